Background: an optimization exercise with open tools, aiming at small area. Do not read the settings as production practice.
Where RTL was checked, it was by simulation tests only, not by an equivalence proof against the original.
The runs stand in the order in which they began. Some may have run side by side, so a run need not build on the results above it, and the first need not be the original design.
Some runs may be left out. An edit can pass the tests and still lose a function that they never use.
Only the layout flow was run in runs 6, 7 and 26; the RTL was not checked for function there.
The flow treats the clock pin as an ideal source, which a real chip does not have.
Power and IR drop assume default switching activity.

[flow/config.mk]
export PLATFORM = sky130hd
export DESIGN_NAME = cpu_top
export DESIGN_NICKNAME = cpu_top
export VERILOG_FILES = /design/flow/design.v
export SDC_FILE = /design/flow/constraint.sdc
export NUM_CORES = 4
export LEC_CHECK = 0
export CAP_MARGIN = 20
export CORE_MARGIN = 2
export CORE_UTILIZATION = 40
export SLEW_MARGIN = 20
[flow/constraint.sdc]
create_clock -name core_clock -period 8.0 [get_ports {clk}]
set_input_delay 1.6000 -clock core_clock [delete_from_list [all_inputs] [get_ports {clk}]]
set_output_delay 1.6000 -clock core_clock [all_outputs]
set_load 0.01 [all_outputs]
[flow/design.v]
package cpu_pkg;
    typedef logic [32-1:0] word_t;
    typedef logic [5-1:0] reg_addr_t;
    typedef enum logic [6:0] {
        OP_REG    = 7'b0110011,
        OP_IMM    = 7'b0010011,
        OP_LUI    = 7'b0110111,
        OP_JAL    = 7'b1101111,
        OP_BRANCH = 7'b1100011,
        OP_LOAD   = 7'b0000011,
        OP_STORE  = 7'b0100011
    } opcode_e;
    typedef enum logic [3:0] {
        ALU_ADD,
        ALU_SUB,
        ALU_AND,
        ALU_OR,
        ALU_XOR,
        ALU_SLT,
        ALU_SLTU,
        ALU_SLL,
        ALU_SRL,
        ALU_SRA
    } alu_op_e;
    typedef enum logic [2:0] {
        BR_NONE,
        BR_EQ,
        BR_NE,
        BR_LT,
        BR_GE,
        BR_LTU,
        BR_GEU
    } branch_e;
    typedef enum logic [2:0] {
        ST_IF,
        ST_IW,
        ST_ID,
        ST_EXE,
        ST_WB,
        ST_ST,
        ST_LD,
        ST_RDW
    } state_e;
    typedef struct packed {
        reg_addr_t rs1;
        reg_addr_t rs2;
        reg_addr_t rd;
        word_t     imm;
        alu_op_e   alu_op;
        logic      use_imm;
        branch_e   branch;
        logic      is_jal;
        logic      is_lui;
        logic      is_load;
        logic      is_store;
        logic      reg_write;
    } ctrl_t;
    typedef struct packed {
        word_t                  addr;
        word_t                  wdata;
        logic [32/8-1:0] wstrb;
        logic                   write;
        logic                   read;
    } mem_req_t;
    typedef struct packed {
        logic      valid;
        logic      wen;
        reg_addr_t waddr;
        word_t     wdata;
        word_t     pc;
    } retire_t;
    typedef struct packed {
        logic zero;
        logic neg_signed;
        logic lt_unsigned;
    } alu_flags_t;
endpackage
module cpu_decoder (
    input  cpu_pkg::word_t instruction,
    output cpu_pkg::ctrl_t ctrl
);
    logic [2:0]       funct3;
    logic             is_reg_op;
    cpu_pkg::word_t   imm_i;
    cpu_pkg::word_t   imm_s;
    cpu_pkg::word_t   imm_b;
    cpu_pkg::word_t   imm_j;
    cpu_pkg::word_t   imm_u;
    cpu_pkg::alu_op_e arith_op;
    cpu_pkg::branch_e branch_kind;
    assign funct3    = instruction[14:12];
    assign is_reg_op = (instruction[6:0] == cpu_pkg::OP_REG);
    assign imm_i = {{20{instruction[31]}}, instruction[31:20]};
    assign imm_s = {{20{instruction[31]}}, instruction[31:25], instruction[11:7]};
    assign imm_b = {{19{instruction[31]}}, instruction[31], instruction[7],
                    instruction[30:25], instruction[11:8], 1'b0};
    assign imm_j = {{11{instruction[31]}}, instruction[31], instruction[19:12],
                    instruction[20], instruction[30:21], 1'b0};
    assign imm_u = {instruction[31:12], 12'b0};
    always_comb begin
        case (funct3)
            3'b000:  arith_op = (is_reg_op && instruction[30]) ? cpu_pkg::ALU_SUB
                                                                : cpu_pkg::ALU_ADD;
            3'b001:  arith_op = cpu_pkg::ALU_SLL;
            3'b010:  arith_op = cpu_pkg::ALU_SLT;
            3'b011:  arith_op = cpu_pkg::ALU_SLTU;
            3'b100:  arith_op = cpu_pkg::ALU_XOR;
            3'b101:  arith_op = instruction[30] ? cpu_pkg::ALU_SRA : cpu_pkg::ALU_SRL;
            3'b110:  arith_op = cpu_pkg::ALU_OR;
            default: arith_op = cpu_pkg::ALU_AND;
        endcase
    end
    always_comb begin
        case (funct3)
            3'b000:  branch_kind = cpu_pkg::BR_EQ;
            3'b001:  branch_kind = cpu_pkg::BR_NE;
            3'b100:  branch_kind = cpu_pkg::BR_LT;
            3'b101:  branch_kind = cpu_pkg::BR_GE;
            3'b110:  branch_kind = cpu_pkg::BR_LTU;
            3'b111:  branch_kind = cpu_pkg::BR_GEU;
            default: branch_kind = cpu_pkg::BR_NONE;
        endcase
    end
    always_comb begin
        ctrl        = '0;
        ctrl.rs1    = instruction[19:15];
        ctrl.rs2    = instruction[24:20];
        ctrl.rd     = instruction[11:7];
        ctrl.imm    = imm_i;
        ctrl.alu_op = cpu_pkg::ALU_ADD;
        ctrl.branch = cpu_pkg::BR_NONE;
        case (instruction[6:0])
            cpu_pkg::OP_REG: begin
                ctrl.alu_op    = arith_op;
                ctrl.reg_write = 1'b1;
            end
            cpu_pkg::OP_IMM: begin
                ctrl.alu_op    = arith_op;
                ctrl.use_imm   = 1'b1;
                ctrl.reg_write = 1'b1;
            end
            cpu_pkg::OP_LUI: begin
                ctrl.imm       = imm_u;
                ctrl.is_lui    = 1'b1;
                ctrl.reg_write = 1'b1;
            end
            cpu_pkg::OP_JAL: begin
                ctrl.imm       = imm_j;
                ctrl.is_jal    = 1'b1;
                ctrl.reg_write = 1'b1;
            end
            cpu_pkg::OP_BRANCH: begin
                ctrl.imm    = imm_b;
                ctrl.alu_op = cpu_pkg::ALU_SUB;
                ctrl.branch = branch_kind;
            end
            cpu_pkg::OP_LOAD: begin
                if (funct3 == 3'b010) begin
                    ctrl.use_imm   = 1'b1;
                    ctrl.is_load   = 1'b1;
                    ctrl.reg_write = 1'b1;
                end
            end
            cpu_pkg::OP_STORE: begin
                if (funct3 == 3'b010) begin
                    ctrl.imm      = imm_s;
                    ctrl.use_imm  = 1'b1;
                    ctrl.is_store = 1'b1;
                end
            end
            default: ;
        endcase
    end
endmodule
module cpu_alu (
    input  cpu_pkg::word_t      a,
    input  cpu_pkg::word_t      b,
    input  cpu_pkg::alu_op_e    op,
    output cpu_pkg::word_t      result,
    output cpu_pkg::alu_flags_t flags
);
    logic [32:0] diff;
    logic               overflow;
    logic [4:0]         shamt;
    assign diff     = {1'b0, a} - {1'b0, b};
    assign overflow = (a[32-1] ^ b[32-1]) & (a[32-1] ^ diff[32-1]);
    assign shamt    = b[4:0];
    assign flags.zero        = (diff[32-1:0] == '0);
    assign flags.neg_signed  = diff[32-1] ^ overflow;
    assign flags.lt_unsigned = diff[32];
    always_comb begin
        case (op)
            cpu_pkg::ALU_ADD:  result = a + b;
            cpu_pkg::ALU_SUB:  result = diff[32-1:0];
            cpu_pkg::ALU_AND:  result = a & b;
            cpu_pkg::ALU_OR:   result = a | b;
            cpu_pkg::ALU_XOR:  result = a ^ b;
            cpu_pkg::ALU_SLT:  result = {{(32-1){1'b0}}, flags.neg_signed};
            cpu_pkg::ALU_SLTU: result = {{(32-1){1'b0}}, flags.lt_unsigned};
            cpu_pkg::ALU_SLL:  result = a << shamt;
            cpu_pkg::ALU_SRL:  result = a >> shamt;
            cpu_pkg::ALU_SRA:  result = $signed(a) >>> shamt;
            default:           result = '0;
        endcase
    end
endmodule
module cpu_regfile (
    input  logic               clk,
    input  cpu_pkg::reg_addr_t raddr1,
    input  cpu_pkg::reg_addr_t raddr2,
    output cpu_pkg::word_t     rdata1,
    output cpu_pkg::word_t     rdata2,
    input  logic               wen,
    input  cpu_pkg::reg_addr_t waddr,
    input  cpu_pkg::word_t     wdata
);
    cpu_pkg::word_t regs [32];
    always_ff @(posedge clk) begin
        if (wen && waddr != '0) begin
            regs[waddr] <= wdata;
        end
    end
    assign rdata1 = (raddr1 == '0) ? '0 : regs[raddr1];
    assign rdata2 = (raddr2 == '0) ? '0 : regs[raddr2];
endmodule
module cpu_control (
    input  logic                clk,
    input  logic                rst,
    input  logic                inst_req_ready,
    input  logic                inst_valid,
    input  cpu_pkg::word_t      instruction,
    output cpu_pkg::word_t      pc,
    output logic                inst_req_valid,
    output logic                inst_ready,
    output cpu_pkg::word_t      inst_word,
    input  cpu_pkg::ctrl_t      ctrl,
    input  cpu_pkg::word_t      rdata1,
    input  cpu_pkg::word_t      rdata2,
    output cpu_pkg::word_t      alu_a,
    output cpu_pkg::word_t      alu_b,
    output cpu_pkg::alu_op_e    alu_op,
    input  cpu_pkg::word_t      alu_result,
    input  cpu_pkg::alu_flags_t alu_flags,
    output logic                rf_wen,
    output cpu_pkg::reg_addr_t  rf_waddr,
    output cpu_pkg::word_t      rf_wdata,
    output cpu_pkg::mem_req_t   mem_req,
    input  logic                mem_req_ready,
    input  cpu_pkg::word_t      read_data,
    input  logic                read_data_valid,
    output logic                read_data_ready,
    output cpu_pkg::retire_t    retire
);
    cpu_pkg::state_e state_q;
    cpu_pkg::state_e state_d;
    cpu_pkg::word_t  pc_q;
    logic            req_valid_q;
    cpu_pkg::word_t  inst_q;
    cpu_pkg::word_t  inst_pc_q;
    cpu_pkg::ctrl_t  ctrl_q;
    cpu_pkg::word_t  op1_q;
    cpu_pkg::word_t  op2_q;
    cpu_pkg::word_t  res_q;
    cpu_pkg::word_t  load_q;
    logic            taken;
    logic            redirect;
    always_comb begin
        case (ctrl_q.branch)
            cpu_pkg::BR_EQ:  taken = alu_flags.zero;
            cpu_pkg::BR_NE:  taken = !alu_flags.zero;
            cpu_pkg::BR_LT:  taken = alu_flags.neg_signed;
            cpu_pkg::BR_GE:  taken = !alu_flags.neg_signed;
            cpu_pkg::BR_LTU: taken = alu_flags.lt_unsigned;
            cpu_pkg::BR_GEU: taken = !alu_flags.lt_unsigned;
            default:         taken = 1'b0;
        endcase
    end
    assign redirect = taken || ctrl_q.is_jal;
    always_comb begin
        state_d = state_q;
        case (state_q)
            cpu_pkg::ST_IF:  if (inst_req_valid && inst_req_ready) state_d = cpu_pkg::ST_IW;
            cpu_pkg::ST_IW:  if (inst_valid) state_d = cpu_pkg::ST_ID;
            cpu_pkg::ST_ID:  state_d = cpu_pkg::ST_EXE;
            cpu_pkg::ST_EXE: begin
                if (ctrl_q.is_store) begin
                    state_d = cpu_pkg::ST_ST;
                end else if (ctrl_q.is_load) begin
                    state_d = cpu_pkg::ST_LD;
                end else if (ctrl_q.reg_write) begin
                    state_d = cpu_pkg::ST_WB;
                end else begin
                    state_d = cpu_pkg::ST_IF;
                end
            end
            cpu_pkg::ST_ST:  if (mem_req_ready) state_d = cpu_pkg::ST_IF;
            cpu_pkg::ST_LD:  if (mem_req_ready) state_d = cpu_pkg::ST_RDW;
            cpu_pkg::ST_RDW: if (read_data_valid) state_d = cpu_pkg::ST_WB;
            default:         state_d = cpu_pkg::ST_IF;
        endcase
    end
    always_ff @(posedge clk) begin
        if (rst) begin
            state_q     <= cpu_pkg::ST_IF;
            pc_q        <= 32'h0000_0000;
            req_valid_q <= 1'b0;
        end else begin
            state_q     <= state_d;
            req_valid_q <= (state_d == cpu_pkg::ST_IF);
            if (inst_req_valid && inst_req_ready) begin
                pc_q <= pc_q + 32'd4;
            end else if (state_q == cpu_pkg::ST_EXE && redirect) begin
                pc_q <= inst_pc_q + ctrl_q.imm;
            end
        end
    end
    always_ff @(posedge clk) begin
        if (state_q == cpu_pkg::ST_IW && inst_valid) begin
            inst_q    <= instruction;
            inst_pc_q <= pc_q - 32'd4;
        end
        if (state_q == cpu_pkg::ST_ID) begin
            ctrl_q <= ctrl;
            op1_q  <= rdata1;
            op2_q  <= rdata2;
        end
        if (state_q == cpu_pkg::ST_EXE) begin
            res_q <= alu_result;
        end
        if (state_q == cpu_pkg::ST_RDW && read_data_valid) begin
            load_q <= read_data;
        end
    end
    assign pc              = pc_q;
    assign inst_req_valid  = req_valid_q;
    assign inst_ready      = (state_q == cpu_pkg::ST_IW);
    assign inst_word       = inst_q;
    assign read_data_ready = (state_q == cpu_pkg::ST_RDW);
    assign alu_a  = op1_q;
    assign alu_b  = ctrl_q.use_imm ? ctrl_q.imm : op2_q;
    assign alu_op = ctrl_q.alu_op;
    assign mem_req.addr  = {res_q[32-1:2], 2'b00};
    assign mem_req.wdata = op2_q;
    assign mem_req.wstrb = '1;
    assign mem_req.write = (state_q == cpu_pkg::ST_ST);
    assign mem_req.read  = (state_q == cpu_pkg::ST_LD);
    always_comb begin
        if (ctrl_q.is_lui) begin
            rf_wdata = ctrl_q.imm;
        end else if (ctrl_q.is_jal) begin
            rf_wdata = inst_pc_q + 32'd4;
        end else if (ctrl_q.is_load) begin
            rf_wdata = load_q;
        end else begin
            rf_wdata = res_q;
        end
    end
    assign rf_wen   = (state_q == cpu_pkg::ST_WB) && ctrl_q.reg_write;
    assign rf_waddr = ctrl_q.rd;
    assign retire.valid = (state_q == cpu_pkg::ST_WB) ||
                          (state_q == cpu_pkg::ST_EXE && state_d == cpu_pkg::ST_IF) ||
                          (state_q == cpu_pkg::ST_ST && mem_req_ready);
    assign retire.wen   = rf_wen;
    assign retire.waddr = rf_waddr;
    assign retire.wdata = rf_wdata;
    assign retire.pc    = inst_pc_q;
endmodule
module cpu_core (
    input  logic              clk,
    input  logic              rst,
    output cpu_pkg::word_t    pc,
    output logic              inst_req_valid,
    input  logic              inst_req_ready,
    input  cpu_pkg::word_t    instruction,
    input  logic              inst_valid,
    output logic              inst_ready,
    output cpu_pkg::mem_req_t mem_req,
    input  logic              mem_req_ready,
    input  cpu_pkg::word_t    read_data,
    input  logic              read_data_valid,
    output logic              read_data_ready,
    output cpu_pkg::retire_t  retire
);
    cpu_pkg::word_t      inst_word;
    cpu_pkg::ctrl_t      ctrl;
    cpu_pkg::word_t      rdata1;
    cpu_pkg::word_t      rdata2;
    cpu_pkg::word_t      alu_a;
    cpu_pkg::word_t      alu_b;
    cpu_pkg::alu_op_e    alu_op;
    cpu_pkg::word_t      alu_result;
    cpu_pkg::alu_flags_t alu_flags;
    logic                rf_wen;
    cpu_pkg::reg_addr_t  rf_waddr;
    cpu_pkg::word_t      rf_wdata;
    cpu_control u_control (
        .clk             (clk),
        .rst             (rst),
        .inst_req_ready  (inst_req_ready),
        .inst_valid      (inst_valid),
        .instruction     (instruction),
        .pc              (pc),
        .inst_req_valid  (inst_req_valid),
        .inst_ready      (inst_ready),
        .inst_word       (inst_word),
        .ctrl            (ctrl),
        .rdata1          (rdata1),
        .rdata2          (rdata2),
        .alu_a           (alu_a),
        .alu_b           (alu_b),
        .alu_op          (alu_op),
        .alu_result      (alu_result),
        .alu_flags       (alu_flags),
        .rf_wen          (rf_wen),
        .rf_waddr        (rf_waddr),
        .rf_wdata        (rf_wdata),
        .mem_req         (mem_req),
        .mem_req_ready   (mem_req_ready),
        .read_data       (read_data),
        .read_data_valid (read_data_valid),
        .read_data_ready (read_data_ready),
        .retire          (retire)
    );
    cpu_decoder u_decoder (
        .instruction (inst_word),
        .ctrl        (ctrl)
    );
    cpu_regfile u_regfile (
        .clk    (clk),
        .raddr1 (ctrl.rs1),
        .raddr2 (ctrl.rs2),
        .rdata1 (rdata1),
        .rdata2 (rdata2),
        .wen    (rf_wen),
        .waddr  (rf_waddr),
        .wdata  (rf_wdata)
    );
    cpu_alu u_alu (
        .a      (alu_a),
        .b      (alu_b),
        .op     (alu_op),
        .result (alu_result),
        .flags  (alu_flags)
    );
endmodule
module cpu_top (
    input  logic        clk,
    input  logic        rst,
    output logic [31:0] pc,
    output logic        inst_req_valid,
    input  logic        inst_req_ready,
    input  logic [31:0] instruction,
    input  logic        inst_valid,
    output logic        inst_ready,
    output logic [31:0] mem_addr,
    output logic [31:0] mem_wdata,
    output logic [3:0]  mem_wstrb,
    output logic        mem_write,
    output logic        mem_read,
    input  logic        mem_req_ready,
    input  logic [31:0] read_data,
    input  logic        read_data_valid,
    output logic        read_data_ready,
    output logic        retire_valid,
    output logic        retire_wen,
    output logic [4:0]  retire_waddr,
    output logic [31:0] retire_wdata,
    output logic [31:0] retire_pc
);
    cpu_pkg::mem_req_t mem_req;
    cpu_pkg::retire_t  retire;
    cpu_core u_core (
        .clk             (clk),
        .rst             (rst),
        .pc              (pc),
        .inst_req_valid  (inst_req_valid),
        .inst_req_ready  (inst_req_ready),
        .instruction     (instruction),
        .inst_valid      (inst_valid),
        .inst_ready      (inst_ready),
        .mem_req         (mem_req),
        .mem_req_ready   (mem_req_ready),
        .read_data       (read_data),
        .read_data_valid (read_data_valid),
        .read_data_ready (read_data_ready),
        .retire          (retire)
    );
    assign mem_addr     = mem_req.addr;
    assign mem_wdata    = mem_req.wdata;
    assign mem_wstrb    = mem_req.wstrb;
    assign mem_write    = mem_req.write;
    assign mem_read     = mem_req.read;
    assign retire_valid = retire.valid;
    assign retire_wen   = retire.wen;
    assign retire_waddr = retire.waddr;
    assign retire_wdata = retire.wdata;
    assign retire_pc    = retire.pc;
endmodule
[flow/run.sh]
#!/bin/bash
# synth_recipe.tcl (not shown) runs the flow's synth.tcl, then flattens the netlist and writes it again
# the make line also repeats each setting of config.mk as NAME=value (left out here)
make -C /OpenROAD-flow-scripts/flow DESIGN_CONFIG=/design/flow/config.mk WORK_HOME=/design/flow/orfs CLKGATE_MAP_FILE= SYNTH_SCRIPT=/design/flow/synth_recipe.tcl finish
==> results.txt, run 1 <==
- Hold Path Cell Cnt: 0
- Clock buffer depth: 3
- GRT Util Overall: 0.2860
- Met1 usage: 0.3908
- Unique masters post-synth: 105
- RSZ-0062 raised after global routing: false
- Crit Path Max Fanout: 32
- Std cell rows: 153
- Worst r2r path cells: 28
- CTS sink cnt: 1,302
- Initial antenna violation count: 19
- Post-synth top area cell: edfxtp_1
- Cell family with most CP delay: compound AO/OA/AOI/OAI gates
- Proportion of layout cells with a drive suffix above 1: 0.2250
- Ys async rst share: 0
- Nets: 5,102
- Clock Skew: 0.05526 ns
- Crit path DAT: 8.15 ns
- Post-synth EDFFs: 1,266
- Met3 Use GR: 0.04978
- Post-CTS setup buffer count: 0
- Initial Util: 0.4026
- Pin count of the biggest net entering global routing: 110
- DR vias/cell: 6.428
- Biggest register: u_core.u_regfile.regs
- Root Buffer: clkbuf_16
- Peak VDD IR: 0.1549 mV
- Setup TNS: 0 ns
- Final Slew Violations: 0
- Final number of setup-violating endpoints: 0
- First-pass GRT wire length: 361,400 um
- DRC viols: 0
- Status: complete, no violations
- Gr busiest metal: met2
- Mapped Cells: 4,669
- Slew @ Worst Pin: 1.159 ns
- IO Count: 246
- WP buf/inv: 3
- Power per cell area: 234.6 nW/um^2
- Worst stage delay on the critical path: 0.58 ns
- CTS Buf Count: 147
- Largest register FFs: 1,024
- Vias in the first global route: 46,250
- Post-synth top area share: 0.5432
- Slew margin rel.: 0.2193
- Clk latency of the worst-skew pair: 0.83 ns
- DRT Pass-1 Iters: 9
- CP Depth: 28
- CP Launch Type: register
- Post-DP HPWL: 170,600 um
- Core region area: 173,800 um^2
- CTS tree: built
- Die area: 178,300 um^2
- Fmax: 134.8 MHz
- WS Path Type: register to register
- Pleak: 26.73 nW
- Input/output buffers: 239
- Most common flop cell mapped by yosys: edfxtp_1
- GR Overflow Total: 0
- Placer Congestion: 1.012
- CTS clk-pin slew, worst paths: 0.07 ns
- Mapped Area: 69,980 um^2
- Routed via count: 47,100
- GRT met2 Usage: 0.4572
- Drt wl/cell: 35.24 um
- Max Cap Violations: 0
- Hold Crit Class: register to register
- Post-Syn Area per Cell: 14.99 um^2
- Final WL: 258,300 um
- Regs by FF count: u_core.u_regfile.regs x1024, u_core.u_control.ctrl_q x50
- CTS resizes: 0
- WP data required: 8.74 ns
- Ranking of synthesized cells by area: edfxtp_1 54%, mux4_2 21%, mux2i_1 3.2%
- Die height: 422.3 um
- Final core area utilization: 0.4611
- Synthesis-to-finish area growth: 14.53%
- DIE WIDTH: 422.3 um
- Post-route ant nets: 0
- Period utilization: 0.9273
- Final Hold Vio Count: 0
- Syn. warnings: 4
- Sequential element share of the synthesized area: 0.5535
- Htree depth: 4
- Flops & latches, synth: 1,302
- Register-to-register setup slack: 0.58 ns
- Crit-path slowest cell: fa_1
- Hold-fix buffers at CTS: 0
- Crit path time final: 7.418 ns
- Crit end category: register
- Drt initial violations: 6,344
[layout make-up]
| type | instances | area (um^2) |
|---|---|---|
| flip-flops and latches | 1302 | 38740 |
| diodes | 3 | 7.507 |
| clock buffers | 175 | 3784 |
| inverters | 112 | 421.7 |
| clock inverters | 77 | 706.9 |
| multi-input cells | 2932 | 29860 |
| fillers | 15330 | 93670 |
| well taps | 2325 | 2909 |
| repair buffers | 402 | 3729 |
[per-layer routing]
metal  vias up  wire [um]
met3       482      22600
li1      19270          -
met5         -         34
met4         6      11430
met2      2625     122100
met1     24720     102100
[power by group]
group	switching [mW]	internal, mW
Combinational	2.78	1.54
Sequential	0.201	7.86
Clock	2.89	3.53
Total	5.87	12.9
[through the flow]
stage / std cells / hold slack (ns) / instance area [um^2] / worst slack (ns) / power, mW
2_1_floorplan: 4705 / 0.4268 / 70120 / 0.9742 / 10.72
3_3_place_gp: 7073 / 0.4511 / 75650 / 0.8416 / 12.46
3_5_place_dp: 7073 / 0.4497 / 75650 / 0.7313 / 12.44
4_1_cts: 7325 / 0.4949 / 80140 / 0.7073 / 18.85
5_1_grt: 7325 / 0.4930 / 80140 / 0.06725 / 19.41
6_report: 7328 / 0.4829 / 80150 / 0.5818 / 18.81
[synthesized netlist by cell type, types with 48 or more instances]
cell	n
nor2_1	375
edfxtp_1	1266
buf_1	70
mux4_2	641
nor3_1	74
ha_1	131
inv_1	105
a21oi_1	192
nand3_1	68
xnor2_1	79
o21ai_0	209
clkbuf_1	225
nand2_1	215
mux2i_1	227
buf_4	48
a21o_1	55
[layout by cell type (no fill, tap or decap), types with 21 or more instances in the layout]
master / n
a211oi_1: 39
a21o_1: 55
a21oi_1: 192
a31oi_1: 41
buf_4: 154
clkbuf_1: 28
clkbuf_16: 147
clkdlybuf4s50_1: 239
clkinv_1: 35
conb_1: 38
dfxtp_1: 36
edfxtp_1: 1266
ha_1: 131
inv_1: 105
mux2i_1: 222
mux4_2: 641
nand2_1: 215
nand3_1: 67
nand4_1: 21
nor2_1: 345
nor2_4: 31
nor2b_1: 38
nor3_1: 71
o211ai_1: 39
o21ai_0: 177
o21ai_2: 32
o31ai_1: 22
xnor2_1: 79
xor2_1: 42
[cells by family after synthesis]
group	after synthesis	share of synthesized area
flops	1302	0.5535
simple gates	956	0.06419
mux	870	0.2391
compound gates	812	0.07506
buf+inv	471	0.02832
fa+ha+maj	135	0.02457
xor+xnor	121	0.01514
other cells	2	0.0001073
[worst register-to-register path, delay by kind of cell (launching register included)]
family	cells	cell delay [ns]
and+or+nand+nor	12	2.57
DFF	1	0.37
AOI/OAI and AO/OA	10	2.62
muxes	1	0.38
adders and majority gates	2	0.82
buffers and inverters	3	0.57
[worst paths after layout]
path	from	end
worst max-delay path	u_core.u_control.ctrl_q[8]$_DFFE_PP_	u_core.u_control.pc_q[3]$_SDFFE_PP0P_
worst max register to register	u_core.u_control.ctrl_q[8]$_DFFE_PP_	u_core.u_control.pc_q[3]$_SDFFE_PP0P_
worst min-delay path	u_core.u_control.inst_q[10]$_DFFE_PP_	u_core.u_control.ctrl_q[48]$_DFFE_PP_
worst min register to register	u_core.u_control.inst_q[10]$_DFFE_PP_	u_core.u_control.ctrl_q[48]$_DFFE_PP_
==> run 2: changes to the inputs <==
==> flow/design.v (replaced) <==
package cpu_pkg;
    typedef logic [32-1:0] word_t;
    typedef struct packed {
        word_t                  addr;
        word_t                  wdata;
        logic [32/8-1:0] wstrb;
        logic                   write;
        logic                   read;
    } mem_req_t;
    typedef struct packed {
        logic       valid;
        logic       wen;
        logic [4:0] waddr;
        word_t      wdata;
        word_t      pc;
    } retire_t;
endpackage
module cpu_regfile (
    input  logic       clk,
    input  logic [4:0] raddr1,
    input  logic [4:0] raddr2,
    output logic       rbit1,
    output logic       rbit2,
    input  logic       wen,
    input  logic [4:0] waddr,
    input  logic       wbit
);
    logic [31:0] regs [1:31];
    logic [31:0] lsb;
    assign lsb[0] = 1'b0;
    genvar r;
    generate
        for (r = 1; r < 32; r++) begin : g_reg
            always_ff @(posedge clk) begin
                regs[r] <= {(wen && waddr == r) ? wbit : regs[r][0], regs[r][31:1]};
            end
            assign lsb[r] = regs[r][0];
        end
    endgenerate
    assign rbit1 = lsb[raddr1];
    assign rbit2 = lsb[raddr2];
endmodule
module cpu_core (
    input  logic              clk,
    input  logic              rst,
    output cpu_pkg::word_t    pc,
    output logic              inst_req_valid,
    input  logic              inst_req_ready,
    input  cpu_pkg::word_t    instruction,
    input  logic              inst_valid,
    output logic              inst_ready,
    output cpu_pkg::mem_req_t mem_req,
    input  logic              mem_req_ready,
    input  cpu_pkg::word_t    read_data,
    input  logic              read_data_valid,
    output logic              read_data_ready,
    output cpu_pkg::retire_t  retire
);
    localparam logic [2:0] S_BOOT  = 3'd0;
    localparam logic [2:0] S_FETCH = 3'd1;
    localparam logic [2:0] S_SLT2  = 3'd2;
    localparam logic [2:0] S_SH2   = 3'd3;
    localparam logic [2:0] S_SH3   = 3'd4;
    localparam logic [2:0] S_LDW   = 3'd5;
    localparam logic [2:0] S_STW   = 3'd6;
    localparam logic [2:0] S_RD2   = 3'd7;
    localparam logic [3:0] M_IDLE = 4'd0;
    localparam logic [3:0] M_BOOT = 4'd1;
    localparam logic [3:0] M_EX1  = 4'd2;
    localparam logic [3:0] M_SLT2 = 4'd3;
    localparam logic [3:0] M_SH2  = 4'd4;
    localparam logic [3:0] M_SH3  = 4'd5;
    localparam logic [3:0] M_LD2  = 4'd6;
    localparam logic [3:0] M_ST2  = 4'd7;
    localparam logic [3:0] M_RD2  = 4'd8;
    logic [4:0]  ph;
    logic        ph0;
    logic        ph2;
    logic        ph31;
    logic [2:0]  st;
    logic [3:0]  mode_q;
    logic [3:0]  mode_start;
    logic [3:0]  mode;
    logic        st_done_q;
    logic        rdreq_q;
    logic        req_q;
    logic        ipc_inc4;
    assign ph0  = (ph == 5'd0);
    assign ph2  = (ph == 5'd2);
    assign ph31 = (ph == 5'd31);
    logic [31:0] ir;
    logic [6:0]  opc;
    logic [2:0]  f3;
    logic        is_op, is_opi, is_alu, is_lui, is_jal, is_br, is_lw, is_sw;
    logic        is_shift, is_slt, reg_write, is_sub, use_imm;
    assign ir        = instruction;
    assign opc       = ir[6:0];
    assign f3        = ir[14:12];
    assign is_op     = (opc == 7'b0110011);
    assign is_opi    = (opc == 7'b0010011);
    assign is_alu    = is_op | is_opi;
    assign is_lui    = (opc == 7'b0110111);
    assign is_jal    = (opc == 7'b1101111);
    assign is_br     = (opc == 7'b1100011);
    assign is_lw     = (opc == 7'b0000011) && (f3 == 3'b010);
    assign is_sw     = (opc == 7'b0100011) && (f3 == 3'b010);
    assign is_shift  = is_alu && (f3[1:0] == 2'b01);
    assign is_slt    = is_alu && (f3[2:1] == 2'b01);
    assign reg_write = is_alu | is_lui | is_jal | is_lw;
    assign is_sub    = (is_op && f3 == 3'b000 && ir[30]) | is_br | is_slt;
    assign use_imm   = is_opi | is_lw | is_sw | is_lui;
    logic [31:0] imm;
    always_comb begin
        if (opc == 7'b0100011)
            imm = {{20{ir[31]}}, ir[31:25], ir[11:7]};
        else if (is_br)
            imm = {{19{ir[31]}}, ir[31], ir[7], ir[30:25], ir[11:8], 1'b0};
        else if (is_jal)
            imm = {{11{ir[31]}}, ir[31], ir[19:12], ir[20], ir[30:21], 1'b0};
        else if (is_lui)
            imm = {ir[31:12], 12'b0};
        else
            imm = {{20{ir[31]}}, ir[31:20]};
    end
    logic imm_bit;
    assign imm_bit = imm[ph];
    always_comb begin
        case (st)
            S_BOOT:  mode_start = M_BOOT;
            S_FETCH: mode_start = inst_valid ? M_EX1 : M_IDLE;
            S_SLT2:  mode_start = M_SLT2;
            S_SH2:   mode_start = M_SH2;
            S_SH3:   mode_start = M_SH3;
            S_LDW:   mode_start = read_data_valid ? M_LD2 : M_IDLE;
            S_STW:   mode_start = (st_done_q || mem_req_ready) ? M_ST2 : M_IDLE;
            default: mode_start = M_RD2;
        endcase
    end
    assign mode = ph0 ? mode_start : mode_q;
    logic m_boot, m_ex1, m_slt2, m_sh2, m_sh3, m_ld2, m_st2, m_rd2;
    assign m_boot = (mode == M_BOOT);
    assign m_ex1  = (mode == M_EX1);
    assign m_slt2 = (mode == M_SLT2);
    assign m_sh2  = (mode == M_SH2);
    assign m_sh3  = (mode == M_SH3);
    assign m_ld2  = (mode == M_LD2);
    assign m_st2  = (mode == M_ST2);
    assign m_rd2  = (mode == M_RD2);
    logic rs1_bit, rs2_bit, rf_wen, wbit;
    cpu_regfile u_regfile (
        .clk    (clk),
        .raddr1 (ir[19:15]),
        .raddr2 (ir[24:20]),
        .rbit1  (rs1_bit),
        .rbit2  (rs2_bit),
        .wen    (rf_wen),
        .waddr  (ir[11:7]),
        .wbit   (wbit)
    );
    logic [31:0] ipc;
    logic        ipc_c, ipc_a, ipc_add, ipc_ci, ipc_sum;
    assign ipc_a   = m_boot ? 1'b0 : ipc[0];
    assign ipc_add = m_ex1 ? (ipc_inc4 & ph2) : (m_rd2 & imm_bit);
    assign ipc_ci  = ph0 ? 1'b0 : ipc_c;
    assign ipc_sum = ipc_a ^ ipc_add ^ ipc_ci;
    always_ff @(posedge clk) begin
        ipc   <= {ipc_sum, ipc[31:1]};
        ipc_c <= (ipc_a & ipc_add) | (ipc_a & ipc_ci) | (ipc_add & ipc_ci);
    end
    logic a, b_raw, b, cin, sum, cout, alu_c, alu_out;
    logic eq_q, eq, lt, ltu, taken, redirect, lt_q, sign_q;
    logic [4:0] s_reg;
    assign a     = is_jal ? ipc_sum : (is_lui ? 1'b0 : rs1_bit);
    assign b_raw = is_jal ? ph2 : (use_imm ? imm_bit : rs2_bit);
    assign b     = b_raw ^ is_sub;
    assign cin   = ph0 ? is_sub : alu_c;
    assign sum   = a ^ b ^ cin;
    assign cout  = (a & b) | (a & cin) | (b & cin);
    always_comb begin
        alu_out = sum;
        if (is_alu) begin
            case (f3)
                3'b100:  alu_out = a ^ b_raw;
                3'b110:  alu_out = a | b_raw;
                3'b111:  alu_out = a & b_raw;
                default: alu_out = sum;
            endcase
        end
    end
    assign ltu = ~cout;
    assign lt  = (a ^ b_raw) ? a : ltu;
    assign eq  = eq_q & ~(a ^ b_raw);
    always_comb begin
        case (f3)
            3'b000:  taken = eq;
            3'b001:  taken = ~eq;
            3'b100:  taken = lt;
            3'b101:  taken = ~lt;
            3'b110:  taken = ltu;
            3'b111:  taken = ~ltu;
            default: taken = 1'b0;
        endcase
    end
    assign redirect = is_jal | (is_br & taken);
    always_ff @(posedge clk) begin
        alu_c <= cout;
        eq_q  <= (ph0 | eq_q) & ~(a ^ b_raw);
        if (m_ex1 && ph31) begin
            lt_q   <= f3[0] ? ltu : lt;
            sign_q <= a;
        end
        if (m_ex1 && ph < 5'd5) begin
            s_reg <= {b_raw, s_reg[4:1]};
        end
    end
    logic [31:0] t;
    logic        sll, sh_mask, sh_out, rot, t_en, t_in;
    logic [5:0]  ps;
    assign sll     = ~f3[2];
    assign ps      = {1'b0, ph} + {1'b0, s_reg};
    assign sh_mask = sll ? (ph < s_reg) : ps[5];
    assign sh_out  = sh_mask ? (~sll & ir[30] & sign_q) : t[0];
    assign rot     = sll ? (ph >= s_reg) : (ph < s_reg);
    always_comb begin
        if (m_slt2)
            wbit = ph0 & lt_q;
        else if (m_sh3)
            wbit = sh_out;
        else if (m_ld2)
            wbit = read_data[ph];
        else
            wbit = alu_out;
    end
    assign rf_wen = (m_ex1 & ((is_alu & ~is_shift & ~is_slt) | is_lui | is_jal)) |
                    m_slt2 | m_sh3 | m_ld2;
    assign t_en = m_ex1 | m_slt2 | m_sh3 | m_ld2 | (m_sh2 & rot);
    always_comb begin
        if (m_ex1)
            t_in = is_sw ? rs2_bit : (is_shift ? rs1_bit : alu_out);
        else if (m_sh2)
            t_in = t[0];
        else
            t_in = wbit;
    end
    always_ff @(posedge clk) begin
        if (t_en) t <= {t_in, t[31:1]};
    end
    logic [31:2] preg;
    logic        p_c, p_add, p_ci, p_sum, pbit, pwe, p31;
    assign p_add = ph2 & ~m_rd2 & ~m_boot;
    assign p_ci  = ph0 ? 1'b0 : p_c;
    assign p_sum = ipc_sum ^ p_add ^ p_ci;
    assign pbit  = (m_ex1 & (is_lw | is_sw)) ? sum : p_sum;
    assign pwe   = m_ex1 | m_ld2 | m_st2 | m_rd2 | m_boot;
    assign p31   = (ph31 & pwe) ? pbit : preg[31];
    always_ff @(posedge clk) begin
        p_c <= (ipc_sum & p_add) | (ipc_sum & p_ci) | (p_add & p_ci);
    end
    genvar gi;
    generate
        for (gi = 2; gi < 32; gi++) begin : g_preg
            always_ff @(posedge clk) begin
                if (pwe && ph == gi) preg[gi] <= pbit;
            end
        end
    endgenerate
    logic done_now, req_now, ret_now, rdreq_now;
    assign done_now  = ph31 & ((m_ex1 & ~(is_slt | is_shift | is_lw | is_sw | redirect)) |
                               m_slt2 | m_sh3 | m_ld2 | m_st2 | m_rd2);
    assign ret_now   = ph31 & ((m_ex1 & ~(is_slt | is_shift | is_lw | is_sw)) |
                               m_slt2 | m_sh3 | m_ld2 | m_st2);
    assign req_now   = done_now | (ph31 & m_boot);
    assign rdreq_now = ph31 & m_ex1 & is_lw;
    assign inst_req_valid  = req_now | req_q;
    assign inst_ready      = done_now;
    assign read_data_ready = ph31 & m_ld2;
    assign pc              = {p31, preg[30:2], 2'b00};
    assign mem_req.addr  = {p31, preg[30:2], 2'b00};
    assign mem_req.wdata = t;
    assign mem_req.wstrb = '1;
    assign mem_req.read  = rdreq_now | rdreq_q;
    assign mem_req.write = (st == S_STW) & ~st_done_q;
    assign retire.valid = ret_now;
    assign retire.wen   = reg_write;
    assign retire.waddr = ir[11:7];
    assign retire.wdata = {wbit, t[31:1]};
    assign retire.pc    = {ipc_sum, ipc[31:1]};
    always_ff @(posedge clk) begin
        if (rst) begin
            ph        <= 5'd0;
            st        <= S_BOOT;
            mode_q    <= M_IDLE;
            st_done_q <= 1'b0;
            rdreq_q   <= 1'b0;
            req_q     <= 1'b0;
            ipc_inc4  <= 1'b0;
        end else begin
            ph      <= ph + 5'd1;
            mode_q  <= mode;
            rdreq_q <= mem_req.read & ~mem_req_ready;
            req_q   <= inst_req_valid & ~inst_req_ready;
            if (mem_req.write && mem_req_ready) st_done_q <= 1'b1;
            if (done_now) ipc_inc4 <= ~m_rd2;
            if (ph31) begin
                case (mode)
                    M_BOOT: st <= S_FETCH;
                    M_EX1: begin
                        if (is_slt)        st <= S_SLT2;
                        else if (is_shift) st <= S_SH2;
                        else if (is_lw)    st <= S_LDW;
                        else if (is_sw)    st <= S_STW;
                        else if (redirect) st <= S_RD2;
                        else               st <= S_FETCH;
                    end
                    M_SH2: st <= S_SH3;
                    M_SLT2, M_SH3, M_LD2, M_RD2: st <= S_FETCH;
                    M_ST2: begin
                        st        <= S_FETCH;
                        st_done_q <= 1'b0;
                    end
                    default: ;
                endcase
            end
        end
    end
endmodule
module cpu_top (
    input  logic        clk,
    input  logic        rst,
    output logic [31:0] pc,
    output logic        inst_req_valid,
    input  logic        inst_req_ready,
    input  logic [31:0] instruction,
    input  logic        inst_valid,
    output logic        inst_ready,
    output logic [31:0] mem_addr,
    output logic [31:0] mem_wdata,
    output logic [3:0]  mem_wstrb,
    output logic        mem_write,
    output logic        mem_read,
    input  logic        mem_req_ready,
    input  logic [31:0] read_data,
    input  logic        read_data_valid,
    output logic        read_data_ready,
    output logic        retire_valid,
    output logic        retire_wen,
    output logic [4:0]  retire_waddr,
    output logic [31:0] retire_wdata,
    output logic [31:0] retire_pc
);
    cpu_pkg::mem_req_t mem_req;
    cpu_pkg::retire_t  retire;
    cpu_core u_core (
        .clk             (clk),
        .rst             (rst),
        .pc              (pc),
        .inst_req_valid  (inst_req_valid),
        .inst_req_ready  (inst_req_ready),
        .instruction     (instruction),
        .inst_valid      (inst_valid),
        .inst_ready      (inst_ready),
        .mem_req         (mem_req),
        .mem_req_ready   (mem_req_ready),
        .read_data       (read_data),
        .read_data_valid (read_data_valid),
        .read_data_ready (read_data_ready),
        .retire          (retire)
    );
    assign mem_addr     = mem_req.addr;
    assign mem_wdata    = mem_req.wdata;
    assign mem_wstrb    = mem_req.wstrb;
    assign mem_write    = mem_req.write;
    assign mem_read     = mem_req.read;
    assign retire_valid = retire.valid;
    assign retire_wen   = retire.wen;
    assign retire_waddr = retire.waddr;
    assign retire_wdata = retire.wdata;
    assign retire_pc    = retire.pc;
endmodule
==> run 2 against run 1 <==
Still clean on timing, DRC and antenna. Fmax fell by 4.5%. Routed wire length fell by 81%. Total power fell by 43%. Sequential share of layout area rose by 18 points. Non-clock buffer count fell by 51.
==> results.txt, run 2 <==
- Status: complete, no violations
- Fmax: 128.8 MHz
- Crit Path Max Fanout: 7
- Initial Util: 0.4057
- GR Overflow Total: 0
- Max Cap Violations: 0
- Vias in the first global route: 13,390
- Syn. warnings: 3
- Most common cell after layout, fill and taps aside: dfxtp_1
- Initial antenna violation count: 2
- Internal Power: 8.578 mW
- Die area: 72,060 um^2
- Top-count cell post-synth: dfxtp_1
- Power per cell area: 310.7 nW/um^2
- RSZ-0062 raised after global routing: false
- CTS Buf Count: 98
- Biggest register: u_core.u_regfile.regs
- Sw Pwr: 2.207 mW
- Post-synthesis adder-cell area fraction: 0.01020
- Final worst slack: 0.2361 ns
- Crit end category: output port
- IO Count: 246
- Post-Syn Area per Cell: 15.44 um^2
- Post-synth top area share: 0.7472
- DRT Pass-1 Iters: 5
- Compound-Gate Fraction of Synth Area: 0.04013
- Unique masters post-synth: 80
- Mapped Area: 27,970 um^2
- Regs by FF count: u_core.u_regfile.regs x992, u_core.ipc x32, u_core.t x32
- CTS clk-pin slew, worst paths: 0.06 ns
- Post-synth top area cell: dfxtp_1
- Largest register FFs: 992
- Clock buffer depth: 3
- Drt wl/cell: 16.09 um
- CP Launch Type: primary input
- Final WL: 49,970 um
- DR vias/cell: 4.296
- Sequential element share of the synthesized area: 0.8213
- Pleak: 13.56 nW
- Ranking of synthesized cells by area: dfxtp_1 75%, edfxtp_1 7.4%, buf_4 3.7%
- WP data required: 6.40 ns
- Clock share of power: 0.438
- GRT Util Overall: 0.1379
- CTS tree: built
- Hold Crit Class: register to register
- Clock Skew: 0.03127 ns
- Crit path time final: 7.764 ns
- Final number of setup-violating endpoints: 0
- Synthesis-to-finish area growth: 24.08%
- Slew @ Worst Pin: 1.077 ns
- Flops & latches, synth: 1,113
- Final core area utilization: 0.5034
- Period utilization: 0.9705
- Commonest cells after routing, fill and taps aside: 1,044 x dfxtp_1, 230 x clkdlybuf4s50_1, 111 x buf_4
- DRC viols: 0
- Final Hold Vio Count: 0
- Drt initial violations: 824
- Htree depth: 3
- Final Slew Violations: 0
- Setup TNS: 0 ns
- Post-Place Worst Slack: -0.7730 ns
- WS Path Type: primary input to output port
- Core region area: 68,950 um^2
- Post-route ant nets: 0
- Pin count of the biggest net entering global routing: 33
- Main combinational cell family by area after synthesis: buffers and inverters
- Nets: 2,182
- Sw Share: 0.2046
- Clk latency of the worst-skew pair: 0.65 ns
- Root Buffer: clkbuf_16
- DIE WIDTH: 268.4 um
- Routed via count: 13,340
- CTS sink cnt: 1,113
- Hold-fix buffers at CTS: 0
- Most common flop cell mapped by yosys: dfxtp_1
- Placer Congestion: 0.8558
- Peak VDD IR: 0.3063 mV
- Power share of the sequential group: 0.524
- XOR/XNOR Fraction of Synth Area: 0.001879
- Slew margin rel.: 0.2816
- Post-synthesis simple-gate area fraction: 0.04536
- Power share of the combinational group: 0.038
- Ys async rst share: 0
- Std cell rows: 96
- Mapped Cells: 1,812
- Post-synth EDFFs: 69
- Proportion of layout cells with a drive suffix above 1: 0.1620
- Multiplexer area fraction after synthesis: 0.03373
- Fill count: 5,834
- Post-synth top cells: 1,044 x dfxtp_1, 137 x buf_4, 69 x edfxtp_1
- Die height: 268.4 um
- Input/output buffers: 237
- Crit path DAT: 6.16 ns
- First-pass GRT wire length: 76,200 um
- Post-DP HPWL: 34,080 um
[run 2: changes by cell type in the layout (fill, tap and decap cells not counted), moves of 169 or more]
cell	before	now
edfxtp_1	1266	69
dfxtp_1	36	1044
nor2_1	345	62
mux2i_1	222	28
nand2_1	215	46
mux4_2	641	22
a21oi_1	192	21
[run 2: final cells by class]
| type | instances | area (um^2) | area share |
|---|---|---|---|
| clock buffers | 141 | 2919 | 0.08411 |
| multi-input cells | 504 | 3846 | 0.1108 |
| diodes | 2 | 5.005 | 0.0001442 |
| well taps | 931 | 1165 | 0.03356 |
| repair buffers | 351 | 3233 | 0.09315 |
| inverters | 23 | 86.33 | 0.002487 |
| clock inverters | 41 | 480.5 | 0.01384 |
| flip-flops and latches | 1113 | 22970 | 0.6619 |
[run 2: power groups by stage]
stage / registers (mW) / clock network, mW / logic (mW)
finish: 5.65 / 4.72 / 0.413
floorplan: 5.77 / 0 / 0.213
global placement: 5.77 / 0 / 0.401
global route: 5.65 / 5.08 / 0.444
detailed placement: 5.77 / 0 / 0.402
CTS: 5.65 / 4.86 / 0.411
[run 2: per-layer routing]
layer / share of wire / vias up / routed length, um / global-route usage
met4: 0.040 / 2 / 1993 / 0.06802
met5: 0.00020 / - / 10 / 0
met2: 0.45 / 345 / 22410 / 0.2187
li1: - / 6496 / - / -
met3: 0.050 / 116 / 2495 / 0.03087
met1: 0.46 / 6383 / 23060 / 0.1789
[run 2: what timing repair did]
action / CTS / global route
setup buffers: 7 / 5
resized for setup: 31 / 22
pin swaps: 9 / 14
setup endpoints to repair: 3 / 5
[run 2: final timing paths]
kind	startpoint	end	slack, ns	depth (start not counted)
worst max-delay path	instruction[18]	inst_req_valid	0.24	22
worst min-delay path	u_core.u_regfile.regs[22][24]$_DFF_P_	u_core.u_regfile.regs[22][23]$_DFF_P_	0.31	0
worst max register to register	u_core.ph[0]$_SDFF_PP0_	u_core.u_regfile.regs[14][31]$_DFF_P_	2.18	21
worst min register to register	u_core.u_regfile.regs[22][24]$_DFF_P_	u_core.u_regfile.regs[22][23]$_DFF_P_	0.31	0
[run 2: worst max-delay path, cell delays in order]
cell	delay [ns]
clkdlybuf4s50_1	0.44
mux4_2	0.52
a2111oi_4	0.34
a221oi_1	0.09
o211ai_1	0.31
o21ai_2	0.14
a32oi_2	0.21
fa_1	0.48
inv_2	0.07
a21oi_1	0.05
buf_4	0.16
ha_4	0.27
buf_6	0.11
nand2b_1	0.07
nand3_1	0.09
o31ai_1	0.07
a221oi_1	0.34
buf_4	0.18
o311ai_1	0.09
o21a_2	0.26
o21ai_1	0.12
buf_2	0.14
[run 2: logic make-up (layout without fill, tap and decap cells)]
logic type	Yosys count	after routing
XOR/XNOR	6	6
buffers and inverters	201	556
AND/OR/NAND/NOR	241	241
flip-flops	1113	1113
multiplexers	65	65
other	2	10
adder cells (fa/ha/maj)	21	21
AO/OA/AOI/OAI	163	163
[run 2: metrics by stage]
step / std cells / power [mW] / area (um^2) / hold WS [ns]
after detailed placement: 2910 / 6.174 / 31070 / 0.3121
final: 3106 / 10.78 / 34710 / 0.3112
after global routing: 3104 / 11.18 / 34700 / 0.3147
after floorplan: 1818 / 5.982 / 27990 / 0.3096
after global placement: 2910 / 6.173 / 31070 / 0.3096
after CTS: 3099 / 10.91 / 34590 / 0.3139
==> run 3: changes to the inputs <==
--- a/flow/config.mk
+++ b/flow/config.mk
@@ -10,2 +10,3 @@
 export CORE_UTILIZATION = 40
+export CTS_BUF_LIST = sky130_fd_sc_hd__clkbuf_4
 export SLEW_MARGIN = 20
==> run 3 against run 2 <==
Still clean. Critical path depth did not move. Area after synthesis did not move. Clock power fell by about 10%. Routed wire length rose by 3.2%. Synthesized cell count did not move. Critical path type unchanged. Largest power group unchanged.
==> results.txt, run 3 <==
- Syn. warnings: 3
- Placed cells: 2,910
- Final WL: 51,580 um
- Worst stage delay on the critical path: 0.48 ns
- Period utilization: 0.9661
- Input/output buffers: 237
- DRC viols: 0
- Std cell rows: 96
- Sequential element share of the synthesized area: 0.8213
- Vias in the first global route: 15,200
- Most common flop cell mapped by yosys: dfxtp_1
- Met2 WL: 23,740 um
- Status: complete, no violations
- Crit Path Max Fanout: 7
- Crit-path slowest cell: fa_1
- Routed via count: 14,410
- Post-synth EDFFs: 69
- Ranking of synthesized cells by area: dfxtp_1 75%, edfxtp_1 7.4%, buf_4 3.7%
- Multi-input gate area: 3847 um^2
- Placer Congestion: 0.8558
- Unique masters post-synth: 80
- GR Overflow Total: 0
- Start point of the worst hold path: u_core.u_regfile.regs[5][23]$_DFF_P_
- Most common cell after layout, fill and taps aside: dfxtp_1
- Slew margin rel.: 0.2777
- Mapped Cells: 1,812
- Fill count: 6,007
- Final Hold Vio Count: 0
- Drt initial violations: 687
- DRT Pass-1 Iters: 7
- Regs by FF count: u_core.u_regfile.regs x992, u_core.ipc x32, u_core.t x32
- Synthesis-to-finish area growth: 23.37%
- Post-synth top area share: 0.7472
- Top layer reached by signal wires: met4
- Fin cells: 3,371
- Met1 WL: 23,020 um
- Worst r2r path cells: 21
- Clk latency of the worst-skew pair: 1.02 ns
- Post-DP HPWL: 34,080 um
- WS Path Type: primary input to output port
- R2R Path End: u_core.u_regfile.regs[14][31]$_DFF_P_
- Crit path DAT: 6.13 ns
- Core region area: 68,950 um^2
- Slew @ Worst Pin: 1.082 ns
- Top-count cell post-synth: dfxtp_1
- Htree depth: 5
- Pleak: 13.82 nW
- Biggest register: u_core.u_regfile.regs
- Flops & latches, synth: 1,113
- Hold Path Cell Cnt: 0
- Drt wl/cell: 15.30 um
- Critical Path Most Common Cell: buf_4
- Worst-path cell chain: clkdlybuf4s50_1 > or3b_4 > a2111oi_4 > a221oi_2 > o211ai_1 > o21ai_2 > a32oi_2 > fa_1 > inv_2 > a21oi_1 > buf_4 > ha_4 > buf_6 > nand2b_1 > nand3_1 > o31ai_1 > a221oi_1 > buf_4 > o311ai_1 > o21a_2 > o21ai_1 > buf_2
- Final Slew Violations: 0
- Crit path time final: 7.729 ns
- Clock buffer depth: 4
- CTS clk-pin slew, worst paths: 0.06 ns
- Commonest cells after routing, fill and taps aside: 1,044 x dfxtp_1, 393 x clkbuf_4, 229 x clkdlybuf4s50_1
- CP Launch Type: primary input
- Post-route ant nets: 0
- Post-synth top cells: 1,044 x dfxtp_1, 137 x buf_4, 69 x edfxtp_1
- Hold-fix buffers at CTS: 0
- Storage cell area: 22,970 um^2
- Mapped Area: 27,970 um^2
- Power per cell area: 298.2 nW/um^2
- CTS tree: built
- Hold Crit Class: register to register
- DIE WIDTH: 268.4 um
- Initial Util: 0.4057
- Die height: 268.4 um
- CTS Buf Count: 281
- Pin count of the biggest net entering global routing: 33
- IO Count: 246
- Final number of setup-violating endpoints: 0
- Peak VDD IR: 0.1862 mV
- Max Cap Violations: 0
- Root Buffer: clkbuf_4
- First-pass GRT wire length: 80,330 um
- Fmax: 129.4 MHz
- Clock Skew: 0.08521 ns
- WHS Endpoint: u_core.u_regfile.regs[5][22]$_DFF_P_
- Post-Syn Area per Cell: 15.44 um^2
- Nets: 2,366
- DR vias/cell: 4.273
- Proportion of layout cells with a drive suffix above 1: 0.2436
- Setup TNS: 0 ns
- Post-synth top area cell: dfxtp_1
- Die area: 72,060 um^2
- CTS sink cnt: 1,113
- GRT Util Overall: 0.1457
- Ys async rst share: 0
- Register-to-register setup slack: 2.18 ns
- WP data required: 6.40 ns
- Met3 routed WL: 2973 um
- Crit end category: output port
- Initial antenna violation count: 5
- Worst r2r src: u_core.ph[0]$_SDFF_PP0_
- Largest register FFs: 992
[run 3: per-layer routing]
metal / global-route usage / vias up
met5: 0 / -
met4: 0.09234 / 0
met3: 0.04539 / 115
met2: 0.2261 / 447
met1: 0.1767 / 6821
li1: - / 7022
[run 3: how the worst max path moves through the flow]
stage                         from  cells past startpoint              to  slack, ns
CTS                 instruction[0]                     25      inst_ready       0.03
floorplan           instruction[6]                     17    mem_addr[31]       0.46
finish              instruction[6]                     22  inst_req_valid       0.27
global route        instruction[6]                     25  inst_req_valid     -0.004
global placement    instruction[0]                     23      inst_ready      -0.81
detailed placement  instruction[4]                     22      inst_ready      -0.77
[run 3: worst max-delay path, delay by kind of cell]
kind | cells | cell delay [ns]
buffers and inverters | 6 | 1.12
AND/OR/NAND/NOR | 3 | 0.62
adder cells (fa/ha/maj) | 2 | 0.75
AO/OA/AOI/OAI | 11 | 2.04
[run 3: layout make-up]
cell class / count / area share
sequential: 1113 / 0.6657
multi-input combinational: 504 / 0.1115
timing repair buffer: 352 / 0.09420
clock buffer: 393 / 0.08550
tap: 931 / 0.03376
clock inverter: 49 / 0.006418
inverter: 23 / 0.002502
antenna: 6 / 0.0004351
[run 3: what timing repair did]
action | CTS | global route
setup endpoints to repair | 3 | 5
resized for setup | 30 | 26
setup buffers | 7 | 6
hold endpoints to repair | 0 | 0
pin swaps | 9 | 15
[run 3: power by group]
group | internal (mW) | switching, mW | total, mW
Clock | 2.27 | 1.96 | 4.23
Sequential | 5.63 | 0.0188 | 5.65
Combinational | 0.190 | 0.225 | 0.415
[run 3: cells by family after synthesis]
group           count (synthesis)  synth area share
flops                        1113            0.8213
simple gates                  241           0.04536
buf+inv                       201           0.04715
compound gates                163           0.04013
mux                            65           0.03373
fa+ha+maj                      21           0.01020
xor+xnor                        6          0.001879
other cells                     2         0.0002685
[run 3: stage by stage]
step | utilization | instance area (um^2) | hold slack [ns] | setup slack [ns] | power [mW]
floorplan | - | 27990 | 0.3096 | 0.4622 | 5.982
detailed placement | 0.4506 | 31070 | 0.3121 | -0.7730 | 6.174
global placement | 0.4506 | 31070 | 0.3096 | -0.8078 | 6.173
finish | 0.5005 | 34510 | 0.2683 | 0.2713 | 10.29
global route | 0.5004 | 34500 | 0.2601 | -0.004256 | 10.84
CTS | 0.4983 | 34360 | 0.2532 | 0.03222 | 10.49
==> run 4: changes to the inputs <==
--- a/flow/config.mk
+++ b/flow/config.mk
@@ -10,3 +10,4 @@
 export CORE_UTILIZATION = 40
-export CTS_BUF_LIST = sky130_fd_sc_hd__clkbuf_4
+export CTS_BUF_LIST = sky130_fd_sc_hd__clkbuf_2 sky130_fd_sc_hd__clkbuf_4
+export GPL_TIMING_DRIVEN = 0
 export SLEW_MARGIN = 20
==> run 4 against run 3 <==
Final area rose by 3.0%. Count of clock-buffer cells in the layout grew 14. Non-clock buffer count is 93 higher. Worst setup slack got worse by 0.083 ns. First-iteration DRC count down 6.0%. Sequential power is essentially flat. Synthesized cell count did not move. Still clean on timing, DRC and antenna. Largest power group unchanged. Register-to-register slack got worse by 0.36 ns.
==> results.txt, run 4 <==
- Status: complete, no violations
- Post-synth top cells: 1,044 x dfxtp_1, 137 x buf_4, 69 x edfxtp_1
- Clock buffer depth: 4
- Post-Syn Area per Cell: 15.44 um^2
- Post-route ant nets: 0
- Post-Place Worst Slack: -1.923 ns
- Peak VDD IR: 0.2001 mV
- First-pass GRT wire length: 81,350 um
- Die height: 268.4 um
- Routed via count: 14,900
- CP Launch Type: primary input
- Internal Power: 8.326 mW
- Fmax: 128.0 MHz
- Largest register FFs: 992
- Total power: 10.55 mW
- Crit path time final: 7.812 ns
- Ranking of synthesized cells by area: dfxtp_1 75%, edfxtp_1 7.4%, buf_4 3.7%
- Post-synth top area cell: dfxtp_1
- Storage cell area: 22,980 um^2
- Die area: 72,060 um^2
- Biggest register: u_core.u_regfile.regs
- Crit Path Max Fanout: 6
- Mapped Area: 27,970 um^2
- Final number of setup-violating endpoints: 0
- Multi-input gate area: 3981 um^2
- Post-DP HPWL: 34,250 um
- Syn. warnings: 3
- Clock Skew: 0.1110 ns
- Post-DP Area: 31,500 um^2
- Drt wl/cell: 15.03 um
- WP data required: 6.40 ns
- Proportion of layout cells with a drive suffix above 1: 0.2828
- Fill count: 5,859
- Mapped Cells: 1,812
- Hold-fix buffers at CTS: 0
- Post-synth top area share: 0.7472
- Max Cap Violations: 0
- Sw Share: 0.2109
- Power per cell area: 296.9 nW/um^2
- Htree depth: 5
- Period utilization: 0.9764
- CTS Buf Count: 280
- Pleak: 14.47 nW
- CTS tree: built
- Most common flop cell mapped by yosys: dfxtp_1
- Core region area: 68,950 um^2
- Flops & latches, synth: 1,113
- Top-count cell post-synth: dfxtp_1
- Std cell rows: 96
- Post-synth EDFFs: 69
- Clk latency of the worst-skew pair: 1.03 ns
- Initial antenna violation count: 7
- Final Hold Vio Count: 0
- Input/output buffers: 232
- Placer Congestion: 0.8780
- IO Count: 246
- Vias in the first global route: 15,610
- Slew margin rel.: 0.3730
- DRC viols: 0
- DR vias/cell: 4.276
- Crit-path slowest cell: fa_2
- DRT Pass-1 Iters: 5
- Commonest cells after routing, fill and taps aside: 1,042 x dfxtp_1, 408 x clkbuf_4, 210 x clkdlybuf4s50_1
- Drt initial violations: 646
- WS Path Type: primary input to output port
- CTS clk-pin slew, worst paths: 0.07 ns
- Final WL: 52,360 um
- Slew @ Worst Pin: 0.9326 ns
- Hold Crit Class: register to register
- Synthesis-to-finish area growth: 27.04%
- Power share of the combinational group: 0.043
- Worst stage delay on the critical path: 0.59 ns
- Sw Pwr: 2.225 mW
- Critical Path Most Common Cell: fa_2
- Crit path DAT: 6.21 ns
- Worst Hold Slack: 0.2608 ns
- Final Slew Violations: 0
- Regs by FF count: u_core.u_regfile.regs x992, u_core.ipc x32, u_core.t x32
- Setup TNS: 0 ns
- Ys async rst share: 0
- Power share of the sequential group: 0.535
- GR Overflow Total: 0
- Crit end category: output port
- Most common cell after layout, fill and taps aside: dfxtp_1
- Final Cell Area: 35,530 um^2
- Clock share of power: 0.422
- Sequential element share of the synthesized area: 0.8213
- Pin count of the biggest net entering global routing: 33
- Initial Util: 0.4057
- Nets: 2,459
- Final worst slack: 0.1885 ns
- GRT Util Overall: 0.1472
- Unique masters post-synth: 80
- Worst-path cell chain: dlygate4sd2_1 > or3b_4 > or2_2 > o221ai_1 > o211ai_1 > o21ai_2 > a32oi_2 > fa_2 > clkinvlp_4 > a21oi_4 > inv_2 > fa_2 > nand3_1 > o31ai_1 > a221oi_2 > o311ai_1 > o21a_2 > o21ai_0 > clkdlybuf4s15_2
- CTS sink cnt: 1,113
- Root Buffer: clkbuf_4
- DIE WIDTH: 268.4 um
==> run 4: cell types whose count changed in the layout (fill, tap and decap cells not counted), moves of 3 or more <==
cell,change
dlymetal6s2s_1,+7
clkbuf_4,+15
clkdlybuf4s50_1,-19
buf_4,+67
bufinv_16,+4
clkbuf_1,+13
buf_2,+3
buf_6,+3
clkbuf_2,+10
inv_4,+3
==> run 4: cells by family (layout without fill, tap and decap cells) <==
group	Yosys count	after routing	synth area share
AOI/OAI and AO/OA	163	163	0.04013
xor gates and xnor gates	6	6	0.001879
adders and majority gates	21	21	0.01020
buffers and inverters	201	928	0.04715
DFF	1113	1113	0.8213
muxes	65	65	0.03373
other	2	15	0.0002685
and+or+nand+nor	241	242	0.04536
==> run 4: path summary, 6_finish.rpt <==
check,from,to,slack [ns],depth (start not counted)
max,instruction[3],inst_req_valid,0.19,19
min,u_core.u_regfile.regs[5][24]$_DFF_P_,u_core.u_regfile.regs[5][23]$_DFF_P_,0.26,0
max reg2reg,u_core.ph[1]$_SDFF_PP0_,u_core.u_regfile.regs[14][31]$_DFF_P_,1.82,24
min reg2reg,u_core.u_regfile.regs[5][24]$_DFF_P_,u_core.u_regfile.regs[5][23]$_DFF_P_,0.26,0
==> run 4: stage by stage <==
step	utilization	std cells
detailed placement	0.4568	2982
finish	0.5154	3484
CTS	0.5124	3469
floorplan	-	1818
global placement	0.4566	2981
global route	0.5153	3482
==> run 4: power by group through the flow <==
| stage | clock [mW] | combinational, mW | sequential [mW] |
|---|---|---|---|
| 6_report | 4.45 | 0.456 | 5.65 |
| 5_1_grt | 4.98 | 0.490 | 5.64 |
| 4_1_cts | 4.66 | 0.440 | 5.64 |
| 3_5_place_dp | 0 | 0.384 | 5.77 |
| 3_3_place_gp | 0 | 0.380 | 5.77 |
| 2_1_floorplan | 0 | 0.213 | 5.77 |
==> run 4: timing repair <==
item	in CTS	in global routing
pin swaps	14	18
setup buffers	31	8
gates resized for setup	87	59
setup endpoints to repair	5	5
gates cloned	0	1
==> run 4: cell type report <==
cell class / count / area share
multi-input cells: 505 / 0.1120
inverters: 23 / 0.002747
well taps: 931 / 0.03278
clock inverters: 53 / 0.009437
repair buffers: 272 / 0.07373
diodes: 7 / 0.0004930
clock buffers: 407 / 0.08599
flip-flops and latches: 1113 / 0.6467
plain buffers: 173 / 0.03606
==> run 4: layer usage <==
layer,share of wire,vias up,wire (um),GRT usage
li1,-,7226,-,-
met1,0.44,7055,23170,0.1787
met2,0.47,488,24490,0.2334
met3,0.060,128,3128,0.04658
met4,0.030,2,1553,0.08093
met5,0.00025,-,13,0
==> run 4: critical path, delay by kind of cell <==
kind | cells | cell delay, ns
fa+ha+maj | 2 | 0.99
buf+inv | 4 | 0.80
compound gates | 10 | 1.88
simple gates | 3 | 0.93
==> run 5: changes to the inputs <==
==> flow/flow/run.sh (new file) <==
#!/bin/bash
# Standard layout with buf_1 port buffers and a clock tree without dummy loads.
export BUFFER_PORTS_ARGS="-buffer_cell sky130_fd_sc_hd__buf_1"
export CTS_ARGS="-sink_clustering_enable -repair_clock_nets -dont_use_dummy_load -buf_list sky130_fd_sc_hd__clkbuf_8 -sink_clustering_size 20 -sink_clustering_max_diameter 60"
bash standard.sh > standard.log 2>&1
==> flow/standard.sh (new file) <==
#!/bin/bash
# synth_recipe.tcl (not shown) runs the flow's synth.tcl, then flattens the netlist and writes it again
# the make line also repeats each setting of config.mk as NAME=value (left out here)
make -C /OpenROAD-flow-scripts/flow DESIGN_CONFIG=/design/flow/config.mk WORK_HOME=/design/flow/orfs CLKGATE_MAP_FILE= SYNTH_SCRIPT=/design/flow/synth_recipe.tcl "${@:-finish}"
--- a/flow/config.mk
+++ b/flow/config.mk
@@ -10,4 +10,2 @@
 export CORE_UTILIZATION = 40
-export CTS_BUF_LIST = sky130_fd_sc_hd__clkbuf_2 sky130_fd_sc_hd__clkbuf_4
-export GPL_TIMING_DRIVEN = 0
 export SLEW_MARGIN = 20
removed: flow/run.sh
==> run 5 against run 4 <==
Fmax up 1.5%. Area after synthesis stayed put. Critical endpoint unchanged. Clock skew decreased by 0.012 ns. Die area unchanged. Non-clock buffer count is 154 lower. Largest power group unchanged.
==> results.txt, run 5 <==
- WS Path Type: primary input to output port
- Final worst slack: 0.3010 ns
- GRT Util Overall: 0.1323
- Worst-path cell chain: buf_1 > nand4_1 > buf_4 > a21o_1 > a221oi_1 > o311ai_1 > nand2_1 > o21ai_0 > buf_4 > a32oi_1 > fa_1 > inv_1 > a21oi_4 > ha_1 > nor2b_1 > xnor2_1 > o21ai_0 > a221oi_2 > buf_4 > o311ai_0 > o21a_1 > o21ai_0 > buf_1
- DIE WIDTH: 268.4 um
- Std cell rows: 96
- Regs by FF count: u_core.u_regfile.regs x992, u_core.ipc x32, u_core.t x32
- Register-to-register setup slack: 1.95 ns
- DRT Pass-1 Iters: 4
- Routed via count: 12,810
- CTS Buf Count: 72
- Synthesis-to-finish area growth: 8.262%
- Storage cell area: 22,970 um^2
- Sequential element share of the synthesized area: 0.8213
- Clk latency of the worst-skew pair: 0.68 ns
- Post-synth EDFFs: 69
- Total power: 8.280 mW
- Max Cap Violations: 0
- Post-route ant nets: 0
- Worst Hold Slack: 0.2671 ns
- Input/output buffers: 237
- Fill count: 6,106
- Core region area: 68,950 um^2
- Initial Util: 0.4057
- Nets: 2,096
- Hold-fix buffers at CTS: 0
- Start point of the worst hold path: u_core.u_regfile.regs[18][16]$_DFF_P_
- Proportion of layout cells with a drive suffix above 1: 0.09236
- Final WL: 47,940 um
- Slew @ Worst Pin: 1.060 ns
- Biggest register: u_core.u_regfile.regs
- Slew margin rel.: 0.2927
- Worst r2r src: u_core.ph[0]$_SDFF_PP0_
- GR Overflow Total: 0
- CTS clk-pin slew, worst paths: 0.10 ns
- Status: complete, no violations
- Final number of setup-violating endpoints: 0
- Hold Crit Class: register to register
- Die area: 72,060 um^2
- Htree depth: 3
- Commonest cells after routing, fill and taps aside: 1,044 x dfxtp_1, 236 x buf_1, 72 x clkbuf_8
- Post-DP Area: 29,220 um^2
- CP Launch Type: primary input
- IO Count: 246
- Ys async rst share: 0
- Multi-input gate area: 3764 um^2
- RSZ-0062 raised after global routing: false
- Die height: 268.4 um
- Most common flop cell mapped by yosys: dfxtp_1
- Pin count of the biggest net entering global routing: 33
- Most common cell after layout, fill and taps aside: dfxtp_1
- WP data required: 6.40 ns
- First-pass GRT wire length: 72,190 um
- Largest register FFs: 992
- Syn. warnings: 3
- Placer Congestion: 0.8461
- Drt initial violations: 634
- Worst stage delay on the critical path: 0.47 ns
- Setup TNS: 0 ns
- Post-DP HPWL: 33,270 um
- Fmax: 129.9 MHz
- Ranking of synthesized cells by area: dfxtp_1 75%, edfxtp_1 7.4%, buf_4 3.7%
- Cell family with most CP delay: compound AO/OA/AOI/OAI gates
- Crit path DAT: 6.10 ns
- DRC viols: 0
- Worst setup path startpoint: instruction[2]
- Post-Place Worst Slack: -0.1144 ns
- Final Slew Violations: 0
- Clock Skew: 0.09872 ns
- Post-synth top area cell: dfxtp_1
- Final Cell Area: 30,280 um^2
- Mapped Cells: 1,812
- Post-synth top area share: 0.7472
- Pleak: 11.47 nW
- Drt wl/cell: 16.33 um
- Period utilization: 0.9624
- Power per cell area: 273.4 nW/um^2
- Peak VDD IR: 0.1791 mV
- Clock buffer depth: 3
- Root Buffer: clkbuf_8
- CTS tree: built
- Post-Syn Area per Cell: 15.44 um^2
- Flops & latches, synth: 1,113
- DR vias/cell: 4.363
- Unique masters post-synth: 80
- CTS sink cnt: 1,113
- Crit path time final: 7.699 ns
- Final Hold Vio Count: 0
- Top-count cell post-synth: dfxtp_1
- Post-synth top cells: 1,044 x dfxtp_1, 137 x buf_4, 69 x edfxtp_1
- Crit Path Max Fanout: 5
- Initial antenna violation count: 7
- WP buf/inv: 6
- Crit-path slowest cell: fa_1
- Vias in the first global route: 12,550
- Crit end category: output port
- Mapped Area: 27,970 um^2
-- run 5: cell types whose count changed in the layout (fill, tap and decap cells not counted), moves of 10 or more --
cell and change:
buf_1 +235, buf_4 -122, clkbuf_1 -13, clkbuf_2 -10, clkbuf_4 -408, clkbuf_8 +72, clkdlybuf4s50_1 -210, clkinv_1 -39
dlymetal6s2s_1 -10
-- run 5: cell type report --
type,instances,area share
Tap cell,931,0.03847
Sequential cell,1113,0.7586
Multi-Input combinational cell,504,0.1243
Inverter,23,0.002851
Antenna cell,2,0.0001653
Timing Repair Buffer,291,0.04289
Clock buffer,72,0.03272
-- run 5: stage by stage --
| stage | cells | util |
|---|---|---|
| floorplan | 1818 | - |
| global placement | 2861 | 0.4238 |
| detailed placement | 2861 | 0.4238 |
| CTS | 2933 | 0.4384 |
| global route | 2934 | 0.4391 |
| finish | 2936 | 0.4392 |
-- run 5: path summary, 6_finish.rpt --
path                            cells past startpoint                               endpoint
worst min-delay path                                0  u_core.u_regfile.regs[18][15]$_DFF_P_
worst max register to register                     19  u_core.u_regfile.regs[10][31]$_DFF_P_
worst max-delay path                               23                         inst_req_valid
worst min register to register                      0  u_core.u_regfile.regs[18][15]$_DFF_P_
-- run 5: cells by family after synthesis --
family	share of synthesized area
muxes	0.03373
AOI/OAI and AO/OA	0.04013
buffers and inverters	0.04715
adders and majority gates	0.01020
xor gates and xnor gates	0.001879
DFF	0.8213
other	0.0002685
and+or+nand+nor	0.04536
-- run 5: per-layer routing --
metal,track usage,up-vias,routed length (um)
li1,-,6237,-
met1,0.1731,6135,22160
met2,0.2145,338,21860
met3,0.03032,97,2464
met4,0.04970,2,1443
met5,0,-,14
-- run 5: power by group --
group / total, mW / internal, mW / switching (mW)
registers: 5.64 / 5.63 / 0.0175
logic: 0.330 / 0.117 / 0.213
clock network: 2.31 / 0.813 / 1.49
-- run 5: what timing repair did --
| action | in CTS | in global routing |
|---|---|---|
| setup buffers | 0 | 1 |
| endpoints found under the setup margin | 4 | 5 |
| resized for setup | 2 | 11 |
| endpoints found under the hold margin | 0 | 0 |
| cloned | 0 | 0 |
==> run 6: changes to the inputs <==
--- a/flow/design.v
+++ b/flow/design.v
@@ -58,10 +58,11 @@
 );
-    localparam logic [2:0] S_BOOT  = 3'd0;
-    localparam logic [2:0] S_FETCH = 3'd1;
-    localparam logic [2:0] S_SLT2  = 3'd2;
-    localparam logic [2:0] S_SH2   = 3'd3;
-    localparam logic [2:0] S_SH3   = 3'd4;
-    localparam logic [2:0] S_LDW   = 3'd5;
-    localparam logic [2:0] S_STW   = 3'd6;
-    localparam logic [2:0] S_RD2   = 3'd7;
+    localparam logic [3:0] S_BOOT  = 4'd0;
+    localparam logic [3:0] S_FETCH = 4'd1;
+    localparam logic [3:0] S_SLT2  = 4'd2;
+    localparam logic [3:0] S_SH2   = 4'd3;
+    localparam logic [3:0] S_SH3   = 4'd4;
+    localparam logic [3:0] S_LDW   = 4'd5;
+    localparam logic [3:0] S_STW   = 4'd6;
+    localparam logic [3:0] S_RD2   = 4'd7;
+    localparam logic [3:0] S_RDB   = 4'd8;
     localparam logic [3:0] M_IDLE = 4'd0;
@@ -75,2 +76,3 @@
     localparam logic [3:0] M_RD2  = 4'd8;
+    localparam logic [3:0] M_RDB  = 4'd9;
     logic [4:0]  ph;
@@ -79,3 +81,3 @@
     logic        ph31;
-    logic [2:0]  st;
+    logic [3:0]  st;
     logic [3:0]  mode_q;
@@ -87,2 +89,3 @@
     logic        ipc_inc4;
+    logic        disc;
     assign ph0  = (ph == 5'd0);
@@ -129,3 +132,3 @@
             S_BOOT:  mode_start = M_BOOT;
-            S_FETCH: mode_start = inst_valid ? M_EX1 : M_IDLE;
+            S_FETCH: mode_start = (inst_valid && !disc) ? M_EX1 : M_IDLE;
             S_SLT2:  mode_start = M_SLT2;
@@ -135,3 +138,4 @@
             S_STW:   mode_start = (st_done_q || mem_req_ready) ? M_ST2 : M_IDLE;
-            default: mode_start = M_RD2;
+            S_RD2:   mode_start = M_RD2;
+            default: mode_start = req_q ? M_IDLE : M_RDB;
         endcase
@@ -139,3 +143,4 @@
     assign mode = ph0 ? mode_start : mode_q;
-    logic m_boot, m_ex1, m_slt2, m_sh2, m_sh3, m_ld2, m_st2, m_rd2;
+    logic m_boot, m_ex1, m_slt2, m_sh2, m_sh3, m_ld2, m_st2, m_rd2, m_rdb;
+    assign m_rdb  = (mode == M_RDB);
     assign m_boot = (mode == M_BOOT);
@@ -161,3 +166,3 @@
     logic        ipc_c, ipc_a, ipc_add, ipc_ci, ipc_sum;
-    assign ipc_a   = m_boot ? 1'b0 : ipc[0];
+    assign ipc_a   = m_boot ? 1'b0 : (m_rdb ? t[0] : ipc[0]);
     assign ipc_add = m_ex1 ? (ipc_inc4 & ph2) : (m_rd2 & imm_bit);
@@ -215,2 +220,8 @@
     end
+    logic tg_c, tg_ci, tg_sum;
+    assign tg_ci  = ph0 ? 1'b0 : tg_c;
+    assign tg_sum = ipc_sum ^ imm_bit ^ tg_ci;
+    always_ff @(posedge clk) begin
+        tg_c <= (ipc_sum & imm_bit) | (ipc_sum & tg_ci) | (imm_bit & tg_ci);
+    end
     logic [31:0] t;
@@ -235,7 +246,7 @@
                     m_slt2 | m_sh3 | m_ld2;
-    assign t_en = m_ex1 | m_slt2 | m_sh3 | m_ld2 | (m_sh2 & rot);
+    assign t_en = m_ex1 | m_slt2 | m_sh3 | m_ld2 | m_rdb | (m_sh2 & rot);
     always_comb begin
         if (m_ex1)
-            t_in = is_sw ? rs2_bit : (is_shift ? rs1_bit : alu_out);
-        else if (m_sh2)
+            t_in = is_sw ? rs2_bit : (is_shift ? rs1_bit : (is_br ? tg_sum : alu_out));
+        else if (m_sh2 | m_rdb)
             t_in = t[0];
@@ -249,7 +260,7 @@
     logic        p_c, p_add, p_ci, p_sum, pbit, pwe, p31;
-    assign p_add = ph2 & ~m_rd2 & ~m_boot;
+    assign p_add = ph2 & ~m_rd2 & ~m_rdb & ~m_boot;
     assign p_ci  = ph0 ? 1'b0 : p_c;
     assign p_sum = ipc_sum ^ p_add ^ p_ci;
-    assign pbit  = (m_ex1 & (is_lw | is_sw)) ? sum : p_sum;
-    assign pwe   = m_ex1 | m_ld2 | m_st2 | m_rd2 | m_boot;
+    assign pbit  = (m_ex1 & (is_lw | is_sw)) ? sum : (m_rdb ? t[0] : p_sum);
+    assign pwe   = m_ex1 | m_ld2 | m_st2 | m_rd2 | m_rdb | m_boot;
     assign p31   = (ph31 & pwe) ? pbit : preg[31];
@@ -267,3 +278,3 @@
     logic done_now, req_now, ret_now, rdreq_now;
-    assign done_now  = ph31 & ((m_ex1 & ~(is_slt | is_shift | is_lw | is_sw | redirect)) |
+    assign done_now  = ph31 & ((m_ex1 & ~(is_slt | is_shift | is_lw | is_sw | is_jal)) |
                                m_slt2 | m_sh3 | m_ld2 | m_st2 | m_rd2);
@@ -271,6 +282,6 @@
                                m_slt2 | m_sh3 | m_ld2 | m_st2);
-    assign req_now   = done_now | (ph31 & m_boot);
+    assign req_now   = done_now | (ph31 & (m_boot | m_rdb));
     assign rdreq_now = ph31 & m_ex1 & is_lw;
     assign inst_req_valid  = req_now | req_q;
-    assign inst_ready      = done_now;
+    assign inst_ready      = done_now | (disc & inst_valid);
     assign read_data_ready = ph31 & m_ld2;
@@ -296,3 +307,5 @@
             ipc_inc4  <= 1'b0;
+            disc      <= 1'b0;
         end else begin
+            if (disc && inst_valid) disc <= 1'b0;
             ph      <= ph + 5'd1;
@@ -302,3 +315,3 @@
             if (mem_req.write && mem_req_ready) st_done_q <= 1'b1;
-            if (done_now) ipc_inc4 <= ~m_rd2;
+            if (done_now) ipc_inc4 <= ~m_rd2 & ~(m_ex1 & redirect);
             if (ph31) begin
@@ -311,3 +324,7 @@
                         else if (is_sw)    st <= S_STW;
-                        else if (redirect) st <= S_RD2;
+                        else if (is_jal)   st <= S_RD2;
+                        else if (redirect) begin
+                            st   <= S_RDB;
+                            disc <= 1'b1;
+                        end
                         else               st <= S_FETCH;
@@ -315,3 +332,3 @@
                     M_SH2: st <= S_SH3;
-                    M_SLT2, M_SH3, M_LD2, M_RD2: st <= S_FETCH;
+                    M_SLT2, M_SH3, M_LD2, M_RD2, M_RDB: st <= S_FETCH;
                     M_ST2: begin
--- a/flow/config.mk
+++ b/flow/config.mk
@@ -7,5 +7,6 @@
 export LEC_CHECK = 0
+export ABC_AREA = 1
 export CAP_MARGIN = 20
 export CORE_MARGIN = 2
-export CORE_UTILIZATION = 40
+export CORE_UTILIZATION = 65
 export SLEW_MARGIN = 20
==> run 6 against run 5 <==
Still clean. Synthesized cell count grew 17%. Via count grew 7.0%. Register-to-register slack gained 0.64 ns. Cell count shrank 2.2%. Final area shrank 1.2%. Clock skew grew 0.0041 ns. Total power shrank 1.9%. Sequential share of layout area grew 1.1 points. Combinational power shrank 25%. Global-route usage grew 7.3 points. Sequential power is essentially flat. Critical path type unchanged. Highest routed layer unchanged.
==> results.txt, run 6 <==
- Unique masters post-synth: 49
- Most common flop cell mapped by yosys: dfxtp_1
- GRT Util Overall: 0.2057
- Clock buffer depth: 3
- Total power: 8.119 mW
- Vias in the first global route: 13,270
- Post-synth top area share: 0.7379
- Final core area utilization: 0.6947
- Final Slew Violations: 0
- CTS clk-pin slew, worst paths: 0.11 ns
- Clk latency of the worst-skew pair: 0.67 ns
- Crit path time final: 7.375 ns
- Post-DP Area: 28,980 um^2
- Drt initial violations: 784
- Post-synth top area cell: dfxtp_1
- Hold-fix buffers at CTS: 0
- Std cell rows: 76
- Pleak: 12.42 nW
- Final Hold Vio Count: 0
- Input/output buffers: 237
- CTS tree: built
- Clock Skew: 0.1029 ns
- Pin count of the biggest net entering global routing: 33
- CP Launch Type: primary input
- IO Count: 246
- Crit Path Max Fanout: 31
- Flops & latches, synth: 1,116
- Biggest register: u_core.u_regfile.regs
- Root Buffer: clkbuf_8
- Final WL: 46,330 um
- Mapped Area: 28,400 um^2
- Placer Congestion: 0.9154
- CTS Buf Count: 68
- Routed via count: 13,710
- Die area: 45,390 um^2
- Fmax: 135.6 MHz
- Max Cap Violations: 0
- Placed cells: 2,801
- Fin cells: 2,872
- DRC viols: 0
- DIE WIDTH: 213.0 um
- Largest register FFs: 992
- Sequential element share of the synthesized area: 0.8109
- Syn. warnings: 3
- Initial antenna violation count: 2
- Post-Syn Area per Cell: 13.37 um^2
- Final Cell Area: 29,930 um^2
- Final worst slack: 0.6254 ns
- First-pass GRT wire length: 70,750 um
- Slew @ Worst Pin: 1.041 ns
- Post-synth EDFFs: 69
- Post-DP HPWL: 31,940 um
- Top-count cell post-synth: dfxtp_1
- Ranking of synthesized cells by area: dfxtp_1 74%, edfxtp_1 7.3%, buf_4 3.7%
- RSZ-0062 raised after global routing: false
- Nets: 2,378
- DRT Pass-1 Iters: 5
- Most common cell after layout, fill and taps aside: dfxtp_1
- Initial Util: 0.6594
- Status: complete, no violations
- Post-synth top cells: 1,047 x dfxtp_1, 223 x nand2_1, 152 x inv_1
- Die height: 213.0 um
- Drt wl/cell: 16.13 um
- WS Path Type: primary input to output port
- DR vias/cell: 4.773
- Worst Hold Slack: 0.2777 ns
- Synthesis-to-finish area growth: 5.352%
- Regs by FF count: u_core.u_regfile.regs x992, u_core.ipc x32, u_core.t x32
- Power per cell area: 271.3 nW/um^2
- GR Overflow Total: 0
- Hold Crit Class: register to register
- Period utilization: 0.9218
- CTS sink cnt: 1,116
- Ys async rst share: 0
- Setup TNS: 0 ns
- WP data required: 6.40 ns
- Commonest cells after routing, fill and taps aside: 1,047 x dfxtp_1, 237 x buf_1, 223 x nand2_1
- Mapped Cells: 2,124
- Htree depth: 3
- Proportion of layout cells with a drive suffix above 1: 0.06349
- Post-Place Worst Slack: 0.6321 ns
- Crit path DAT: 5.77 ns
- CTS resizes: 0
- Crit end category: output port
- Slew margin rel.: 0.3057
- Final number of setup-violating endpoints: 0
- Peak VDD IR: 0.2109 mV
- Core region area: 43,080 um^2
- Post-CTS setup buffer count: 0
- Post-route ant nets: 0
[run 6: area by class of cell]
type,count,area (um^2)
Antenna cell,3,7.507
Clock buffer,68,935.9
Fill cell,2901,13150
Inverter,164,620.6
Multi-Input combinational cell,683,3587
Sequential cell,1116,23030
Tap cell,585,732.0
Timing Repair Buffer,253,1010
[run 6: critical path: stages]
cell     delay [ns]
buf_1          0.16
nand2_1        0.14
nor3_2         0.18
buf_4          0.18
inv_1          0.11
nand2_1        0.09
nand2_1        0.06
o21ai_1        0.20
nand3_1        0.09
nand2_1        0.06
nand2_1        0.05
nand2_1        0.05
nand2_1        0.06
inv_1          0.04
nand2_1        0.08
o21ai_0        0.16
inv_1          0.08
fa_1           0.56
inv_1          0.14
nand2_1        0.12
nand2_1        0.13
fa_1           0.58
nor2_1         0.09
a21oi_2        0.11
buf_4          0.28
nand2_1        0.08
nand2_1        0.12
buf_1          0.17
[run 6: final timing paths]
| path | start | end | slack (ns) | cells past startpoint |
|---|---|---|---|---|
| worst min register to register | u_core.u_regfile.regs[10][21]$_DFF_P_ | u_core.u_regfile.regs[10][20]$_DFF_P_ | 0.28 | 0 |
| worst max register to register | u_core.ph[0]$_SDFF_PP0_ | u_core.u_regfile.regs[4][31]$_DFF_P_ | 2.59 | 25 |
| worst max-delay path | instruction[5] | pc[31] | 0.63 | 28 |
| worst min-delay path | u_core.u_regfile.regs[10][21]$_DFF_P_ | u_core.u_regfile.regs[10][20]$_DFF_P_ | 0.28 | 0 |
[run 6: kinds of logic (layout without fill, tap and decap cells)]
kind of cell | count (synthesis) | count (layout) | synth area share
fa+ha+maj | 22 | 22 | 0.01075
mux | 1 | 1 | 0.0003524
compound gates | 168 | 168 | 0.03335
buf+inv | 331 | 485 | 0.06440
simple gates | 484 | 484 | 0.08004
flops | 1116 | 1116 | 0.8109
other cells | 2 | 11 | 0.0002644
[run 6: per-layer routing]
metal / GRT usage / part of all wire / wire (um)
met5: 0 / 0.00017 / 8
met4: 0.07114 / 0.026 / 1223
met3: 0.04030 / 0.052 / 2423
met2: 0.3190 / 0.44 / 20480
met1: 0.2917 / 0.48 / 22200
[run 6: power breakdown]
part	internal, mW	switching (mW)
Clock	0.772	1.48
Combinational	0.0722	0.175
Sequential	5.62	0.00455
==> run 7: changes to the inputs <==
--- a/flow/config.mk
+++ b/flow/config.mk
@@ -10,3 +10,3 @@
 export CORE_MARGIN = 2
-export CORE_UTILIZATION = 65
+export CORE_UTILIZATION = 40
 export SLEW_MARGIN = 20
==> run 7 against run 6 <==
Synthesized cell count did not move. Clock skew decreased by 0.018 ns. Sequential cell count did not move. Core utilization down 26 points. Critical path depth is the same. Global-route usage shrank 7.2 points. Final area is 1.9% higher. Routed wire length rose by 6.4%. Count of clock-buffer cells in the layout rose by 5. Sequential share of layout area shrank 1.4 points. First-iteration DRC count rose by 6.6%. Largest cell class unchanged.
==> results.txt, run 7 <==
- Status: complete, no violations
- Flops & latches, synth: 1,116
- Crit end category: output port
- Unique masters post-synth: 49
- Setup TNS: 0 ns
- Clock Skew: 0.08489 ns
- Clk latency of the worst-skew pair: 0.67 ns
- Drt wl/cell: 15.23 um
- Post-synth top cells: 1,047 x dfxtp_1, 223 x nand2_1, 152 x inv_1
- Synthesis-to-finish area growth: 7.361%
- Sequential element share of the synthesized area: 0.8109
- Fmax: 134.5 MHz
- CP Launch Type: primary input
- Proportion of layout cells with a drive suffix above 1: 0.06757
- GRT Util Overall: 0.1332
- Ranking of synthesized cells by area: dfxtp_1 74%, edfxtp_1 7.3%, buf_4 3.7%
- Total power: 8.210 mW
- Hold Crit Class: register to register
- Worst setup path startpoint: instruction[4]
- Mapped Area: 28,400 um^2
- Htree depth: 3
- Initial Util: 0.4049
- Max Cap Violations: 0
- Power per cell area: 269.2 nW/um^2
- Post-synth EDFFs: 69
- Crit-path slowest cell: fa_1
- Power share of the combinational group: 0.032
- Placed cells: 3,160
- RSZ-0062 raised after global routing: false
- Mapped Cells: 2,124
- Internal Power: 6.514 mW
- Nets: 2,388
- Crit path DAT: 5.83 ns
- Root Buffer: clkbuf_8
- CTS clk-pin slew, worst paths: 0.10 ns
- Slew margin rel.: 0.5301
- Worst stage delay on the critical path: 0.58 ns
- Final Hold Vio Count: 0
- Hold-fix buffers at CTS: 0
- Most common flop cell mapped by yosys: dfxtp_1
- Post-DP HPWL: 34,650 um
- Crit Path Max Fanout: 5
- Final core area utilization: 0.4347
- Largest register FFs: 992
- Worst setup endpoint: retire_wdata[31]
- Post-CTS setup buffer count: 0
- Peak VDD IR: 0.1668 mV
- Commonest cells after routing, fill and taps aside: 1,047 x dfxtp_1, 237 x buf_1, 223 x nand2_1
- Regs by FF count: u_core.u_regfile.regs x992, u_core.ipc x32, u_core.t x32
- Vias in the first global route: 13,620
- Crit path time final: 7.434 ns
- Period utilization: 0.9293
- Routed via count: 13,830
- Ys async rst share: 0
- DRT Pass-1 Iters: 5
- Most common cell after layout, fill and taps aside: dfxtp_1
- Post-synth top area cell: dfxtp_1
- Syn. warnings: 3
- Input/output buffers: 237
- Die height: 270.5 um
- Initial antenna violation count: 3
- Clock buffer depth: 3
- Post-route ant nets: 0
- Post-Syn Area per Cell: 13.37 um^2
- Pleak: 12.49 nW
- Final number of setup-violating endpoints: 0
- Top-count cell post-synth: dfxtp_1
- Power share of the sequential group: 0.685
- DRC viols: 0
- DR vias/cell: 4.272
- WP data required: 6.40 ns
- GR Overflow Total: 0
- Std cell rows: 97
- CTS tree: built
- R2R Path End: u_core.u_regfile.regs[20][31]$_DFF_P_
- Sw Share: 0.2066
- Post-synth top area share: 0.7379
- Placer Congestion: 0.8910
- Critical Path Most Common Cell: nand2_1
- Die area: 73,160 um^2
- Worst r2r src: u_core.ph[3]$_SDFF_PP0_
- Final Slew Violations: 0
- CTS resizes: 0
- Worst Hold Slack: 0.2667 ns
- First-pass GRT wire length: 75,920 um
- Biggest register: u_core.u_regfile.regs
- Core region area: 70,150 um^2
- CTS sink cnt: 1,116
- Register-to-register setup slack: 2.73 ns
- CTS Buf Count: 73
- Drt initial violations: 836
- DIE WIDTH: 270.5 um
- Worst r2r path cells: 23
- WS Path Type: primary input to output port
- Clock share of power: 0.283
- Pin count of the biggest net entering global routing: 33
- Slew @ Worst Pin: 0.7039 ns
- Sw Pwr: 1.696 mW
- Final WL: 49,290 um
- Fin cells: 3,237
- IO Count: 246
-- run 7: cell counts after synthesis --
Identical to the previous run, type by type.
-- run 7: layer usage --
metal	global-route usage	share of wire
met5	0	0.00016
met4	0.05176	0.032
met3	0.03417	0.054
met2	0.2002	0.42
met1	0.1842	0.49
-- run 7: worst max-delay path: cells and delay by family --
kind	cells	cell delay (ns)
adders and majority gates	2	1.14
AOI/OAI and AO/OA	4	0.58
and+or+nand+nor	15	1.54
buffers and inverters	7	0.96
-- run 7: worst min-delay path by stage --
stage,startpoint,end,cells past startpoint
after floorplan,u_core.u_regfile.regs[10][1]$_DFF_P_,u_core.u_regfile.regs[10][0]$_DFF_P_,0
after global placement,u_core.u_regfile.regs[18][3]$_DFF_P_,u_core.u_regfile.regs[18][2]$_DFF_P_,0
final,u_core.u_regfile.regs[26][25]$_DFF_P_,u_core.u_regfile.regs[26][24]$_DFF_P_,0
after detailed placement,u_core.u_regfile.regs[26][29]$_DFF_P_,u_core.u_regfile.regs[26][28]$_DFF_P_,0
after global routing,u_core.u_regfile.regs[26][25]$_DFF_P_,u_core.u_regfile.regs[26][24]$_DFF_P_,0
after CTS,u_core.u_regfile.regs[26][25]$_DFF_P_,u_core.u_regfile.regs[26][24]$_DFF_P_,0
-- run 7: power by group through the flow --
stage,clock network (mW),registers [mW],logic (mW)
6_report,2.33,5.62,0.264
5_1_grt,2.64,5.62,0.290
4_1_cts,2.45,5.62,0.265
3_5_place_dp,0,5.75,0.263
3_3_place_gp,0,5.75,0.264
2_1_floorplan,0,5.75,0.182
-- run 7: area by class of cell --
class / count / area, um^2
antenna: 3 / 7.507
tap: 940 / 1176
clock buffer: 73 / 1005
sequential: 1116 / 23030
multi-input combinational: 683 / 3587
inverter: 164 / 620.6
timing repair buffer: 258 / 1067
fill: 6500 / 39650
-- run 7: kinds of logic after synthesis --
kind of cell / share of synthesized area
flip-flops: 0.8109
AO/OA/AOI/OAI: 0.03335
multiplexers: 0.0003524
other: 0.0002644
buffers and inverters: 0.06440
adder cells (fa/ha/maj): 0.01075
AND/OR/NAND/NOR: 0.08004
-- run 7: per-stage QoR --
stage / setup WS, ns / cell area, um^2
after floorplan: 0.8154 / 28430
after global placement: 0.6451 / 29460
after detailed placement: 0.5830 / 29460
after CTS: 0.5558 / 30460
after global routing: 0.09743 / 30490
final: 0.5656 / 30500
==> run 8: changes to the inputs <==
--- a/flow/design.v
+++ b/flow/design.v
@@ -175,3 +175,3 @@
     logic a, b_raw, b, cin, sum, cout, alu_c, alu_out;
-    logic eq_q, eq, lt, ltu, taken, redirect, lt_q, sign_q;
+    logic eq_q, eq, lt, ltu, taken, redirect, lt_q;
     logic [4:0] s_reg;
@@ -214,3 +214,2 @@
             lt_q   <= f3[0] ? ltu : lt;
-            sign_q <= a;
         end
@@ -227,9 +226,6 @@
     logic [31:0] t;
-    logic        sll, sh_mask, sh_out, rot, t_en, t_in;
-    logic [5:0]  ps;
-    assign sll     = ~f3[2];
-    assign ps      = {1'b0, ph} + {1'b0, s_reg};
-    assign sh_mask = sll ? (ph < s_reg) : ps[5];
-    assign sh_out  = sh_mask ? (~sll & ir[30] & sign_q) : t[0];
-    assign rot     = sll ? (ph >= s_reg) : (ph < s_reg);
+    logic        sll, lt_s, sh_out, t_en, t_in;
+    assign sll    = ~f3[2];
+    assign lt_s   = (ph < s_reg);
+    assign sh_out = (sll & lt_s) ? 1'b0 : t[0];
     always_comb begin
@@ -246,3 +242,3 @@
                     m_slt2 | m_sh3 | m_ld2;
-    assign t_en = m_ex1 | m_slt2 | m_sh3 | m_ld2 | m_rdb | (m_sh2 & rot);
+    assign t_en = m_ex1 | m_slt2 | m_sh3 | m_ld2 | m_rdb | (m_sh2 & (sll ^ lt_s));
     always_comb begin
@@ -250,3 +246,5 @@
             t_in = is_sw ? rs2_bit : (is_shift ? rs1_bit : (is_br ? tg_sum : alu_out));
-        else if (m_sh2 | m_rdb)
+        else if (m_sh2)
+            t_in = sll ? t[0] : (ir[30] & t[31]);
+        else if (m_rdb)
             t_in = t[0];
==> flow/flow/run.sh (replaced) <==
#!/bin/bash
# The standard layout (standard.sh), with two changes:
#  - port buffers use sky130_fd_sc_hd__buf_1 instead of the default choice
#  - the clock tree uses clkbuf_4 cells in small clusters and no dummy loads
# Every tool's output goes to the logs under orfs/logs; make's own output to standard.log.
export BUFFER_PORTS_ARGS="-buffer_cell sky130_fd_sc_hd__buf_1"
export CTS_ARGS="-sink_clustering_enable -repair_clock_nets -dont_use_dummy_load -buf_list sky130_fd_sc_hd__clkbuf_4 -sink_clustering_size 12 -sink_clustering_max_diameter 40"
bash standard.sh > standard.log 2>&1
--- a/flow/config.mk
+++ b/flow/config.mk
@@ -10,3 +10,3 @@
 export CORE_MARGIN = 2
-export CORE_UTILIZATION = 40
+export CORE_UTILIZATION = 65
 export SLEW_MARGIN = 20
==> run 8 against run 7 <==
First-iteration DRC count increased by 5.9%. Critical path depth decreased by 3. Sequential power about the same. Core utilization increased by 25 points. Worst hold slack got worse by 0.050 ns. Synthesized cell count decreased by 2.5%. Via count decreased by 0.53%. Still clean. Count of clock-buffer cells in the layout increased by 36.
==> results.txt, run 8 <==
- Final Hold Vio Count: 0
- WP buf/inv: 8
- Htree depth: 3
- Std cell rows: 76
- Proportion of layout cells with a drive suffix above 1: 0.07774
- WP data required: 6.40 ns
- Unique masters post-synth: 46
- Worst r2r path cells: 29
- Status: complete, no violations
- Worst stage delay on the critical path: 0.60 ns
- Slew @ Worst Pin: 0.9324 ns
- DRT Pass-1 Iters: 5
- Clock Skew: 0.1340 ns
- RSZ-0062 raised after global routing: false
- Final Cell Area: 29,430 um^2
- Crit path DAT: 5.84 ns
- Multiplexer area fraction after synthesis: 0.006817
- Main combinational cell family by area after synthesis: simple AND/OR/NAND/NOR gates
- Largest register FFs: 992
- Hold Crit Class: register to register
- Drt wl/cell: 16.63 um
- Regs by FF count: u_core.u_regfile.regs x992, u_core.ipc x32, u_core.t x32
- Final worst slack: 0.5618 ns
- Sequential element share of the synthesized area: 0.8191
- Placed cells: 2,740
- Crit Path Max Fanout: 29
- IO Count: 246
- Post-synthesis adder-cell area fraction: 0.008643
- Mapped Cells: 2,070
- DRC viols: 0
- Root Buffer: clkbuf_4
- CP Launch Type: register
- Nets: 2,353
- Die height: 211.9 um
- Core region area: 42,890 um^2
- Top-count cell post-synth: dfxtp_1
- Commonest cells after routing, fill and taps aside: 1,047 x dfxtp_1, 237 x buf_1, 172 x nand2_1
- Initial Util: 0.6548
- Routed via count: 13,760
- CTS tree: built
- CTS Buf Count: 109
- XOR/XNOR Fraction of Synth Area: 0.0003119
- Die area: 44,880 um^2
- Post-synth EDFFs: 68
- CP Depth: 25
- GRT Util Overall: 0.2133
- Crit-path slowest cell: fa_1
- Register-to-register setup slack: 2.32 ns
- CTS resizes: 0
- Placer Congestion: 0.8964
- Final WL: 47,420 um
- Post-DP Area: 28,600 um^2
- Post-Syn Area per Cell: 13.57 um^2
- Pin count of the biggest net entering global routing: 33
- R2R Path End: u_core.t[31]$_DFFE_PP_
- DR vias/cell: 4.825
- Input/output buffers: 237
- Flops & latches, synth: 1,115
- Clk latency of the worst-skew pair: 0.87 ns
- Post-CTS setup buffer count: 0
- Peak VDD IR: 0.2060 mV
- Final number of setup-violating endpoints: 0
- Post-synth top area share: 0.7464
- Post-synthesis simple-gate area fraction: 0.07173
- Slew margin rel.: 0.3784
- Initial antenna violation count: 5
- Post-synth top cells: 1,047 x dfxtp_1, 172 x nand2_1, 140 x buf_4
- Ys async rst share: 0
- Fin cells: 2,851
- Crit path time final: 7.438 ns
- Most common flop cell mapped by yosys: dfxtp_1
- Post-route ant nets: 0
- CTS clk-pin slew, worst paths: 0.11 ns
- Hold-fix buffers at CTS: 0
- Power per cell area: 270.7 nW/um^2
- Setup TNS: 0 ns
- GR Overflow Total: 0
- Drt initial violations: 885
- Compound-Gate Fraction of Synth Area: 0.02998
- Crit end category: output port
- Post-Place Worst Slack: 0.5967 ns
- Post-synth top area cell: dfxtp_1
- CTS sink cnt: 1,115
- Fmax: 134.4 MHz
- Cell family with most CP delay: adder cells
- Post-DP HPWL: 33,060 um
- Worst setup endpoint: retire_wdata[31]
- Final Slew Violations: 0
- DIE WIDTH: 211.9 um
- Biggest register: u_core.u_regfile.regs
- Clock buffer depth: 3
- Worst setup path startpoint: u_core.ph[0]$_SDFF_PP0_
- WS Path Type: register to output port
- Ranking of synthesized cells by area: dfxtp_1 75%, edfxtp_1 7.3%, buf_4 3.7%
- Period utilization: 0.9298
- Syn. warnings: 3
- Vias in the first global route: 13,420
- Synthesis-to-finish area growth: 4.789%
- Mapped Area: 28,080 um^2
- Most common cell after layout, fill and taps aside: dfxtp_1
- First-pass GRT wire length: 71,800 um
- Max Cap Violations: 0
- Worst r2r src: u_core.ph[0]$_SDFF_PP0_
- Pleak: 12.12 nW
run 8: cell types whose count changed in the layout (fill, tap and decap cells not counted), sizes merged, moves of 12 or more:
| cell | delta |
|---|---|
| nor3 | -31 |
| nand3 | +40 |
| nand2 | -53 |
| mux2 | +17 |
| a21oi | +12 |
| o21ai | -37 |
| nor2 | +20 |
| clkbuf | +36 |
| inv | -21 |
run 8: stage by stage:
step / utilization / power, mW / hold WS (ns)
finish: 0.6862 / 7.965 / 0.2166
global route: 0.6861 / 8.266 / 0.2046
CTS: 0.6861 / 8.042 / 0.2148
detailed placement: 0.6670 / 5.977 / 0.3121
global placement: 0.6670 / 5.976 / 0.3096
floorplan: - / 5.912 / 0.3096
run 8: cell families after synthesis:
family,after synthesis
flops,1115
simple gates,457
buf+inv,315
compound gates,146
fa+ha+maj,17
mux,17
other cells,2
xor+xnor,1
run 8: worst min path at each step:
| stage | end | from | cells past startpoint | slack, ns |
|---|---|---|---|---|
| final | u_core.u_regfile.regs[4][29]$_DFF_P_ | u_core.u_regfile.regs[4][30]$_DFF_P_ | 0 | 0.22 |
| after global routing | u_core.u_regfile.regs[4][29]$_DFF_P_ | u_core.u_regfile.regs[4][30]$_DFF_P_ | 0 | 0.20 |
| after global placement | u_core.u_regfile.regs[4][26]$_DFF_P_ | u_core.u_regfile.regs[4][27]$_DFF_P_ | 0 | 0.31 |
| after floorplan | u_core.u_regfile.regs[10][0]$_DFF_P_ | u_core.u_regfile.regs[10][1]$_DFF_P_ | 0 | 0.31 |
| after detailed placement | u_core.u_regfile.regs[13][3]$_DFF_P_ | u_core.u_regfile.regs[13][4]$_DFF_P_ | 0 | 0.31 |
| after CTS | u_core.u_regfile.regs[4][29]$_DFF_P_ | u_core.u_regfile.regs[4][30]$_DFF_P_ | 0 | 0.21 |
run 8: cell type report:
class	instances	area, um^2
diodes	2	5.005
clock buffers	109	818.3
fillers	2877	13460
multi-input cells	646	3329
well taps	585	732.0
repair buffers	253	1010
inverters	141	531.8
flip-flops and latches	1115	23000
run 8: worst register-to-register path, delay by kind of cell, from the launching register on:
kind,cells,cell delay [ns]
compound gates,5,0.71
fa+ha+maj,3,1.42
buf+inv,8,1.33
flops,1,0.31
simple gates,13,1.66
run 8: per-layer routing:
layer / vias up / global-route usage / share of wire
met5: - / 0 / 0.00057
met4: 6 / 0.09082 / 0.029
met3: 97 / 0.04450 / 0.054
met2: 471 / 0.3545 / 0.47
met1: 6387 / 0.2728 / 0.45
li1: 6794 / - / -
run 8: where the power goes:
part | internal, mW | switching, mW
sequential | 5.61 | 0.00427
clock | 0.626 | 1.49
combinational | 0.0689 | 0.169
==> run 9: changes to the inputs <==
--- a/flow/flow/run.sh
+++ b/flow/flow/run.sh
@@ -6,3 +6,3 @@
 export BUFFER_PORTS_ARGS="-buffer_cell sky130_fd_sc_hd__buf_1"
-export CTS_ARGS="-sink_clustering_enable -repair_clock_nets -dont_use_dummy_load -buf_list sky130_fd_sc_hd__clkbuf_4 -sink_clustering_size 12 -sink_clustering_max_diameter 40"
+export CTS_ARGS="-sink_clustering_enable -repair_clock_nets -dont_use_dummy_load -buf_list {sky130_fd_sc_hd__clkbuf_4 sky130_fd_sc_hd__clkbuf_8} -sink_clustering_size 16 -sink_clustering_max_diameter 50"
 bash standard.sh > standard.log 2>&1
==> run 9 against run 8 <==
Sequential cell count unchanged. Critical path type is now primary input to output port. Core utilization increased by 0.79 points. Largest cell class unchanged. Final area increased by 1.1%. Combinational power about the same. Fmax about the same. Register-to-register slack got worse by 0.02 ns. Sequential share of layout area decreased by 0.89 points.
==> results.txt, run 9 <==
- Flops & latches, synth: 1,115
- Setup TNS: 0 ns
- WP buf/inv: 6
- WS Path Type: primary input to output port
- Worst Hold Slack: 0.2983 ns
- Multi-input gate area: 3329 um^2
- Drt initial violations: 971
- Power share of the sequential group: 0.674
- Sw Share: 0.2048
- Commonest cells after routing, fill and taps aside: 1,047 x dfxtp_1, 237 x buf_1, 172 x nand2_1
- RSZ-0062 raised after global routing: false
- GRT Util Overall: 0.2179
- Core region area: 42,890 um^2
- IO Count: 246
- Placer Congestion: 0.8964
- Hold-fix buffers at CTS: 0
- Crit path DAT: 5.84 ns
- Final Cell Area: 29,770 um^2
- CTS tree: built
- Proportion of layout cells with a drive suffix above 1: 0.06744
- Post-synthesis adder-cell area fraction: 0.008643
- Pin count of the biggest net entering global routing: 33
- Post-route ant nets: 0
- Peak VDD IR: 0.2928 mV
- CTS Buf Count: 84
- Crit-path slowest cell: fa_1
- Final Hold Vio Count: 0
- CP Launch Type: primary input
- Sequential element share of the synthesized area: 0.8191
- Most common cell after layout, fill and taps aside: dfxtp_1
- Std cell rows: 76
- WP data required: 6.40 ns
- Pleak: 12.22 nW
- Vias in the first global route: 13,190
- Crit end category: output port
- Post-DP HPWL: 33,060 um
- First-pass GRT wire length: 73,150 um
- Post-DP Area: 28,600 um^2
- Drt wl/cell: 17.21 um
- Mapped Area: 28,080 um^2
- Final number of setup-violating endpoints: 0
- Final Slew Violations: 0
- Regs by FF count: u_core.u_regfile.regs x992, u_core.ipc x32, u_core.t x32
- Top-count cell post-synth: dfxtp_1
- Biggest register: u_core.u_regfile.regs
- Post-synth top area cell: dfxtp_1
- Post-synthesis simple-gate area fraction: 0.07173
- Critical Path Most Common Cell: nand2_1
- Post-synth top area share: 0.7464
- Fill count: 2,790
- DRC viols: 0
- Slew margin rel.: 0.3804
- Ranking of synthesized cells by area: dfxtp_1 75%, edfxtp_1 7.3%, buf_4 3.7%
- GR Overflow Total: 0
- Power share of the combinational group: 0.029
- Power per cell area: 279.5 nW/um^2
- CTS clk-pin slew, worst paths: 0.09 ns
- Input/output buffers: 237
- Clock share of power: 0.297
- Syn. warnings: 3
- Synthesis-to-finish area growth: 5.992%
- Mapped Cells: 2,070
- Initial Util: 0.6548
- Die height: 211.9 um
- Root Buffer: clkbuf_8
- DRT Pass-1 Iters: 7
- Initial antenna violation count: 6
- Compound-Gate Fraction of Synth Area: 0.02998
- Crit path time final: 7.439 ns
- Sw Pwr: 1.703 mW
- Post-CTS setup buffer count: 0
- Slew @ Worst Pin: 0.9294 ns
- Crit Path Max Fanout: 6
- Nets: 2,328
- Multiplexer area fraction after synthesis: 0.006817
- Hold Crit Class: register to register
- Storage cell area: 23,000 um^2
- Max Cap Violations: 0
- Post-synth EDFFs: 68
- Clock Skew: 0.09161 ns
- Htree depth: 3
- Post-synth top cells: 1,047 x dfxtp_1, 172 x nand2_1, 140 x buf_4
- CTS resizes: 0
- Ys async rst share: 0
- Clock buffer depth: 3
- Main combinational cell family by area after synthesis: simple AND/OR/NAND/NOR gates
- Final WL: 48,620 um
- Post-Syn Area per Cell: 13.57 um^2
- Fmax: 134.4 MHz
- Worst stage delay on the critical path: 0.54 ns
- Clk latency of the worst-skew pair: 0.66 ns
- Most common flop cell mapped by yosys: dfxtp_1
- Unique masters post-synth: 46
- Internal Power: 6.615 mW
- Largest register FFs: 992
- XOR/XNOR Fraction of Synth Area: 0.0003119
- Die area: 44,880 um^2
- DIE WIDTH: 211.9 um
- Status: complete, no violations
- DR vias/cell: 4.823
- Period utilization: 0.9298
- CTS sink cnt: 1,115
- Cell family with most CP delay: simple AND/OR/NAND/NOR gates
- Routed via count: 13,630
## run 9: cell counts after synthesis
No cell type changed its count.
## run 9: final cells by class
cell class / count / area share
antenna: 2 / 0.0001681
clock buffer: 84 / 0.03884
inverter: 141 / 0.01786
multi-input combinational: 646 / 0.1119
sequential: 1115 / 0.7728
tap: 585 / 0.02459
timing repair buffer: 253 / 0.03392
## run 9: kinds of logic (layout without fill, tap and decap cells)
family          after synthesis  count (layout)
buf+inv                     315             478
mux                          17              17
xor+xnor                      1               1
compound gates              146             146
simple gates                457             457
fa+ha+maj                    17              17
flops                      1115            1115
other cells                   2              10
## run 9: final timing paths
kind | startpoint | cells past startpoint | slack [ns] | to
setup / recovery | instruction[6] | 25 | 0.56 | retire_wdata[31]
hold / removal | u_core.u_regfile.regs[5][30]$_DFF_P_ | 0 | 0.30 | u_core.u_regfile.regs[5][29]$_DFF_P_
setup reg to reg | u_core.ph[0]$_SDFF_PP0_ | 29 | 2.30 | u_core.t[31]$_DFFE_PP_
hold reg to reg | u_core.u_regfile.regs[5][30]$_DFF_P_ | 0 | 0.30 | u_core.u_regfile.regs[5][29]$_DFF_P_
## run 9: metal layers
metal / share of wire / track usage / vias up
met4: 0.024 / 0.07649 / 6
met3: 0.057 / 0.04836 / 86
met5: 0.00066 / 0 / -
met2: 0.48 / 0.3645 / 471
li1: - / - / 6692
met1: 0.44 / 0.2815 / 6375
## run 9: metrics by stage
| stage | instances | util | worst slack, ns | total power, mW |
|---|---|---|---|---|
| 2_1_floorplan | 2076 | - | 1.002 | 5.912 |
| 3_3_place_gp | 2740 | 0.6670 | 0.7587 | 5.976 |
| 3_5_place_dp | 2740 | 0.6670 | 0.5967 | 5.977 |
| 4_1_cts | 2824 | 0.6940 | 0.5822 | 8.399 |
| 5_1_grt | 2825 | 0.6940 | 0.1658 | 8.607 |
| 6_report | 2826 | 0.6941 | 0.5613 | 8.319 |
## run 9: power by group through the flow
stage                     registers (mW)  logic (mW)  clock network, mW
after floorplan                     5.74       0.173                  0
after global placement              5.74       0.237                  0
after detailed placement            5.74       0.237                  0
after CTS                           5.61       0.239               2.55
after global routing                5.61       0.264               2.73
final                               5.61       0.238               2.47
==> run 10: changes to the inputs <==
--- a/flow/flow/run.sh
+++ b/flow/flow/run.sh
@@ -6,3 +6,3 @@
 export BUFFER_PORTS_ARGS="-buffer_cell sky130_fd_sc_hd__buf_1"
-export CTS_ARGS="-sink_clustering_enable -repair_clock_nets -dont_use_dummy_load -buf_list {sky130_fd_sc_hd__clkbuf_4 sky130_fd_sc_hd__clkbuf_8} -sink_clustering_size 16 -sink_clustering_max_diameter 50"
+export CTS_ARGS="-sink_clustering_enable -repair_clock_nets -dont_use_dummy_load -buf_list sky130_fd_sc_hd__clkbuf_4 -sink_clustering_size 12 -sink_clustering_max_diameter 40"
 bash standard.sh > standard.log 2>&1
--- a/flow/config.mk
+++ b/flow/config.mk
@@ -7,3 +7,2 @@
 export LEC_CHECK = 0
-export ABC_AREA = 1
 export CAP_MARGIN = 20
==> run 10 against run 9 <==
Register-to-register slack worse by 0.09 ns. Worst setup slack worse by 0.22 ns. Sequential cell count unchanged. Fmax down 2.9%. Sequential power up 3%. Die area down 0.51%. Worst hold slack got worse by 0.045 ns.
==> results.txt, run 10 <==
- Crit path DAT: 6.06 ns
- Vias in the first global route: 12,870
- Setup TNS: 0 ns
- Period utilization: 0.9575
- Pin count of the biggest net entering global routing: 33
- Routed via count: 12,820
- Initial antenna violation count: 2
- DRT Pass-1 Iters: 6
- Hold Crit Class: register to register
- Regs by FF count: u_core.u_regfile.regs x992, u_core.ipc x32, u_core.t x32
- Peak VDD IR: 0.2026 mV
- Slew @ Worst Pin: 0.7795 ns
- IO Count: 246
- WS Path Type: primary input to output port
- Drt initial violations: 729
- Worst r2r path cells: 19
- Flops & latches, synth: 1,115
- Post-Syn Area per Cell: 15.65 um^2
- Post-DP Area: 28,560 um^2
- Clock buffer depth: 3
- GR Overflow Total: 0
- Core region area: 42,230 um^2
- Clk latency of the worst-skew pair: 0.88 ns
- Synthesis-to-finish area growth: 5.514%
- Die area: 44,650 um^2
- Placed cells: 2,425
- Most common flop cell mapped by yosys: dfxtp_1
- DIE WIDTH: 211.3 um
- Sequential element share of the synthesized area: 0.8234
- Pleak: 11.40 nW
- Fin cells: 2,549
- Status: complete, no violations
- Biggest register: u_core.u_regfile.regs
- WP data required: 6.40 ns
- Fill count: 2,680
- Crit path time final: 7.660 ns
- Syn. warnings: 3
- Final Hold Vio Count: 0
- Post-synth EDFFs: 68
- Crit end category: output port
- CTS tree: built
- DRC viols: 0
- Commonest cells after routing, fill and taps aside: 1,047 x dfxtp_1, 236 x buf_1, 110 x clkbuf_4
- Crit Path Max Fanout: 6
- Largest register FFs: 992
- Proportion of layout cells with a drive suffix above 1: 0.1198
- Nets: 2,092
- First-pass GRT wire length: 72,580 um
- RSZ-0062 raised after global routing: false
- Ys async rst share: 0
- Die height: 211.3 um
- Post-DP HPWL: 33,530 um
- Fmax: 130.5 MHz
- CTS sink cnt: 1,115
- Multi-input gate area: 3690 um^2
- Clock Skew: 0.1155 ns
- Post-synth top cells: 1,047 x dfxtp_1, 139 x buf_4, 79 x nor2_1
- CTS Buf Count: 110
- Most common cell after layout, fill and taps aside: dfxtp_1
- Mapped Cells: 1,785
- Post-synth top area share: 0.7503
- CP Launch Type: primary input
- Unique masters post-synth: 96
- XOR/XNOR Fraction of Synth Area: 0.001254
- Final WL: 47,740 um
- Max Cap Violations: 0
- Htree depth: 3
- Storage cell area: 23,000 um^2
- Slew margin rel.: 0.4803
- Drt wl/cell: 18.73 um
- Std cell rows: 75
- Input/output buffers: 237
- CTS clk-pin slew, worst paths: 0.12 ns
- Compound-Gate Fraction of Synth Area: 0.03426
- Final Cell Area: 29,480 um^2
- Top-count cell post-synth: dfxtp_1
- Mapped Area: 27,940 um^2
- DR vias/cell: 5.028
- Hold Path Cell Cnt: 0
- Initial Util: 0.6615
- Power per cell area: 282.3 nW/um^2
- Root Buffer: clkbuf_4
- Placer Congestion: 0.8688
- Final number of setup-violating endpoints: 0
- Main combinational cell family by area after synthesis: buffers and inverters
- Multiplexer area fraction after synthesis: 0.04062
- Final Slew Violations: 0
- Post-synth top area cell: dfxtp_1
- Post-route ant nets: 0
- GRT Util Overall: 0.2183
- Ranking of synthesized cells by area: dfxtp_1 75%, edfxtp_1 7.3%, buf_4 3.7%
- Post-synthesis simple-gate area fraction: 0.04537
- Post-synthesis adder-cell area fraction: 0.008689
[run 10: worst max-delay path, stage by stage]
cell and delay, ns:
buf_1 0.14, or3b_1 0.53, nor2_2 0.18, nor3b_1 0.06
a2111oi_0 0.42, nor4_1 0.11, o41a_1 0.42, a32oi_1 0.24
fa_1 0.53, nor2_1 0.20, nor2_1 0.11, inv_1 0.12
fa_1 0.44, mux2i_2 0.22, o2bb2ai_1 0.10, a311o_2 0.47
buf_1 0.16
[run 10: cell families after synthesis]
kind of cell / count (synthesis)
AO/OA/AOI/OAI: 129
multiplexers: 75
AND/OR/NAND/NOR: 246
other: 2
XOR/XNOR: 4
adder cells (fa/ha/maj): 17
buffers and inverters: 197
flip-flops: 1115
[run 10: path summary, 6_finish.rpt]
path / from / endpoint / slack, ns
worst max register to register: u_core.ph[3]$_SDFF_PP0_ / u_core.t[31]$_DFFE_PP_ / 2.21
worst min-delay path: u_core.u_regfile.regs[18][3]$_DFF_P_ / u_core.u_regfile.regs[18][2]$_DFF_P_ / 0.25
worst max-delay path: instruction[3] / retire_wdata[31] / 0.34
worst min register to register: u_core.u_regfile.regs[18][3]$_DFF_P_ / u_core.u_regfile.regs[18][2]$_DFF_P_ / 0.25
[run 10: layer usage]
| metal | share of wire | wire (um) | up-vias | track usage |
|---|---|---|---|---|
| li1 | - | - | 6201 | - |
| met1 | 0.44 | 20810 | 6052 | 0.2849 |
| met2 | 0.47 | 22480 | 454 | 0.3553 |
| met3 | 0.058 | 2750 | 110 | 0.04821 |
| met4 | 0.036 | 1697 | 0 | 0.09301 |
| met5 | 0 | 0 | - | 0 |
[run 10: cell type report]
cell class,count,share of cell area
well taps,539,0.02288
inverters,24,0.003056
diodes,7,0.0005943
flip-flops and latches,1115,0.7804
multi-input cells,479,0.1252
repair buffers,275,0.03990
clock buffers,110,0.02802
[run 10: power by group]
part / internal, mW / switching (mW) / leakage (nW)
clock network: 0.632 / 1.47 / 0.506
logic: 0.142 / 0.294 / 1.83
registers: 5.73 / 0.0535 / 9.07
total: 6.50 / 1.82 / 11.4
[run 10: repair_timing]
| action | in CTS | in global routing |
|---|---|---|
| hold buffers | 0 | 0 |
| resized for setup | 0 | 6 |
| endpoints found under the setup margin | 0 | 1 |
| setup buffers | 0 | 7 |
[run 10: per-stage QoR]
stage	utilization	hold WS [ns]	setup slack [ns]	total power [mW]
after floorplan	-	0.3096	0.6650	6.238
after global placement	0.6763	0.3099	0.2524	6.337
after detailed placement	0.6763	0.3121	0.1246	6.341
after CTS	0.6959	0.2434	0.06851	8.394
after global routing	0.6979	0.2292	0.01018	8.645
final	0.6980	0.2531	0.3400	8.320
==> run 11: changes to the inputs <==
--- a/flow/design.v
+++ b/flow/design.v
@@ -58,21 +58,15 @@
 );
-    localparam logic [3:0] S_BOOT  = 4'd0;
-    localparam logic [3:0] S_FETCH = 4'd1;
-    localparam logic [3:0] S_SLT2  = 4'd2;
-    localparam logic [3:0] S_SH2   = 4'd3;
-    localparam logic [3:0] S_SH3   = 4'd4;
-    localparam logic [3:0] S_LDW   = 4'd5;
-    localparam logic [3:0] S_STW   = 4'd6;
-    localparam logic [3:0] S_RD2   = 4'd7;
-    localparam logic [3:0] S_RDB   = 4'd8;
-    localparam logic [3:0] M_IDLE = 4'd0;
-    localparam logic [3:0] M_BOOT = 4'd1;
-    localparam logic [3:0] M_EX1  = 4'd2;
-    localparam logic [3:0] M_SLT2 = 4'd3;
-    localparam logic [3:0] M_SH2  = 4'd4;
-    localparam logic [3:0] M_SH3  = 4'd5;
-    localparam logic [3:0] M_LD2  = 4'd6;
-    localparam logic [3:0] M_ST2  = 4'd7;
-    localparam logic [3:0] M_RD2  = 4'd8;
-    localparam logic [3:0] M_RDB  = 4'd9;
+    localparam logic [3:0] W_FETCH  = 4'd0;    
+    localparam logic [3:0] W_LDREQ  = 4'd1;    
+    localparam logic [3:0] W_LD     = 4'd2;    
+    localparam logic [3:0] W_ST     = 4'd3;    
+    localparam logic [3:0] W_STDONE = 4'd4;    
+    localparam logic [3:0] M_BOOT   = 4'd6;
+    localparam logic [3:0] M_EX1    = 4'd7;
+    localparam logic [3:0] M_SLT2   = 4'd8;
+    localparam logic [3:0] M_SH2    = 4'd9;
+    localparam logic [3:0] M_SH3    = 4'd10;
+    localparam logic [3:0] M_LD2    = 4'd11;
+    localparam logic [3:0] M_ST2    = 4'd12;
+    localparam logic [3:0] M_RD2    = 4'd13;
     logic [4:0]  ph;
@@ -82,10 +76,6 @@
     logic [3:0]  st;
-    logic [3:0]  mode_q;
     logic [3:0]  mode_start;
     logic [3:0]  mode;
-    logic        st_done_q;
-    logic        rdreq_q;
     logic        req_q;
     logic        ipc_inc4;
-    logic        disc;
     assign ph0  = (ph == 5'd0);
@@ -131,16 +121,11 @@
         case (st)
-            S_BOOT:  mode_start = M_BOOT;
-            S_FETCH: mode_start = (inst_valid && !disc) ? M_EX1 : M_IDLE;
-            S_SLT2:  mode_start = M_SLT2;
-            S_SH2:   mode_start = M_SH2;
-            S_SH3:   mode_start = M_SH3;
-            S_LDW:   mode_start = read_data_valid ? M_LD2 : M_IDLE;
-            S_STW:   mode_start = (st_done_q || mem_req_ready) ? M_ST2 : M_IDLE;
-            S_RD2:   mode_start = M_RD2;
-            default: mode_start = req_q ? M_IDLE : M_RDB;
+            W_FETCH:  mode_start = inst_valid ? M_EX1 : W_FETCH;
+            W_LD:     mode_start = read_data_valid ? M_LD2 : W_LD;
+            W_ST:     mode_start = mem_req_ready ? M_ST2 : W_ST;
+            W_STDONE: mode_start = M_ST2;
+            default:  mode_start = st;
         endcase
     end
-    assign mode = ph0 ? mode_start : mode_q;
-    logic m_boot, m_ex1, m_slt2, m_sh2, m_sh3, m_ld2, m_st2, m_rd2, m_rdb;
-    assign m_rdb  = (mode == M_RDB);
+    assign mode = ph0 ? mode_start : st;
+    logic m_boot, m_ex1, m_slt2, m_sh2, m_sh3, m_ld2, m_st2, m_rd2;
     assign m_boot = (mode == M_BOOT);
@@ -166,3 +151,3 @@
     logic        ipc_c, ipc_a, ipc_add, ipc_ci, ipc_sum;
-    assign ipc_a   = m_boot ? 1'b0 : (m_rdb ? t[0] : ipc[0]);
+    assign ipc_a   = m_boot ? 1'b0 : ipc[0];
     assign ipc_add = m_ex1 ? (ipc_inc4 & ph2) : (m_rd2 & imm_bit);
@@ -219,8 +204,2 @@
     end
-    logic tg_c, tg_ci, tg_sum;
-    assign tg_ci  = ph0 ? 1'b0 : tg_c;
-    assign tg_sum = ipc_sum ^ imm_bit ^ tg_ci;
-    always_ff @(posedge clk) begin
-        tg_c <= (ipc_sum & imm_bit) | (ipc_sum & tg_ci) | (imm_bit & tg_ci);
-    end
     logic [31:0] t;
@@ -242,10 +221,8 @@
                     m_slt2 | m_sh3 | m_ld2;
-    assign t_en = m_ex1 | m_slt2 | m_sh3 | m_ld2 | m_rdb | (m_sh2 & (sll ^ lt_s));
+    assign t_en = m_ex1 | m_slt2 | m_sh3 | m_ld2 | (m_sh2 & (sll ^ lt_s));
     always_comb begin
         if (m_ex1)
-            t_in = is_sw ? rs2_bit : (is_shift ? rs1_bit : (is_br ? tg_sum : alu_out));
+            t_in = is_sw ? rs2_bit : (is_shift ? rs1_bit : alu_out);
         else if (m_sh2)
             t_in = sll ? t[0] : (ir[30] & t[31]);
-        else if (m_rdb)
-            t_in = t[0];
         else
@@ -258,7 +235,7 @@
     logic        p_c, p_add, p_ci, p_sum, pbit, pwe, p31;
-    assign p_add = ph2 & ~m_rd2 & ~m_rdb & ~m_boot;
+    assign p_add = ph2 & ~m_rd2 & ~m_boot;
     assign p_ci  = ph0 ? 1'b0 : p_c;
     assign p_sum = ipc_sum ^ p_add ^ p_ci;
-    assign pbit  = (m_ex1 & (is_lw | is_sw)) ? sum : (m_rdb ? t[0] : p_sum);
-    assign pwe   = m_ex1 | m_ld2 | m_st2 | m_rd2 | m_rdb | m_boot;
+    assign pbit  = (m_ex1 & (is_lw | is_sw)) ? sum : p_sum;
+    assign pwe   = m_ex1 | m_ld2 | m_st2 | m_rd2 | m_boot;
     assign p31   = (ph31 & pwe) ? pbit : preg[31];
@@ -276,3 +253,3 @@
     logic done_now, req_now, ret_now, rdreq_now;
-    assign done_now  = ph31 & ((m_ex1 & ~(is_slt | is_shift | is_lw | is_sw | is_jal)) |
+    assign done_now  = ph31 & ((m_ex1 & ~(is_slt | is_shift | is_lw | is_sw | redirect)) |
                                m_slt2 | m_sh3 | m_ld2 | m_st2 | m_rd2);
@@ -280,6 +257,6 @@
                                m_slt2 | m_sh3 | m_ld2 | m_st2);
-    assign req_now   = done_now | (ph31 & (m_boot | m_rdb));
+    assign req_now   = done_now | (ph31 & m_boot);
     assign rdreq_now = ph31 & m_ex1 & is_lw;
     assign inst_req_valid  = req_now | req_q;
-    assign inst_ready      = done_now | (disc & inst_valid);
+    assign inst_ready      = done_now;
     assign read_data_ready = ph31 & m_ld2;
@@ -289,4 +266,4 @@
     assign mem_req.wstrb = '1;
-    assign mem_req.read  = rdreq_now | rdreq_q;
-    assign mem_req.write = (st == S_STW) & ~st_done_q;
+    assign mem_req.read  = rdreq_now | (st == W_LDREQ);
+    assign mem_req.write = (st == W_ST);
     assign retire.valid = ret_now;
@@ -298,41 +275,32 @@
         if (rst) begin
-            ph        <= 5'd0;
-            st        <= S_BOOT;
-            mode_q    <= M_IDLE;
-            st_done_q <= 1'b0;
-            rdreq_q   <= 1'b0;
-            req_q     <= 1'b0;
-            ipc_inc4  <= 1'b0;
-            disc      <= 1'b0;
+            ph       <= 5'd0;
+            st       <= M_BOOT;
+            req_q    <= 1'b0;
+            ipc_inc4 <= 1'b0;
         end else begin
-            if (disc && inst_valid) disc <= 1'b0;
-            ph      <= ph + 5'd1;
-            mode_q  <= mode;
-            rdreq_q <= mem_req.read & ~mem_req_ready;
-            req_q   <= inst_req_valid & ~inst_req_ready;
-            if (mem_req.write && mem_req_ready) st_done_q <= 1'b1;
-            if (done_now) ipc_inc4 <= ~m_rd2 & ~(m_ex1 & redirect);
+            ph    <= ph + 5'd1;
+            req_q <= inst_req_valid & ~inst_req_ready;
+            if (done_now) ipc_inc4 <= ~m_rd2;
             if (ph31) begin
                 case (mode)
-                    M_BOOT: st <= S_FETCH;
                     M_EX1: begin
-                        if (is_slt)        st <= S_SLT2;
-                        else if (is_shift) st <= S_SH2;
-                        else if (is_lw)    st <= S_LDW;
-                        else if (is_sw)    st <= S_STW;
-                        else if (is_jal)   st <= S_RD2;
-                        else if (redirect) begin
-                            st   <= S_RDB;
-                            disc <= 1'b1;
-                        end
-                        else               st <= S_FETCH;
-                    end
-                    M_SH2: st <= S_SH3;
-                    M_SLT2, M_SH3, M_LD2, M_RD2, M_RDB: st <= S_FETCH;
-                    M_ST2: begin
-                        st        <= S_FETCH;
-                        st_done_q <= 1'b0;
+                        if (is_slt)        st <= M_SLT2;
+                        else if (is_shift) st <= M_SH2;
+                        else if (is_lw)    st <= mem_req_ready ? W_LD : W_LDREQ;
+                        else if (is_sw)    st <= W_ST;
+                        else if (redirect) st <= M_RD2;
+                        else               st <= W_FETCH;
                     end
+                    M_SH2:   st <= M_SH3;
+                    M_BOOT, M_SLT2, M_SH3, M_LD2, M_ST2, M_RD2: st <= W_FETCH;
+                    W_LDREQ: if (mem_req_ready) st <= W_LD;
+                    W_ST:    if (mem_req_ready) st <= W_STDONE;
                     default: ;
                 endcase
+            end else if (ph0) begin
+                st <= mode;
+                if (mode == W_LDREQ && mem_req_ready) st <= W_LD;
+            end else begin
+                if (st == W_LDREQ && mem_req_ready) st <= W_LD;
+                if (st == W_ST && mem_req_ready)    st <= W_STDONE;
             end
--- a/flow/flow/run.sh
+++ b/flow/flow/run.sh
@@ -6,3 +6,3 @@
 export BUFFER_PORTS_ARGS="-buffer_cell sky130_fd_sc_hd__buf_1"
-export CTS_ARGS="-sink_clustering_enable -repair_clock_nets -dont_use_dummy_load -buf_list sky130_fd_sc_hd__clkbuf_4 -sink_clustering_size 12 -sink_clustering_max_diameter 40"
+export CTS_ARGS="-sink_clustering_enable -repair_clock_nets -dont_use_dummy_load -buf_list sky130_fd_sc_hd__clkbuf_8 -sink_clustering_size 20 -sink_clustering_max_diameter 60"
 bash standard.sh > standard.log 2>&1
==> run 11 against run 10 <==
Still clean on timing, DRC and antenna. Die area is 1.2% lower. Sequential share of layout area shrank 0.47 points. Register-to-register slack improved by 0.02 ns. Clock skew fell by 0.029 ns. Routed wire length fell by 2.2%. Core utilization up 0.40 points. Global-route usage shrank 0.45 points. Area after synthesis fell by 1.2%. Sequential cell count decreased by 8. Count of clock-buffer cells in the layout is 42 lower. Synthesized cell count down 0.56%. Via count fell by 2.4%. Critical endpoint is now inst_ready. Highest routed layer is now met5.
==> results.txt, run 11 <==
- R2R Path End: u_core.st[2]$_SDFFE_PP1P_
- Htree depth: 3
- Core region area: 41,950 um^2
- Slew margin rel.: 0.2425
- Most common cell after layout, fill and taps aside: dfxtp_1
- Input/output buffers: 237
- Post-synth top cells: 1,039 x dfxtp_1, 137 x buf_4, 76 x nand2_1
- Worst r2r src: u_core.ph[1]$_SDFF_PP0_
- Flops & latches, synth: 1,107
- GR Overflow Total: 0
- Hold Path Cell Cnt: 0
- Total power: 8.435 mW
- Max Cap Violations: 0
- Power per cell area: 286.4 nW/um^2
- Clock buffer depth: 3
- Hold Crit Class: register to register
- Power share of the sequential group: 0.679
- Sw Pwr: 1.851 mW
- Clock share of power: 0.266
- First-pass GRT wire length: 70,050 um
- Storage cell area: 22,840 um^2
- Post-Syn Area per Cell: 15.55 um^2
- Peak VDD IR: 0.2099 mV
- Start point of the worst hold path: u_core.u_regfile.regs[17][28]$_DFF_P_
- Drt wl/cell: 18.59 um
- Mapped Cells: 1,775
- Crit Path Max Fanout: 6
- Crit path time final: 7.730 ns
- Pin count of the biggest net entering global routing: 33
- Register-to-register setup slack: 2.23 ns
- Sequential element share of the synthesized area: 0.8276
- Crit end category: output port
- Final WL: 46,690 um
- Post-route ant nets: 0
- Slew @ Worst Pin: 1.132 ns
- DRT Pass-1 Iters: 5
- Pleak: 11.53 nW
- Vias in the first global route: 12,270
- Crit path DAT: 6.13 ns
- Die area: 44,130 um^2
- Final Hold Vio Count: 0
- CTS Buf Count: 68
- Mapped Area: 27,600 um^2
- Worst r2r path cells: 23
- Power share of the combinational group: 0.055
- Post-synth top area cell: dfxtp_1
- IO Count: 246
- Synthesis-to-finish area growth: 6.691%
- Regs by FF count: u_core.u_regfile.regs x992, u_core.ipc x32, u_core.t x32
- Placer Congestion: 0.8798
- CTS sink cnt: 1,107
- Sw Share: 0.2194
- Most common flop cell mapped by yosys: dfxtp_1
- CTS tree: built
- Top-count cell post-synth: dfxtp_1
- Ys async rst share: 0
- Final number of setup-violating endpoints: 0
- Multi-input gate area: 3613 um^2
- Initial Util: 0.6580
- Placed cells: 2,434
- DR vias/cell: 4.979
- Initial antenna violation count: 9
- DRC viols: 0
- Commonest cells after routing, fill and taps aside: 1,039 x dfxtp_1, 237 x buf_1, 75 x nand2_1
- Proportion of layout cells with a drive suffix above 1: 0.09364
- Worst setup endpoint: inst_ready
- Final Slew Violations: 0
- Syn. warnings: 3
- Fill count: 2,696
- Fin cells: 2,512
- Routed via count: 12,510
- CTS clk-pin slew, worst paths: 0.10 ns
- Period utilization: 0.9663
- Clock Skew: 0.08616 ns
- Clk latency of the worst-skew pair: 0.66 ns
- WP data required: 6.40 ns
- Post-synth EDFFs: 68
- DIE WIDTH: 210.1 um
- Drt initial violations: 937
- Unique masters post-synth: 78
- Nets: 2,053
- GRT Util Overall: 0.2137
- Post-DP HPWL: 32,350 um
- Internal Power: 6.584 mW
- Std cell rows: 75
- Die height: 210.1 um
- Largest register FFs: 992
- Biggest register: u_core.u_regfile.regs
- Fmax: 129.4 MHz
- Post-synth top area share: 0.7536
- WS Path Type: primary input to output port
- Root Buffer: clkbuf_8
- Status: complete, no violations
- CP Launch Type: primary input
- Ranking of synthesized cells by area: dfxtp_1 75%, edfxtp_1 7.4%, buf_4 3.7%
- Worst setup path startpoint: instruction[0]
==> run 11: cell count changes after synthesis, sizes merged, moves of 6 or more <==
cell,change
buf,-8
nor2,-13
nand2,+25
a21o,-6
dfxtp,-8
clkbuf,+6
==> run 11: kinds of logic (layout without fill, tap and decap cells) <==
kind of cell | count (synthesis) | in the layout | synth area share
xor gates and xnor gates | 5 | 5 | 0.001587
and+or+nand+nor | 248 | 248 | 0.04538
buffers and inverters | 197 | 381 | 0.04565
AOI/OAI and AO/OA | 120 | 120 | 0.02978
adders and majority gates | 16 | 16 | 0.008069
muxes | 80 | 80 | 0.04170
DFF | 1107 | 1107 | 0.8276
other | 2 | 16 | 0.0002721
==> run 11: timing repair <==
item | in CTS | in global routing
gates resized for setup | 0 | 18
endpoints found under the hold margin | 0 | 0
setup buffers | 0 | 2
hold buffers | 0 | 0
setup endpoints to repair | 0 | 3
==> run 11: stage by stage <==
stage / setup slack (ns) / utilization / hold WS, ns / TNS, ns / cell area, um^2
3_3_place_gp: 0.05162 / 0.6770 / 0.3098 / 0 / 28400
2_1_floorplan: 0.5407 / - / 0.3096 / 0 / 27620
6_report: 0.2699 / 0.7020 / 0.2631 / 0 / 29450
5_1_grt: -0.005936 / 0.7017 / 0.2579 / -0.005936 / 29440
4_1_cts: 0.0009255 / 0.6993 / 0.2643 / 0 / 29330
3_5_place_dp: 0.01519 / 0.6770 / 0.3121 / 0 / 28400
==> run 11: critical path, cell delays in order <==
cell and delay, ns:
buf_1 0.11, nor4bb_2 0.38, and2_2 0.31, nand2_1 0.07
a41oi_1 0.21, and4_1 0.23, o311ai_2 0.11, nand2_1 0.12
a32oi_2 0.06, fa_2 0.61, nor2_2 0.08, a21oi_4 0.17
inv_1 0.10, fa_1 0.47, xor2_1 0.20, nor2_1 0.07
a21oi_1 0.12, o211ai_1 0.11, a211oi_1 0.25, buf_4 0.17
o21ai_1 0.07, o31ai_2 0.13, and2_1 0.20, buf_1 0.16
==> run 11: cell type report <==
| cell class | instances | share of cell area |
|---|---|---|
| inverters | 26 | 0.003314 |
| multi-input cells | 477 | 0.1227 |
| repair buffers | 287 | 0.04296 |
| clock buffers | 68 | 0.03178 |
| well taps | 539 | 0.02290 |
| diodes | 8 | 0.0006798 |
| flip-flops and latches | 1107 | 0.7757 |
==> run 11: metal layers <==
metal	wire length, um	track usage	up-vias
li1	-	-	6037
met5	56	0	-
met4	2316	0.1162	8
met1	20500	0.2776	5925
met3	2546	0.04797	126
met2	21270	0.3374	411
==> run 11: power by group through the flow <==
stage	clock network [mW]	logic, mW	registers [mW]
global route	2.49	0.499	5.74
global placement	0	0.451	5.86
CTS	2.32	0.454	5.73
detailed placement	0	0.452	5.86
floorplan	0	0.300	5.84
finish	2.24	0.462	5.73
==> run 11: worst min path at each step <==
| stage | endpoint | slack [ns] |
|---|---|---|
| detailed placement | u_core.u_regfile.regs[2][7]$_DFF_P_ | 0.31 |
| finish | u_core.u_regfile.regs[17][27]$_DFF_P_ | 0.26 |
| floorplan | u_core.u_regfile.regs[10][0]$_DFF_P_ | 0.31 |
| global route | u_core.u_regfile.regs[17][27]$_DFF_P_ | 0.26 |
| CTS | u_core.u_regfile.regs[17][27]$_DFF_P_ | 0.26 |
| global placement | u_core.u_regfile.regs[5][29]$_DFF_P_ | 0.31 |
==> run 12: changes to the inputs <==
==> flow/flow/run.sh (replaced) <==
#!/bin/bash
# The standard layout (standard.sh) with these changes:
#  - port buffers use sky130_fd_sc_hd__buf_1
#  - the clock tree uses small clusters of clkbuf_4 and no dummy loads
#  - after CTS, flow/fix_clk.tcl upsizes the clock buffers whose flip-flop
#    clock pins would see too large a slew, and legalizes the placement
# Each step writes its own log in this folder (and ORFS's logs under orfs/logs).
set -euo pipefail
export BUFFER_PORTS_ARGS="-buffer_cell sky130_fd_sc_hd__buf_1"
export CTS_ARGS="-sink_clustering_enable -repair_clock_nets -dont_use_dummy_load -buf_list sky130_fd_sc_hd__clkbuf_4 -sink_clustering_size 12 -sink_clustering_max_diameter 40"
bash standard.sh cts > standard_cts.log 2>&1
R=orfs/results/sky130hd/cpu_top/base
FIX_IN=$R/4_cts.odb FIX_SDC=$R/4_cts.sdc FIX_OUT=$R/4_cts.odb FIX_TARGET=0.112 \
  openroad -no_init -exit flow/fix_clk.tcl > fix_clk.log 2>&1
bash standard.sh > standard_finish.log 2>&1
==> flow/flow/fix_clk.tcl (new file) <==
# Upsize clock buffers that drive flip-flop clock pins with too large a slew,
# then legalize the placement. Usage: openroad -exit fix_clk.tcl with env
# FIX_IN (odb), FIX_SDC, FIX_OUT (odb), FIX_TARGET (ns)
read_liberty $::env(FLOW_HOME)/platforms/sky130hd/lib/sky130_fd_sc_hd__tt_025C_1v80.lib
read_db $::env(FIX_IN)
read_sdc $::env(FIX_SDC)
source $::env(FLOW_HOME)/platforms/sky130hd/setRC.tcl
estimate_parasitics -placement
set target $::env(FIX_TARGET)
array set next {
  sky130_fd_sc_hd__clkbuf_1 sky130_fd_sc_hd__clkbuf_2
  sky130_fd_sc_hd__clkbuf_2 sky130_fd_sc_hd__clkbuf_4
  sky130_fd_sc_hd__clkbuf_4 sky130_fd_sc_hd__clkbuf_8
  sky130_fd_sc_hd__clkbuf_8 sky130_fd_sc_hd__clkbuf_16
}
proc max_clk_slew {} {
  set mx 0
  set worst {}
  foreach inst [get_cells *] {
    set ref [get_property $inst ref_name]
    if {[string match "*__*df*" $ref]} {
      set pin [get_pins -of_objects $inst -filter "name==CLK"]
      foreach rf {rise fall} {
        set s [get_property $pin slew_max_$rf]
        if {$s > $mx} {set mx $s}
      }
    }
  }
  return $mx
}
for {set it 0} {$it < 8} {incr it} {
  set bad [dict create]
  foreach inst [get_cells *] {
    set ref [get_property $inst ref_name]
    if {![string match "*__*df*" $ref]} continue
    set pin [get_pins -of_objects $inst -filter "name==CLK"]
    set s [expr max([get_property $pin slew_max_rise],[get_property $pin slew_max_fall])]
    if {$s > $target} {
      set net [get_nets -of_objects $pin]
      foreach p [get_pins -of_objects $net] {
        if {[get_property $p direction] == "output"} {
          dict set bad [get_full_name [get_cells -of_objects $p]] 1
        }
      }
    }
  }
  puts "iteration $it: max slew [max_clk_slew], buffers to upsize: [dict size $bad]"
  if {[dict size $bad] == 0} break
  foreach name [dict keys $bad] {
    set inst [get_cells $name]
    set ref [get_property $inst ref_name]
    if {[info exists next($ref)]} {
      puts "  $name: $ref -> $next($ref)"
      replace_cell $inst $next($ref)
    }
  }
  estimate_parasitics -placement
}
puts "final max slew [max_clk_slew]"
detailed_placement
check_placement
estimate_parasitics -placement
puts "after legalization max slew [max_clk_slew]"
write_db $::env(FIX_OUT)
==> run 12 against run 11 <==
Clock skew increased by 0.083 ns. Now fails the layout checks on antenna violations. Synthesized cell count unchanged. Cell count increased by 2.0%. First-iteration DRC count decreased by 11%. Total power increased by 1.1%. Critical path type unchanged. Sequential cell count unchanged. Sequential share of layout area decreased by 0.53 points.
==> results.txt, run 12 <==
- Status: finished with violations
- SO Viols: antenna violations
- Crit end category: output port
- Drt wl/cell: 18.25 um
- Initial Util: 0.6580
- Clock buffer depth: 3
- DR vias/cell: 4.984
- Drt initial violations: 830
- Sequential element share of the synthesized area: 0.8276
- Crit path time final: 7.779 ns
- Hold Crit Class: register to register
- DRC viols: 0
- Initial antenna violation count: 5
- CTS Buf Count: 108
- Total power: 8.528 mW
- Vias in the first global route: 12,680
- Core region area: 41,950 um^2
- DIE WIDTH: 210.1 um
- Root Buffer: clkbuf_4
- CTS sink cnt: 1,107
- Post-Syn Area per Cell: 15.55 um^2
- Final core area utilization: 0.7069
- Sw Pwr: 1.882 mW
- Proportion of layout cells with a drive suffix above 1: 0.1154
- Final Hold Vio Count: 0
- Max Cap Violations: 0
- Hold-fix buffers at CTS: 0
- Final number of setup-violating endpoints: 0
- Ranking of synthesized cells by area: dfxtp_1 75%, edfxtp_1 7.4%, buf_4 3.7%
- Die area: 44,130 um^2
- Clk latency of the worst-skew pair: 0.91 ns
- Peak VDD IR: 0.2218 mV
- Fill count: 2,695
- Flops & latches, synth: 1,107
- Clock share of power: 0.273
- Clock Skew: 0.1693 ns
- Post-DP HPWL: 32,350 um
- First-pass GRT wire length: 70,690 um
- CTS tree: built
- Post-synth EDFFs: 68
- Syn. warnings: 3
- Nets: 2,098
- Worst Hold Slack: 0.2219 ns
- IO Count: 246
- Slew @ Worst Pin: 1.121 ns
- CP Launch Type: primary input
- Internal Power: 6.646 mW
- DRT Pass-1 Iters: 5
- Crit Path Max Fanout: 6
- Regs by FF count: u_core.u_regfile.regs x992, u_core.ipc x32, u_core.t x32
- Post-synth top area cell: dfxtp_1
- Final Slew Violations: 0
- Routed via count: 12,770
- Slew margin rel.: 0.2499
- Biggest register: u_core.u_regfile.regs
- Post-route ant nets: 1
- Post-synth top cells: 1,039 x dfxtp_1, 137 x buf_4, 76 x nand2_1
- Power per cell area: 287.6 nW/um^2
- Pin count of the biggest net entering global routing: 33
- Sw Share: 0.2207
- Mapped Cells: 1,775
- Final WL: 46,750 um
- Mapped Area: 27,600 um^2
- Most common flop cell mapped by yosys: dfxtp_1
- Fmax: 128.6 MHz
- Power share of the sequential group: 0.672
- Post-DP Area: 28,400 um^2
- GRT Util Overall: 0.2140
- CTS clk-pin slew, worst paths: 0.07 ns
- WP data required: 6.40 ns
- WS Path Type: primary input to output port
- Std cell rows: 75
- Post-synth top area share: 0.7536
- Pleak: 11.66 nW
- Htree depth: 3
- Ys async rst share: 0
- Input/output buffers: 237
- Placer Congestion: 0.8798
- Commonest cells after routing, fill and taps aside: 1,039 x dfxtp_1, 237 x buf_1, 75 x nand2_1
- GR Overflow Total: 0
- Crit path DAT: 6.18 ns
- Unique masters post-synth: 78
- Die height: 210.1 um
- Final Cell Area: 29,650 um^2
- Top-count cell post-synth: dfxtp_1
- Power share of the combinational group: 0.056
- Period utilization: 0.9723
- Register-to-register setup slack: 2.46 ns
- Most common cell after layout, fill and taps aside: dfxtp_1
- Synthesis-to-finish area growth: 7.430%
- Largest register FFs: 992
-- run 12: kinds of logic after synthesis --
group | count (synthesis) | share of synthesized area
other cells | 2 | 0.0002721
flops | 1107 | 0.8276
buf+inv | 197 | 0.04565
xor+xnor | 5 | 0.001587
compound gates | 120 | 0.02978
mux | 80 | 0.04170
fa+ha+maj | 16 | 0.008069
simple gates | 248 | 0.04538
-- run 12: power by group through the flow --
stage          clock network (mW)  logic, mW  registers (mW)
2_1_floorplan                   0      0.300            5.84
3_3_place_gp                    0      0.451            5.86
3_5_place_dp                    0      0.452            5.86
4_1_cts                      2.18      0.458            5.73
5_1_grt                      2.62      0.510            5.74
6_report                     2.32      0.474            5.73
-- run 12: critical path, stage by stage --
cell      delay (ns)
buf_1           0.14
nor4bb_2        0.37
and2_2          0.32
nand2_1         0.08
a41oi_1         0.22
and4_1          0.24
o311ai_2        0.11
nand2_1         0.12
a32oi_2         0.07
fa_2            0.61
nor2_2          0.08
a21oi_4         0.17
inv_1           0.10
fa_1            0.46
xor2_1          0.20
nor2_1          0.07
a21oi_1         0.11
o211ai_1        0.11
a211oi_1        0.25
buf_4           0.17
o21ai_1         0.07
o31ai_2         0.13
and2_1          0.20
buf_1           0.16
-- run 12: layout make-up --
| class | count | area (um^2) | share of cell area |
|---|---|---|---|
| Antenna cell | 13 | 32.53 | 0.001097 |
| Clock buffer | 108 | 1061 | 0.03578 |
| Inverter | 26 | 97.59 | 0.003291 |
| Multi-Input combinational cell | 478 | 3650 | 0.1231 |
| Sequential cell | 1107 | 22840 | 0.7703 |
| Tap cell | 539 | 674.4 | 0.02274 |
| Timing Repair Buffer | 291 | 1295 | 0.04367 |
-- run 12: routing by layer --
layer | global-route usage | up-vias | routed length, um
met3 | 0.05334 | 124 | 2648
met2 | 0.3388 | 401 | 21560
met5 | 0 | - | 21
li1 | - | 6161 | -
met1 | 0.2775 | 6079 | 20500
met4 | 0.1071 | 4 | 2018
-- run 12: what timing repair did --
action / in CTS / in global routing
resized for setup: 2 / 21
setup buffers: 2 / 4
pin swaps: 0 / 1
setup endpoints to repair: 2 / 3
cloned: 0 / 1
-- run 12: path summary, 6_finish.rpt --
kind                                         from                                    to  depth (start not counted)
max                                instruction[0]                            inst_ready                         24
min          u_core.u_regfile.regs[19][9]$_DFF_P_  u_core.u_regfile.regs[19][8]$_DFF_P_                          0
max reg2reg               u_core.ph[1]$_SDFF_PP0_             u_core.st[2]$_SDFFE_PP1P_                         24
min reg2reg  u_core.u_regfile.regs[19][9]$_DFF_P_  u_core.u_regfile.regs[19][8]$_DFF_P_                          0
-- run 12: through the flow --
stage                     setup TNS, ns  setup WS [ns]  instances
after detailed placement              0        0.01519       2434
after global routing            -0.1123       -0.06150       2553
final                                 0         0.2214       2562
after floorplan                       0         0.5407       1781
after global placement                0        0.05162       2434
after CTS                             0      0.0009885       2544
==> run 13: changes to the inputs <==
--- a/flow/flow/run.sh
+++ b/flow/flow/run.sh
@@ -9,3 +9,3 @@
 export BUFFER_PORTS_ARGS="-buffer_cell sky130_fd_sc_hd__buf_1"
-export CTS_ARGS="-sink_clustering_enable -repair_clock_nets -dont_use_dummy_load -buf_list sky130_fd_sc_hd__clkbuf_4 -sink_clustering_size 12 -sink_clustering_max_diameter 40"
+export CTS_ARGS="-sink_clustering_enable -repair_clock_nets -dont_use_dummy_load -buf_list sky130_fd_sc_hd__clkbuf_4 -sink_clustering_size 16 -sink_clustering_max_diameter 50"
 bash standard.sh cts > standard_cts.log 2>&1
==> run 13 against run 12 <==
The run now finishes clean. Total power decreased by 0.20%. Count of clock-buffer cells in the layout decreased by 26. Non-clock buffer count increased by 1. Sequential cell count unchanged. Combinational power decreased by 1%. Cell count decreased by 1.3%. Via count decreased by 0.84%. Sequential power about the same. Clock power about the same. Largest power group unchanged. Global-route usage decreased by 0.15 points. First-iteration DRC count increased by 2.5%. Register-to-register slack about the same.
==> results.txt, run 13 <==
- Nets: 2,072
- Worst r2r path cells: 25
- Post-synth top area share: 0.7536
- Fmax: 129.0 MHz
- Commonest cells after routing, fill and taps aside: 1,039 x dfxtp_1, 237 x buf_1, 75 x nand2_1
- Peak VDD IR: 0.2296 mV
- Pleak: 11.61 nW
- Most common cell after layout, fill and taps aside: dfxtp_1
- First-pass GRT wire length: 70,000 um
- Mapped Cells: 1,775
- DRT Pass-1 Iters: 6
- Crit path DAT: 6.15 ns
- Core region area: 41,950 um^2
- CTS Buf Count: 82
- Drt initial violations: 851
- Post-synth top cells: 1,039 x dfxtp_1, 137 x buf_4, 76 x nand2_1
- Most common flop cell mapped by yosys: dfxtp_1
- CTS tree: built
- Post-synth EDFFs: 68
- Final worst slack: 0.2497 ns
- Final WL: 46,630 um
- Pin count of the biggest net entering global routing: 33
- Post-route ant nets: 0
- Post-DP HPWL: 32,350 um
- DRC viols: 0
- Synthesis-to-finish area growth: 7.208%
- Hold Crit Class: register to register
- Post-DP Area: 28,400 um^2
- Placed cells: 2,434
- Syn. warnings: 3
- Final Slew Violations: 0
- Post-synth top area cell: dfxtp_1
- Initial Util: 0.6580
- Ranking of synthesized cells by area: dfxtp_1 75%, edfxtp_1 7.4%, buf_4 3.7%
- Setup TNS: 0 ns
- CP Launch Type: primary input
- Routed via count: 12,660
- Clk latency of the worst-skew pair: 0.83 ns
- CTS clk-pin slew, worst paths: 0.07 ns
- Slew margin rel.: 0.2736
- GR Overflow Total: 0
- Status: complete, no violations
- DR vias/cell: 5.007
- Top-count cell post-synth: dfxtp_1
- Flops & latches, synth: 1,107
- Hold-fix buffers at CTS: 0
- Power per cell area: 287.6 nW/um^2
- Mapped Area: 27,600 um^2
- Unique masters post-synth: 78
- Largest register FFs: 992
- Regs by FF count: u_core.u_regfile.regs x992, u_core.ipc x32, u_core.t x32
- CTS sink cnt: 1,107
- Clock Skew: 0.1214 ns
- Post-Syn Area per Cell: 15.55 um^2
- Biggest register: u_core.u_regfile.regs
- Sequential element share of the synthesized area: 0.8276
- Period utilization: 0.9688
- Input/output buffers: 237
- Std cell rows: 75
- Drt wl/cell: 18.44 um
- IO Count: 246
- Ys async rst share: 0
- Vias in the first global route: 12,440
- Final number of setup-violating endpoints: 0
- Fin cells: 2,529
- Fill count: 2,699
- Final Cell Area: 29,590 um^2
- Crit Path Max Fanout: 6
- Clock buffer depth: 3
- Crit path time final: 7.750 ns
- Post-Place Worst Slack: 0.01519 ns
- WP data required: 6.40 ns
- Root Buffer: clkbuf_4
- GRT Util Overall: 0.2125
- Placer Congestion: 0.8798
- DIE WIDTH: 210.1 um
- Max Cap Violations: 0
- Crit end category: output port
- Initial antenna violation count: 8
- WS Path Type: primary input to output port
- Proportion of layout cells with a drive suffix above 1: 0.1038
- Hold Path Cell Cnt: 0
- Htree depth: 3
- Die area: 44,130 um^2
- Final Hold Vio Count: 0
- Die height: 210.1 um
- Slew @ Worst Pin: 1.086 ns
[run 13: power by group]
| group | internal [mW] | leakage (nW) | switching [mW] |
|---|---|---|---|
| registers | 5.66 | 9.00 | 0.0705 |
| clock network | 0.830 | 0.551 | 1.49 |
| logic | 0.159 | 2.07 | 0.310 |
[run 13: cells by family after synthesis]
| group | after synthesis | share of synthesized area |
|---|---|---|
| xor+xnor | 5 | 0.001587 |
| compound gates | 120 | 0.02978 |
| flops | 1107 | 0.8276 |
| fa+ha+maj | 16 | 0.008069 |
| simple gates | 248 | 0.04538 |
| buf+inv | 197 | 0.04565 |
| mux | 80 | 0.04170 |
| other cells | 2 | 0.0002721 |
[run 13: metal layers]
layer / GRT usage / vias to the layer above / share of wire
met1: 0.2729 / 5996 / 0.44
met5: 0 / - / 0.0011
met2: 0.3398 / 444 / 0.46
met4: 0.1123 / 8 / 0.048
li1: - / 6085 / -
met3: 0.04842 / 129 / 0.058
[run 13: final timing paths]
kind	from	slack [ns]	endpoint
max	instruction[2]	0.25	inst_ready
max reg2reg	u_core.ph[1]$_SDFF_PP0_	2.45	u_core.st[2]$_SDFFE_PP1P_
min	u_core.u_regfile.regs[19][9]$_DFF_P_	0.27	u_core.u_regfile.regs[19][8]$_DFF_P_
min reg2reg	u_core.u_regfile.regs[19][9]$_DFF_P_	0.27	u_core.u_regfile.regs[19][8]$_DFF_P_
[run 13: final cells by class]
class,count,area (um^2),area share
clock buffer,82,1035,0.03497
inverter,26,97.59,0.003298
tap,539,674.4,0.02279
antenna,6,15.01,0.0005074
sequential,1107,22840,0.7719
timing repair buffer,292,1303,0.04402
multi-input combinational,477,3625,0.1225
[run 13: repair_timing]
| item | CTS | global route |
|---|---|---|
| resized for setup | 2 | 19 |
| pin swaps | 0 | 1 |
| setup endpoints to repair | 2 | 3 |
| setup buffers | 2 | 5 |
[run 13: critical path: stages]
cell	delay, ns
buf_1	0.11
nor4bb_2	0.38
and2_2	0.31
nand2_1	0.07
a41oi_1	0.22
and4_1	0.24
o311ai_2	0.12
nand2_1	0.13
a32oi_2	0.07
fa_2	0.61
nor2_2	0.08
a21oi_4	0.17
inv_1	0.10
fa_1	0.47
xor2_1	0.20
nor2_1	0.07
a21oi_1	0.12
o211ai_1	0.11
a211oi_1	0.25
buf_4	0.17
o21ai_1	0.07
o31ai_2	0.13
and2_1	0.20
buf_1	0.16
[run 13: through the flow]
| step | hold WS (ns) | utilization | total power [mW] |
|---|---|---|---|
| global placement | 0.3098 | 0.6770 | 6.306 |
| finish | 0.2652 | 0.7054 | 8.511 |
| floorplan | 0.3096 | - | 6.142 |
| detailed placement | 0.3121 | 0.6770 | 6.309 |
| CTS | 0.2368 | 0.6921 | 8.179 |
| global route | 0.2552 | 0.7053 | 8.811 |
==> run 14: changes to the inputs <==
==> flow/flow/run.sh (replaced) <==
#!/bin/bash
# The standard layout (standard.sh) with these changes:
#  - synthesis is synth_recipe.tcl unchanged, except that ABC maps the
#    combinational logic with an area-oriented script (flow/abc_area.script);
#    registers are mapped before ABC runs and are not touched by it
#  - port buffers use sky130_fd_sc_hd__buf_1
#  - the clock tree uses clusters of up to 20 sinks on clkbuf_8 and no dummy loads
#  - after CTS, flow/fix_clk.tcl upsizes the clock buffers whose flip-flop
#    clock pins would see too large a slew, and legalizes the placement
# Each step writes its own log in this folder (and ORFS's logs under orfs/logs).
set -euo pipefail
W=$PWD
cat > area_synth.tcl <<EOT
proc abc {args} {
  set i [lsearch \$args -script]
  if {\$i >= 0} { lset args [expr {\$i + 1}] $W/flow/abc_area.script }
  yosys abc {*}\$args
}
source $W/synth_recipe.tcl
EOT
sed "s|SYNTH_SCRIPT=[^ ]*|SYNTH_SCRIPT=$W/area_synth.tcl|" standard.sh > area_standard.sh
export BUFFER_PORTS_ARGS="-buffer_cell sky130_fd_sc_hd__buf_1"
export CTS_ARGS="-sink_clustering_enable -repair_clock_nets -dont_use_dummy_load -buf_list sky130_fd_sc_hd__clkbuf_8 -sink_clustering_size 20 -sink_clustering_max_diameter 60"
bash area_standard.sh cts > standard_cts.log 2>&1
R=orfs/results/sky130hd/cpu_top/base
FIX_IN=$R/4_cts.odb FIX_SDC=$R/4_cts.sdc FIX_OUT=$R/4_cts.odb FIX_TARGET=0.112 \
  openroad -no_init -exit flow/fix_clk.tcl > fix_clk.log 2>&1
bash area_standard.sh > standard_finish.log 2>&1
==> flow/flow/abc_area.script (new file) <==
strash
dch -f
amap
strash
dch -f
amap
topo
==> run 14 against run 13 <==
Cell count up 3.3%. Fmax down 1.9%. Sequential power about the same. First-iteration DRC count down 4.0%. Core utilization up 1.2 points. Routed wire length up 0.32%. Worst hold slack better by 0.035 ns. Clock power down 2%. Via count up 2.4%. Synthesized cell count up 2.4%. Register-to-register slack better by 0.10 ns. Global-route usage up 0.33 points. Largest cell class unchanged. Largest power group unchanged.
==> results.txt, run 14 <==
- Crit-path slowest cell: fa_1
- IO Count: 246
- Ranking of synthesized cells by area: dfxtp_1 77%, edfxtp_1 7.6%, buf_4 3.8%
- Worst Hold Slack: 0.3007 ns
- Crit path time final: 7.897 ns
- Post-Place Worst Slack: -0.5755 ns
- GRT Util Overall: 0.2158
- Clk latency of the worst-skew pair: 0.65 ns
- Placed cells: 2,534
- Register-to-register setup slack: 2.55 ns
- Post-Syn Area per Cell: 14.84 um^2
- Post-synth top cells: 1,039 x dfxtp_1, 142 x nor2_1, 137 x buf_4
- Period utilization: 0.9871
- Hold Path Cell Cnt: 0
- Clock Skew: 0.08041 ns
- Vias in the first global route: 12,850
- Final Cell Area: 29,380 um^2
- Final Hold Vio Count: 0
- Power per cell area: 289.3 nW/um^2
- Status: complete, no violations
- Clock buffer depth: 3
- Mapped Area: 26,960 um^2
- Initial antenna violation count: 5
- Core region area: 40,920 um^2
- Flops & latches, synth: 1,107
- Worst r2r path cells: 25
- First-pass GRT wire length: 71,180 um
- RSZ-0062 raised after global routing: true
- Final WL: 46,780 um
- Std cell rows: 74
- Crit end category: output port
- Pleak: 11.25 nW
- Die area: 43,120 um^2
- Die height: 207.7 um
- Largest register FFs: 992
- WP data required: 6.40 ns
- CP Launch Type: primary input
- Slew @ Worst Pin: 0.8409 ns
- Synthesis-to-finish area growth: 8.971%
- Drt wl/cell: 17.91 um
- Post-synth top area share: 0.7715
- CTS Buf Count: 68
- Initial Util: 0.6588
- Post-DP HPWL: 32,930 um
- DRC viols: 0
- GR Overflow Total: 0
- Syn. warnings: 3
- Post-synth top area cell: dfxtp_1
- Input/output buffers: 237
- CTS sink cnt: 1,107
- Commonest cells after routing, fill and taps aside: 1,039 x dfxtp_1, 229 x buf_1, 137 x nor2_1
- Final core area utilization: 0.7179
- Most common flop cell mapped by yosys: dfxtp_1
- Pin count of the biggest net entering global routing: 33
- Unique masters post-synth: 43
- Final number of setup-violating endpoints: 0
- Htree depth: 3
- DRT Pass-1 Iters: 5
- Regs by FF count: u_core.u_regfile.regs x992, u_core.ipc x32, u_core.t x32
- Post-route ant nets: 0
- Max Cap Violations: 0
- Placer Congestion: 0.8420
- Sequential element share of the synthesized area: 0.8473
- Peak VDD IR: 0.2261 mV
- WS Path Type: primary input to output port
- DIE WIDTH: 207.7 um
- Routed via count: 12,960
- Nets: 2,164
- Ys async rst share: 0
- Post-synth EDFFs: 68
- Proportion of layout cells with a drive suffix above 1: 0.09827
- Final worst slack: 0.1031 ns
- Worst stage delay on the critical path: 0.58 ns
- Crit path DAT: 6.30 ns
- Top-count cell post-synth: dfxtp_1
- Mapped Cells: 1,817
- Fin cells: 2,612
- Final Slew Violations: 0
- Crit Path Max Fanout: 4
- Biggest register: u_core.u_regfile.regs
- Hold Crit Class: register to register
- CTS clk-pin slew, worst paths: 0.11 ns
- Post-DP Area: 28,110 um^2
- CTS tree: built
- Slew margin rel.: 0.4334
- DR vias/cell: 4.962
- Fmax: 126.6 MHz
- Root Buffer: clkbuf_8
- Most common cell after layout, fill and taps aside: dfxtp_1
- Drt initial violations: 817
[run 14: cell types whose count changed after synthesis, moves of 24 or more]
cell,previous run,this run
nor2_1,66,142
clkinv_1,0,70
nand2_1,76,44
o22ai_1,2,34
mux2_1,27,0
clkbuf_1,26,0
inv_1,26,0
mux4_2,24,0
[run 14: kinds of logic (layout without fill, tap and decap cells)]
| group | Yosys count | after routing | share of synthesized area |
|---|---|---|---|
| other | 2 | 12 | 0.0002786 |
| and+or+nand+nor | 287 | 287 | 0.04683 |
| DFF | 1107 | 1107 | 0.8473 |
| adders and majority gates | 16 | 16 | 0.008261 |
| AOI/OAI and AO/OA | 198 | 198 | 0.04947 |
| buffers and inverters | 207 | 460 | 0.04790 |
[run 14: timing repair]
action | CTS | global route
pin swaps | 19 | 28
hold buffers | 0 | 0
endpoints found under the setup margin | 2 | 2
cloned | 0 | 0
setup buffers | 3 | 5
gates resized for setup | 25 | 47
[run 14: report_power, final]
group          internal [mW]  switching (mW)  total (mW)
Clock                  0.803            1.46        2.27
Sequential              5.67          0.0469        5.71
Combinational          0.174           0.344       0.518
[run 14: cell type report]
| class | instances | area (um^2) |
|---|---|---|
| multi-input cells | 509 | 3050 |
| well taps | 532 | 665.6 |
| repair buffers | 322 | 1572 |
| diodes | 4 | 10.01 |
| flip-flops and latches | 1107 | 22840 |
| clock buffers | 68 | 969.7 |
| fillers | 2556 | 11550 |
| inverters | 70 | 269.0 |
[run 14: critical path: cells and delay by family]
family                   cells  cell delay (ns)
AO/OA/AOI/OAI               13             2.12
adder cells (fa/ha/maj)      2             0.99
buffers and inverters        8             0.87
AND/OR/NAND/NOR              6             0.70
[run 14: per-layer routing]
metal / global-route usage / part of all wire / vias up
li1: - / - / 6365
met1: 0.2836 / 0.45 / 6086
met2: 0.3544 / 0.47 / 411
met3: 0.04130 / 0.049 / 98
met4: 0.09122 / 0.036 / 0
met5: 0 / 0 / -
[run 14: stage by stage]
step	total power [mW]	setup TNS, ns
global placement	6.325	-0.8978
finish	8.500	0
floorplan	6.147	0
detailed placement	6.335	-1.117
global route	8.780	-0.2617
CTS	8.513	0
[run 14: worst paths after layout]
path,endpoint,start
setup reg to reg,u_core.u_regfile.regs[14][31]$_DFF_P_,u_core.st[3]$_SDFFE_PP0P_
hold reg to reg,u_core.u_regfile.regs[17][0]$_DFF_P_,u_core.u_regfile.regs[17][1]$_DFF_P_
hold / removal,u_core.u_regfile.regs[17][0]$_DFF_P_,u_core.u_regfile.regs[17][1]$_DFF_P_
setup / recovery,inst_req_valid,instruction[3]
==> run 15: changes to the inputs <==
==> flow/flow/run.sh (replaced) <==
#!/bin/bash
# The standard layout (standard.sh, standard synthesis unchanged) with:
#  - port buffers of sky130_fd_sc_hd__buf_1
#  - a clock tree of clkbuf_8 clusters (up to 24 sinks, 70 um) without dummy loads
#  - after CTS, flow/fix_clk.tcl upsizes any clock buffer whose flip-flop clock
#    pins would see too large a slew, and legalizes the placement again
# Each step writes its own log in this folder (ORFS's own logs are under orfs/logs).
set -euo pipefail
export BUFFER_PORTS_ARGS="-buffer_cell sky130_fd_sc_hd__buf_1"
export CTS_ARGS="-sink_clustering_enable -repair_clock_nets -dont_use_dummy_load -buf_list sky130_fd_sc_hd__clkbuf_8 -sink_clustering_size 24 -sink_clustering_max_diameter 70"
bash standard.sh cts > standard_cts.log 2>&1
R=orfs/results/sky130hd/cpu_top/base
FIX_IN=$R/4_cts.odb FIX_SDC=$R/4_cts.sdc FIX_OUT=$R/4_cts.odb FIX_TARGET=0.110 \
  openroad -no_init -exit flow/fix_clk.tcl > fix_clk.log 2>&1
bash standard.sh > standard_finish.log 2>&1
==> flow/flow/fix_clk.tcl (replaced) <==
# Upsize clock buffers that drive flip-flop clock pins with too large a slew,
# then legalize the placement. Usage: openroad -exit fix_clk.tcl with env
# FIX_IN (odb), FIX_SDC, FIX_OUT (odb), FIX_TARGET (ns)
read_liberty $::env(FLOW_HOME)/platforms/sky130hd/lib/sky130_fd_sc_hd__tt_025C_1v80.lib
read_db $::env(FIX_IN)
read_sdc $::env(FIX_SDC)
source $::env(FLOW_HOME)/platforms/sky130hd/setRC.tcl
estimate_parasitics -placement
set target $::env(FIX_TARGET)
array set next {
  sky130_fd_sc_hd__clkbuf_1 sky130_fd_sc_hd__clkbuf_2
  sky130_fd_sc_hd__clkbuf_2 sky130_fd_sc_hd__clkbuf_4
  sky130_fd_sc_hd__clkbuf_4 sky130_fd_sc_hd__clkbuf_8
  sky130_fd_sc_hd__clkbuf_8 sky130_fd_sc_hd__clkbuf_16
}
proc max_clk_slew {} {
  set mx 0
  set worst {}
  foreach inst [get_cells *] {
    set ref [get_property $inst ref_name]
    if {[string match "*__*df*" $ref]} {
      set pin [get_pins -of_objects $inst -filter "name==CLK"]
      foreach rf {rise fall} {
        set s [get_property $pin slew_max_$rf]
        if {$s > $mx} {set mx $s}
      }
    }
  }
  return $mx
}
set target_hit 0
for {set round 0} {$round < 4 && !$target_hit} {incr round} {
  for {set it 0} {$it < 8} {incr it} {
    set bad [dict create]
    foreach inst [get_cells *] {
      set ref [get_property $inst ref_name]
      if {![string match "*__*df*" $ref]} continue
      set pin [get_pins -of_objects $inst -filter "name==CLK"]
      set s [expr max([get_property $pin slew_max_rise],[get_property $pin slew_max_fall])]
      if {$s > $target} {
        set net [get_nets -of_objects $pin]
        foreach p [get_pins -of_objects $net] {
          if {[get_property $p direction] == "output"} {
            dict set bad [get_full_name [get_cells -of_objects $p]] 1
          }
        }
      }
    }
    puts "round $round iteration $it: max slew [max_clk_slew], buffers to upsize: [dict size $bad]"
    if {[dict size $bad] == 0} break
    foreach name [dict keys $bad] {
      set inst [get_cells $name]
      set ref [get_property $inst ref_name]
      if {[info exists next($ref)]} {
        puts "  $name: $ref -> $next($ref)"
        replace_cell $inst $next($ref)
      }
    }
    estimate_parasitics -placement
  }
  detailed_placement
  check_placement
  estimate_parasitics -placement
  set mx [max_clk_slew]
  puts "round $round after legalization max slew $mx"
  if {$mx <= $target + 0.002} {set target_hit 1}
}
write_db $::env(FIX_OUT)
removed: flow/flow/abc_area.script
==> run 15 against run 14 <==
Area after synthesis up 2.4%. Cell count down 4.5%. Register-to-register slack worse by 0.14 ns. Critical endpoint is now inst_ready. Routed wire length up 5.1%. Count of clock-buffer cells in the layout down 14. Core utilization down 0.82 points. Fmax up 1.7%. Sequential cell count unchanged. First-iteration DRC count up 10%. Worst setup slack better by 0.13 ns.
==> results.txt, run 15 <==
- WP data required: 6.40 ns
- GR Overflow Total: 0
- Nets: 2,039
- Final Slew Violations: 0
- Fill count: 2,585
- Crit-path slowest cell: fa_2
- Post-synth top area cell: dfxtp_1
- Total power: 8.821 mW
- Crit path time final: 7.764 ns
- Proportion of layout cells with a drive suffix above 1: 0.08765
- Largest register FFs: 992
- Hold-fix buffers at CTS: 0
- Mapped Cells: 1,775
- IO Count: 246
- Std cell rows: 75
- Worst-path cell chain: buf_1 > nor4bb_2 > and2_2 > nand2_1 > a41oi_1 > and4_1 > o311ai_2 > nand2_1 > a32oi_2 > fa_2 > nor2_4 > a21oi_4 > inv_1 > fa_1 > xor2_1 > nor2_1 > a21oi_1 > o211ai_1 > a211oi_1 > buf_4 > o21ai_1 > o31ai_2 > and2_1 > buf_1
- CP Launch Type: primary input
- Most common cell after layout, fill and taps aside: dfxtp_1
- CTS Buf Count: 54
- Worst r2r src: u_core.ph[1]$_SDFF_PP0_
- Max Cap Violations: 0
- Final number of setup-violating endpoints: 0
- Post-synth top cells: 1,039 x dfxtp_1, 137 x buf_4, 76 x nand2_1
- Top-count cell post-synth: dfxtp_1
- Biggest register: u_core.u_regfile.regs
- Clock Skew: 0.1511 ns
- Fin cells: 2,494
- CTS clk-pin slew, worst paths: 0.09 ns
- Post-route ant nets: 0
- Power per cell area: 296.3 nW/um^2
- CTS tree: built
- Crit Path Max Fanout: 6
- Ys async rst share: 0
- Register-to-register setup slack: 2.41 ns
- WS Path Type: primary input to output port
- Drt wl/cell: 19.71 um
- Post-synth EDFFs: 68
- Unique masters post-synth: 78
- Synthesis-to-finish area growth: 7.847%
- Crit end category: output port
- Setup TNS: 0 ns
- Regs by FF count: u_core.u_regfile.regs x992, u_core.ipc x32, u_core.t x32
- Initial antenna violation count: 7
- Crit path DAT: 6.16 ns
- Post-DP HPWL: 32,350 um
- Worst stage delay on the critical path: 0.62 ns
- Ranking of synthesized cells by area: dfxtp_1 75%, edfxtp_1 7.4%, buf_4 3.7%
- Root Buffer: clkbuf_8
- Pin count of the biggest net entering global routing: 33
- Die height: 210.1 um
- Most common flop cell mapped by yosys: dfxtp_1
- Drt initial violations: 902
- Placer Congestion: 0.8798
- Clk latency of the worst-skew pair: 0.78 ns
- Htree depth: 2
- Final WL: 49,170 um
- First-pass GRT wire length: 73,640 um
- RSZ-0062 raised after global routing: false
- Peak VDD IR: 0.2406 mV
- DIE WIDTH: 210.1 um
- Worst setup endpoint: inst_ready
- Hold Crit Class: register to register
- Status: complete, no violations
- Routed via count: 12,480
- CP Depth: 24
- Slew @ Worst Pin: 1.122 ns
- Clock buffer depth: 3
- Start point of the worst hold path: u_core.u_regfile.regs[17][28]$_DFF_P_
- Core region area: 41,950 um^2
- DR vias/cell: 5.002
- R2R Path End: u_core.st[2]$_SDFFE_PP1P_
- Cell family with most CP delay: simple AND/OR/NAND/NOR gates
- Sequential element share of the synthesized area: 0.8276
- Pleak: 11.67 nW
- Post-Syn Area per Cell: 15.55 um^2
- Worst setup path startpoint: instruction[0]
- Initial Util: 0.6580
- Final core area utilization: 0.7097
- Final Cell Area: 29,770 um^2
- Die area: 44,130 um^2
- CTS sink cnt: 1,107
- Vias in the first global route: 12,540
- Input/output buffers: 237
- DRT Pass-1 Iters: 4
- Slew margin rel.: 0.2490
- Mapped Area: 27,600 um^2
- Flops & latches, synth: 1,107
- Placed cells: 2,434
- WP buf/inv: 4
- Final Hold Vio Count: 0
- Syn. warnings: 3
- Period utilization: 0.9705
- Post-DP Area: 28,400 um^2
- DRC viols: 0
- Commonest cells after routing, fill and taps aside: 1,039 x dfxtp_1, 236 x buf_1, 75 x nand2_1
- GRT Util Overall: 0.2249
- Post-synth top area share: 0.7536
- Fmax: 128.8 MHz
- Worst r2r path cells: 24
run 15: routing by layer:
layer  track usage  vias up  share of wire  wire length (um)
met5             0        -         0.0012                59
met1        0.2873     5964           0.43             21130
met3       0.04425      119          0.051              2488
met4        0.1079       10          0.045              2203
met2        0.3720      369           0.47             23290
li1              -     6013              -                 -
run 15: repair_timing:
item / 4_1_cts / 5_1_grt
endpoints found under the hold margin: 0 / 0
endpoints found under the setup margin: 0 / 3
setup buffers: 0 / 2
gates resized for setup: 0 / 20
run 15: worst min path at each step:
stage,end,depth (start not counted)
2_1_floorplan,u_core.u_regfile.regs[10][0]$_DFF_P_,0
3_3_place_gp,u_core.u_regfile.regs[5][29]$_DFF_P_,0
3_5_place_dp,u_core.u_regfile.regs[2][7]$_DFF_P_,0
4_1_cts,u_core.u_regfile.regs[27][17]$_DFF_P_,0
5_1_grt,u_core.u_regfile.regs[17][27]$_DFF_P_,0
6_report,u_core.u_regfile.regs[17][27]$_DFF_P_,0
run 15: metrics by stage:
step / hold WS [ns] / setup WS, ns
2_1_floorplan: 0.3096 / 0.5407
3_3_place_gp: 0.3098 / 0.05162
3_5_place_dp: 0.3121 / 0.01519
4_1_cts: 0.2320 / 0.0009255
5_1_grt: 0.2372 / 0.002939
6_report: 0.2279 / 0.2357
run 15: worst register-to-register path: stages, from the launching register on:
cell and delay, ns:
dfxtp_1 0.32, inv_1 0.22, ha_1 0.25, nor4b_4 0.20
buf_4 0.19, buf_4 0.20, a31oi_1 0.14, a31o_1 0.30
nor4_1 0.42, a32oi_2 0.12, fa_2 0.62, nor2_4 0.07
a21oi_4 0.17, inv_1 0.10, fa_1 0.47, xor2_1 0.20
nor2_1 0.07, a21oi_1 0.12, o211ai_1 0.11, a211oi_1 0.25
buf_4 0.17, buf_4 0.10, o21ai_1 0.06, a221oi_1 0.40
o221ai_1 0.16
run 15: logic make-up (layout without fill, tap and decap cells):
family | after synthesis | count (layout) | share of synthesized area
simple gates | 248 | 248 | 0.04538
flops | 1107 | 1107 | 0.8276
compound gates | 120 | 120 | 0.02978
other cells | 2 | 12 | 0.0002721
mux | 80 | 80 | 0.04170
xor+xnor | 5 | 5 | 0.001587
fa+ha+maj | 16 | 16 | 0.008069
buf+inv | 197 | 367 | 0.04565
run 15: final cells by class:
type,count,area (um^2),area share
tap,539,674.4,0.02266
timing repair buffer,287,1266,0.04254
multi-input combinational,477,3616,0.1215
inverter,26,97.59,0.003279
clock buffer,54,1261,0.04237
sequential,1107,22840,0.7673
antenna,4,10.01,0.0003363
run 15: power by group:
group | switching [mW] | internal, mW | total [mW]
Sequential | 0.0700 | 5.66 | 5.73
Clock | 1.53 | 1.10 | 2.63
Combinational | 0.309 | 0.156 | 0.465
Total | 1.91 | 6.91 | 8.82
==> run 16: changes to the inputs <==
--- a/flow/flow/run.sh
+++ b/flow/flow/run.sh
@@ -3,3 +3,3 @@
 #  - port buffers of sky130_fd_sc_hd__buf_1
-#  - a clock tree of clkbuf_8 clusters (up to 24 sinks, 70 um) without dummy loads
+#  - a clock tree of clkbuf_8 clusters (up to 20 sinks, 60 um) without dummy loads
 #  - after CTS, flow/fix_clk.tcl upsizes any clock buffer whose flip-flop clock
@@ -9,3 +9,3 @@
 export BUFFER_PORTS_ARGS="-buffer_cell sky130_fd_sc_hd__buf_1"
-export CTS_ARGS="-sink_clustering_enable -repair_clock_nets -dont_use_dummy_load -buf_list sky130_fd_sc_hd__clkbuf_8 -sink_clustering_size 24 -sink_clustering_max_diameter 70"
+export CTS_ARGS="-sink_clustering_enable -repair_clock_nets -dont_use_dummy_load -buf_list sky130_fd_sc_hd__clkbuf_8 -sink_clustering_size 20 -sink_clustering_max_diameter 60"
 bash standard.sh cts > standard_cts.log 2>&1
==> run 16 against run 15 <==
Cell count grew 0.64%. Non-clock buffer count is the same. Clock power grew 4%. First-iteration DRC count grew 4.9%. Worst hold slack gained 0.033 ns.
==> results.txt, run 16 <==
- Peak VDD IR: 0.2717 mV
- Placer Congestion: 0.8798
- Htree depth: 3
- GRT Util Overall: 0.2442
- Die height: 210.1 um
- CTS tree: built
- Status: complete, no violations
- Post-route ant nets: 0
- Std cell rows: 75
- Die area: 44,130 um^2
- CTS Buf Count: 68
- Most common flop cell mapped by yosys: dfxtp_1
- Clock Skew: 0.1252 ns
- Syn. warnings: 3
- Crit path DAT: 6.16 ns
- Post-synth top area share: 0.7536
- Sw Share: 0.2244
- Top-count cell post-synth: dfxtp_1
- CP Launch Type: primary input
- Commonest cells after routing, fill and taps aside: 1,039 x dfxtp_1, 237 x buf_1, 75 x nand2_1
- Crit path time final: 7.757 ns
- R2R Path End: u_core.st[2]$_SDFFE_PP1P_
- Biggest register: u_core.u_regfile.regs
- Routed via count: 12,710
- Synthesis-to-finish area growth: 7.978%
- Slew @ Worst Pin: 1.112 ns
- Total power: 8.932 mW
- Post-Place Worst Slack: 0.01519 ns
- Power share of the sequential group: 0.641
- Worst setup path startpoint: instruction[0]
- Fmax: 128.9 MHz
- CTS sink cnt: 1,107
- Most common cell after layout, fill and taps aside: dfxtp_1
- Core region area: 41,950 um^2
- GR Overflow Total: 0
- Mapped Area: 27,600 um^2
- Clock buffer depth: 3
- IO Count: 246
- Crit end category: output port
- Placed cells: 2,434
- Worst r2r path cells: 23
- Unique masters post-synth: 78
- Initial antenna violation count: 14
- Internal Power: 6.928 mW
- Worst Hold Slack: 0.2611 ns
- Worst r2r src: u_core.ph[1]$_SDFF_PP0_
- Proportion of layout cells with a drive suffix above 1: 0.09364
- Hold-fix buffers at CTS: 0
- Slew margin rel.: 0.2556
- Worst setup endpoint: inst_ready
- DIE WIDTH: 210.1 um
- Pin count of the biggest net entering global routing: 33
- Mapped Cells: 1,775
- Input/output buffers: 237
- Post-Syn Area per Cell: 15.55 um^2
- Root Buffer: clkbuf_8
- WP data required: 6.40 ns
- Final number of setup-violating endpoints: 0
- Initial Util: 0.6580
- Power share of the combinational group: 0.052
- Pleak: 11.69 nW
- Fin cells: 2,510
- Regs by FF count: u_core.u_regfile.regs x992, u_core.ipc x32, u_core.t x32
- Sw Pwr: 2.004 mW
- Final Slew Violations: 0
- WS Path Type: primary input to output port
- Drt initial violations: 946
- Final worst slack: 0.2432 ns
- First-pass GRT wire length: 78,650 um
- Period utilization: 0.9696
- Final WL: 53,140 um
- Ranking of synthesized cells by area: dfxtp_1 75%, edfxtp_1 7.4%, buf_4 3.7%
- Clock share of power: 0.307
- Post-synth EDFFs: 68
- Crit Path Max Fanout: 6
- Power per cell area: 299.7 nW/um^2
- Setup TNS: 0 ns
- Ys async rst share: 0
- Post-synth top area cell: dfxtp_1
- Hold Crit Class: register to register
- Post-DP HPWL: 32,350 um
- Max Cap Violations: 0
- Vias in the first global route: 12,930
- DRC viols: 0
- Register-to-register setup slack: 2.27 ns
- DR vias/cell: 5.065
- Fill count: 2,581
- Clk latency of the worst-skew pair: 0.71 ns
- Drt wl/cell: 21.17 um
- Final Hold Vio Count: 0
- Nets: 2,053
- Flops & latches, synth: 1,107
- DRT Pass-1 Iters: 5
- CTS clk-pin slew, worst paths: 0.10 ns
- Post-synth top cells: 1,039 x dfxtp_1, 137 x buf_4, 76 x nand2_1
- Sequential element share of the synthesized area: 0.8276
- Largest register FFs: 992
-- run 16: cell counts after synthesis --
Identical to the previous run, type by type.
-- run 16: area by class of cell --
type | instances | area, um^2 | share of cell area
antenna | 6 | 15.01 | 0.0005038
clock buffer | 68 | 1296 | 0.04349
inverter | 26 | 97.59 | 0.003275
multi-input combinational | 477 | 3613 | 0.1212
sequential | 1107 | 22840 | 0.7664
tap | 539 | 674.4 | 0.02263
timing repair buffer | 287 | 1265 | 0.04244
-- run 16: worst max-delay path, stage by stage --
cell      delay [ns]
buf_1           0.11
nor4bb_2        0.38
and2_2          0.31
nand2_1         0.07
a41oi_1         0.22
and4_1          0.24
o311ai_2        0.11
nand2_1         0.12
a32oi_2         0.06
fa_2            0.61
nor2_2          0.08
a21oi_4         0.17
inv_1           0.10
fa_1            0.47
xor2_1          0.20
nor2_1          0.07
a21oi_1         0.12
o211ai_1        0.11
a211oi_1        0.25
buf_4           0.17
o21ai_1         0.07
o31ai_2         0.14
and2_1          0.21
buf_1           0.16
-- run 16: power by group through the flow --
stage / sequential [mW] / combinational, mW / clock, mW
floorplan: 5.84 / 0.300 / 0
global placement: 5.86 / 0.451 / 0
detailed placement: 5.86 / 0.452 / 0
CTS: 5.73 / 0.454 / 2.32
global route: 5.73 / 0.500 / 2.97
finish: 5.73 / 0.462 / 2.74
-- run 16: timing repair --
| action | 4_1_cts | 5_1_grt |
|---|---|---|
| endpoints found under the hold margin | 0 | 0 |
| resized for setup | 0 | 18 |
| setup buffers | 0 | 2 |
| setup endpoints to repair | 0 | 3 |
-- run 16: logic make-up after synthesis --
group	count (synthesis)	synth area share
flip-flops	1107	0.8276
AND/OR/NAND/NOR	248	0.04538
buffers and inverters	197	0.04565
AO/OA/AOI/OAI	120	0.02978
multiplexers	80	0.04170
adder cells (fa/ha/maj)	16	0.008069
XOR/XNOR	5	0.001587
other	2	0.0002721
-- run 16: worst min-delay path by stage --
stage,from,end,slack (ns),cells after the start
after floorplan,u_core.u_regfile.regs[10][1]$_DFF_P_,u_core.u_regfile.regs[10][0]$_DFF_P_,0.31,0
after global placement,u_core.u_regfile.regs[5][30]$_DFF_P_,u_core.u_regfile.regs[5][29]$_DFF_P_,0.31,0
after detailed placement,u_core.u_regfile.regs[2][8]$_DFF_P_,u_core.u_regfile.regs[2][7]$_DFF_P_,0.31,0
after CTS,u_core.u_regfile.regs[17][28]$_DFF_P_,u_core.u_regfile.regs[17][27]$_DFF_P_,0.26,0
after global routing,u_core.u_regfile.regs[20][18]$_DFF_P_,u_core.u_regfile.regs[20][17]$_DFF_P_,0.25,0
final,u_core.u_regfile.regs[17][28]$_DFF_P_,u_core.u_regfile.regs[17][27]$_DFF_P_,0.26,0
-- run 16: metrics by stage --
step	instance area (um^2)	utilization
floorplan	27620	-
global placement	28400	0.6770
detailed placement	28400	0.6770
CTS	29330	0.6993
global route	29790	0.7103
finish	29800	0.7105
-- run 16: metal layers --
metal	GRT usage	wire length [um]	up-vias
met5	0	55	-
met4	0.1171	2288	8
met3	0.04887	2592	120
met2	0.4132	26070	395
met1	0.3029	22130	6154
li1	-	-	6035
==> run 17: changes to the inputs <==
==> flow/flow/run.sh (replaced) <==
#!/bin/bash
# The standard layout (standard.sh) with these changes:
#  - synthesis is synth_recipe.tcl unchanged, except that ABC maps the
#    combinational logic with an area-oriented script (flow/abc_area.script);
#    registers are mapped before ABC runs and are not touched by it
#  - port buffers use sky130_fd_sc_hd__buf_1
#  - the clock tree uses clusters of up to 20 sinks on clkbuf_8 and no dummy loads
#    clock pins would see too large a slew, and legalizes the placement
# Each step writes its own log in this folder (and ORFS's logs under orfs/logs).
set -euo pipefail
W=$PWD
cat > area_synth.tcl <<EOT
proc abc {args} {
  set i [lsearch \$args -script]
  if {\$i >= 0} { lset args [expr {\$i + 1}] $W/flow/abc_area.script }
  yosys abc {*}\$args
}
source $W/synth_recipe.tcl
EOT
sed "s|SYNTH_SCRIPT=[^ ]*|SYNTH_SCRIPT=$W/area_synth.tcl|" standard.sh > area_standard.sh
export BUFFER_PORTS_ARGS="-buffer_cell sky130_fd_sc_hd__buf_1"
export CTS_ARGS="-sink_clustering_enable -repair_clock_nets -dont_use_dummy_load -buf_list sky130_fd_sc_hd__clkbuf_8 -sink_clustering_size 20 -sink_clustering_max_diameter 60"
bash area_standard.sh cts > standard_cts.log 2>&1
R=orfs/results/sky130hd/cpu_top/base
bash area_standard.sh > standard_finish.log 2>&1
==> flow/flow/abc_area.script (new file) <==
strash
dch -f
map -a
topo
stime -c
buffer -c
upsize -c
dnsize -c
removed: flow/flow/fix_clk.tcl
==> run 17 against run 16 <==
Count of clock-buffer cells in the layout grew 1. Worst hold slack gained 0.018 ns. Still clean on timing, DRC and antenna. Critical path type unchanged. Non-clock buffer count shrank 10. Global-route usage shrank 1.7 points. Synthesized cell count grew 9.6%. Core utilization shrank 1.2 points. Register-to-register slack gained 0.30 ns. Largest power group unchanged. Final area shrank 2.1%. Sequential power is essentially flat. Highest routed layer unchanged. Critical path depth grew 3. Routed wire length shrank 6.6%.
==> results.txt, run 17 <==
- Fill count: 2,662
- Most common cell after layout, fill and taps aside: dfxtp_1
- Status: complete, no violations
- Total power: 8.495 mW
- Proportion of layout cells with a drive suffix above 1: 0.07079
- Post-Syn Area per Cell: 14.08 um^2
- Power per cell area: 291.3 nW/um^2
- Placer Congestion: 0.9127
- Initial Util: 0.6561
- Clock buffer depth: 3
- GRT Util Overall: 0.2272
- Pleak: 11.45 nW
- Biggest register: u_core.u_regfile.regs
- CTS sink cnt: 1,107
- Pin count of the biggest net entering global routing: 33
- Drt initial violations: 878
- Root Buffer: clkbuf_8
- GRT met2 Usage: 0.3756
- Final Cell Area: 29,160 um^2
- IO Count: 246
- Slew margin rel.: 0.3871
- First-pass GRT wire length: 74,540 um
- CTS tree: built
- CTS Buf Count: 69
- Std cell rows: 75
- Vias in the first global route: 12,990
- Initial antenna violation count: 4
- Sequential element share of the synthesized area: 0.8337
- Post-synth EDFFs: 68
- Commonest cells after routing, fill and taps aside: 1,039 x dfxtp_1, 236 x buf_1, 134 x nor2_1
- Post-synth top cells: 1,039 x dfxtp_1, 138 x buf_4, 137 x nor2_1
- Cell family with most CP delay: compound AO/OA/AOI/OAI gates
- CTS clk-pin slew, worst paths: 0.11 ns
- Max Cap Violations: 0
- DIE WIDTH: 209.3 um
- Slew @ Worst Pin: 0.9078 ns
- Unique masters post-synth: 55
- Syn. warnings: 3
- Worst stage delay on the critical path: 0.59 ns
- Gr busiest metal: met2
- DRT Pass-1 Iters: 5
- Ys async rst share: 0
- Final Slew Violations: 0
- Most common flop cell mapped by yosys: dfxtp_1
- Mapped Area: 27,400 um^2
- Worst Hold Slack: 0.2793 ns
- Crit-path slowest cell: fa_1
- Clk latency of the worst-skew pair: 0.66 ns
- Top-count cell post-synth: dfxtp_1
- WS Path Type: primary input to output port
- WP data required: 6.40 ns
- Final Hold Vio Count: 0
- Hold Crit Class: register to register
- Htree depth: 3
- Crit Path Max Fanout: 6
- Input/output buffers: 237
- CP Launch Type: primary input
- DRC viols: 0
- Peak VDD IR: 0.2244 mV
- Fmax: 130.8 MHz
- Mapped Cells: 1,946
- Drt wl/cell: 18.56 um
- Post-route ant nets: 0
- WP buf/inv: 5
- Period utilization: 0.9559
- Die height: 209.3 um
- Ranking of synthesized cells by area: dfxtp_1 76%, edfxtp_1 7.5%, buf_4 3.8%
- Final WL: 49,610 um
- Nets: 2,221
- DR vias/cell: 4.944
- Regs by FF count: u_core.u_regfile.regs x992, u_core.ipc x32, u_core.t x32
- Post-synth top area cell: dfxtp_1
- Post-synth top area share: 0.7592
- Met3 Use GR: 0.04130
- Setup TNS: 0 ns
- Die area: 43,810 um^2
- Crit path time final: 7.647 ns
- Core region area: 41,760 um^2
- Final number of setup-violating endpoints: 0
- Crit path DAT: 6.05 ns
- Largest register FFs: 992
- Synthesis-to-finish area growth: 6.444%
- Met1 usage: 0.3022
- Post-DP HPWL: 34,650 um
- Clock Skew: 0.1030 ns
- GR Overflow Total: 0
- Flops & latches, synth: 1,107
- Routed via count: 13,210
- Post-DP Area: 28,150 um^2
- Crit end category: output port
run 17: changes by cell type after synthesis, moves of 27 or more:
cell	before	now
nor2_1	66	137
nor3_1	16	51
mux2_1	27	0
a21oi_1	28	69
o21ai_0	20	79
inv_1	26	86
run 17: final timing paths:
check                                  startpoint                                     to  slack (ns)  depth (start not counted)
min reg2reg  u_core.u_regfile.regs[1][25]$_DFF_P_   u_core.u_regfile.regs[1][24]$_DFF_P_        0.28                          0
max reg2reg               u_core.ph[2]$_SDFF_PP0_  u_core.u_regfile.regs[30][31]$_DFF_P_        2.57                         27
max                                instruction[1]                             inst_ready        0.35                         27
min          u_core.u_regfile.regs[1][25]$_DFF_P_   u_core.u_regfile.regs[1][24]$_DFF_P_        0.28                          0
run 17: cells by family (layout without fill, tap and decap cells):
family | count (synthesis) | in the layout | synth area share
AOI/OAI and AO/OA | 225 | 225 | 0.04832
xor gates and xnor gates | 1 | 1 | 0.0003197
adders and majority gates | 16 | 16 | 0.008129
buffers and inverters | 269 | 450 | 0.05613
DFF | 1107 | 1107 | 0.8337
muxes | 2 | 2 | 0.0007763
other | 2 | 9 | 0.0002741
and+or+nand+nor | 324 | 324 | 0.05234
run 17: through the flow:
step / utilization / setup WS, ns / instances
after global placement: 0.6740 / -0.1975 / 2602
final: 0.6984 / 0.3525 / 2673
after detailed placement: 0.6740 / -0.1951 / 2602
after CTS: 0.6968 / 0.02626 / 2671
after floorplan: - / 0.3519 / 1952
after global routing: 0.6984 / -0.04294 / 2673
run 17: final cells by class:
class                      instances  area, um^2  area share
inverter                         104       390.4     0.01339
sequential                      1107       22840      0.7832
tap                              539       674.4     0.02313
clock buffer                      69       949.7     0.03256
multi-input combinational        576        3100      0.1063
timing repair buffer             277        1204     0.04127
antenna                            1       2.502  0.00008581
run 17: where the power goes:
group	total, mW	switching (mW)	internal (mW)
Sequential	5.72	0.0529	5.67
Clock	2.26	1.48	0.782
Combinational	0.511	0.367	0.144
run 17: per-layer routing:
layer | part of all wire | vias to the layer above
met2 | 0.47 | 435
li1 | - | 6471
met3 | 0.060 | 85
met4 | 0.029 | 2
met1 | 0.44 | 6221
met5 | 0.00020 | -
run 17: repair_timing:
item                       4_1_cts  5_1_grt
hold buffers                     0        0
setup buffers                    0        1
pin swaps                        0        9
setup endpoints to repair        4        4
resized for setup                2       16
==> run 18: changes to the inputs <==
==> flow/flow/abc_area.script (replaced) <==
strash
dch -f
amap
topo
stime -c
buffer -c
upsize -c
dnsize -c
==> run 18 against run 17 <==
Still clean on timing, DRC and antenna. Final area is 0.52% higher. Worst setup slack worse by 0.20 ns. Die area down 0.50%. Combinational power rose by 5.7%. Area after synthesis shrank 0.51%. Cell count fell by 3.1%. Global-route usage decreased by 0.96 points. Sequential share of layout area down 0.40 points. Critical endpoint is now inst_req_valid. Largest cell class unchanged. Highest routed layer unchanged.
==> results.txt, run 18 <==
- WHS Endpoint: u_core.u_regfile.regs[28][21]$_DFF_P_
- Unique masters post-synth: 63
- Die area: 43,590 um^2
- Start point of the worst hold path: u_core.u_regfile.regs[28][22]$_DFF_P_
- Biggest register: u_core.u_regfile.regs
- First-pass GRT wire length: 71,730 um
- Die height: 208.8 um
- Vias in the first global route: 12,720
- Worst r2r src: u_core.ph[0]$_SDFF_PP0_
- Post-route ant nets: 0
- Fill count: 2,688
- DRT Pass-1 Iters: 5
- CTS tree: built
- Top-count cell post-synth: dfxtp_1
- DR vias/cell: 4.991
- Synthesis-to-finish area growth: 7.542%
- Final WL: 47,650 um
- WP data required: 6.40 ns
- GR Overflow Total: 0
- Met1 usage: 0.2961
- Post-Syn Area per Cell: 14.85 um^2
- R2R Path End: u_core.t[31]$_DFFE_PP_
- Register-to-register setup slack: 2.42 ns
- Worst r2r path cells: 29
- Most common flop cell mapped by yosys: dfxtp_1
- DIE WIDTH: 208.8 um
- Most common cell after layout, fill and taps aside: dfxtp_1
- Hold Crit Class: register to register
- Setup TNS: 0 ns
- Fmax: 127.5 MHz
- CP Launch Type: primary input
- Slew @ Worst Pin: 0.8434 ns
- Pin count of the biggest net entering global routing: 33
- CTS clk-pin slew, worst paths: 0.11 ns
- Clock Skew: 0.07789 ns
- Ys async rst share: 0
- Final Slew Violations: 0
- Worst stage delay on the critical path: 0.58 ns
- Final Cell Area: 29,310 um^2
- Crit path time final: 7.843 ns
- Clock buffer depth: 3
- Htree depth: 3
- Final number of setup-violating endpoints: 0
- WS Path Type: primary input to output port
- Peak VDD IR: 0.2513 mV
- Mapped Cells: 1,836
- Largest register FFs: 992
- Mapped Area: 27,260 um^2
- Core region area: 41,670 um^2
- Post-synth EDFFs: 68
- Clk latency of the worst-skew pair: 0.65 ns
- Crit end category: output port
- Final Hold Vio Count: 0
- CTS Buf Count: 69
- Flops & latches, synth: 1,107
- Slew margin rel.: 0.4334
- Syn. warnings: 3
- Crit Path Max Fanout: 4
- Period utilization: 0.9804
- Crit-path slowest cell: fa_1
- Proportion of layout cells with a drive suffix above 1: 0.1016
- Post-DP Area: 28,160 um^2
- Commonest cells after routing, fill and taps aside: 1,039 x dfxtp_1, 235 x buf_1, 112 x nor2_1
- Initial antenna violation count: 5
- Max Cap Violations: 0
- Met3 Use GR: 0.04764
- Gr busiest metal: met2
- Regs by FF count: u_core.u_regfile.regs x992, u_core.ipc x32, u_core.t x32
- Drt wl/cell: 18.40 um
- Post-DP HPWL: 33,250 um
- Post-synth top area share: 0.7631
- Status: complete, no violations
- Sequential element share of the synthesized area: 0.8380
- Power per cell area: 290.6 nW/um^2
- Std cell rows: 75
- Placed cells: 2,512
- Pleak: 11.28 nW
- Placer Congestion: 0.8624
- GRT met2 Usage: 0.3424
- CTS sink cnt: 1,107
- Drt initial violations: 807
- DRC viols: 0
- Initial Util: 0.6542
- Post-synth top cells: 1,039 x dfxtp_1, 137 x buf_4, 116 x nor2_1
- Ranking of synthesized cells by area: dfxtp_1 76%, edfxtp_1 7.5%, buf_4 3.8%
- Hold Path Cell Cnt: 0
- Input/output buffers: 237
- Final core area utilization: 0.7036
- RSZ-0062 raised after global routing: true
- Nets: 2,136
- Root Buffer: clkbuf_8
- Post-synth top area cell: dfxtp_1
- Crit path DAT: 6.24 ns
- Hold-fix buffers at CTS: 0
- Fin cells: 2,590
- Critical Path Most Common Cell: nor2_2
- GRT Util Overall: 0.2176
- IO Count: 246
- Routed via count: 12,930
- Worst setup path startpoint: instruction[0]
run 18: cell types whose count changed in the layout (fill, tap and decap cells not counted), moves of 16 or more:
cell	previous run	this run
nor3_1	49	28
nand2_1	83	32
a21oi_1	68	49
o221ai_1	8	27
nor2_1	134	112
o21ai_0	77	16
inv_1	86	52
a22oi_1	6	27
or3_1	0	16
buf_4	39	70
run 18: per-stage QoR:
stage	power [mW]	hold slack (ns)	setup WS [ns]
2_1_floorplan	6.205	0.3096	0.04464
3_3_place_gp	6.370	0.3104	-0.5202
3_5_place_dp	6.374	0.3121	-0.5943
4_1_cts	8.575	0.2887	-0.02488
5_1_grt	8.798	0.2822	-0.1754
6_report	8.519	0.2893	0.1569
run 18: power by group:
group | total [mW] | internal [mW] | switching (mW)
Clock | 2.25 | 0.782 | 1.47
Sequential | 5.73 | 5.67 | 0.0560
Combinational | 0.540 | 0.169 | 0.371
Total | 8.52 | 6.62 | 1.90
run 18: what timing repair did:
action / CTS / global route
setup endpoints to repair: 2 / 2
setup buffers: 4 / 2
gates resized for setup: 30 / 16
pin swaps: 18 / 20
run 18: area by class of cell:
cell class | count | area (um^2) | share of cell area
Tap cell | 539 | 674.4 | 0.02301
Inverter | 74 | 287.8 | 0.009817
Sequential cell | 1107 | 22840 | 0.7792
Clock buffer | 69 | 949.7 | 0.03240
Multi-Input combinational cell | 492 | 3141 | 0.1071
Timing Repair Buffer | 306 | 1413 | 0.04819
Antenna cell | 3 | 7.507 | 0.0002561
run 18: cells by family after synthesis:
family / share of synthesized area
other: 0.0002755
flip-flops: 0.8380
AND/OR/NAND/NOR: 0.04530
AO/OA/AOI/OAI: 0.05531
adder cells (fa/ha/maj): 0.008171
buffers and inverters: 0.05297
run 18: worst max path at each step:
stage | cells after the start | endpoint | slack (ns)
after global placement | 30 | inst_req_valid | -0.52
after floorplan | 28 | inst_req_valid | 0.04
after global routing | 30 | inst_req_valid | -0.18
after detailed placement | 30 | inst_req_valid | -0.59
final | 30 | inst_req_valid | 0.16
after CTS | 30 | inst_req_valid | -0.02
run 18: metal layers:
| layer | wire (um) | vias up |
|---|---|---|
| met2 | 21640 | 437 |
| met4 | 1579 | 2 |
| li1 | - | 6322 |
| met3 | 2565 | 92 |
| met1 | 21850 | 6074 |
| met5 | 13 | - |
run 18: worst max-delay path, delay by kind of cell:
family,cells,cell delay [ns]
fa+ha+maj,2,0.96
compound gates,10,1.66
simple gates,10,1.29
buf+inv,8,0.72
==> run 19: changes to the inputs <==
==> flow/flow/run.sh (replaced) <==
#!/bin/bash
# The standard layout (standard.sh) with these changes:
#  - synthesis is synth_recipe.tcl unchanged, except that ABC maps the
#    combinational logic with flow/abc_area.script (area-oriented "map -a",
#    then ABC's usual buffering and sizing); registers are mapped before ABC
#    runs and are not touched by it
#  - port buffers use sky130_fd_sc_hd__buf_1
#  - the clock tree uses clusters of up to 20 sinks on clkbuf_8 and no dummy loads
# Each step writes its own log in this folder (ORFS's own logs are under orfs/logs).
set -euo pipefail
W=$PWD
cat > area_synth.tcl <<EOT
proc abc {args} {
  set i [lsearch \$args -script]
  if {\$i >= 0} { lset args [expr {\$i + 1}] $W/flow/abc_area.script }
  yosys abc {*}\$args
}
source $W/synth_recipe.tcl
EOT
sed "s|SYNTH_SCRIPT=[^ ]*|SYNTH_SCRIPT=$W/area_synth.tcl|" standard.sh > area_standard.sh
export BUFFER_PORTS_ARGS="-buffer_cell sky130_fd_sc_hd__buf_1"
export CTS_ARGS="-sink_clustering_enable -repair_clock_nets -dont_use_dummy_load -buf_list sky130_fd_sc_hd__clkbuf_8 -sink_clustering_size 20 -sink_clustering_max_diameter 60"
bash area_standard.sh > standard.log 2>&1
==> flow/flow/abc_area.script (replaced) <==
strash
dch -f
map -a
topo
stime -c
buffer -c
upsize -c
dnsize -c
==> run 19 against run 18 <==
Count of clock-buffer cells in the layout unchanged. Clock power about the same. Global-route usage rose by 0.96 points. Combinational power decreased by 5.4%. Die area up 0.50%. Worst hold slack lost 0.010 ns. Largest cell class unchanged. Largest power group unchanged.
==> results.txt, run 19 <==
- Input/output buffers: 237
- Fin cells: 2,673
- Proportion of layout cells with a drive suffix above 1: 0.07079
- CTS tree: built
- Post-synth top cells: 1,039 x dfxtp_1, 138 x buf_4, 137 x nor2_1
- Core region area: 41,760 um^2
- Nets: 2,221
- Worst r2r path cells: 27
- Status: complete, no violations
- IO Count: 246
- WP buf/inv: 5
- Drt wl/cell: 18.56 um
- DRC viols: 0
- Top-count cell post-synth: dfxtp_1
- Clk latency of the worst-skew pair: 0.66 ns
- Initial Util: 0.6561
- Pin count of the biggest net entering global routing: 33
- Final Slew Violations: 0
- Setup TNS: 0 ns
- Routed via count: 13,210
- CTS sink cnt: 1,107
- DR vias/cell: 4.944
- Post-synth top area share: 0.7592
- Mapped Cells: 1,946
- Sequential element share of the synthesized area: 0.8337
- Worst Hold Slack: 0.2793 ns
- Fill count: 2,662
- Final WL: 49,610 um
- Syn. warnings: 3
- Commonest cells after routing, fill and taps aside: 1,039 x dfxtp_1, 236 x buf_1, 134 x nor2_1
- Peak VDD IR: 0.2244 mV
- Std cell rows: 75
- Max Cap Violations: 0
- Post-synth EDFFs: 68
- Register-to-register setup slack: 2.57 ns
- Sw Pwr: 1.901 mW
- Regs by FF count: u_core.u_regfile.regs x992, u_core.ipc x32, u_core.t x32
- Hold Crit Class: register to register
- Post-DP HPWL: 34,650 um
- Start point of the worst hold path: u_core.u_regfile.regs[1][25]$_DFF_P_
- Slew @ Worst Pin: 0.9078 ns
- Fmax: 130.8 MHz
- WS Path Type: primary input to output port
- Crit-path slowest cell: fa_1
- Crit path DAT: 6.05 ns
- Post-route ant nets: 0
- WHS Endpoint: u_core.u_regfile.regs[1][24]$_DFF_P_
- Mapped Area: 27,400 um^2
- Worst r2r src: u_core.ph[2]$_SDFF_PP0_
- Biggest register: u_core.u_regfile.regs
- Most common flop cell mapped by yosys: dfxtp_1
- Unique masters post-synth: 55
- R2R Path End: u_core.u_regfile.regs[30][31]$_DFF_P_
- Slew margin rel.: 0.3871
- DIE WIDTH: 209.3 um
- Crit path time final: 7.647 ns
- Clock buffer depth: 3
- Pleak: 11.45 nW
- Flops & latches, synth: 1,107
- Largest register FFs: 992
- Multi-input gate area: 3100 um^2
- Hold Path Cell Cnt: 0
- Period utilization: 0.9559
- CTS clk-pin slew, worst paths: 0.11 ns
- Cell family with most CP delay: compound AO/OA/AOI/OAI gates
- Initial antenna violation count: 4
- Power share of the combinational group: 0.060
- Vias in the first global route: 12,990
- Power share of the sequential group: 0.673
- Crit Path Max Fanout: 6
- Clock share of power: 0.266
- DRT Pass-1 Iters: 5
- Storage cell area: 22,840 um^2
- Power per cell area: 291.3 nW/um^2
- Root Buffer: clkbuf_8
- Die area: 43,810 um^2
- GRT Util Overall: 0.2272
- Final Hold Vio Count: 0
- Die height: 209.3 um
- CTS Buf Count: 69
- WP data required: 6.40 ns
- Internal Power: 6.594 mW
- Clock Skew: 0.1030 ns
- Htree depth: 3
- Most common cell after layout, fill and taps aside: dfxtp_1
- Worst stage delay on the critical path: 0.59 ns
- Ranking of synthesized cells by area: dfxtp_1 76%, edfxtp_1 7.5%, buf_4 3.8%
- Post-Syn Area per Cell: 14.08 um^2
- Synthesis-to-finish area growth: 6.444%
- Placed cells: 2,602
- Post-synth top area cell: dfxtp_1
- Sw Share: 0.2237
- Ys async rst share: 0
- Final number of setup-violating endpoints: 0
- CP Launch Type: primary input
- Crit end category: output port
- First-pass GRT wire length: 74,540 um
- Placer Congestion: 0.9127
- GR Overflow Total: 0
- Drt initial violations: 878
==> run 19: repair_timing <==
item	in CTS	in global routing
setup buffers	0	1
pin swaps	0	9
hold buffers	0	0
endpoints found under the setup margin	4	4
gates resized for setup	2	16
==> run 19: power by group through the flow <==
stage	sequential (mW)	combinational [mW]	clock [mW]
CTS	5.72	0.504	2.32
global placement	5.84	0.503	0
finish	5.72	0.511	2.26
detailed placement	5.85	0.502	0
global route	5.73	0.556	2.49
floorplan	5.85	0.353	0
==> run 19: how the worst max path moves through the flow <==
stage / from / end / depth (start not counted)
after floorplan: instruction[1] / mem_addr[31] / 23
final: instruction[1] / inst_ready / 27
after global routing: instruction[0] / inst_req_valid / 33
after CTS: instruction[1] / inst_req_valid / 30
after detailed placement: instruction[1] / inst_req_valid / 32
after global placement: instruction[1] / inst_req_valid / 33
==> run 19: through the flow <==
stage | util | total power [mW] | area (um^2) | setup slack (ns)
after floorplan | - | 6.201 | 27420 | 0.3519
after global placement | 0.6740 | 6.346 | 28150 | -0.1975
after detailed placement | 0.6740 | 6.350 | 28150 | -0.1951
after CTS | 0.6968 | 8.546 | 29100 | 0.02626
after global routing | 0.6984 | 8.780 | 29160 | -0.04294
final | 0.6984 | 8.495 | 29160 | 0.3525
==> run 19: area by class of cell <==
class / instances / area share
tap: 539 / 0.02313
sequential: 1107 / 0.7832
multi-input combinational: 576 / 0.1063
clock buffer: 69 / 0.03256
timing repair buffer: 277 / 0.04127
inverter: 104 / 0.01339
antenna: 1 / 0.00008581
==> run 19: cell families after synthesis <==
group,Yosys count,share of synthesized area
other,2,0.0002741
and+or+nand+nor,324,0.05234
buffers and inverters,269,0.05613
DFF,1107,0.8337
muxes,2,0.0007763
AOI/OAI and AO/OA,225,0.04832
adders and majority gates,16,0.008129
xor gates and xnor gates,1,0.0003197
==> run 19: metal layers <==
metal,track usage,share of wire,vias up
li1,-,-,6471
met1,0.3022,0.44,6221
met2,0.3756,0.47,435
met3,0.04130,0.060,85
met4,0.08645,0.029,2
met5,0,0.00020,-
==> run 20: changes to the inputs <==
==> flow/flow/abc_area.script (replaced) <==
strash
dc2
dch -f
map -a
strash
dch -f
map -a
topo
stime -c
buffer -c
upsize -c
dnsize -c
==> run 20 against run 19 <==
First-iteration DRC count decreased by 22%. Via count decreased by 2.9%. Worst setup slack got worse by 0.040 ns. Critical path depth decreased by 1. Sequential share of layout area increased by 0.37 points. Die area about the same. Non-clock buffer count decreased by 11. Register-to-register slack improved by 0.09 ns. Final area decreased by 0.48%. Critical endpoint unchanged. Largest cell class unchanged. Highest routed layer unchanged.
==> results.txt, run 20 <==
- Top-count cell post-synth: dfxtp_1
- Worst setup path startpoint: instruction[5]
- Commonest cells after routing, fill and taps aside: 1,039 x dfxtp_1, 237 x buf_1, 85 x nor2_1
- Routed via count: 12,830
- Drt wl/cell: 17.57 um
- Crit end category: output port
- Die area: 43,770 um^2
- Syn. warnings: 3
- WP data required: 6.40 ns
- Worst r2r path cells: 24
- Post-route ant nets: 0
- Final Slew Violations: 0
- WS Path Type: primary input to output port
- Synthesis-to-finish area growth: 6.039%
- WP buf/inv: 6
- Pleak: 11.23 nW
- Hold Path Cell Cnt: 0
- CTS Buf Count: 67
- WHS Endpoint: u_core.u_regfile.regs[8][0]$_DFF_P_
- Regs by FF count: u_core.u_regfile.regs x992, u_core.ipc x32, u_core.t x32
- Period utilization: 0.9609
- Unique masters post-synth: 62
- Slew margin rel.: 0.4973
- Htree depth: 3
- Slew @ Worst Pin: 0.7513 ns
- Start point of the worst hold path: u_core.u_regfile.regs[8][1]$_DFF_P_
- Clock Skew: 0.1164 ns
- Clk latency of the worst-skew pair: 0.67 ns
- Biggest register: u_core.u_regfile.regs
- Drt initial violations: 681
- GRT Util Overall: 0.2092
- Most common cell after layout, fill and taps aside: dfxtp_1
- Std cell rows: 75
- DIE WIDTH: 209.2 um
- Cell family with most CP delay: compound AO/OA/AOI/OAI gates
- Peak VDD IR: 0.2623 mV
- Post-Place Worst Slack: 0.03707 ns
- Status: complete, no violations
- CP Launch Type: primary input
- Post-synth top area cell: dfxtp_1
- CTS sink cnt: 1,107
- DR vias/cell: 4.936
- Post-Syn Area per Cell: 14.55 um^2
- Critical Path Most Common Cell: nor2_1
- Final worst slack: 0.3125 ns
- Die height: 209.2 um
- Crit path time final: 7.687 ns
- Worst r2r src: u_core.ph[0]$_SDFF_PP0_
- Post-synth top area share: 0.7599
- Fmax: 130.1 MHz
- R2R Path End: u_core.req_q$_SDFF_PP0_
- Mapped Cells: 1,881
- Ranking of synthesized cells by area: dfxtp_1 76%, edfxtp_1 7.5%, buf_4 3.8%
- Vias in the first global route: 12,540
- Hold Crit Class: register to register
- Max Cap Violations: 0
- Final Hold Vio Count: 0
- IO Count: 246
- Final number of setup-violating endpoints: 0
- Largest register FFs: 992
- GR Overflow Total: 0
- DRC viols: 0
- Post-synth EDFFs: 68
- Worst stage delay on the critical path: 0.54 ns
- Most common flop cell mapped by yosys: dfxtp_1
- Crit-path slowest cell: fa_1
- Post-synth top cells: 1,039 x dfxtp_1, 139 x buf_4, 91 x nor2_1
- CTS tree: built
- Input/output buffers: 237
- Pin count of the biggest net entering global routing: 31
- CTS clk-pin slew, worst paths: 0.11 ns
- Final WL: 45,660 um
- Flops & latches, synth: 1,107
- Final core area utilization: 0.6950
- Sequential element share of the synthesized area: 0.8345
- Ys async rst share: 0
- Crit path DAT: 6.09 ns
- Root Buffer: clkbuf_8
- Initial antenna violation count: 7
- Proportion of layout cells with a drive suffix above 1: 0.08358
- Mapped Area: 27,370 um^2
- First-pass GRT wire length: 69,550 um
- Initial Util: 0.6555
- Core region area: 41,760 um^2
- Post-DP HPWL: 31,850 um
- Nets: 2,146
- Register-to-register setup slack: 2.66 ns
- DRT Pass-1 Iters: 5
- Power per cell area: 291.3 nW/um^2
- Clock buffer depth: 3
- Worst Hold Slack: 0.2540 ns
- Placer Congestion: 0.8680
- Crit Path Max Fanout: 6
==> run 20: changes by cell type after synthesis, sizes merged, moves of 5 or more <==
cell,delta
a21oi,+11
a22oi,+8
nand3,+8
nor2,-37
a31oi,+26
o221ai,-7
o21ai,-17
nor3,-12
nand4,-7
nor4,-6
inv,-5
nand2,-25
==> run 20: logic make-up after synthesis <==
kind of cell / share of synthesized area
buffers and inverters: 0.05563
AO/OA/AOI/OAI: 0.05586
multiplexers: 0.0007771
other: 0.0002744
flip-flops: 0.8345
AND/OR/NAND/NOR: 0.04448
XOR/XNOR: 0.0003200
adder cells (fa/ha/maj): 0.008137
==> run 20: timing repair <==
action	4_1_cts	5_1_grt
setup buffers	0	2
hold buffers	0	0
endpoints found under the setup margin	0	2
gates resized for setup	0	14
==> run 20: report_power, final <==
group	switching (mW)	internal, mW	total (mW)
combinational	0.351	0.136	0.487
sequential	0.0536	5.70	5.75
clock	1.46	0.760	2.22
==> run 20: through the flow <==
| stage | TNS [ns] | area (um^2) | cells | power, mW |
|---|---|---|---|---|
| 3_5_place_dp | 0 | 28020 | 2528 | 6.358 |
| 5_1_grt | -0.07968 | 29020 | 2597 | 8.751 |
| 6_report | 0 | 29020 | 2599 | 8.454 |
| 3_3_place_gp | 0 | 28020 | 2528 | 6.350 |
| 4_1_cts | 0 | 28940 | 2595 | 8.520 |
| 2_1_floorplan | 0 | 27390 | 1887 | 6.222 |
==> run 20: per-layer routing <==
metal	wire length (um)	up-vias	GRT usage
met3	2697	83	0.04794
met5	41	-	0
met4	1307	6	0.08227
met1	20490	6052	0.2748
met2	21120	415	0.3403
li1	-	6273	-
==> run 20: how the worst max path moves through the flow <==
| stage | to | slack, ns | cells after the start |
|---|---|---|---|
| after floorplan | mem_addr[31] | 0.57 | 13 |
| after CTS | inst_req_valid | 0.02 | 25 |
| after global routing | inst_req_valid | -0.05 | 28 |
| after detailed placement | inst_req_valid | 0.04 | 25 |
| after global placement | inst_req_valid | 0.21 | 25 |
| final | inst_ready | 0.31 | 26 |
==> run 20: area by class of cell <==
| type | instances | area (um^2) |
|---|---|---|
| sequential | 1107 | 22840 |
| fill | 2694 | 12730 |
| multi-input combinational | 520 | 3088 |
| timing repair buffer | 266 | 1107 |
| clock buffer | 67 | 922.1 |
| tap | 539 | 674.4 |
| inverter | 98 | 385.4 |
| antenna | 2 | 5.005 |
==> run 21: changes to the inputs <==
==> flow/flow/abc_area.script (replaced) <==
strash
dc2
dch -f
map -a
strash
dc2
dch -f
map -a
strash
dch -f
map -a
topo
stime -c
buffer -c
upsize -c
dnsize -c
==> run 21 against run 20 <==
Total power is essentially flat. Worst hold slack worse by 0.023 ns. Clock power about the same.
==> results.txt, run 21 <==
- Final WL: 45,320 um
- Total power: 8.454 mW
- Post-synthesis adder-cell area fraction: 0.008172
- Initial Util: 0.6541
- Die height: 208.8 um
- Crit end category: output port
- CTS tree: built
- DRC viols: 0
- Max Cap Violations: 0
- Main combinational cell family by area after synthesis: buffers and inverters
- Nets: 2,179
- Multi-input gate area: 2945 um^2
- GR Overflow Total: 0
- Post-synth top area cell: dfxtp_1
- Setup TNS: 0 ns
- Register-to-register setup slack: 2.42 ns
- GRT Util Overall: 0.2090
- Slew @ Worst Pin: 0.9944 ns
- Htree depth: 3
- Fill count: 2,690
- Power per cell area: 292.2 nW/um^2
- Routed via count: 12,690
- Most common flop cell mapped by yosys: dfxtp_1
- Clock buffer depth: 3
- DIE WIDTH: 208.8 um
- Drt wl/cell: 17.23 um
- Syn. warnings: 3
- Worst r2r path cells: 27
- Worst-path cell chain: buf_1 > inv_1 > nor4_2 > buf_4 > buf_4 > nor2_1 > o311ai_0 > o311ai_1 > nand2_1 > o21ai_1 > a32oi_1 > fa_1 > o21ai_4 > inv_1 > ha_1 > nor2_1 > nor2_1 > a221oi_1 > o211ai_1 > a21oi_2 > inv_1 > o31ai_4 > buf_4 > buf_1
- Biggest register: u_core.u_regfile.regs
- Pleak: 11.44 nW
- Worst r2r src: u_core.ph[0]$_SDFF_PP0_
- Post-DP HPWL: 31,120 um
- CTS clk-pin slew, worst paths: 0.10 ns
- Mapped Cells: 1,907
- Regs by FF count: u_core.u_regfile.regs x992, u_core.ipc x32, u_core.t x32
- CP Launch Type: primary input
- Slew margin rel.: 0.3346
- Final Hold Vio Count: 0
- WS Path Type: primary input to output port
- Root Buffer: clkbuf_8
- Fmax: 131.5 MHz
- Post-synth top cells: 1,039 x dfxtp_1, 137 x buf_4, 115 x nor2_1
- Compound-Gate Fraction of Synth Area: 0.04968
- Final Slew Violations: 0
- Storage cell area: 22,840 um^2
- Crit Path Max Fanout: 5
- Post-synth EDFFs: 68
- Input/output buffers: 237
- Worst setup path startpoint: instruction[6]
- Final number of setup-violating endpoints: 0
- Post-Place Worst Slack: 0.1899 ns
- Top-count cell post-synth: dfxtp_1
- Pin count of the biggest net entering global routing: 33
- Commonest cells after routing, fill and taps aside: 1,038 x dfxtp_1, 237 x buf_1, 113 x nor2_1
- Drt initial violations: 782
- Initial antenna violation count: 4
- Flops & latches, synth: 1,107
- First-pass GRT wire length: 69,120 um
- Synthesis-to-finish area growth: 6.157%
- Post-synthesis simple-gate area fraction: 0.04623
- Mapped Area: 27,250 um^2
- WP data required: 6.40 ns
- Final core area utilization: 0.6944
- Placer Congestion: 0.8674
- Worst stage delay on the critical path: 0.52 ns
- R2R Path End: u_core.ipc_inc4$_SDFFE_PP0P_
- Largest register FFs: 992
- Std cell rows: 75
- Proportion of layout cells with a drive suffix above 1: 0.07078
- Core region area: 41,670 um^2
- Sequential element share of the synthesized area: 0.8382
- Unique masters post-synth: 58
- CTS sink cnt: 1,107
- Peak VDD IR: 0.2623 mV
- Clock Skew: 0.09426 ns
- Period utilization: 0.9508
- Ys async rst share: 0
- Ranking of synthesized cells by area: dfxtp_1 76%, edfxtp_1 7.5%, buf_4 3.8%
- Worst setup endpoint: inst_ready
- Die area: 43,580 um^2
- Post-synth top area share: 0.7632
- Most common cell after layout, fill and taps aside: dfxtp_1
- Post-Syn Area per Cell: 14.29 um^2
- DR vias/cell: 4.823
- Final worst slack: 0.3933 ns
- Post-route ant nets: 0
- XOR/XNOR Fraction of Synth Area: 0.0003214
- Vias in the first global route: 12,400
- Multiplexer area fraction after synthesis: 0.0007805
- Status: complete, no violations
- Crit path DAT: 6.01 ns
- Hold Crit Class: register to register
- DRT Pass-1 Iters: 5
- CTS Buf Count: 67
- Crit-path slowest cell: fa_1
- Crit path time final: 7.607 ns
- IO Count: 246
- Clk latency of the worst-skew pair: 0.63 ns
run 21: changes by cell type after synthesis, sizes merged, moves of 11 or more:
cell and delta:
a31oi -31, inv +19, nand2 +28, nand3 -11, nor2 +25, o21ai +13
run 21: routing by layer:
layer / global-route usage / up-vias / wire, um / share of wire
li1: - / 6297 / - / -
met1: 0.2867 / 5889 / 20430 / 0.45
met2: 0.3290 / 389 / 20650 / 0.46
met3: 0.03968 / 109 / 2411 / 0.053
met4: 0.09138 / 6 / 1786 / 0.039
met5: 0 / - / 46 / 0.0010
run 21: per-stage QoR:
step | area, um^2 | hold slack, ns | cells
after detailed placement | 27940 | 0.3121 | 2561
after floorplan | 27270 | 0.3096 | 1913
after global placement | 27940 | 0.3102 | 2561
after global routing | 28930 | 0.2260 | 2630
after CTS | 28870 | 0.2295 | 2628
final | 28930 | 0.2311 | 2631
run 21: final cells by class:
class                   count  share of cell area
flip-flops and latches   1107              0.7896
multi-input cells         536              0.1018
repair buffers            266             0.03828
clock buffers              67             0.03187
well taps                 539             0.02331
inverters                 115             0.01505
diodes                      1          0.00008650
run 21: how the worst min path moves through the flow:
stage,endpoint,depth (start not counted),slack [ns],from
after global routing,u_core.u_regfile.regs[21][29]$_DFF_P_,0,0.23,u_core.u_regfile.regs[21][30]$_DFF_P_
after global placement,u_core.u_regfile.regs[10][23]$_DFF_P_,0,0.31,u_core.u_regfile.regs[10][24]$_DFF_P_
after floorplan,u_core.u_regfile.regs[10][0]$_DFF_P_,0,0.31,u_core.u_regfile.regs[10][1]$_DFF_P_
after CTS,u_core.u_regfile.regs[21][29]$_DFF_P_,0,0.23,u_core.u_regfile.regs[21][30]$_DFF_P_
after detailed placement,u_core.u_regfile.regs[13][26]$_DFF_P_,0,0.31,u_core.u_regfile.regs[13][27]$_DFF_P_
final,u_core.u_regfile.regs[21][29]$_DFF_P_,0,0.23,u_core.u_regfile.regs[21][30]$_DFF_P_
run 21: worst max-delay path: cells and delay by family:
kind / cells / cell delay [ns]
compound gates: 9 / 1.95
simple gates: 5 / 0.58
fa+ha+maj: 2 / 0.83
buf+inv: 8 / 1.06
run 21: kinds of logic after synthesis:
logic type | after synthesis
DFF | 1107
xor gates and xnor gates | 1
other | 2
muxes | 2
and+or+nand+nor | 285
buffers and inverters | 270
AOI/OAI and AO/OA | 224
adders and majority gates | 16
run 21: repair_timing:
action                                  in CTS  in global routing
hold buffers                                 0                  0
gates resized for setup                      1                 10
pin swaps                                    0                  2
hold endpoints to repair                     0                  0
cloned                                       0                  0
endpoints found under the setup margin       2                  5
setup buffers                                0                  2
run 21: power by group:
part / total, mW / internal [mW] / switching [mW]
clock: 2.22 / 0.761 / 1.46
sequential: 5.75 / 5.70 / 0.0535
combinational: 0.482 / 0.135 / 0.347
total: 8.45 / 6.60 / 1.86
==> run 22: changes to the inputs <==
--- a/flow/flow/run.sh
+++ b/flow/flow/run.sh
@@ -3,3 +3,3 @@
 #  - synthesis is synth_recipe.tcl unchanged, except that ABC maps the
-#    combinational logic with flow/abc_area.script (area-oriented "map -a",
+#    combinational logic with flow/abc_area.script (two rounds of area-oriented "map -a",
 #    then ABC's usual buffering and sizing); registers are mapped before ABC
==> flow/flow/abc_area.script (replaced) <==
strash
dc2
dch -f
map -a
strash
dch -f
map -a
topo
stime -c
buffer -c
upsize -c
dnsize -c
==> run 22 against run 21 <==
Still clean on timing, DRC and antenna. Core utilization increased by 0.069 points. Global-route usage about the same. Register-to-register slack improved by 0.24 ns. Combinational power increased by 1%. Via count increased by 1.1%. Count of clock-buffer cells in the layout unchanged. Clock power about the same.
==> results.txt, run 22 <==
- IO Count: 246
- Post-route ant nets: 0
- Syn. warnings: 3
- Most common flop cell mapped by yosys: dfxtp_1
- Worst r2r src: u_core.ph[0]$_SDFF_PP0_
- Placer Congestion: 0.8680
- CP Launch Type: primary input
- Ys async rst share: 0
- WS Path Type: primary input to output port
- CTS tree: built
- DRT Pass-1 Iters: 5
- Crit path DAT: 6.09 ns
- Post-DP HPWL: 31,850 um
- Critical Path Most Common Cell: nor2_1
- CP Depth: 26
- Regs by FF count: u_core.u_regfile.regs x992, u_core.ipc x32, u_core.t x32
- Std cell rows: 75
- Htree depth: 3
- Post-Syn Area per Cell: 14.55 um^2
- Peak VDD IR: 0.2623 mV
- CTS clk-pin slew, worst paths: 0.11 ns
- Post-DP Area: 28,020 um^2
- Biggest register: u_core.u_regfile.regs
- Final Slew Violations: 0
- Final core area utilization: 0.6950
- Start point of the worst hold path: u_core.u_regfile.regs[8][1]$_DFF_P_
- Mapped Area: 27,370 um^2
- WP data required: 6.40 ns
- Synthesis-to-finish area growth: 6.039%
- Most common cell after layout, fill and taps aside: dfxtp_1
- Final number of setup-violating endpoints: 0
- Hold Crit Class: register to register
- Input/output buffers: 237
- DRC viols: 0
- Post-synth top area cell: dfxtp_1
- Storage cell area: 22,840 um^2
- Sequential element share of the synthesized area: 0.8345
- Drt initial violations: 681
- Core region area: 41,760 um^2
- Worst stage delay on the critical path: 0.54 ns
- Post-synth EDFFs: 68
- Crit-path slowest cell: fa_1
- Initial antenna violation count: 7
- Pleak: 11.23 nW
- Fill count: 2,694
- Cell family with most CP delay: compound AO/OA/AOI/OAI gates
- WP buf/inv: 6
- Power per cell area: 291.3 nW/um^2
- Worst setup path startpoint: instruction[5]
- Clk latency of the worst-skew pair: 0.67 ns
- Post-synth top area share: 0.7599
- Multi-input gate area: 3088 um^2
- First-pass GRT wire length: 69,550 um
- DIE WIDTH: 209.2 um
- Ranking of synthesized cells by area: dfxtp_1 76%, edfxtp_1 7.5%, buf_4 3.8%
- Clock buffer depth: 3
- Crit path time final: 7.687 ns
- Hold Path Cell Cnt: 0
- Final WL: 45,660 um
- DR vias/cell: 4.936
- Proportion of layout cells with a drive suffix above 1: 0.08358
- CTS Buf Count: 67
- Final Cell Area: 29,020 um^2
- Unique masters post-synth: 62
- Total power: 8.454 mW
- Slew @ Worst Pin: 0.7513 ns
- Pin count of the biggest net entering global routing: 31
- Flops & latches, synth: 1,107
- GRT Util Overall: 0.2092
- Die height: 209.2 um
- Period utilization: 0.9609
- Post-synth top cells: 1,039 x dfxtp_1, 139 x buf_4, 91 x nor2_1
- Final Hold Vio Count: 0
- Slew margin rel.: 0.4973
- Root Buffer: clkbuf_8
- Max Cap Violations: 0
- Die area: 43,770 um^2
- Setup TNS: 0 ns
- Vias in the first global route: 12,540
- Worst Hold Slack: 0.2540 ns
- Mapped Cells: 1,881
- Worst r2r path cells: 24
- Largest register FFs: 992
- Top-count cell post-synth: dfxtp_1
- Nets: 2,146
- Crit end category: output port
- Drt wl/cell: 17.57 um
- Clock Skew: 0.1164 ns
- Commonest cells after routing, fill and taps aside: 1,039 x dfxtp_1, 237 x buf_1, 85 x nor2_1
- Routed via count: 12,830
- Crit Path Max Fanout: 6
- Initial Util: 0.6555
- GR Overflow Total: 0
- CTS sink cnt: 1,107
- Status: complete, no violations
- Fmax: 130.1 MHz
-- run 22: cell types whose count changed after synthesis, moves of 10 or more --
cell     before  now
nor2_2       13    3
nand3_1      20   31
inv_1       103   78
o21ai_0      81   61
nand2_1      83   57
a31oi_1       5   35
nor2_1      115   91
-- run 22: final timing paths --
kind,end,slack [ns]
hold reg to reg,u_core.u_regfile.regs[8][0]$_DFF_P_,0.25
hold / removal,u_core.u_regfile.regs[8][0]$_DFF_P_,0.25
setup reg to reg,u_core.req_q$_SDFF_PP0_,2.66
setup / recovery,inst_ready,0.31
-- run 22: repair_timing --
action | CTS | global route
setup buffers | 0 | 2
hold buffers | 0 | 0
resized for setup | 0 | 14
setup endpoints to repair | 0 | 2
-- run 22: cell type report --
| class | count | area share |
|---|---|---|
| Sequential cell | 1107 | 0.7870 |
| Timing Repair Buffer | 266 | 0.03815 |
| Inverter | 98 | 0.01328 |
| Antenna cell | 2 | 0.0001724 |
| Clock buffer | 67 | 0.03177 |
| Multi-Input combinational cell | 520 | 0.1064 |
| Tap cell | 539 | 0.02324 |
-- run 22: layer usage --
layer / up-vias / routed length [um] / GRT usage
li1: 6273 / - / -
met1: 6052 / 20490 / 0.2748
met2: 415 / 21120 / 0.3403
met3: 83 / 2697 / 0.04794
met4: 6 / 1307 / 0.08227
met5: - / 41 / 0
-- run 22: cells by family after synthesis --
logic type | count (synthesis) | share of synthesized area
AND/OR/NAND/NOR | 245 | 0.04448
flip-flops | 1107 | 0.8345
AO/OA/AOI/OAI | 248 | 0.05586
adder cells (fa/ha/maj) | 16 | 0.008137
XOR/XNOR | 1 | 0.0003200
buffers and inverters | 260 | 0.05563
multiplexers | 2 | 0.0007771
other | 2 | 0.0002744
-- run 22: power breakdown --
part	switching [mW]	internal (mW)	leakage, nW
clock	1.46	0.760	0.482
sequential	0.0536	5.70	9.00
combinational	0.351	0.136	1.74
-- run 22: through the flow --
stage	setup WS [ns]	std cells
floorplan	0.5667	1887
global placement	0.2075	2528
detailed placement	0.03707	2528
finish	0.3125	2599
global route	-0.04795	2597
CTS	0.02236	2595
==> run 23: changes to the inputs <==
--- a/flow/flow/run.sh
+++ b/flow/flow/run.sh
@@ -3,3 +3,3 @@
 #  - synthesis is synth_recipe.tcl unchanged, except that ABC maps the
-#    combinational logic with flow/abc_area.script (two rounds of area-oriented "map -a",
+#    combinational logic with flow/abc_area.script (area-oriented "map -a",
 #    then ABC's usual buffering and sizing); registers are mapped before ABC
==> flow/flow/abc_area.script (replaced) <==
strash
dc2
dch -f
map -a
strash
dc2
dch -f
map -a
strash
dc2
dch -f
map -a
strash
dc2
dch -f
map -a
strash
dc2
dch -f
map -a
topo
stime -c
buffer -c
upsize -c
dnsize -c
==> run 23 against run 22 <==
Still clean on timing, DRC and antenna. Fmax rose by 2.2%. Core utilization rose by 0.83 points. Register-to-register slack improved by 0.06 ns. Count of clock-buffer cells in the layout did not move. First-iteration DRC count rose by 18%. Cell count rose by 0.54%. Clock power barely moved. Highest routed layer unchanged.
==> results.txt, run 23 <==
- Placer Congestion: 0.8751
- Post-synth EDFFs: 68
- Mapped Cells: 1,897
- Worst r2r path cells: 26
- Pin count of the biggest net entering global routing: 32
- Initial antenna violation count: 3
- Slew @ Worst Pin: 0.7920 ns
- Total power: 8.405 mW
- WHS Endpoint: u_core.u_regfile.regs[30][1]$_DFF_P_
- Final Slew Violations: 0
- Final worst slack: 0.4766 ns
- Register-to-register setup slack: 2.72 ns
- Proportion of layout cells with a drive suffix above 1: 0.06538
- Sequential element share of the synthesized area: 0.8403
- Unique masters post-synth: 55
- Max Cap Violations: 0
- Peak VDD IR: 0.2262 mV
- Setup TNS: 0 ns
- Hold Crit Class: register to register
- GR Overflow Total: 0
- R2R Path End: u_core.u_regfile.regs[15][31]$_DFF_P_
- Final WL: 46,880 um
- Final number of setup-violating endpoints: 0
- Drt wl/cell: 17.94 um
- Ys async rst share: 0
- Crit Path Max Fanout: 6
- Htree depth: 3
- Syn. warnings: 3
- Worst Hold Slack: 0.2885 ns
- Period utilization: 0.9404
- Hold Path Cell Cnt: 0
- Crit end category: output port
- Die area: 43,470 um^2
- Top-count cell post-synth: dfxtp_1
- Pleak: 11.44 nW
- DIE WIDTH: 208.5 um
- WP buf/inv: 6
- Post-route ant nets: 0
- Worst r2r src: u_core.ph[0]$_SDFF_PP0_
- Vias in the first global route: 12,770
- Final core area utilization: 0.7033
- Root Buffer: clkbuf_8
- Initial Util: 0.6627
- Std cell rows: 74
- First-pass GRT wire length: 71,830 um
- Clk latency of the worst-skew pair: 0.64 ns
- DR vias/cell: 4.871
- Final Hold Vio Count: 0
- Post-DP HPWL: 33,250 um
- Start point of the worst hold path: u_core.u_regfile.regs[30][2]$_DFF_P_
- Biggest register: u_core.u_regfile.regs
- Crit path time final: 7.523 ns
- CP Launch Type: primary input
- CTS Buf Count: 67
- Hold-fix buffers at CTS: 0
- Commonest cells after routing, fill and taps aside: 1,038 x dfxtp_1, 237 x buf_1, 126 x nor2_1
- Most common flop cell mapped by yosys: dfxtp_1
- Ranking of synthesized cells by area: dfxtp_1 77%, edfxtp_1 7.5%, buf_4 3.8%
- Largest register FFs: 992
- Post-synth top area share: 0.7652
- GRT Util Overall: 0.2183
- DRT Pass-1 Iters: 5
- CTS tree: built
- Die height: 208.5 um
- Synthesis-to-finish area growth: 6.131%
- Core region area: 41,020 um^2
- Fmax: 132.9 MHz
- Clock buffer depth: 3
- Crit-path slowest cell: fa_1
- Post-Syn Area per Cell: 14.33 um^2
- Flops & latches, synth: 1,107
- Post-Place Worst Slack: 0.1122 ns
- Worst stage delay on the critical path: 0.52 ns
- CTS sink cnt: 1,107
- Drt initial violations: 803
- Post-synth top area cell: dfxtp_1
- Crit path DAT: 5.92 ns
- Most common cell after layout, fill and taps aside: dfxtp_1
- WS Path Type: primary input to output port
- Regs by FF count: u_core.u_regfile.regs x992, u_core.ipc x32, u_core.t x32
- Status: complete, no violations
- Routed via count: 12,730
- Power per cell area: 291.3 nW/um^2
- WP data required: 6.40 ns
- Input/output buffers: 237
- DRC viols: 0
- Cell family with most CP delay: compound AO/OA/AOI/OAI gates
- Clock Skew: 0.05354 ns
- Mapped Area: 27,180 um^2
- Nets: 2,168
- Slew margin rel.: 0.4700
- CTS clk-pin slew, worst paths: 0.10 ns
- IO Count: 246
- Post-synth top cells: 1,039 x dfxtp_1, 137 x buf_4, 128 x nor2_1
==> run 23: what timing repair did <==
| action | in CTS | in global routing |
|---|---|---|
| resized for setup | 1 | 13 |
| hold endpoints to repair | 0 | 0 |
| setup buffers | 0 | 2 |
| endpoints found under the setup margin | 2 | 5 |
==> run 23: through the flow <==
| step | cells | cell area, um^2 |
|---|---|---|
| 3_3_place_gp | 2543 | 27850 |
| 2_1_floorplan | 1903 | 27200 |
| 6_report | 2613 | 28850 |
| 5_1_grt | 2612 | 28850 |
| 3_5_place_dp | 2543 | 27850 |
| 4_1_cts | 2610 | 28780 |
==> run 23: final cells by class <==
class | count | area (um^2)
flip-flops and latches | 1107 | 22840
inverters | 119 | 450.4
well taps | 532 | 665.6
fillers | 2622 | 12170
clock buffers | 67 | 922.1
multi-input cells | 523 | 2873
diodes | 1 | 2.502
repair buffers | 264 | 1092
==> run 23: logic make-up after synthesis <==
| logic type | share of synthesized area |
|---|---|
| DFF | 0.8403 |
| and+or+nand+nor | 0.04732 |
| AOI/OAI and AO/OA | 0.04612 |
| xor gates and xnor gates | 0.0003223 |
| adders and majority gates | 0.008194 |
| buffers and inverters | 0.05703 |
| muxes | 0.0004142 |
| other | 0.0002763 |
==> run 23: worst max-delay path by stage <==
stage                           to  slack [ns]  cells past startpoint                    start
detailed placement    mem_addr[31]        0.11                     17           instruction[5]
global placement    inst_req_valid        0.19                     25           instruction[5]
floorplan             mem_addr[31]        0.82                     18           instruction[1]
CTS                 inst_req_valid        0.03                     27  u_core.ph[0]$_SDFF_PP0_
finish              inst_req_valid        0.48                     25           instruction[5]
global route        inst_req_valid       -0.05                     25           instruction[5]
==> run 23: power by group <==
part / internal, mW / total (mW) / switching, mW / leakage (nW)
registers: 5.68 / 5.73 / 0.0503 / 9.03
clock network: 0.761 / 2.22 / 1.46 / 0.482
logic: 0.126 / 0.453 / 0.327 / 1.92
==> run 23: metal layers <==
layer | track usage | vias up | routed length (um)
li1 | - | 6262 | -
met1 | 0.2932 | 5963 | 21230
met2 | 0.3449 | 403 | 21290
met3 | 0.04574 | 96 | 2644
met4 | 0.09849 | 4 | 1701
met5 | 0 | - | 23
==> run 24: changes to the inputs <==
--- a/flow/flow/run.sh
+++ b/flow/flow/run.sh
@@ -3,3 +3,3 @@
 #  - synthesis is synth_recipe.tcl unchanged, except that ABC maps the
-#    combinational logic with flow/abc_area.script (area-oriented "map -a",
+#    combinational logic with flow/abc_area.script (five rounds of area-oriented "map -a",
 #    then ABC's usual buffering and sizing); registers are mapped before ABC
==> run 24 against run 23 <==
Combinational power is essentially flat. Clock power barely moved. Fmax unchanged. Largest power group unchanged.
==> results.txt, run 24 <==
- Clock buffer depth: 3
- Flops & latches, synth: 1,107
- Synthesis-to-finish area growth: 6.131%
- Drt initial violations: 803
- Ranking of synthesized cells by area: dfxtp_1 77%, edfxtp_1 7.5%, buf_4 3.8%
- Crit-path slowest cell: fa_1
- Placer Congestion: 0.8751
- Initial antenna violation count: 3
- Crit path time final: 7.523 ns
- Final WL: 46,880 um
- Drt wl/cell: 17.94 um
- Multi-input gate area: 2873 um^2
- Biggest register: u_core.u_regfile.regs
- Most common cell after layout, fill and taps aside: dfxtp_1
- Final Slew Violations: 0
- Die height: 208.5 um
- Largest register FFs: 992
- Hold Crit Class: register to register
- Max Cap Violations: 0
- Post-synth EDFFs: 68
- Core region area: 41,020 um^2
- Post-DP Area: 27,850 um^2
- Post-Syn Area per Cell: 14.33 um^2
- Std cell rows: 74
- CTS Buf Count: 67
- Sequential element share of the synthesized area: 0.8403
- Post-route ant nets: 0
- Pin count of the biggest net entering global routing: 32
- DRT Pass-1 Iters: 5
- GR Overflow Total: 0
- IO Count: 246
- Final worst slack: 0.4766 ns
- WP data required: 6.40 ns
- GRT Util Overall: 0.2183
- WP buf/inv: 6
- Crit path DAT: 5.92 ns
- Proportion of layout cells with a drive suffix above 1: 0.06538
- DR vias/cell: 4.871
- CP Launch Type: primary input
- CTS tree: built
- Root Buffer: clkbuf_8
- Total power: 8.405 mW
- Vias in the first global route: 12,770
- Post-Place Worst Slack: 0.1122 ns
- CTS sink cnt: 1,107
- Status: complete, no violations
- Top-count cell post-synth: dfxtp_1
- Worst Hold Slack: 0.2885 ns
- Regs by FF count: u_core.u_regfile.regs x992, u_core.ipc x32, u_core.t x32
- Post-DP HPWL: 33,250 um
- Input/output buffers: 237
- Commonest cells after routing, fill and taps aside: 1,038 x dfxtp_1, 237 x buf_1, 126 x nor2_1
- Clock Skew: 0.05354 ns
- Post-synth top area share: 0.7652
- Slew margin rel.: 0.4700
- Unique masters post-synth: 55
- Post-synth top cells: 1,039 x dfxtp_1, 137 x buf_4, 128 x nor2_1
- Period utilization: 0.9404
- Pleak: 11.44 nW
- DRC viols: 0
- Slew @ Worst Pin: 0.7920 ns
- Power per cell area: 291.3 nW/um^2
- Mapped Area: 27,180 um^2
- Cell family with most CP delay: compound AO/OA/AOI/OAI gates
- Worst stage delay on the critical path: 0.52 ns
- CTS clk-pin slew, worst paths: 0.10 ns
- Crit Path Max Fanout: 6
- Storage cell area: 22,840 um^2
- Peak VDD IR: 0.2262 mV
- Post-synth top area cell: dfxtp_1
- Htree depth: 3
- Ys async rst share: 0
- DIE WIDTH: 208.5 um
- Crit end category: output port
- Final core area utilization: 0.7033
- Final Cell Area: 28,850 um^2
- Die area: 43,470 um^2
- Nets: 2,168
- Fill count: 2,622
- Initial Util: 0.6627
- Routed via count: 12,730
- Clk latency of the worst-skew pair: 0.64 ns
- First-pass GRT wire length: 71,830 um
- Final Hold Vio Count: 0
- Most common flop cell mapped by yosys: dfxtp_1
- Final number of setup-violating endpoints: 0
- Syn. warnings: 3
- WS Path Type: primary input to output port
- Fmax: 132.9 MHz
- Mapped Cells: 1,897
## run 24: cell counts after synthesis
No cell type changed its count.
## run 24: where the power goes
part,internal [mW],leakage [nW],switching [mW],total [mW]
sequential,5.68,9.03,0.0503,5.73
clock,0.761,0.482,1.46,2.22
combinational,0.126,1.92,0.327,0.453
## run 24: final timing paths
kind / depth (start not counted) / startpoint / end / slack, ns
max reg2reg: 26 / u_core.ph[0]$_SDFF_PP0_ / u_core.u_regfile.regs[15][31]$_DFF_P_ / 2.72
max: 25 / instruction[5] / inst_req_valid / 0.48
min reg2reg: 0 / u_core.u_regfile.regs[30][2]$_DFF_P_ / u_core.u_regfile.regs[30][1]$_DFF_P_ / 0.29
min: 0 / u_core.u_regfile.regs[30][2]$_DFF_P_ / u_core.u_regfile.regs[30][1]$_DFF_P_ / 0.29
## run 24: metal layers
layer	GRT usage	routed length, um	vias up	part of all wire
met3	0.04574	2644	96	0.056
met5	0	23	-	0.00049
met1	0.2932	21230	5963	0.45
met2	0.3449	21290	403	0.45
met4	0.09849	1701	4	0.036
li1	-	-	6262	-
## run 24: through the flow
stage          instances  TNS [ns]
6_report            2613         0
5_1_grt             2612  -0.04765
4_1_cts             2610         0
3_5_place_dp        2543         0
3_3_place_gp        2543         0
2_1_floorplan       1903         0
## run 24: what timing repair did
action,4_1_cts,5_1_grt
setup buffers,0,2
endpoints found under the setup margin,2,5
hold buffers,0,0
gates resized for setup,1,13
hold endpoints to repair,0,0
## run 24: logic make-up after synthesis
family / Yosys count / synth area share
AOI/OAI and AO/OA: 202 / 0.04612
xor gates and xnor gates: 1 / 0.0003223
adders and majority gates: 16 / 0.008194
buffers and inverters: 273 / 0.05703
DFF: 1107 / 0.8403
muxes: 1 / 0.0004142
other: 2 / 0.0002763
and+or+nand+nor: 295 / 0.04732
## run 24: layout make-up
class / instances / share of cell area
multi-input cells: 523 / 0.09958
diodes: 1 / 0.00008674
clock buffers: 67 / 0.03196
well taps: 532 / 0.02307
repair buffers: 264 / 0.03786
inverters: 119 / 0.01561
flip-flops and latches: 1107 / 0.7918
==> run 25: changes to the inputs <==
--- a/flow/flow/run.sh
+++ b/flow/flow/run.sh
@@ -3,3 +3,3 @@
 #  - synthesis is synth_recipe.tcl unchanged, except that ABC maps the
-#    combinational logic with flow/abc_area.script (five rounds of area-oriented "map -a",
+#    combinational logic with flow/abc_area.script (area-oriented "map -a",
 #    then ABC's usual buffering and sizing); registers are mapped before ABC
--- a/flow/flow/abc_area.script
+++ b/flow/flow/abc_area.script
@@ -1 +1,17 @@
+strash
+dc2
+dch -f
+map -a
+strash
+dc2
+dch -f
+map -a
+strash
+dc2
+dch -f
+map -a
+strash
+dc2
+dch -f
+map -a
 strash
==> run 25 against run 24 <==
Via count grew 0.47%. Count of clock-buffer cells in the layout stayed put. First-iteration DRC count is 6.7% higher. Fmax down 0.76%. Still clean on timing, DRC and antenna. Sequential share of layout area up 0.13 points. Total power grew 0.11%. Critical path depth increased by 3.
==> results.txt, run 25 <==
- Max Cap Violations: 0
- Register-to-register setup slack: 2.39 ns
- CTS tree: built
- IO Count: 246
- Nets: 2,165
- Crit-path slowest cell: fa_1
- Unique masters post-synth: 50
- Post-synth top cells: 1,039 x dfxtp_1, 137 x buf_4, 115 x inv_1
- Core region area: 41,020 um^2
- Largest register FFs: 992
- Ys async rst share: 0
- WP buf/inv: 6
- Drt initial violations: 857
- Htree depth: 3
- Fmax: 131.9 MHz
- Crit path DAT: 5.98 ns
- Initial antenna violation count: 2
- Mapped Cells: 1,895
- Flops & latches, synth: 1,107
- Total power: 8.414 mW
- Post-synth top area cell: dfxtp_1
- Top-count cell post-synth: dfxtp_1
- Critical Path Most Common Cell: nand3_1
- Mapped Area: 27,170 um^2
- Std cell rows: 74
- Commonest cells after routing, fill and taps aside: 1,038 x dfxtp_1, 237 x buf_1, 113 x inv_1
- Peak VDD IR: 0.2190 mV
- Sequential element share of the synthesized area: 0.8406
- CP Launch Type: primary input
- Worst stage delay on the critical path: 0.54 ns
- Most common cell after layout, fill and taps aside: dfxtp_1
- Post-route ant nets: 0
- Power per cell area: 292.1 nW/um^2
- Root Buffer: clkbuf_8
- Final Hold Vio Count: 0
- WP data required: 6.40 ns
- Crit end category: output port
- Pleak: 11.48 nW
- Proportion of layout cells with a drive suffix above 1: 0.06548
- Clock buffer depth: 3
- Pin count of the biggest net entering global routing: 33
- Biggest register: u_core.u_regfile.regs
- Fin cells: 2,610
- Final number of setup-violating endpoints: 0
- Post-synth EDFFs: 68
- CTS clk-pin slew, worst paths: 0.11 ns
- Period utilization: 0.9476
- Syn. warnings: 3
- Final core area utilization: 0.7022
- Synthesis-to-finish area growth: 5.991%
- DR vias/cell: 4.900
- Hold Crit Class: register to register
- First-pass GRT wire length: 72,710 um
- Ranking of synthesized cells by area: dfxtp_1 77%, edfxtp_1 7.5%, buf_4 3.8%
- Clk latency of the worst-skew pair: 0.66 ns
- GRT Util Overall: 0.2216
- Slew margin rel.: 0.5210
- Drt wl/cell: 18.41 um
- Crit path time final: 7.581 ns
- CTS Buf Count: 67
- Most common flop cell mapped by yosys: dfxtp_1
- Die area: 43,460 um^2
- Placed cells: 2,541
- Die height: 208.5 um
- Regs by FF count: u_core.u_regfile.regs x992, u_core.ipc x32, u_core.t x32
- DIE WIDTH: 208.5 um
- Cell family with most CP delay: simple AND/OR/NAND/NOR gates
- Post-DP HPWL: 33,790 um
- Status: complete, no violations
- Final Slew Violations: 0
- Routed via count: 12,790
- Post-Syn Area per Cell: 14.34 um^2
- Final WL: 48,050 um
- Clock Skew: 0.07878 ns
- DRC viols: 0
- Vias in the first global route: 12,800
- Placer Congestion: 0.8871
- Post-DP Area: 27,830 um^2
- GR Overflow Total: 0
- Final Cell Area: 28,800 um^2
- Initial Util: 0.6625
- Post-synth top area share: 0.7654
- Crit Path Max Fanout: 5
- DRT Pass-1 Iters: 5
- Slew @ Worst Pin: 0.7169 ns
- WS Path Type: primary input to output port
- CTS sink cnt: 1,107
- Input/output buffers: 237
run 25: cell types whose count changed in the layout (fill, tap and decap cells not counted), sizes merged, moves of 3 or more:
cell    previous run  this run
a211oi             8         2
buf              264       260
nor2             131       116
nor3              38        41
inv              115       124
o21ai             71        75
or2                1         4
nand2             86        92
run 25: timing repair:
item,in CTS,in global routing
setup buffers,0,1
hold buffers,0,0
setup endpoints to repair,0,5
gates resized for setup,0,11
run 25: worst paths after layout:
check | start | endpoint | cells after the start
worst min-delay path | u_core.u_regfile.regs[23][28]$_DFF_P_ | u_core.u_regfile.regs[23][27]$_DFF_P_ | 0
worst max-delay path | instruction[5] | inst_req_valid | 28
worst max register to register | u_core.ph[1]$_SDFF_PP0_ | u_core.t[31]$_DFFE_PP_ | 32
worst min register to register | u_core.u_regfile.regs[23][28]$_DFF_P_ | u_core.u_regfile.regs[23][27]$_DFF_P_ | 0
run 25: cell families after synthesis:
| kind of cell | synth area share |
|---|---|
| multiplexers | 0.0004144 |
| buffers and inverters | 0.05774 |
| AO/OA/AOI/OAI | 0.04536 |
| XOR/XNOR | 0.0003224 |
| other | 0.0002764 |
| flip-flops | 0.8406 |
| AND/OR/NAND/NOR | 0.04710 |
| adder cells (fa/ha/maj) | 0.008196 |
run 25: final cells by class:
| cell class | count | area [um^2] |
|---|---|---|
| sequential | 1107 | 22840 |
| fill | 2601 | 12220 |
| multi-input combinational | 517 | 2833 |
| timing repair buffer | 260 | 1062 |
| clock buffer | 67 | 922.1 |
| tap | 532 | 665.6 |
| inverter | 126 | 473.0 |
| antenna | 1 | 2.502 |
run 25: where the power goes:
part           switching (mW)  total, mW  internal, mW
registers              0.0489       5.73          5.68
logic                   0.328      0.450         0.122
clock network            1.47       2.23         0.761
total                    1.85       8.41          6.57
run 25: through the flow:
stage	hold WS [ns]	TNS, ns	worst slack, ns
2_1_floorplan	0.3096	0	0.7553
3_3_place_gp	0.3103	0	0.3021
3_5_place_dp	0.3121	0	0.1405
4_1_cts	0.2944	0	0.05881
5_1_grt	0.2984	-0.01518	-0.01518
6_report	0.2961	0	0.4188
run 25: worst register-to-register path: cells and delay by family (launching register included):
| kind | cells | cell delay [ns] |
|---|---|---|
| adder cells (fa/ha/maj) | 3 | 0.95 |
| AND/OR/NAND/NOR | 10 | 1.24 |
| AO/OA/AOI/OAI | 7 | 0.98 |
| flip-flops | 1 | 0.47 |
| buffers and inverters | 12 | 1.72 |
run 25: routing by layer:
layer / global-route usage / vias to the layer above / part of all wire
met5: 0 / - / 0.00027
met4: 0.08385 / 2 / 0.031
met3: 0.03819 / 97 / 0.051
met2: 0.3611 / 397 / 0.47
met1: 0.3004 / 6038 / 0.44
li1: - / 6254 / -
==> run 26: changes to the inputs <==
--- a/flow/design.v
+++ b/flow/design.v
@@ -160,3 +160,3 @@
     logic a, b_raw, b, cin, sum, cout, alu_c, alu_out;
-    logic eq_q, eq, lt, ltu, taken, redirect, lt_q;
+    logic eq_q, eq, lt, ltu, taken, redirect;
     logic [4:0] s_reg;
@@ -175,2 +175,4 @@
                 3'b111:  alu_out = a & b_raw;
+                3'b010:  alu_out = lt;
+                3'b011:  alu_out = ltu;
                 default: alu_out = sum;
@@ -197,5 +199,2 @@
         eq_q  <= (ph0 | eq_q) & ~(a ^ b_raw);
-        if (m_ex1 && ph31) begin
-            lt_q   <= f3[0] ? ltu : lt;
-        end
         if (m_ex1 && ph < 5'd5) begin
@@ -211,3 +210,3 @@
         if (m_slt2)
-            wbit = ph0 & lt_q;
+            wbit = ph0 & t[31];
         else if (m_sh3)
==> run 26 against run 25 <==
Clock power is essentially flat. Sequential power hardly changed. Worst hold slack lost 0.026 ns. Worst setup slack better by 0.029 ns. Core utilization is 1.0 points lower. Area after synthesis rose by 0.47%. Clock skew grew 0.047 ns. Global-route usage down 0.61 points. Synthesized cell count grew 0.53%. Routed wire length decreased by 2.4%. Largest cell class unchanged.
==> results.txt, run 26 <==
- Status: complete, no violations
- Crit Path Max Fanout: 6
- Unique masters post-synth: 55
- Fmax: 132.4 MHz
- Mapped Cells: 1,905
- Hold-fix buffers at CTS: 0
- Power per cell area: 293.4 nW/um^2
- Root Buffer: clkbuf_8
- DRT Pass-1 Iters: 5
- XOR/XNOR Fraction of Synth Area: 0.0003208
- Most common cell after layout, fill and taps aside: dfxtp_1
- Setup TNS: 0 ns
- CTS sink cnt: 1,106
- IO Count: 246
- Post-synthesis simple-gate area fraction: 0.04904
- Syn. warnings: 3
- Biggest register: u_core.u_regfile.regs
- Max Cap Violations: 0
- Final number of setup-violating endpoints: 0
- GR Overflow Total: 0
- Final Slew Violations: 0
- Clk latency of the worst-skew pair: 0.68 ns
- Regs by FF count: u_core.u_regfile.regs x992, u_core.ipc x32, u_core.t x32
- Initial antenna violation count: 2
- RSZ-0062 raised after global routing: false
- Slew @ Worst Pin: 1.051 ns
- DRC viols: 0
- Mapped Area: 27,300 um^2
- Peak VDD IR: 0.2692 mV
- Fill count: 2,695
- Drt initial violations: 730
- Post-synth top cells: 1,039 x dfxtp_1, 138 x buf_4, 118 x nor2_1
- Placed cells: 2,546
- Worst r2r path cells: 26
- Hold Crit Class: register to register
- Placer Congestion: 0.8886
- Worst Hold Slack: 0.2698 ns
- WP data required: 6.40 ns
- Main combinational cell family by area after synthesis: buffers and inverters
- Post-Syn Area per Cell: 14.33 um^2
- Post-DP HPWL: 32,350 um
- Drt wl/cell: 17.94 um
- Slew margin rel.: 0.2971
- Post-synthesis adder-cell area fraction: 0.008158
- Hold Path Cell Cnt: 0
- Post-route ant nets: 0
- Ys async rst share: 0
- Multiplexer area fraction after synthesis: 0.0004125
- GRT Util Overall: 0.2156
- Final Hold Vio Count: 0
- Post-synth top area cell: dfxtp_1
- Post-synth EDFFs: 67
- CP Launch Type: primary input
- Core region area: 41,670 um^2
- Most common flop cell mapped by yosys: dfxtp_1
- DIE WIDTH: 208.9 um
- Post-Place Worst Slack: 0.1029 ns
- WS Path Type: primary input to output port
- Initial Util: 0.6553
- Routed via count: 12,850
- Std cell rows: 75
- First-pass GRT wire length: 71,090 um
- Die height: 208.9 um
- Die area: 43,660 um^2
- CTS Buf Count: 67
- DR vias/cell: 4.915
- Commonest cells after routing, fill and taps aside: 1,039 x dfxtp_1, 237 x buf_1, 118 x nor2_1
- Flops & latches, synth: 1,106
- CTS clk-pin slew, worst paths: 0.10 ns
- Clock buffer depth: 3
- Pleak: 11.35 nW
- Pin count of the biggest net entering global routing: 33
- Clock Skew: 0.1256 ns
- Top-count cell post-synth: dfxtp_1
- Proportion of layout cells with a drive suffix above 1: 0.07522
- Ranking of synthesized cells by area: dfxtp_1 76%, edfxtp_1 7.4%, buf_4 3.8%
- Period utilization: 0.9441
- Crit path time final: 7.552 ns
- Nets: 2,162
- CTS tree: built
- Vias in the first global route: 12,750
- Largest register FFs: 992
- Fin cells: 2,614
- Final WL: 46,900 um
- Final worst slack: 0.4475 ns
- Compound-Gate Fraction of Synth Area: 0.04950
- Synthesis-to-finish area growth: 5.632%
- Sequential element share of the synthesized area: 0.8356
- Input/output buffers: 237
- Htree depth: 3
- Crit path DAT: 5.95 ns
- Post-synth top area share: 0.7619
- Crit end category: output port
## run 26: cell types whose count changed after synthesis, moves of 7 or more
cell     before  now
nor3_1       35   23
o21ai_0      74   59
nand2_1      92   85
inv_1       115   88
nor2_2        2   10
nor3_2        5   13
a21oi_1      45   67
nor2_1      110  118
inv_2         9   29
o21ai_1       0   10
nand3_1      33   24
## run 26: metrics by stage
stage	util	instance area, um^2	power, mW
floorplan	-	27320	6.218
global placement	0.6692	27880	6.341
detailed placement	0.6692	27880	6.349
CTS	0.6914	28810	8.529
global route	0.6921	28840	8.750
finish	0.6922	28840	8.462
## run 26: area by class of cell
class / count / area, um^2 / share of cell area
diodes: 1 / 2.502 / 0.00008677
inverters: 120 / 450.4 / 0.01562
well taps: 539 / 674.4 / 0.02338
flip-flops and latches: 1106 / 22810 / 0.7910
multi-input cells: 532 / 2998 / 0.1040
repair buffers: 249 / 979.7 / 0.03397
clock buffers: 67 / 922.1 / 0.03198
## run 26: metal layers
layer,GRT usage,wire length [um]
met1,0.2950,21240
met2,0.3372,21110
met3,0.04779,2792
met4,0.08670,1682
met5,0.008899,70
## run 26: power breakdown
group | internal [mW] | switching [mW]
Clock | 0.761 | 1.48
Sequential | 5.69 | 0.0586
Combinational | 0.130 | 0.345
## run 26: final timing paths
path / from / slack [ns] / to
hold / removal: u_core.u_regfile.regs[26][7]$_DFF_P_ / 0.27 / u_core.u_regfile.regs[26][6]$_DFF_P_
setup reg to reg: u_core.ph[1]$_SDFF_PP0_ / 2.02 / u_core.u_regfile.regs[15][31]$_DFF_P_
hold reg to reg: u_core.u_regfile.regs[26][7]$_DFF_P_ / 0.27 / u_core.u_regfile.regs[26][6]$_DFF_P_
setup / recovery: instruction[6] / 0.45 / inst_req_valid
## run 26: logic make-up (layout without fill, tap and decap cells)
family,Yosys count,after routing
multiplexers,1,1
flip-flops,1106,1106
other,2,9
buffers and inverters,273,436
AND/OR/NAND/NOR,287,287
adder cells (fa/ha/maj),16,16
XOR/XNOR,1,1
AO/OA/AOI/OAI,219,219
## run 26: timing repair
item	CTS	global route
resized for setup	0	5
endpoints found under the setup margin	0	3
setup buffers	0	0
## run 26: critical path: stages
cell and delay (ns):
buf_1 0.14, inv_1 0.07, nor3_1 0.24, nand2_2 0.18
inv_1 0.20, nor2_1 0.13, nand2_1 0.09, a31oi_1 0.08
a21oi_1 0.19, o221ai_1 0.13, o311ai_1 0.12, o41ai_1 0.17
a32oi_1 0.26, fa_1 0.54, o21ai_4 0.26, inv_1 0.07
ha_1 0.32, inv_1 0.13, o211ai_1 0.10, a32oi_1 0.21
o211ai_1 0.12, nand3_1 0.10, nand3_1 0.09, o21ai_2 0.13
nor3_2 0.08, inv_1 0.05, buf_1 0.14

[separate check: timing with driven ports]
The flow's constraints put no driver on any port. The routed layouts listed below were extracted and timed again, unchanged, in two steps. Step 1 (the two cells are an assumption about what drives the block):
set clk [get_ports {clk}]
set_driving_cell -lib_cell sky130_fd_sc_hd__clkbuf_16 $clk
set_driving_cell -lib_cell sky130_fd_sc_hd__buf_2 [delete_from_list [all_inputs] $clk]
Step 2 also shifts input and output timing later by t, the mid clock arrival at the registers, as if the neighbouring blocks saw the same clock. a / b / c = no drivers / after step 1 / after step 2; a / b = the first two.
run	t (ns)	slack for setup (ns)	cell pins on the clock port's net
run 1	0.886	0.582 / 0.582 / 0.582	1
run 2	0.691	0.236 / 0.209 / 0.209	1
run 3	1.039	0.271 / 0.240 / 0.240	1
run 4	1.036	0.188 / 0.160 / 0.160	1
run 5	0.682	0.301 / 0.271 / 0.271	1
run 6	0.667	0.625 / 0.556 / 0.556	1
run 7	0.683	0.566 / 0.543 / 0.543	1
run 8	0.854	0.562 / 0.513 / 0.547	1
run 9	0.676	0.561 / 0.530 / 0.530	1
run 10	0.879	0.340 / 0.302 / 0.302	1
run 11	0.664	0.270 / 0.247 / 0.247	1
run 12	0.882	0.221 / 0.198 / 0.198	1
run 13	0.833	0.250 / 0.230 / 0.230	1
run 14	0.662	0.103 / 0.047 / 0.047	1
run 15	0.757	0.236 / 0.212 / 0.212	1
run 16	0.706	0.243 / 0.220 / 0.220	1
run 17	0.660	0.353 / 0.329 / 0.329	1
run 18	0.671	0.157 / 0.124 / 0.124	1
run 19	0.660	0.353 / 0.329 / 0.329	1
run 20	0.667	0.313 / 0.286 / 0.286	1
run 21	0.644	0.393 / 0.369 / 0.369	1
run 22	0.667	0.313 / 0.286 / 0.286	1
run 23	0.668	0.477 / 0.450 / 0.450	1
run 24	0.668	0.477 / 0.450 / 0.450	1
run 25	0.673	0.419 / 0.378 / 0.389	1
run 26	0.669	0.448 / 0.426 / 0.426	1
For run 6, which loses most, drivers alone change the setup slack by -0.069 ns; drivers and shift together by -0.069 ns.
